This is an optimization exercise on Yosys and OpenROAD, whose aim is small area and few clock cycles, not a production implementation. Only simulation tests tie the RTL to the original design; equivalence was not proved. Order is by start time. A run may have started before the one above it ended, and the first run may already hold edits. Some runs may be left out. An edit can pass the tests and still lose a function that they never use. Power and IR drop assume default switching activity. No driver is modelled on the clock port, so clocking that relies on it looks cheaper here than on a real chip.

$ cat flow/run.sh
#!/bin/bash
# synth_recipe.tcl (not shown) runs the flow's synth.tcl, then flattens the netlist and writes it again
# the make line also repeats each setting of config.mk as NAME=value (left out here)
make -C /OpenROAD-flow-scripts/flow DESIGN_CONFIG=/design/flow/config.mk WORK_HOME=/design/flow/orfs CLKGATE_MAP_FILE= SYNTH_SCRIPT=/design/flow/synth_recipe.tcl finish
$ cat flow/config.mk
export PLATFORM = sky130hd
export DESIGN_NAME = bnn_rocc_accel
export DESIGN_NICKNAME = bnn_rocc_accel
export VERILOG_FILES = /design/flow/design.v
export SDC_FILE = /design/flow/constraint.sdc
export NUM_CORES = 4
export LEC_CHECK = 0
export CAP_MARGIN = 20
export CORE_MARGIN = 2
export CORE_UTILIZATION = 40
export SLEW_MARGIN = 20
$ cat flow/constraint.sdc
create_clock -name core_clock -period 10.0 [get_ports {clk_i}]
set_input_delay 2.0000 -clock core_clock [delete_from_list [all_inputs] [get_ports {clk_i}]]
set_output_delay 2.0000 -clock core_clock [all_outputs]
set_load 0.01 [all_outputs]
$ cat flow/design.v
`default_nettype none
package bnn_pkg;
  localparam int XLEN      = 64;
  localparam int BUF_DEPTH = 8;
  localparam int IDX_W     = 3;
  localparam int CNT_W     = 4;
  localparam int SUM_W     = 10;
  localparam int TAG_W     = 8;
  localparam int POP_W     = 7;
  localparam logic [CNT_W-1:0] MAX_COUNT  = CNT_W'(BUF_DEPTH);
  localparam logic [XLEN-1:0]  WORD_BYTES = XLEN'(XLEN / 8);
  localparam logic [4:0] MEM_CMD_LOAD = 5'b00000;
  localparam logic [2:0] MEM_TYP_D    = 3'b011;
  typedef enum logic [6:0] {
    FUNCT_LOAD_W  = 7'd0,
    FUNCT_COMPUTE = 7'd1
  } bnn_funct_e;
  typedef enum logic [1:0] {
    MODE_NONE,
    MODE_LOAD,
    MODE_COMPUTE
  } job_mode_e;
  typedef struct packed {
    logic [6:0]      inst_funct;
    logic [4:0]      inst_rs2;
    logic [4:0]      inst_rs1;
    logic            inst_xd;
    logic            inst_xs1;
    logic            inst_xs2;
    logic [4:0]      inst_rd;
    logic [6:0]      inst_opcode;
    logic [XLEN-1:0] rs1;
    logic [XLEN-1:0] rs2;
  } rocc_cmd_t;
  typedef struct packed {
    logic [4:0]      rd;
    logic [XLEN-1:0] data;
  } rocc_resp_t;
  typedef struct packed {
    logic [XLEN-1:0]  addr;
    logic [TAG_W-1:0] tag;
    logic [4:0]       cmd;
    logic [2:0]       typ;
    logic [XLEN-1:0]  data;
  } mem_req_t;
  typedef struct packed {
    logic [TAG_W-1:0] tag;
    logic [XLEN-1:0]  data;
    logic             has_data;
  } mem_resp_t;
  typedef struct packed {
    logic busy;
  } ctrl_out_t;
  typedef struct packed {
    job_mode_e        mode;
    logic [4:0]       rd;
    logic             xd;
    logic [CNT_W-1:0] count;
    logic [XLEN-1:0]  base;
  } job_t;
endpackage
`default_nettype wire
`timescale 1ns/10ps
`default_nettype none
module bnn_ctrl_fsm (
  input  wire                             clk_i,
  input  wire                             rst_n_i,
  input  wire                             en_i,
  input  wire                             cmd_v_i,
  input  wire bnn_pkg::rocc_cmd_t         cmd_i,
  output logic                            cmd_ready_o,
  output bnn_pkg::job_t                   job_o,
  output logic                            job_start_o,
  input  wire                             job_done_i,
  input  wire [bnn_pkg::SUM_W-1:0]        sum_i,
  input  wire                             fire_i,
  output logic                            resp_v_o,
  output bnn_pkg::rocc_resp_t             resp_o,
  input  wire                             resp_ready_i,
  output logic                            busy_o
);
  typedef enum logic [1:0] {
    ST_IDLE,
    ST_RUN,
    ST_RESP
  } state_e;
  state_e        state_q;
  state_e        state_d;
  bnn_pkg::job_t job_q;
  bnn_pkg::job_t job_dec;
  logic          cmd_fire;
  always_comb begin
    job_dec.rd   = cmd_i.inst_rd;
    job_dec.xd   = cmd_i.inst_xd;
    job_dec.base = cmd_i.rs1;
    if (cmd_i.rs2 > bnn_pkg::BUF_DEPTH) begin
      job_dec.count = bnn_pkg::MAX_COUNT;
    end else begin
      job_dec.count = cmd_i.rs2[bnn_pkg::CNT_W-1:0];
    end
    case (cmd_i.inst_funct)
      bnn_pkg::FUNCT_LOAD_W:  job_dec.mode = bnn_pkg::MODE_LOAD;
      bnn_pkg::FUNCT_COMPUTE: job_dec.mode = bnn_pkg::MODE_COMPUTE;
      default: begin
        job_dec.mode  = bnn_pkg::MODE_NONE;
        job_dec.count = '0;
      end
    endcase
  end
  assign cmd_ready_o = (state_q == ST_IDLE) && en_i;
  assign cmd_fire    = cmd_v_i && cmd_ready_o;
  assign job_start_o = cmd_fire;
  assign job_o = (state_q == ST_IDLE) ? job_dec : job_q;
  always_comb begin
    state_d = state_q;
    case (state_q)
      ST_IDLE: begin
        if (cmd_fire) begin
          if (job_done_i) begin
            state_d = job_dec.xd ? ST_RESP : ST_IDLE;
          end else begin
            state_d = ST_RUN;
          end
        end
      end
      ST_RUN: begin
        if (job_done_i) begin
          state_d = job_q.xd ? ST_RESP : ST_IDLE;
        end
      end
      ST_RESP: begin
        if (resp_ready_i) begin
          state_d = ST_IDLE;
        end
      end
      default: state_d = ST_IDLE;
    endcase
  end
  always_ff @(posedge clk_i) begin
    if (!rst_n_i) begin
      state_q <= ST_IDLE;
      job_q   <= '0;
    end else begin
      state_q <= state_d;
      if (cmd_fire) begin
        job_q <= job_dec;
      end
    end
  end
  always_comb begin
    resp_o.rd   = job_q.rd;
    resp_o.data = '0;
    if (job_q.mode != bnn_pkg::MODE_NONE) begin
      resp_o.data[bnn_pkg::SUM_W-1:0] = sum_i;
      resp_o.data[bnn_pkg::XLEN-1]    = fire_i;
    end
  end
  assign resp_v_o = (state_q == ST_RESP);
  assign busy_o   = (state_q != ST_IDLE);
endmodule
`default_nettype wire
`timescale 1ns/10ps
`default_nettype none
module bnn_word_counter (
  input  wire                        clk_i,
  input  wire                        rst_n_i,
  input  wire                        job_start_i,
  input  wire [bnn_pkg::CNT_W-1:0]   count_i,
  input  wire                        req_fire_i,
  input  wire                        resp_fire_i,
  output logic [bnn_pkg::IDX_W-1:0]  issue_idx_o,
  output logic                       issue_more_o,
  output logic                       job_done_o
);
  logic [bnn_pkg::CNT_W-1:0] count_q;
  logic [bnn_pkg::CNT_W-1:0] issued_q;
  logic [bnn_pkg::CNT_W-1:0] returned_q;
  always_ff @(posedge clk_i) begin
    if (!rst_n_i) begin
      count_q    <= '0;
      issued_q   <= '0;
      returned_q <= '0;
    end else if (job_start_i) begin
      count_q    <= count_i;
      issued_q   <= '0;
      returned_q <= '0;
    end else begin
      if (req_fire_i) begin
        issued_q <= issued_q + 1'b1;
      end
      if (resp_fire_i) begin
        returned_q <= returned_q + 1'b1;
      end
    end
  end
  assign issue_idx_o  = issued_q[bnn_pkg::IDX_W-1:0];
  assign issue_more_o = (issued_q < count_q);
  assign job_done_o = (job_start_i && (count_i == '0)) ||
                      (resp_fire_i && (returned_q + 1'b1 == count_q));
endmodule
`default_nettype wire
`timescale 1ns/10ps
`default_nettype none
module bnn_addr_gen (
  input  wire                        clk_i,
  input  wire                        rst_n_i,
  input  wire                        job_start_i,
  input  wire [bnn_pkg::XLEN-1:0]    base_i,
  input  wire [bnn_pkg::IDX_W-1:0]   issue_idx_i,
  input  wire                        issue_more_i,
  input  wire                        mem_req_ready_i,
  output logic                       mem_req_v_o,
  output bnn_pkg::mem_req_t          mem_req_o,
  output logic                       req_fire_o
);
  logic [bnn_pkg::XLEN-1:0] addr_q;
  assign mem_req_v_o = issue_more_i;
  assign req_fire_o  = mem_req_v_o && mem_req_ready_i;
  always_ff @(posedge clk_i) begin
    if (!rst_n_i) begin
      addr_q <= '0;
    end else if (job_start_i) begin
      addr_q <= base_i;
    end else if (req_fire_o) begin
      addr_q <= addr_q + bnn_pkg::WORD_BYTES;
    end
  end
  always_comb begin
    mem_req_o.addr = addr_q;
    mem_req_o.tag  = {{(bnn_pkg::TAG_W - bnn_pkg::IDX_W){1'b0}}, issue_idx_i};
    mem_req_o.cmd  = bnn_pkg::MEM_CMD_LOAD;
    mem_req_o.typ  = bnn_pkg::MEM_TYP_D;
    mem_req_o.data = '0;
  end
endmodule
`default_nettype wire
`timescale 1ns/10ps
`default_nettype none
module bnn_weight_buf (
  input  wire                        clk_i,
  input  wire                        rst_n_i,
  input  wire                        wr_en_i,
  input  wire [bnn_pkg::TAG_W-1:0]   idx_i,
  input  wire [bnn_pkg::XLEN-1:0]    data_i,
  output logic [bnn_pkg::XLEN-1:0]   rd_data_o
);
  logic [bnn_pkg::XLEN-1:0] mem_q [bnn_pkg::BUF_DEPTH];
  logic [bnn_pkg::IDX_W-1:0] addr;
  assign addr = idx_i[bnn_pkg::IDX_W-1:0];
  always_ff @(posedge clk_i) begin
    if (wr_en_i) begin
      mem_q[addr] <= data_i;
    end
  end
  assign rd_data_o = mem_q[addr];
endmodule
`default_nettype wire
`timescale 1ns/10ps
`default_nettype none
module bnn_xnor_popcount (
  input  wire                        clk_i,
  input  wire                        rst_n_i,
  input  wire                        clear_i,
  input  wire                        add_i,
  input  wire [bnn_pkg::XLEN-1:0]    act_i,
  input  wire [bnn_pkg::XLEN-1:0]    weight_i,
  input  wire                        thresh_v_i,
  input  wire [bnn_pkg::XLEN-1:0]    thresh_i,
  output logic [bnn_pkg::SUM_W-1:0]  sum_o,
  output logic                       fire_o
);
  logic [bnn_pkg::XLEN-1:0]  match;
  logic [bnn_pkg::POP_W-1:0] pop_cnt;
  logic [bnn_pkg::SUM_W-1:0] acc_q;
  logic [bnn_pkg::SUM_W-1:0] thresh_q;
  function automatic logic [bnn_pkg::POP_W-1:0] popcount(
    input logic [bnn_pkg::XLEN-1:0] w
  );
    logic [bnn_pkg::POP_W-1:0] n;
    n = '0;
    for (int i = 0; i < bnn_pkg::XLEN; i++) begin
      n = n + w[i];
    end
    popcount = n;
  endfunction
  assign match   = ~(act_i ^ weight_i);
  assign pop_cnt = popcount(match);
  always_ff @(posedge clk_i) begin
    if (!rst_n_i) begin
      acc_q <= '0;
    end else if (clear_i) begin
      acc_q <= '0;
    end else if (add_i) begin
      acc_q <= acc_q + {{(bnn_pkg::SUM_W - bnn_pkg::POP_W){1'b0}}, pop_cnt};
    end
  end
  always_ff @(posedge clk_i) begin
    if (!rst_n_i) begin
      thresh_q <= '0;
    end else if (thresh_v_i) begin
      thresh_q <= thresh_i[bnn_pkg::SUM_W-1:0];
    end
  end
  assign sum_o  = acc_q;
  assign fire_o = (acc_q >= thresh_q);
endmodule
`default_nettype wire
`timescale 1ns/10ps
`default_nettype none
module bnn_rocc_accel (
  input  wire                        clk_i,
  input  wire                        rst_n_i,
  input  wire                        en_i,
  input  wire                        rocc_cmd_v_i,
  input  wire bnn_pkg::rocc_cmd_t    rocc_cmd_data_i,
  output logic                       rocc_cmd_ready_o,
  output logic                       rocc_resp_v_o,
  output bnn_pkg::rocc_resp_t        rocc_resp_data_o,
  input  wire                        rocc_resp_ready_i,
  output logic                       rocc_mem_req_v_o,
  output bnn_pkg::mem_req_t          rocc_mem_req_data_o,
  input  wire                        rocc_mem_req_ready_i,
  input  wire                        rocc_mem_resp_v_i,
  input  wire bnn_pkg::mem_resp_t    rocc_mem_resp_data_i,
  output bnn_pkg::ctrl_out_t         rocc_ctrl_o,
  input  wire                        manycore_req_val_i,
  input  wire [bnn_pkg::XLEN-1:0]    manycore_req_msg_i,
  output logic                       manycore_req_rdy_o
);
  bnn_pkg::job_t              job;
  logic                       job_start;
  logic                       job_done;
  logic [bnn_pkg::SUM_W-1:0]  sum;
  logic                       fire;
  logic                       busy;
  logic [bnn_pkg::IDX_W-1:0]  issue_idx;
  logic                       issue_more;
  logic                       req_fire;
  logic                       reply_v;
  logic                       load_wr;
  logic                       compute_add;
  logic [bnn_pkg::XLEN-1:0]   weight_rd;
  logic                       thresh_v;
  assign reply_v     = rocc_mem_resp_v_i && rocc_mem_resp_data_i.has_data;
  assign load_wr     = reply_v && (job.mode == bnn_pkg::MODE_LOAD);
  assign compute_add = reply_v && (job.mode == bnn_pkg::MODE_COMPUTE);
  assign manycore_req_rdy_o = !busy;
  assign thresh_v           = manycore_req_val_i && manycore_req_rdy_o;
  assign rocc_ctrl_o.busy   = busy;
  bnn_ctrl_fsm i_bnn_ctrl_fsm (
    .clk_i        (clk_i),
    .rst_n_i      (rst_n_i),
    .en_i         (en_i),
    .cmd_v_i      (rocc_cmd_v_i),
    .cmd_i        (rocc_cmd_data_i),
    .cmd_ready_o  (rocc_cmd_ready_o),
    .job_o        (job),
    .job_start_o  (job_start),
    .job_done_i   (job_done),
    .sum_i        (sum),
    .fire_i       (fire),
    .resp_v_o     (rocc_resp_v_o),
    .resp_o       (rocc_resp_data_o),
    .resp_ready_i (rocc_resp_ready_i),
    .busy_o       (busy)
  );
  bnn_word_counter i_bnn_word_counter (
    .clk_i        (clk_i),
    .rst_n_i      (rst_n_i),
    .job_start_i  (job_start),
    .count_i      (job.count),
    .req_fire_i   (req_fire),
    .resp_fire_i  (reply_v),
    .issue_idx_o  (issue_idx),
    .issue_more_o (issue_more),
    .job_done_o   (job_done)
  );
  bnn_addr_gen i_bnn_addr_gen (
    .clk_i           (clk_i),
    .rst_n_i         (rst_n_i),
    .job_start_i     (job_start),
    .base_i          (job.base),
    .issue_idx_i     (issue_idx),
    .issue_more_i    (issue_more),
    .mem_req_ready_i (rocc_mem_req_ready_i),
    .mem_req_v_o     (rocc_mem_req_v_o),
    .mem_req_o       (rocc_mem_req_data_o),
    .req_fire_o      (req_fire)
  );
  bnn_weight_buf i_bnn_weight_buf (
    .clk_i     (clk_i),
    .rst_n_i   (rst_n_i),
    .wr_en_i   (load_wr),
    .idx_i     (rocc_mem_resp_data_i.tag),
    .data_i    (rocc_mem_resp_data_i.data),
    .rd_data_o (weight_rd)
  );
  bnn_xnor_popcount i_bnn_xnor_popcount (
    .clk_i      (clk_i),
    .rst_n_i    (rst_n_i),
    .clear_i    (job_start),
    .add_i      (compute_add),
    .act_i      (rocc_mem_resp_data_i.data),
    .weight_i   (weight_rd),
    .thresh_v_i (thresh_v),
    .thresh_i   (manycore_req_msg_i),
    .sum_o      (sum),
    .fire_o     (fire)
  );
endmodule
`default_nettype wire
==> impl_metrics.py, run 1 <==
metrics = {
    "status": {
        "status": "no timing/DRC/antenna violations",
    },
    "sta": {
        "min_period_ns": 9.58,
        "relSlewSlack_pct": 23.0,
        "rsz0062_at_grt": "no",
        "tightest_slew_ns": 1.16,
        "setup_viol": 0,
        "final-hold-violation-count": 0,
        "max_freq_ghz": 0.104,
        "clock_skew_ns": 0.0210,
        "finalCritPeriodShare_pct": 95.8,
        "drv_slew": 0,
    },
    "synth": {
        "ys_warn_count": 5,
        "syn_inst": 2056,
        "ys_seq_area_share_pct": 63.6,
        "synth.ff_latch_count": 619,
        "synth_cell_type_count": 62,
        "synthTopCellsByArea": "edfxtp_1, dfxtp_1, a22oi_1, fa_1, buf_4",
        "synth_top_area_share_pct": 55.8,
        "synth_area_um2": 27600,
        "synthArstFlopShare_pct": 0,
        "yosys.area.top_type": "edfxtp_1",
        "synth-main-ff-cell": "edfxtp_1",
        "avgSynthCellArea_um2": 13.4,
        "synth-edff-count": 512,
    },
    "die": {
        "io_pins": 523,
        "row_count": 96,
        "start_util_pct": 40.3,
        "core-area_um2": 68300,
        "dieArea_um2": 71000,
        "die_h_um": 266,
        "dieWidth_um": 266,
    },
    "worst_setup_path": {
        "cp_max_fo": 16,
        "rr_endpoint": "i_bnn_xnor_popcount.acc_q[9]",
        "max_stage_delay_ns": 0.60,
        "critPathKind": "input pin to register",
        "rrSetupSlack_ns": 2.20,
        "ff2ff_path_depth": 29,
        "start_kind": "input pin",
        "critical_path_required_ns": 10.47,
        "worst_path_max_delay_cell": "fa_1",
        "worst_r2r_startpoint": "i_bnn_weight_buf.mem_q[1][0]",
        "cp.arrival_ns": 10.05,
        "worst_setup_path_end_kind": "register",
        "critPathMostFrequentCell": "fa_1",
    },
    "placed_design": {
        "gp_congestion": 0.869,
        "placedCellCount": 3271,
        "dpl.hpwl_mm": 52.0,
        "portBuffers": 314,
    },
    "layout": {
        "postLayoutCoreUtil_pct": 51.0,
        "area_growth_pct": 26.4,
        "instances_no_fill": 3415,
        "drive_gt1_share_pct": 12.7,
        "fillers": 5822,
        "finalNetCount": 2876,
    },
    "route": {
        "drt-vias-per-instance": 5.36,
        "detail-route-antenna-nets": 0,
        "post_drt_wl_per_cell_um": 22.7,
        "routed-via-count": 18290,
        "drcViolationCount": 0,
        "drt_wl_total_mm": 77.6,
        "drt_first_iter_violations": 1470,
        "firstDrtPassIters": 5,
    },
    "clock_tree": {
        "cts_buffer_depth": 3,
        "clk_latency_ns": 0.63,
        "htree_num_levels": 3,
        "clockRootBuffer": "clkbuf_16",
        "numCtsBuffers": 68,
        "clock_sinks": 619,
        "cts_tree": "done",
        "clk_pin_slew_ns": 0.06,
    },
    "global_route": {
        "grt_max_degree": 72,
        "grtUsageTotal_pct": 21.4,
        "grt_pass1_wl_mm": 115,
        "grt_antenna_before_repair": 8,
        "grt-ovfl-total": 0,
        "grt_pass1_vias": 18668,
    },
    "flow_run": {
        "maxCapViolations": 0,
    },
    "min_path": {
        "hold_path_startpoint": "i_bnn_addr_gen.addr_q[1]",
        "hold_class": "register to register",
        "hold_path_end": "i_bnn_addr_gen.addr_q[1]",
        "whs_path_depth": 2,
    },
}
per-layer routing:
metal	track usage, %	vias up	wire length (um)
li1	-	8383	-
met4	5.88	10	1620
met3	3.57	110	4370
met2	38.0	571	39500
met5	0	-	69
met1	27.0	9216	32000
critical path, delay by kind of cell:
| family | cells | cell delay [ns] |
|---|---|---|
| AND/OR/NAND/NOR | 5 | 0.66 |
| adder cells (fa/ha/maj) | 11 | 5.11 |
| XOR/XNOR | 3 | 0.40 |
| buffers and inverters | 7 | 1.05 |
| AO/OA/AOI/OAI | 5 | 0.81 |
cell type report:
type	count	area (um2)	area share, %
flip-flops and latches	619	17500	50.3
repair buffers	467	4580	13.2
inverters	83	312	0.895
clock buffers	86	1820	5.23
well taps	882	1100	3.17
diodes	4	10.0	0.0287
multi-input cells	1237	9110	26.1
clock inverters	37	370	1.06
worst max-delay path by stage:
stage                                  start                           end  slack (ns)  cells after the start
floorplan           rocc_mem_resp_data_i[65]  i_bnn_xnor_popcount.acc_q[9]        0.04                     32
global placement    rocc_mem_resp_data_i[67]  i_bnn_xnor_popcount.acc_q[9]       -0.85                     31
detailed placement  rocc_mem_resp_data_i[67]  i_bnn_xnor_popcount.acc_q[9]       -0.96                     31
CTS                 rocc_mem_resp_data_i[65]  i_bnn_xnor_popcount.acc_q[9]       0.009                     36
global route        rocc_mem_resp_data_i[67]  i_bnn_xnor_popcount.acc_q[9]         0.1                     35
finish              rocc_mem_resp_data_i[67]  i_bnn_xnor_popcount.acc_q[9]        0.42                     31
Yosys cell counts (11+ instances only):
library cell / n
o21ai_0: 64
and3_1: 11
ha_1: 40
nand3_1: 39
a21oi_1: 61
xor2_1: 38
a21boi_0: 24
edfxtp_1: 512
inv_1: 81
xnor2_1: 100
nand2_1: 87
clkbuf_1: 95
nor2_1: 47
dfxtp_1: 107
buf_4: 138
nor4_1: 46
nor2b_1: 14
fa_1: 55
nand4_1: 84
nor3_1: 42
a22oi_1: 256
stage by stage:
stage / hold WS, ns / TNS [ns] / setup WS, ns / instance area, um2
final: 0.452 / 0 / 0.420 / 34800
after global routing: 0.488 / 0 / 0.0954 / 34800
after CTS: 0.457 / 0 / 0.00916 / 34400
after detailed placement: 0.449 / -5.80 / -0.957 / 32100
after global placement: 0.446 / -5.06 / -0.851 / 32100
after floorplan: 0.441 / 0 / 0.0387 / 28100
registers in the layout, summed over array words and instances (netlist names):
signal                         flops
i_bnn_weight_buf.mem_q           512
i_bnn_addr_gen.addr_q             64
i_bnn_xnor_popcount.acc_q         10
i_bnn_xnor_popcount.thresh_q      10
i_bnn_ctrl_fsm.job_q               9
i_bnn_word_counter.count_q         4
i_bnn_word_counter.issued_q        4
i_bnn_word_counter.returned_q      4
i_bnn_ctrl_fsm.state_q             2
cell families (layout without fill, tap and decap cells):
kind of cell	Yosys count	after routing	synth area share [%]
other	2	134	0.0273
DFF	619	619	63.6
and+or+nand+nor	422	422	8.52
muxes	5	5	0.186
AOI/OAI and AO/OA	447	447	11.1
adders and majority gates	95	95	5.81
xor gates and xnor gates	138	138	4.39
buffers and inverters	328	673	6.39
layout by cell type (no fill, tap or decap), types with 6 or more instances in the layout:
master	count
edfxtp_1	512
clkdlybuf4s50_1	310
a22oi_1	246
conb_1	130
buf_4	122
dfxtp_1	107
xnor2_1	93
nand4_1	84
nand2_1	84
inv_1	78
clkbuf_16	72
o21ai_0	61
a21oi_1	57
fa_1	51
nor4_1	45
nor2_1	40
ha_1	40
nand3_1	39
nor3_1	38
xor2_1	32
a21boi_0	24
clkinv_1	17
clkbuf_1	15
buf_12	15
nor2b_1	14
a22oi_2	10
and3_1	10
buf_6	10
nor4_2	8
clkinv_2	8
nor2_4	7
a21o_1	7
xnor2_2	6
xor2_2	6
a211oi_1	6
and4_1	6
repair_timing:
item                                    CTS  global route
hold buffers                              0             0
setup buffers                             5            11
endpoints found under the setup margin    6             6
gates resized for setup                  12            62
endpoints found under the hold margin     0             0
gates cloned                              0             2
pin swaps                                 6            40
Testbench counts, summed over its fixed seeds: cycles 18,670.
Power of run 1 is not shown: the default activity estimate is doubtful for this run.
==> run 2: changes to the inputs <==
==> flow/design.v (replaced) <==
`default_nettype none
package bnn_pkg;
  localparam int XLEN      = 64;
  localparam int BUF_DEPTH = 8;
  localparam int IDX_W     = 3;
  localparam int CNT_W     = 4;
  localparam int SUM_W     = 10;
  localparam int TAG_W     = 8;
  localparam int POP_W     = 7;
  localparam logic [CNT_W-1:0] MAX_COUNT  = CNT_W'(BUF_DEPTH);
  localparam logic [XLEN-1:0]  WORD_BYTES = XLEN'(XLEN / 8);
  localparam logic [4:0] MEM_CMD_LOAD = 5'b00000;
  localparam logic [2:0] MEM_TYP_D    = 3'b011;
  typedef enum logic [6:0] {
    FUNCT_LOAD_W  = 7'd0,
    FUNCT_COMPUTE = 7'd1
  } bnn_funct_e;
  typedef enum logic [1:0] {
    MODE_NONE,
    MODE_LOAD,
    MODE_COMPUTE
  } job_mode_e;
  typedef struct packed {
    logic [6:0]      inst_funct;
    logic [4:0]      inst_rs2;
    logic [4:0]      inst_rs1;
    logic            inst_xd;
    logic            inst_xs1;
    logic            inst_xs2;
    logic [4:0]      inst_rd;
    logic [6:0]      inst_opcode;
    logic [XLEN-1:0] rs1;
    logic [XLEN-1:0] rs2;
  } rocc_cmd_t;
  typedef struct packed {
    logic [4:0]      rd;
    logic [XLEN-1:0] data;
  } rocc_resp_t;
  typedef struct packed {
    logic [XLEN-1:0]  addr;
    logic [TAG_W-1:0] tag;
    logic [4:0]       cmd;
    logic [2:0]       typ;
    logic [XLEN-1:0]  data;
  } mem_req_t;
  typedef struct packed {
    logic [TAG_W-1:0] tag;
    logic [XLEN-1:0]  data;
    logic             has_data;
  } mem_resp_t;
  typedef struct packed {
    logic busy;
  } ctrl_out_t;
  typedef struct packed {
    job_mode_e        mode;
    logic [4:0]       rd;
    logic             xd;
    logic [CNT_W-1:0] count;
    logic [XLEN-1:0]  base;
  } job_t;
endpackage
`default_nettype wire
`timescale 1ns/10ps
`default_nettype none
module bnn_rocc_accel (
  input  wire                        clk_i,
  input  wire                        rst_n_i,
  input  wire                        en_i,
  input  wire                        rocc_cmd_v_i,
  input  wire bnn_pkg::rocc_cmd_t    rocc_cmd_data_i,
  output logic                       rocc_cmd_ready_o,
  output logic                       rocc_resp_v_o,
  output bnn_pkg::rocc_resp_t        rocc_resp_data_o,
  input  wire                        rocc_resp_ready_i,
  output logic                       rocc_mem_req_v_o,
  output bnn_pkg::mem_req_t          rocc_mem_req_data_o,
  input  wire                        rocc_mem_req_ready_i,
  input  wire                        rocc_mem_resp_v_i,
  input  wire bnn_pkg::mem_resp_t    rocc_mem_resp_data_i,
  output bnn_pkg::ctrl_out_t         rocc_ctrl_o,
  input  wire                        manycore_req_val_i,
  input  wire [bnn_pkg::XLEN-1:0]    manycore_req_msg_i,
  output logic                       manycore_req_rdy_o
);
  localparam int XLEN  = bnn_pkg::XLEN;
  localparam int SUM_W = bnn_pkg::SUM_W;
  localparam int CNT_W = bnn_pkg::CNT_W;
  localparam int IDX_W = bnn_pkg::IDX_W;
  logic             dec_load, dec_comp, dec_mem, dec_big;
  logic [CNT_W-1:0] dec_cnt;
  assign dec_load = (rocc_cmd_data_i.inst_funct == bnn_pkg::FUNCT_LOAD_W);
  assign dec_comp = (rocc_cmd_data_i.inst_funct == bnn_pkg::FUNCT_COMPUTE);
  assign dec_mem  = dec_load | dec_comp;
  assign dec_big  = (|rocc_cmd_data_i.rs2[XLEN-1:CNT_W]) ||
                    (rocc_cmd_data_i.rs2[CNT_W-1:0] > bnn_pkg::MAX_COUNT);
  assign dec_cnt  = !dec_mem ? '0 :
                    dec_big  ? bnn_pkg::MAX_COUNT : rocc_cmd_data_i.rs2[CNT_W-1:0];
  logic             busy_q;
  logic             xd_q;
  logic             comp_q;
  logic             load_q;
  logic [4:0]       rd_q;
  logic [CNT_W-1:0] cnt_q;    
  logic [CNT_W-1:0] iss_q;    
  logic [CNT_W-1:0] rem_q;    
  logic [XLEN-1:0]  addr_q;   
  logic [SUM_W-1:0] acc_q;
  logic [SUM_W-1:0] thr_q;
  logic reply_v, done_now, finish, cmd_fire, issue_more, req_fire;
  assign reply_v    = rocc_mem_resp_v_i && rocc_mem_resp_data_i.has_data;
  assign done_now   = (rem_q == '0) || (reply_v && (rem_q == CNT_W'(1)));
  assign finish     = busy_q && done_now && (!xd_q || rocc_resp_ready_i);
  assign rocc_cmd_ready_o = en_i && (!busy_q || finish);
  assign cmd_fire         = rocc_cmd_v_i && rocc_cmd_ready_o;
  assign rocc_resp_v_o      = busy_q && xd_q && done_now;
  assign rocc_ctrl_o.busy   = busy_q;
  assign manycore_req_rdy_o = !busy_q;
  assign issue_more       = (iss_q != cnt_q);
  assign rocc_mem_req_v_o = issue_more || (cmd_fire && (dec_cnt != '0));
  assign req_fire         = rocc_mem_req_v_o && rocc_mem_req_ready_i;
  logic [XLEN-1:0] req_addr;
  assign req_addr = cmd_fire ? rocc_cmd_data_i.rs1 : addr_q;
  always_comb begin
    rocc_mem_req_data_o.addr = req_addr;
    rocc_mem_req_data_o.tag  = {{(bnn_pkg::TAG_W - IDX_W){1'b0}},
                                (cmd_fire ? {IDX_W{1'b0}} : iss_q[IDX_W-1:0])};
    rocc_mem_req_data_o.cmd  = bnn_pkg::MEM_CMD_LOAD;
    rocc_mem_req_data_o.typ  = bnn_pkg::MEM_TYP_D;
    rocc_mem_req_data_o.data = '0;
  end
  always_ff @(posedge clk_i) begin
    addr_q <= req_addr + (req_fire ? bnn_pkg::WORD_BYTES : '0);
  end
  logic [XLEN-1:0]  w_q [bnn_pkg::BUF_DEPTH];
  logic [IDX_W-1:0] beat_idx;
  logic [XLEN-1:0]  beat_data;
  logic [XLEN-1:0]  w_rd;
  assign beat_idx  = rocc_mem_resp_data_i.tag[IDX_W-1:0];
  assign beat_data = rocc_mem_resp_data_i.data;
  assign w_rd      = w_q[beat_idx];
  always_ff @(posedge clk_i) begin
    if (reply_v && load_q) begin
      w_q[beat_idx] <= beat_data;
    end
  end
  function automatic logic [bnn_pkg::POP_W-1:0] popcount(
    input logic [XLEN-1:0] w
  );
    logic [bnn_pkg::POP_W-1:0] n;
    n = '0;
    for (int i = 0; i < XLEN; i++) begin
      n = n + w[i];
    end
    popcount = n;
  endfunction
  logic [bnn_pkg::POP_W-1:0] pop;
  logic [SUM_W-1:0]          acc_d;
  assign pop   = popcount(~(beat_data ^ w_rd));
  assign acc_d = acc_q + ((reply_v && comp_q) ? {{(SUM_W - bnn_pkg::POP_W){1'b0}}, pop} : '0);
  always_comb begin
    rocc_resp_data_o.rd              = rd_q;
    rocc_resp_data_o.data            = '0;
    rocc_resp_data_o.data[SUM_W-1:0] = acc_d;
    rocc_resp_data_o.data[XLEN-1]    = (comp_q || load_q) && (acc_d >= thr_q);
  end
  always_ff @(posedge clk_i) begin
    if (cmd_fire) begin
      xd_q   <= rocc_cmd_data_i.inst_xd;
      rd_q   <= rocc_cmd_data_i.inst_rd;
      comp_q <= dec_comp;
      load_q <= dec_load;
      acc_q  <= '0;
    end else begin
      acc_q  <= acc_d;
    end
  end
  always_ff @(posedge clk_i) begin
    if (!rst_n_i) begin
      busy_q <= 1'b0;
      cnt_q  <= '0;
      iss_q  <= '0;
      rem_q  <= '0;
      thr_q  <= '0;
    end else begin
      if (manycore_req_val_i && !busy_q) begin
        thr_q <= manycore_req_msg_i[SUM_W-1:0];
      end
      if (cmd_fire) begin
        busy_q <= (dec_cnt != '0) || rocc_cmd_data_i.inst_xd;
        cnt_q  <= dec_cnt;
        iss_q  <= req_fire ? CNT_W'(1) : '0;
        rem_q  <= dec_cnt;
      end else begin
        if (finish) begin
          busy_q <= 1'b0;
        end
        if (req_fire) begin
          iss_q <= iss_q + 1'b1;
        end
        if (reply_v && (rem_q != '0)) begin
          rem_q <= rem_q - 1'b1;
        end
      end
    end
  end
endmodule
`default_nettype wire
==> impl_metrics.py, run 2 <==
metrics = {
    "route": {
        "post_drt_wl_per_cell_um": 23.1,
        "detail-route-antenna-nets": 0,
        "firstDrtPassIters": 5,
        "routed-via-count": 19690,
        "drt-vias-per-instance": 5.36,
        "drt_first_iter_violations": 1769,
        "drt_wl_total_mm": 84.9,
        "drcViolationCount": 0,
    },
    "layout": {
        "final_common_cell": "edfxtp_1",
        "fillers": 5624,
        "postLayoutCoreUtil_pct": 54.2,
        "final_cell_mix": "edfxtp_1, clkdlybuf4s50_1, nand2_1, a22oi_1, buf_4",
        "finalNetCount": 3083,
        "top_register": "w_q",
        "drive_gt1_share_pct": 20.6,
        "reg.largest.list": "w_q: 512 flops, addr_q: 64 flops",
        "largest_reg_flops": 512,
        "area_growth_pct": 33.8,
        "instances_no_fill": 3674,
    },
    "worst_setup_path": {
        "cp_max_fo": 4,
        "worst_setup_path_end_kind": "output port",
        "max_stage_delay_ns": 0.63,
        "critical_path_required_ns": 8.00,
        "critPathMostFrequentCell": "fa_1",
        "critPathKind": "input pin to output port",
        "cp.arrival_ns": 10.78,
        "worst_path_max_delay_cell": "fa_2",
        "start_kind": "input pin",
    },
    "sta": {
        "rsz0062_at_grt": "yes",
        "relSlewSlack_pct": 29.8,
        "tns_ns": -20.18,
        "min_period_ns": 12.78,
        "fin_ws_ns": -2.78,
        "clock_skew_ns": 0.0233,
        "drv_slew": 0,
        "tightest_slew_ns": 1.05,
        "setup_viol": 11,
        "max_freq_ghz": 0.0782,
        "finalCritPeriodShare_pct": 128,
        "final-hold-violation-count": 0,
    },
    "die": {
        "row_count": 96,
        "dieWidth_um": 268,
        "io_pins": 523,
        "start_util_pct": 40.5,
        "core-area_um2": 68700,
        "dieArea_um2": 71800,
        "die_h_um": 268,
    },
    "placed_design": {
        "dpl.hpwl_mm": 54.4,
        "placedCellCount": 3484,
        "portBuffers": 314,
        "gp_congestion": 0.890,
    },
    "status": {
        "status": "complete, but fails checks",
        "so_faults": "negative setup slack",
    },
    "global_route": {
        "grtUsageTotal_pct": 23.1,
        "grt_pass1_wl_mm": 124,
        "grt_max_degree": 54,
        "grt_pass1_vias": 19895,
        "grt_antenna_before_repair": 8,
        "grt-ovfl-total": 0,
    },
    "synth": {
        "synth-edff-count": 520,
        "ys_seq_area_share_pct": 63.0,
        "synth_area_um2": 27900,
        "syn_inst": 2116,
        "synthArstFlopShare_pct": 0,
        "synth_cell_type_count": 72,
        "ys_warn_count": 1,
        "synth_common_cells": "edfxtp_1, a22oi_1, nand2_1, buf_4, nand4_1",
        "synth_most_common_cell": "edfxtp_1",
        "synthTopCellsByArea": "edfxtp_1, dfxtp_1, a22oi_1, fa_1, buf_4",
        "synth_top_area_share_pct": 56.1,
        "yosys.area.top_type": "edfxtp_1",
        "synth-main-ff-cell": "edfxtp_1",
        "synth.ff_latch_count": 617,
        "avgSynthCellArea_um2": 13.2,
    },
    "clock_tree": {
        "cts_buffer_depth": 3,
        "numCtsBuffers": 69,
        "clockRootBuffer": "clkbuf_16",
        "cts_tree": "done",
        "htree_num_levels": 3,
        "clk_latency_ns": 0.61,
        "clk_pin_slew_ns": 0.05,
        "clock_sinks": 617,
        "holdBufCountCts": 0,
    },
    "min_path": {
        "hold_class": "register to register",
    },
    "flow_run": {
        "maxCapViolations": 0,
    },
}
## run 2: cell types whose count changed in the layout (fill, tap and decap cells not counted), moves of 13 or more
cell     previous run  this run
buf_6              10        41
nand2_1            84       220
a22oi_1           246       217
xor2_1             32        49
nor3_1             38        15
nor4_1             45        20
a22oi_2            10        40
nand4_1            84        98
buf_12             15        28
xnor2_1            93        67
and3_1             10        27
o21ai_0            61        24
a21oi_1            57        18
buf_4             122       204
## run 2: final timing paths
| check | from | endpoint | slack [ns] | cells after the start |
|---|---|---|---|---|
| min | addr_q[0] | addr_q[0] | 0.46 | 2 |
| min reg2reg | addr_q[0] | addr_q[0] | 0.46 | 2 |
| max | rocc_mem_resp_data_i[67] | rocc_resp_data_o[63] | -2.78 | 40 |
| max reg2reg | w_q[4][53] | acc_q[9] | 1.99 | 29 |
## run 2: cells by family (layout without fill, tap and decap cells)
family / count (synthesis) / after routing / synth area share [%]
compound gates: 386 / 386 / 10.2
xor+xnor: 138 / 138 / 4.34
fa+ha+maj: 93 / 93 / 5.66
buf+inv: 307 / 801 / 6.04
flops: 617 / 617 / 63.0
mux: 19 / 19 / 0.732
other cells: 2 / 134 / 0.0270
simple gates: 554 / 555 / 9.96
## run 2: what timing repair did
| action | 4_1_cts | 5_1_grt |
|---|---|---|
| resized for setup | 158 | 82 |
| gates cloned | 11 | 2 |
| pin swaps | 78 | 66 |
| setup endpoints to repair | 15 | 14 |
| setup buffers | 44 | 15 |
## run 2: layer usage
metal	wire length [um]	track usage [%]	up-vias
met5	44	0	-
met4	1900	6.27	8
met3	6440	4.07	118
met2	41700	38.8	858
met1	34700	31.0	9869
li1	-	-	8837
## run 2: cell type report
type / count / area, um2 / area share [%]
Antenna cell: 4 / 10.0 / 0.0269
Clock inverter: 40 / 503 / 1.35
Clock buffer: 85 / 1830 / 4.91
Timing Repair Buffer: 588 / 5920 / 15.9
Multi-Input combinational cell: 1321 / 9940 / 26.7
Inverter: 88 / 333 / 0.893
Sequential cell: 617 / 17600 / 47.1
Tap cell: 931 / 1160 / 3.13
## run 2: critical path: cells and delay by family
family | cells | cell delay (ns)
adders and majority gates | 12 | 5.15
AOI/OAI and AO/OA | 9 | 1.48
buffers and inverters | 12 | 1.11
and+or+nand+nor | 5 | 0.73
xor gates and xnor gates | 2 | 0.32
## run 2: stage by stage
| step | hold WS [ns] | cell area [um2] | setup slack, ns |
|---|---|---|---|
| finish | 0.458 | 37300 | -2.78 |
| global route | 0.470 | 37300 | -3.14 |
| CTS | 0.450 | 36800 | -2.89 |
| detailed placement | 0.436 | 33400 | -3.73 |
| global placement | 0.430 | 33400 | -3.66 |
| floorplan | 0.443 | 28700 | -2.11 |
Testbench counts for the RTL of run 2, summed over its fixed seeds: cycles 14,970.
Power of run 2 is not shown: the default activity estimate is doubtful for this run.
==> run 3: changes to the inputs <==
--- a/flow/design.v
+++ b/flow/design.v
@@ -109,10 +109,10 @@
   logic reply_v, done_now, finish, cmd_fire, issue_more, req_fire;
   assign reply_v    = rocc_mem_resp_v_i && rocc_mem_resp_data_i.has_data;
   assign done_now   = (rem_q == '0) || (reply_v && (rem_q == CNT_W'(1)));
-  assign finish     = busy_q && done_now && (!xd_q || rocc_resp_ready_i);
+  assign finish     = busy_q && (xd_q ? (rem_q == '0) && rocc_resp_ready_i : done_now);
   assign rocc_cmd_ready_o = en_i && (!busy_q || finish);
   assign cmd_fire         = rocc_cmd_v_i && rocc_cmd_ready_o;
-  assign rocc_resp_v_o      = busy_q && xd_q && done_now;
+  assign rocc_resp_v_o      = busy_q && xd_q && (rem_q == '0);
   assign rocc_ctrl_o.busy   = busy_q;
   assign manycore_req_rdy_o = !busy_q;
   assign issue_more       = (iss_q != cnt_q);
@@ -160,8 +160,8 @@
   always_comb begin
     rocc_resp_data_o.rd              = rd_q;
     rocc_resp_data_o.data            = '0;
-    rocc_resp_data_o.data[SUM_W-1:0] = acc_d;
-    rocc_resp_data_o.data[XLEN-1]    = (comp_q || load_q) && (acc_d >= thr_q);
+    rocc_resp_data_o.data[SUM_W-1:0] = acc_q;
+    rocc_resp_data_o.data[XLEN-1]    = (comp_q || load_q) && (acc_q >= thr_q);
   end
   always_ff @(posedge clk_i) begin
     if (cmd_fire) begin
==> impl_metrics.py, run 3 <==
metrics = {
    "die": {
        "core-area_um2": 68700,
        "dieArea_um2": 71800,
        "dieWidth_um": 268,
        "row_count": 96,
        "io_pins": 523,
        "die_h_um": 268,
        "start_util_pct": 40.5,
    },
    "global_route": {
        "grt_antenna_before_repair": 21,
        "grt_max_degree": 89,
        "grtUsageTotal_pct": 21.3,
        "grt_pass1_wl_mm": 114,
        "grt-ovfl-total": 0,
        "grt_pass1_vias": 18751,
    },
    "clock_tree": {
        "holdBufCountCts": 0,
        "numCtsBuffers": 68,
        "cts_tree": "done",
        "clockRootBuffer": "clkbuf_16",
        "clk_pin_slew_ns": 0.06,
        "clock_sinks": 617,
        "htree_num_levels": 3,
        "clk_latency_ns": 0.62,
        "cts_buffer_depth": 3,
    },
    "route": {
        "firstDrtPassIters": 7,
        "drt-vias-per-instance": 5.26,
        "drt_first_iter_violations": 1366,
        "routed-via-count": 18673,
        "post_drt_wl_per_cell_um": 21.9,
        "drcViolationCount": 0,
        "detail-route-antenna-nets": 0,
        "drt_wl_total_mm": 77.7,
    },
    "synth": {
        "synth.ff_latch_count": 617,
        "synth_cell_type_count": 63,
        "synth_top_area_share_pct": 56.1,
        "syn_inst": 2130,
        "synth_area_um2": 27900,
        "synthArstFlopShare_pct": 0,
        "ys_warn_count": 1,
        "synthTopCellsByArea": "edfxtp_1, dfxtp_1, a22oi_1, fa_1, buf_4",
        "yosys.area.top_type": "edfxtp_1",
        "avgSynthCellArea_um2": 13.1,
        "synth_most_common_cell": "edfxtp_1",
        "ys_seq_area_share_pct": 63.0,
        "synth-edff-count": 520,
        "synth_common_cells": "edfxtp_1, a22oi_1, nand2_1, buf_4, dfxtp_1",
        "synth-main-ff-cell": "edfxtp_1",
    },
    "sta": {
        "min_period_ns": 9.85,
        "relSlewSlack_pct": 23.2,
        "max_freq_ghz": 0.102,
        "tightest_slew_ns": 1.15,
        "drv_slew": 0,
        "final-hold-violation-count": 0,
        "rsz0062_at_grt": "yes",
        "setup_viol": 0,
        "clock_skew_ns": 0.0465,
        "finalCritPeriodShare_pct": 98.5,
    },
    "min_path": {
        "hold_class": "register to register",
        "hold_path_end": "addr_q[2]",
        "hold_path_startpoint": "addr_q[2]",
        "whs_path_depth": 2,
    },
    "status": {
        "status": "no timing/DRC/antenna violations",
    },
    "worst_setup_path": {
        "cp_max_fo": 29,
        "cp.arrival_ns": 10.28,
        "cp_top_family": "adder cells",
        "rr_endpoint": "acc_q[7]",
        "critical_path_required_ns": 10.43,
        "max_stage_delay_ns": 0.59,
        "start_kind": "input pin",
        "worst_path_max_delay_cell": "fa_1",
        "cp_num_buf_inv": 8,
        "worst_setup_path_end_kind": "register",
        "ff2ff_path_depth": 29,
        "critPathMostFrequentCell": "fa_1",
        "rrSetupSlack_ns": 2.18,
        "worst_r2r_startpoint": "w_q[5][35]",
        "critPathKind": "input pin to register",
    },
    "pwr": {
        "leakagePower_nw": 12.4,
        "vdd_drop_max_mv": 1.65,
        "finalPower_mw": 12.9,
        "cellPowerDensity_nw_per_um2": 368,
    },
    "placed_design": {
        "portBuffers": 314,
        "post_dp_cell_area_um2": 32600,
        "dpl.hpwl_mm": 51.7,
        "gp_congestion": 0.885,
    },
    "flow_run": {
        "maxCapViolations": 0,
    },
    "layout": {
        "final_cell_mix": "edfxtp_1, clkdlybuf4s50_1, a22oi_1, nand2_1, conb_1",
        "final_common_cell": "edfxtp_1",
        "top_register": "w_q",
        "area_growth_pct": 25.4,
        "reg.largest.list": "w_q: 512 flops, addr_q: 64 flops",
        "drive_gt1_share_pct": 10.6,
        "finalNetCount": 2949,
        "largest_reg_flops": 512,
        "fin_area_um2": 34900,
    },
}
## run 3: cell types whose count changed after synthesis, sizes merged, moves of 7 or more
cell / before / now
nor3: 21 / 28
nor2: 61 / 54
mux2i: 11 / 20
nand2: 223 / 249
o21ai: 27 / 36
inv: 88 / 72
a21boi: 19 / 12
## run 3: cell families after synthesis
kind of cell,synth area share [%]
AO/OA/AOI/OAI,9.60
XOR/XNOR,4.40
adder cells (fa/ha/maj),5.62
buffers and inverters,5.77
flip-flops,63.0
multiplexers,1.10
other,0.0270
AND/OR/NAND/NOR,10.5
## run 3: worst max path at each step
| stage | from | endpoint | slack, ns | cells after the start |
|---|---|---|---|---|
| floorplan | rocc_mem_resp_data_i[65] | acc_q[9] | 0.37 | 32 |
| global placement | rocc_mem_resp_data_i[67] | acc_q[9] | -0.61 | 34 |
| detailed placement | rocc_mem_resp_data_i[67] | acc_q[9] | -0.65 | 34 |
| CTS | rocc_mem_resp_data_i[66] | acc_q[9] | 0.03 | 34 |
| global route | rocc_mem_resp_data_i[66] | acc_q[7] | -0.21 | 34 |
| finish | rocc_mem_resp_data_i[66] | acc_q[7] | 0.15 | 33 |
## run 3: layout make-up
cell class / count / area, um2
Antenna cell: 13 / 32.5
Clock buffer: 89 / 1840
Clock inverter: 34 / 364
Fill cell: 5937 / 33800
Inverter: 72 / 273
Multi-Input combinational cell: 1348 / 9330
Sequential cell: 617 / 17600
Tap cell: 931 / 1160
Timing Repair Buffer: 445 / 4360
## run 3: worst reg2reg max path: cells and delay by family (launching register included)
kind,cells,cell delay [ns]
xor gates and xnor gates,3,0.51
buffers and inverters,5,0.31
AOI/OAI and AO/OA,7,1.16
adders and majority gates,10,4.79
DFF,1,0.35
and+or+nand+nor,4,0.53
## run 3: layer usage
metal	vias up	global-route usage, %	part of all wire (%)
met5	-	0	0.10
met4	14	7.82	2.7
met3	120	3.81	6.2
met2	605	35.7	50
met1	9335	27.6	41
li1	8599	-	-
## run 3: where the power goes
group | switching [mW] | leakage, nW | internal (mW)
Combinational | 3.55 | 5.83 | 3.94
Sequential | 0.0463 | 5.49 | 2.85
Clock | 1.03 | 1.07 | 1.44
Total | 4.63 | 12.4 | 8.24
## run 3: repair_timing
item / CTS / global route
resized for setup: 2 / 21
pin swaps: 0 / 9
setup endpoints to repair: 4 / 5
setup buffers: 0 / 2
## run 3: per-stage QoR
step           util, %  hold WS, ns  setup TNS, ns  cells  worst slack (ns)
2_1_floorplan        -        0.443              0   2258             0.375
3_3_place_gp      47.4        0.436          -3.42   3411            -0.613
3_5_place_dp      47.4        0.435          -3.59   3411            -0.646
4_1_cts           50.6        0.455              0   3534            0.0271
5_1_grt           50.8        0.478         -0.756   3549            -0.211
6_report          50.8        0.455              0   3549             0.149
Testbench counts for the RTL of run 3, summed over its fixed seeds: cycles 16,179.
==> run 4: changes to the inputs <==
--- a/flow/design.v
+++ b/flow/design.v
@@ -62,6 +62,282 @@
 `default_nettype wire
 `timescale 1ns/10ps
 `default_nettype none
+module bnn_xnor_popcount (
+  input  wire [63:0] act_i,
+  input  wire [63:0] weight_i,
+  input  wire [9:0]  acc_i,
+  input  wire [9:0]  thr_i,
+  output logic [9:0] sum_o,
+  output logic       ge_o
+);
+  logic [63:0] m;
+  assign m = ~(act_i ^ weight_i);
+  logic s1, c2, s3, c4, s5, c6, s7, c8, s9, c10, s11, c12, s13, c14, s15, c16, s17, c18, s19, c20, s21, c22, s23, c24, s25, c26, s27, c28, s29, c30, s31, c32, s33, c34, s35, c36, s37, c38, s39, c40, s41, c42, s43, c44, s45, c46, s47, c48, s49, c50, s51, c52, s53, c54, s55, c56, s57, c58, s59, c60, s61, c62, s63, c64, s65, c66, s67, c68, s69, c70, s71, c72, s73, c74, s75, c76, s77, c78, s79, c80, s81, c82, s83, c84, s85, c86, s87, c88, s89, c90, s91, c92, s93, c94, s95, c96, s97, c98, s99, c100, s101, c102, s103, c104, s105, c106, s107, c108, s109, c110, s111, c112, s113, c114, s115, c116, s117, c118, s119, c120, s121, c122, s123, c124, s125, c126;
+  assign s1 = acc_i[0] ^ m[0] ^ m[10];
+  assign c2 = (acc_i[0] & m[0]) | (acc_i[0] & m[10]) | (m[0] & m[10]);
+  assign s3 = m[11] ^ m[12] ^ m[13];
+  assign c4 = (m[11] & m[12]) | (m[11] & m[13]) | (m[12] & m[13]);
+  assign s5 = m[14] ^ m[15] ^ m[16];
+  assign c6 = (m[14] & m[15]) | (m[14] & m[16]) | (m[15] & m[16]);
+  assign s7 = m[17] ^ m[18] ^ m[19];
+  assign c8 = (m[17] & m[18]) | (m[17] & m[19]) | (m[18] & m[19]);
+  assign s9 = m[1] ^ m[20] ^ m[21];
+  assign c10 = (m[1] & m[20]) | (m[1] & m[21]) | (m[20] & m[21]);
+  assign s11 = m[22] ^ m[23] ^ m[24];
+  assign c12 = (m[22] & m[23]) | (m[22] & m[24]) | (m[23] & m[24]);
+  assign s13 = m[25] ^ m[26] ^ m[27];
+  assign c14 = (m[25] & m[26]) | (m[25] & m[27]) | (m[26] & m[27]);
+  assign s15 = m[28] ^ m[29] ^ m[2];
+  assign c16 = (m[28] & m[29]) | (m[28] & m[2]) | (m[29] & m[2]);
+  assign s17 = m[30] ^ m[31] ^ m[32];
+  assign c18 = (m[30] & m[31]) | (m[30] & m[32]) | (m[31] & m[32]);
+  assign s19 = m[33] ^ m[34] ^ m[35];
+  assign c20 = (m[33] & m[34]) | (m[33] & m[35]) | (m[34] & m[35]);
+  assign s21 = m[36] ^ m[37] ^ m[38];
+  assign c22 = (m[36] & m[37]) | (m[36] & m[38]) | (m[37] & m[38]);
+  assign s23 = m[39] ^ m[3] ^ m[40];
+  assign c24 = (m[39] & m[3]) | (m[39] & m[40]) | (m[3] & m[40]);
+  assign s25 = m[41] ^ m[42] ^ m[43];
+  assign c26 = (m[41] & m[42]) | (m[41] & m[43]) | (m[42] & m[43]);
+  assign s27 = m[44] ^ m[45] ^ m[46];
+  assign c28 = (m[44] & m[45]) | (m[44] & m[46]) | (m[45] & m[46]);
+  assign s29 = m[47] ^ m[48] ^ m[49];
+  assign c30 = (m[47] & m[48]) | (m[47] & m[49]) | (m[48] & m[49]);
+  assign s31 = m[4] ^ m[50] ^ m[51];
+  assign c32 = (m[4] & m[50]) | (m[4] & m[51]) | (m[50] & m[51]);
+  assign s33 = m[52] ^ m[53] ^ m[54];
+  assign c34 = (m[52] & m[53]) | (m[52] & m[54]) | (m[53] & m[54]);
+  assign s35 = m[55] ^ m[56] ^ m[57];
+  assign c36 = (m[55] & m[56]) | (m[55] & m[57]) | (m[56] & m[57]);
+  assign s37 = m[58] ^ m[59] ^ m[5];
+  assign c38 = (m[58] & m[59]) | (m[58] & m[5]) | (m[59] & m[5]);
+  assign s39 = m[60] ^ m[61] ^ m[62];
+  assign c40 = (m[60] & m[61]) | (m[60] & m[62]) | (m[61] & m[62]);
+  assign s41 = m[63] ^ m[6] ^ m[7];
+  assign c42 = (m[63] & m[6]) | (m[63] & m[7]) | (m[6] & m[7]);
+  assign s43 = m[8] ^ m[9] ^ s1;
+  assign c44 = (m[8] & m[9]) | (m[8] & s1) | (m[9] & s1);
+  assign s45 = s11 ^ s13 ^ s15;
+  assign c46 = (s11 & s13) | (s11 & s15) | (s13 & s15);
+  assign s47 = s17 ^ s19 ^ s21;
+  assign c48 = (s17 & s19) | (s17 & s21) | (s19 & s21);
+  assign s49 = s23 ^ s25 ^ s27;
+  assign c50 = (s23 & s25) | (s23 & s27) | (s25 & s27);
+  assign s51 = s29 ^ s3 ^ s31;
+  assign c52 = (s29 & s3) | (s29 & s31) | (s3 & s31);
+  assign s53 = s33 ^ s35 ^ s37;
+  assign c54 = (s33 & s35) | (s33 & s37) | (s35 & s37);
+  assign s55 = s39 ^ s41 ^ s5;
+  assign c56 = (s39 & s41) | (s39 & s5) | (s41 & s5);
+  assign s57 = s7 ^ s9 ^ s43;
+  assign c58 = (s7 & s9) | (s7 & s43) | (s9 & s43);
+  assign s59 = s45 ^ s47 ^ s49;
+  assign c60 = (s45 & s47) | (s45 & s49) | (s47 & s49);
+  assign s61 = s51 ^ s53 ^ s55;
+  assign c62 = (s51 & s53) | (s51 & s55) | (s53 & s55);
+  assign s63 = s57 ^ s59;
+  assign c64 = s57 & s59;
+  assign s65 = acc_i[1] ^ c10 ^ c12;
+  assign c66 = (acc_i[1] & c10) | (acc_i[1] & c12) | (c10 & c12);
+  assign s67 = c14 ^ c16 ^ c18;
+  assign c68 = (c14 & c16) | (c14 & c18) | (c16 & c18);
+  assign s69 = c2 ^ c20 ^ c22;
+  assign c70 = (c2 & c20) | (c2 & c22) | (c20 & c22);
+  assign s71 = c24 ^ c26 ^ c28;
+  assign c72 = (c24 & c26) | (c24 & c28) | (c26 & c28);
+  assign s73 = c30 ^ c32 ^ c34;
+  assign c74 = (c30 & c32) | (c30 & c34) | (c32 & c34);
+  assign s75 = c36 ^ c38 ^ c4;
+  assign c76 = (c36 & c38) | (c36 & c4) | (c38 & c4);
+  assign s77 = c40 ^ c42 ^ c6;
+  assign c78 = (c40 & c42) | (c40 & c6) | (c42 & c6);
+  assign s79 = c8 ^ c44 ^ c46;
+  assign c80 = (c8 & c44) | (c8 & c46) | (c44 & c46);
+  assign s81 = c48 ^ c50 ^ c52;
+  assign c82 = (c48 & c50) | (c48 & c52) | (c50 & c52);
+  assign s83 = c54 ^ c56 ^ s65;
+  assign c84 = (c54 & c56) | (c54 & s65) | (c56 & s65);
+  assign s85 = s67 ^ s69 ^ s71;
+  assign c86 = (s67 & s69) | (s67 & s71) | (s69 & s71);
+  assign s87 = s73 ^ s75 ^ s77;
+  assign c88 = (s73 & s75) | (s73 & s77) | (s75 & s77);
+  assign s89 = c58 ^ c60 ^ c62;
+  assign c90 = (c58 & c60) | (c58 & c62) | (c60 & c62);
+  assign s91 = s79 ^ s81 ^ s83;
+  assign c92 = (s79 & s81) | (s79 & s83) | (s81 & s83);
+  assign s93 = s85 ^ s87 ^ c64;
+  assign c94 = (s85 & s87) | (s85 & c64) | (s87 & c64);
+  assign s95 = s89 ^ s91;
+  assign c96 = s89 & s91;
+  assign s97 = acc_i[2] ^ c66 ^ c68;
+  assign c98 = (acc_i[2] & c66) | (acc_i[2] & c68) | (c66 & c68);
+  assign s99 = c70 ^ c72 ^ c74;
+  assign c100 = (c70 & c72) | (c70 & c74) | (c72 & c74);
+  assign s101 = c76 ^ c78 ^ c80;
+  assign c102 = (c76 & c78) | (c76 & c80) | (c78 & c80);
+  assign s103 = c82 ^ c84 ^ c86;
+  assign c104 = (c82 & c84) | (c82 & c86) | (c84 & c86);
+  assign s105 = c88 ^ s97 ^ s99;
+  assign c106 = (c88 & s97) | (c88 & s99) | (s97 & s99);
+  assign s107 = c90 ^ c92 ^ s101;
+  assign c108 = (c90 & c92) | (c90 & s101) | (c92 & s101);
+  assign s109 = s103 ^ s105 ^ c94;
+  assign c110 = (s103 & s105) | (s103 & c94) | (s105 & c94);
+  assign s111 = c96 ^ s107;
+  assign c112 = c96 & s107;
+  assign s113 = acc_i[3] ^ c100 ^ c98;
+  assign c114 = (acc_i[3] & c100) | (acc_i[3] & c98) | (c100 & c98);
+  assign s115 = c102 ^ c104 ^ c106;
+  assign c116 = (c102 & c104) | (c102 & c106) | (c104 & c106);
+  assign s117 = s113 ^ c108 ^ s115;
+  assign c118 = (s113 & c108) | (s113 & s115) | (c108 & s115);
+  assign s119 = c110 ^ c112;
+  assign c120 = c110 & c112;
+  assign s121 = acc_i[4] ^ c114 ^ c116;
+  assign c122 = (acc_i[4] & c114) | (acc_i[4] & c116) | (c114 & c116);
+  assign s123 = c118 ^ s121;
+  assign c124 = c118 & s121;
+  assign s125 = acc_i[5] ^ c122;
+  assign c126 = acc_i[5] & c122;
+  logic [9:0] ra, rb;
+  assign ra[0] = s61;
+  assign rb[0] = s63;
+  assign ra[1] = s95;
+  assign rb[1] = s93;
+  assign ra[2] = s111;
+  assign rb[2] = s109;
+  assign ra[3] = s117;
+  assign rb[3] = s119;
+  assign ra[4] = c120;
+  assign rb[4] = s123;
+  assign ra[5] = s125;
+  assign rb[5] = c124;
+  assign ra[6] = acc_i[6];
+  assign rb[6] = c126;
+  assign ra[7] = acc_i[7];
+  assign rb[7] = 1'b0;
+  assign ra[8] = acc_i[8];
+  assign rb[8] = 1'b0;
+  assign ra[9] = acc_i[9];
+  assign rb[9] = 1'b0;
+  logic [9:0] g0, p0, x0;
+  assign g0 = ra & rb;
+  assign p0 = ra | rb;
+  assign x0 = ra ^ rb;
+  logic sg0_1, sp0_1;
+  assign sg0_1 = g0[1] | (p0[1] & g0[0]);
+  assign sp0_1 = p0[1] & p0[0];
+  logic sg0_3, sp0_3;
+  assign sg0_3 = g0[3] | (p0[3] & g0[2]);
+  assign sp0_3 = p0[3] & p0[2];
+  logic sg0_5, sp0_5;
+  assign sg0_5 = g0[5] | (p0[5] & g0[4]);
+  assign sp0_5 = p0[5] & p0[4];
+  logic sg0_7, sp0_7;
+  assign sg0_7 = g0[7] | (p0[7] & g0[6]);
+  assign sp0_7 = p0[7] & p0[6];
+  logic sg0_9, sp0_9;
+  assign sg0_9 = g0[9] | (p0[9] & g0[8]);
+  assign sp0_9 = p0[9] & p0[8];
+  logic sg1_2, sp1_2;
+  assign sg1_2 = g0[2] | (p0[2] & sg0_1);
+  assign sp1_2 = p0[2] & sp0_1;
+  logic sg1_3, sp1_3;
+  assign sg1_3 = sg0_3 | (sp0_3 & sg0_1);
+  assign sp1_3 = sp0_3 & sp0_1;
+  logic sg1_6, sp1_6;
+  assign sg1_6 = g0[6] | (p0[6] & sg0_5);
+  assign sp1_6 = p0[6] & sp0_5;
+  logic sg1_7, sp1_7;
+  assign sg1_7 = sg0_7 | (sp0_7 & sg0_5);
+  assign sp1_7 = sp0_7 & sp0_5;
+  logic sg2_4, sp2_4;
+  assign sg2_4 = g0[4] | (p0[4] & sg1_3);
+  assign sp2_4 = p0[4] & sp1_3;
+  logic sg2_5, sp2_5;
+  assign sg2_5 = sg0_5 | (sp0_5 & sg1_3);
+  assign sp2_5 = sp0_5 & sp1_3;
+  logic sg2_6, sp2_6;
+  assign sg2_6 = sg1_6 | (sp1_6 & sg1_3);
+  assign sp2_6 = sp1_6 & sp1_3;
+  logic sg2_7, sp2_7;
+  assign sg2_7 = sg1_7 | (sp1_7 & sg1_3);
+  assign sp2_7 = sp1_7 & sp1_3;
+  logic sg3_8, sp3_8;
+  assign sg3_8 = g0[8] | (p0[8] & sg2_7);
+  assign sp3_8 = p0[8] & sp2_7;
+  logic sg3_9, sp3_9;
+  assign sg3_9 = sg0_9 | (sp0_9 & sg2_7);
+  assign sp3_9 = sp0_9 & sp2_7;
+  assign sum_o[0] = x0[0];
+  assign sum_o[1] = x0[1] ^ g0[0];
+  assign sum_o[2] = x0[2] ^ sg0_1;
+  assign sum_o[3] = x0[3] ^ sg1_2;
+  assign sum_o[4] = x0[4] ^ sg1_3;
+  assign sum_o[5] = x0[5] ^ sg2_4;
+  assign sum_o[6] = x0[6] ^ sg2_5;
+  assign sum_o[7] = x0[7] ^ sg2_6;
+  assign sum_o[8] = x0[8] ^ sg2_7;
+  assign sum_o[9] = x0[9] ^ sg3_8;
+  logic [9:0] nt, cx;
+  logic [10:0] cy;
+  assign nt = ~thr_i;
+  assign cx = ra ^ rb ^ nt;
+  assign cy[0] = 1'b1;
+  assign cy[10:1] = (ra & rb) | (ra & nt) | (rb & nt);
+  logic [9:0] g1, p1;
+  assign g1 = cx & cy[9:0];
+  assign p1 = cx | cy[9:0];
+  logic kg0_1, kp0_1;
+  assign kg0_1 = g1[1] | (p1[1] & g1[0]);
+  assign kp0_1 = p1[1] & p1[0];
+  logic kg0_3, kp0_3;
+  assign kg0_3 = g1[3] | (p1[3] & g1[2]);
+  assign kp0_3 = p1[3] & p1[2];
+  logic kg0_5, kp0_5;
+  assign kg0_5 = g1[5] | (p1[5] & g1[4]);
+  assign kp0_5 = p1[5] & p1[4];
+  logic kg0_7, kp0_7;
+  assign kg0_7 = g1[7] | (p1[7] & g1[6]);
+  assign kp0_7 = p1[7] & p1[6];
+  logic kg0_9, kp0_9;
+  assign kg0_9 = g1[9] | (p1[9] & g1[8]);
+  assign kp0_9 = p1[9] & p1[8];
+  logic kg1_2, kp1_2;
+  assign kg1_2 = g1[2] | (p1[2] & kg0_1);
+  assign kp1_2 = p1[2] & kp0_1;
+  logic kg1_3, kp1_3;
+  assign kg1_3 = kg0_3 | (kp0_3 & kg0_1);
+  assign kp1_3 = kp0_3 & kp0_1;
+  logic kg1_6, kp1_6;
+  assign kg1_6 = g1[6] | (p1[6] & kg0_5);
+  assign kp1_6 = p1[6] & kp0_5;
+  logic kg1_7, kp1_7;
+  assign kg1_7 = kg0_7 | (kp0_7 & kg0_5);
+  assign kp1_7 = kp0_7 & kp0_5;
+  logic kg2_4, kp2_4;
+  assign kg2_4 = g1[4] | (p1[4] & kg1_3);
+  assign kp2_4 = p1[4] & kp1_3;
+  logic kg2_5, kp2_5;
+  assign kg2_5 = kg0_5 | (kp0_5 & kg1_3);
+  assign kp2_5 = kp0_5 & kp1_3;
+  logic kg2_6, kp2_6;
+  assign kg2_6 = kg1_6 | (kp1_6 & kg1_3);
+  assign kp2_6 = kp1_6 & kp1_3;
+  logic kg2_7, kp2_7;
+  assign kg2_7 = kg1_7 | (kp1_7 & kg1_3);
+  assign kp2_7 = kp1_7 & kp1_3;
+  logic kg3_8, kp3_8;
+  assign kg3_8 = g1[8] | (p1[8] & kg2_7);
+  assign kp3_8 = p1[8] & kp2_7;
+  logic kg3_9, kp3_9;
+  assign kg3_9 = kg0_9 | (kp0_9 & kg2_7);
+  assign kp3_9 = kp0_9 & kp2_7;
+  assign ge_o = cy[10] | kg3_9;
+endmodule
+`default_nettype wire
+`timescale 1ns/10ps
+`default_nettype none
 module bnn_rocc_accel (
   input  wire                        clk_i,
   input  wire                        rst_n_i,
@@ -109,10 +385,10 @@
   logic reply_v, done_now, finish, cmd_fire, issue_more, req_fire;
   assign reply_v    = rocc_mem_resp_v_i && rocc_mem_resp_data_i.has_data;
   assign done_now   = (rem_q == '0) || (reply_v && (rem_q == CNT_W'(1)));
-  assign finish     = busy_q && (xd_q ? (rem_q == '0) && rocc_resp_ready_i : done_now);
+  assign finish     = busy_q && done_now && (!xd_q || rocc_resp_ready_i);
   assign rocc_cmd_ready_o = en_i && (!busy_q || finish);
   assign cmd_fire         = rocc_cmd_v_i && rocc_cmd_ready_o;
-  assign rocc_resp_v_o      = busy_q && xd_q && (rem_q == '0);
+  assign rocc_resp_v_o      = busy_q && xd_q && done_now;
   assign rocc_ctrl_o.busy   = busy_q;
   assign manycore_req_rdy_o = !busy_q;
   assign issue_more       = (iss_q != cnt_q);
@@ -143,25 +419,27 @@
       w_q[beat_idx] <= beat_data;
     end
   end
-  function automatic logic [bnn_pkg::POP_W-1:0] popcount(
-    input logic [XLEN-1:0] w
+  logic             add;
+  logic [SUM_W-1:0] tree_sum;
+  logic             tree_ge;
+  logic [SUM_W-1:0] acc_d;
+  logic             ge_d;
+  assign add = reply_v && comp_q;
+  bnn_xnor_popcount i_bnn_xnor_popcount (
+    .act_i    (beat_data),
+    .weight_i (w_rd),
+    .acc_i    (acc_q),
+    .thr_i    (thr_q),
+    .sum_o    (tree_sum),
+    .ge_o     (tree_ge)
   );
-    logic [bnn_pkg::POP_W-1:0] n;
-    n = '0;
-    for (int i = 0; i < XLEN; i++) begin
-      n = n + w[i];
-    end
-    popcount = n;
-  endfunction
-  logic [bnn_pkg::POP_W-1:0] pop;
-  logic [SUM_W-1:0]          acc_d;
-  assign pop   = popcount(~(beat_data ^ w_rd));
-  assign acc_d = acc_q + ((reply_v && comp_q) ? {{(SUM_W - bnn_pkg::POP_W){1'b0}}, pop} : '0);
+  assign acc_d = add ? tree_sum : acc_q;
+  assign ge_d  = add ? tree_ge  : (acc_q >= thr_q);
   always_comb begin
     rocc_resp_data_o.rd              = rd_q;
     rocc_resp_data_o.data            = '0;
-    rocc_resp_data_o.data[SUM_W-1:0] = acc_q;
-    rocc_resp_data_o.data[XLEN-1]    = (comp_q || load_q) && (acc_q >= thr_q);
+    rocc_resp_data_o.data[SUM_W-1:0] = acc_d;
+    rocc_resp_data_o.data[XLEN-1]    = (comp_q || load_q) && ge_d;
   end
   always_ff @(posedge clk_i) begin
     if (cmd_fire) begin
==> impl_metrics.py, run 4 <==
metrics = {
    "sta": {
        "finalCritPeriodShare_pct": 100,
        "whs_ns": 0.457,
        "final-hold-violation-count": 0,
        "min_period_ns": 10.00,
        "clock_skew_ns": 0.0217,
        "fin_ws_ns": -0.00494,
        "tightest_slew_ns": 1.08,
        "drv_slew": 0,
        "rsz0062_at_grt": "yes",
        "relSlewSlack_pct": 27.9,
        "max_freq_ghz": 0.100,
        "setup_viol": 1,
    },
    "worst_setup_path": {
        "cp.arrival_ns": 8.00,
        "start_kind": "input pin",
        "cp_max_fo": 8,
        "worst_setup_path_end_kind": "output port",
        "critical_path_required_ns": 8.00,
        "critPathKind": "input pin to output port",
    },
    "flow_run": {
        "maxCapViolations": 0,
    },
    "placed_design": {
        "placedCellCount": 3501,
        "dpl.hpwl_mm": 54.7,
        "portBuffers": 314,
        "gp_congestion": 0.917,
        "dp_slack_ns": -1.10,
    },
    "clock_tree": {
        "cts_tree": "done",
        "holdBufCountCts": 0,
        "numCtsBuffers": 69,
        "clk_latency_ns": 0.62,
        "htree_num_levels": 3,
        "clockRootBuffer": "clkbuf_16",
        "cts_buffer_depth": 3,
        "clock_sinks": 617,
        "clk_pin_slew_ns": 0.06,
    },
    "synth": {
        "synth_cell_type_count": 74,
        "synthTopCellsByArea": "edfxtp_1, dfxtp_1, a22oi_1, fa_1, buf_4",
        "avgSynthCellArea_um2": 12.9,
        "synth_common_cells": "edfxtp_1, a22oi_1, nand2_1, buf_4, inv_1",
        "synth_comb_area_leader": "simple AND/OR/NAND/NOR gates",
        "synthArstFlopShare_pct": 0,
        "synth_top_area_share_pct": 55.5,
        "synthMuxAreaShare_pct": 0.933,
        "synth_compound_area_share_pct": 9.57,
        "ys_seq_area_share_pct": 62.4,
        "yosys.area.top_type": "edfxtp_1",
        "synth-main-ff-cell": "edfxtp_1",
        "syn_inst": 2181,
        "synth_xor_area_share_pct": 4.14,
        "synth_area_um2": 28200,
        "ys_warn_count": 1,
        "synth-edff-count": 520,
        "synth_most_common_cell": "edfxtp_1",
        "synth.ff_latch_count": 617,
        "yosys.area_share.simple_pct": 10.4,
        "synth_adder_area_share_pct": 6.20,
    },
    "layout": {
        "final_cell_mix": "edfxtp_1, clkdlybuf4s50_1, nand2_1, a22oi_1, buf_4",
        "drive_gt1_share_pct": 18.9,
        "reg.largest.list": "w_q: 512 flops, addr_q: 64 flops",
        "largest_reg_flops": 512,
        "final_common_cell": "edfxtp_1",
        "top_register": "w_q",
        "finalNetCount": 3087,
        "instances_no_fill": 3683,
        "area_growth_pct": 32.0,
    },
    "pwr": {
        "cellPowerDensity_nw_per_um2": 308,
        "internal_power_mw": 7.30,
        "power.switching_mw": 4.16,
        "leakagePower_nw": 13.3,
        "p_sw_share_pct": 36.3,
        "finalPower_mw": 11.5,
        "vdd_drop_max_mv": 0.747,
        "combPwrFrac_pct": 53.0,
        "seqPwrFrac_pct": 25.3,
        "clkPwrFrac_pct": 21.7,
    },
    "die": {
        "io_pins": 523,
        "die_h_um": 269,
        "row_count": 97,
        "dieWidth_um": 269,
        "dieArea_um2": 72500,
        "start_util_pct": 40.3,
        "core-area_um2": 69900,
    },
    "global_route": {
        "grt-ovfl-total": 0,
        "grt_max_degree": 88,
        "grt_pass1_wl_mm": 125,
        "grt_pass1_vias": 19808,
        "grt_antenna_before_repair": 14,
        "grtUsageTotal_pct": 22.8,
    },
    "route": {
        "routed-via-count": 19677,
        "drt_wl_total_mm": 85.1,
        "post_drt_wl_per_cell_um": 23.1,
        "drt_first_iter_violations": 1760,
        "drt-vias-per-instance": 5.34,
        "detail-route-antenna-nets": 0,
        "drcViolationCount": 0,
        "firstDrtPassIters": 6,
    },
    "min_path": {
        "hold_class": "register to register",
    },
    "status": {
        "so_faults": "negative setup slack",
        "status": "complete, but fails checks",
    },
}
==> run 4: cell types whose count changed after synthesis, moves of 8 or more <==
cell      before  now
fa_1          55   66
a21boi_0      12    2
a21oi_1       19   31
buf_1         15    5
clkbuf_1      66   74
o21ai_0       35   21
xor2_1        52   39
inv_1         71  118
and3_1        34   17
nand3_1       43   78
==> run 4: through the flow <==
stage | utilization [%] | TNS [ns] | instance area (um2)
2_1_floorplan | - | 0 | 28600
3_3_place_gp | 47.5 | -6.57 | 33200
3_5_place_dp | 47.5 | -6.72 | 33200
4_1_cts | 52.2 | -0.0273 | 36500
5_1_grt | 53.1 | -0.259 | 37100
6_report | 53.1 | -0.00494 | 37200
==> run 4: final cells by class <==
class	count	area, um2
tap	940	1180
sequential	617	17600
multi-input combinational	1351	10200
inverter	120	455
clock inverter	37	384
fill	5814	32800
antenna	12	30.0
timing repair buffer	523	5540
clock buffer	83	1830
==> run 4: what timing repair did <==
item	in CTS	in global routing
gates resized for setup	184	78
gates cloned	12	4
setup buffers	20	15
setup endpoints to repair	9	8
pin swaps	80	77
==> run 4: logic make-up after synthesis <==
| group | Yosys count |
|---|---|
| adder cells (fa/ha/maj) | 100 |
| multiplexers | 26 |
| XOR/XNOR | 133 |
| buffers and inverters | 341 |
| other | 2 |
| AND/OR/NAND/NOR | 594 |
| AO/OA/AOI/OAI | 368 |
| flip-flops | 617 |
==> run 4: layer usage <==
layer | wire, um | up-vias | part of all wire, % | global-route usage, %
met3 | 5060 | 145 | 5.9 | 3.85
li1 | - | 8892 | - | -
met5 | 34 | - | 0.040 | 0
met2 | 42600 | 707 | 50 | 38.5
met4 | 2430 | 6 | 2.9 | 7.84
met1 | 34900 | 9927 | 41 | 29.7
==> run 4: worst paths after layout <==
path                       startpoint                   end  slack (ns)  cells after the start
max          rocc_mem_resp_data_i[65]  rocc_resp_data_o[63]      -0.005                     28
min reg2reg                 addr_q[0]             addr_q[0]        0.46                      2
max reg2reg                  rem_q[0]            addr_q[63]        4.37                     15
min                         addr_q[0]             addr_q[0]        0.46                      2
==> run 4: worst max-delay path: stages <==
cell and delay, ns:
buf_6 0.10, buf_8 0.14, nand2_4 0.07, nor2_4 0.05
buf_6 0.15, buf_12 0.15, buf_4 0.15, a22oi_1 0.16
nand4_1 0.16, xnor2_1 0.21, fa_2 0.55, fa_2 0.58
inv_1 0.06, fa_2 0.42, fa_2 0.38, inv_2 0.07
fa_2 0.44, ha_4 0.18, ha_4 0.26, inv_2 0.04
fa_2 0.51, inv_1 0.06, a31oi_1 0.16, nand3_1 0.12
a22o_1 0.23, a311oi_2 0.31, o41ai_2 0.09, buf_2 0.17
==> run 4: power groups by stage <==
stage	logic (mW)	clock network [mW]	registers (mW)
final	6.07	2.49	2.90
after global routing	6.75	2.63	2.90
after floorplan	3.13	0	2.94
after CTS	5.73	2.53	2.89
after global placement	4.86	0	2.95
after detailed placement	4.94	0	2.95
Testbench counts for the RTL of run 4, summed over its fixed seeds: cycles 14,970.
==> run 5: changes to the inputs <==
--- a/flow/config.mk
+++ b/flow/config.mk
@@ -8,4 +8,5 @@
 export CAP_MARGIN = 20
 export CORE_MARGIN = 2
 export CORE_UTILIZATION = 40
+export SETUP_SLACK_MARGIN = 0.3
 export SLEW_MARGIN = 20
==> impl_metrics.py, run 5 <==
metrics = {
    "status": {
        "status": "complete, but fails checks",
        "so_faults": "negative setup slack",
    },
    "min_path": {
        "hold_path_end": "addr_q[1]",
        "hold_path_startpoint": "addr_q[1]",
        "whs_path_depth": 2,
        "hold_class": "register to register",
    },
    "clock_tree": {
        "holdBufCountCts": 0,
        "clock_sinks": 617,
        "htree_num_levels": 3,
        "cts_buffer_depth": 3,
        "clockRootBuffer": "clkbuf_16",
        "clk_latency_ns": 0.63,
        "clk_pin_slew_ns": 0.06,
        "cts_tree": "done",
        "numCtsBuffers": 70,
    },
    "layout": {
        "finalNetCount": 3082,
        "area_growth_pct": 30.9,
        "multi_input_area_um2": 10100,
        "final_cell_mix": "edfxtp_1, clkdlybuf4s50_1, nand2_1, a22oi_1, buf_4",
        "largest_reg_flops": 512,
        "reg.largest.list": "w_q: 512 flops, addr_q: 64 flops",
        "top_register": "w_q",
        "drive_gt1_share_pct": 18.7,
        "seqCellArea_um2": 17600,
        "final_common_cell": "edfxtp_1",
        "fillers": 5897,
    },
    "pwr": {
        "vdd_drop_max_mv": 0.847,
        "cellPowerDensity_nw_per_um2": 328,
        "leakagePower_nw": 13.1,
    },
    "die": {
        "dieArea_um2": 72500,
        "die_h_um": 269,
        "core-area_um2": 69900,
        "io_pins": 523,
        "dieWidth_um": 269,
        "row_count": 97,
        "start_util_pct": 40.3,
    },
    "global_route": {
        "grt_pass1_vias": 19788,
        "grt-ovfl-total": 0,
        "grt_antenna_before_repair": 9,
        "grt_max_degree": 80,
        "grtUsageTotal_pct": 22.2,
        "grt_pass1_wl_mm": 122,
    },
    "synth": {
        "syn_inst": 2181,
        "synthArstFlopShare_pct": 0,
        "synthTopCellsByArea": "edfxtp_1, dfxtp_1, a22oi_1, fa_1, buf_4",
        "synth.ff_latch_count": 617,
        "yosys.area.top_type": "edfxtp_1",
        "avgSynthCellArea_um2": 12.9,
        "synth_common_cells": "edfxtp_1, a22oi_1, nand2_1, buf_4, inv_1",
        "synth-edff-count": 520,
        "ys_warn_count": 1,
        "synth_area_um2": 28200,
        "synth_cell_type_count": 74,
        "synth_top_area_share_pct": 55.5,
        "synth-main-ff-cell": "edfxtp_1",
        "ys_seq_area_share_pct": 62.4,
        "synth_most_common_cell": "edfxtp_1",
    },
    "route": {
        "met1_length_mm": 32.9,
        "firstDrtPassIters": 5,
        "wl_met2_mm": 41.3,
        "drcViolationCount": 0,
        "top_layer": "met5",
        "drt-vias-per-instance": 5.28,
        "drt_wl_total_mm": 82.4,
        "routed-via-count": 19391,
        "drt_first_iter_violations": 1696,
        "post_drt_wl_per_cell_um": 22.4,
        "detail-route-antenna-nets": 0,
        "route.met3.wl_mm": 5.32,
    },
    "worst_setup_path": {
        "critPathKind": "input pin to output port",
        "cp_max_fo": 6,
        "worst_r2r_startpoint": "rem_q[0]",
        "rrSetupSlack_ns": 4.10,
        "ff2ff_path_depth": 16,
        "cp.arrival_ns": 8.16,
        "worst_setup_path_end_kind": "output port",
        "start_kind": "input pin",
        "rr_endpoint": "addr_q[57]",
        "critical_path_required_ns": 8.00,
    },
    "placed_design": {
        "dp_slack_ns": -1.24,
        "dpl.hpwl_mm": 53.7,
        "gp_congestion": 0.906,
        "portBuffers": 314,
    },
    "sta": {
        "max_freq_ghz": 0.0985,
        "tns_ns": -0.161,
        "final-hold-violation-count": 0,
        "relSlewSlack_pct": 27.1,
        "setup_viol": 2,
        "rsz0062_at_grt": "yes",
        "min_period_ns": 10.16,
        "clock_skew_ns": 0.0500,
        "fin_ws_ns": -0.157,
        "drv_slew": 0,
        "finalCritPeriodShare_pct": 102,
        "tightest_slew_ns": 1.09,
    },
    "flow_run": {
        "maxCapViolations": 0,
    },
}
-- run 5: layout make-up --
cell class,instances,share of cell area (%)
Antenna cell,5,0.0340
Multi-Input combinational cell,1351,27.4
Clock inverter,39,1.21
Inverter,120,1.24
Sequential cell,617,47.6
Clock buffer,86,5.06
Tap cell,940,3.19
Timing Repair Buffer,517,14.2
-- run 5: per-layer routing --
| metal | vias up | GRT usage, % |
|---|---|---|
| met2 | 702 | 37.8 |
| met3 | 134 | 4.00 |
| met4 | 10 | 8.79 |
| met5 | - | 0 |
| li1 | 8869 | - |
| met1 | 9676 | 28.2 |
-- run 5: report_power, final --
group / leakage (nW) / internal (mW) / switching [mW] / total, mW
registers: 5.49 / 2.85 / 0.0459 / 2.89
logic: 6.51 / 3.34 / 3.30 / 6.63
clock network: 1.12 / 1.50 / 1.06 / 2.56
total: 13.1 / 7.69 / 4.41 / 12.1
-- run 5: cell families (layout without fill, tap and decap cells) --
family | count (synthesis) | after routing | synth area share (%)
flops | 617 | 617 | 62.4
simple gates | 594 | 594 | 10.4
xor+xnor | 133 | 133 | 4.14
compound gates | 368 | 368 | 9.57
mux | 26 | 26 | 0.933
buf+inv | 341 | 762 | 6.33
fa+ha+maj | 100 | 100 | 6.20
other cells | 2 | 135 | 0.0267
-- run 5: how the worst max path moves through the flow --
stage                                         from                   end  slack (ns)  cells past startpoint
final                     rocc_mem_resp_data_i[65]  rocc_resp_data_o[63]       -0.16                     26
after global placement    rocc_mem_resp_data_i[65]  rocc_resp_data_o[63]       -1.15                     27
after CTS                 rocc_mem_resp_data_i[66]  rocc_resp_data_o[63]       -0.19                     30
after floorplan           rocc_mem_resp_data_i[65]  rocc_resp_data_o[63]        0.30                     25
after global routing      rocc_mem_resp_data_i[66]  rocc_resp_data_o[63]       -0.39                     28
after detailed placement  rocc_mem_resp_data_i[65]  rocc_resp_data_o[63]       -1.24                     30
-- run 5: worst max-delay path, stage by stage --
cell	delay [ns]
buf_2	0.14
buf_6	0.14
and3b_4	0.26
buf_12	0.17
buf_6	0.13
a22oi_1	0.20
nand4_1	0.17
xnor2_2	0.19
buf_4	0.16
fa_2	0.39
fa_2	0.38
fa_1	0.51
fa_2	0.36
fa_2	0.37
fa_1	0.51
ha_4	0.30
inv_2	0.04
fa_1	0.51
nand2_2	0.07
a21boi_2	0.16
o221ai_2	0.06
nand3_1	0.10
a22o_1	0.23
a311oi_2	0.32
o41ai_2	0.09
buf_2	0.17
-- run 5: through the flow --
stage	std cells	utilization [%]	hold slack [ns]	power (mW)	cell area [um2]
floorplan	2309	-	0.436	6.06	28700
global placement	3513	47.7	0.430	7.83	33300
detailed placement	3513	47.7	0.433	7.87	33300
CTS	3664	52.2	0.450	11.3	36500
global route	3674	52.7	0.463	13.0	36800
finish	3675	52.7	0.449	12.1	36900
-- run 5: timing repair --
| item | in CTS | in global routing |
|---|---|---|
| endpoints found under the setup margin | 10 | 9 |
| pin swaps | 74 | 90 |
| setup buffers | 19 | 6 |
| cloned | 7 | 0 |
| resized for setup | 179 | 74 |
==> run 6: changes to the inputs <==
--- a/flow/config.mk
+++ b/flow/config.mk
@@ -8,5 +8,6 @@
 export CAP_MARGIN = 20
 export CORE_MARGIN = 2
 export CORE_UTILIZATION = 40
+export CTS_BUF_LIST = sky130_fd_sc_hd__clkbuf_4 sky130_fd_sc_hd__clkbuf_8
 export SETUP_SLACK_MARGIN = 0.3
 export SLEW_MARGIN = 20
==> impl_metrics.py, run 6 <==
metrics = {
    "clock_tree": {
        "cts_tree": "done",
        "clk_pin_slew_ns": 0.06,
        "cts_buffer_depth": 3,
        "holdBufCountCts": 0,
        "htree_num_levels": 3,
        "clock_sinks": 617,
        "clk_latency_ns": 0.72,
        "numCtsBuffers": 103,
        "clockRootBuffer": "clkbuf_8",
    },
    "global_route": {
        "grtUsageTotal_pct": 22.3,
        "grt_pass1_wl_mm": 123,
        "grt_antenna_before_repair": 8,
        "grt_max_degree": 80,
        "grt-ovfl-total": 0,
        "grt_pass1_vias": 20240,
    },
    "synth": {
        "synth_cell_type_count": 74,
        "synth-edff-count": 520,
        "synth-main-ff-cell": "edfxtp_1",
        "synth_most_common_cell": "edfxtp_1",
        "yosys.area.top_type": "edfxtp_1",
        "synthArstFlopShare_pct": 0,
        "ys_seq_area_share_pct": 62.4,
        "synthTopCellsByArea": "edfxtp_1, dfxtp_1, a22oi_1, fa_1, buf_4",
        "synth_top_area_share_pct": 55.5,
        "avgSynthCellArea_um2": 12.9,
        "synth.ff_latch_count": 617,
        "ys_warn_count": 1,
        "syn_inst": 2181,
        "synth_common_cells": "edfxtp_1, a22oi_1, nand2_1, buf_4, inv_1",
        "synth_area_um2": 28200,
    },
    "layout": {
        "final_common_cell": "edfxtp_1",
        "largest_reg_flops": 512,
        "finalNetCount": 3132,
        "area_growth_pct": 30.2,
        "instances_no_fill": 3756,
        "drive_gt1_share_pct": 20.0,
        "fin_area_um2": 36600,
        "final_cell_mix": "edfxtp_1, clkdlybuf4s50_1, nand2_1, a22oi_1, buf_4",
        "reg.largest.list": "w_q: 512 flops, addr_q: 64 flops",
        "top_register": "w_q",
    },
    "die": {
        "start_util_pct": 40.3,
        "core-area_um2": 69900,
        "dieWidth_um": 269,
        "io_pins": 523,
        "dieArea_um2": 72500,
        "row_count": 97,
        "die_h_um": 269,
    },
    "route": {
        "detail-route-antenna-nets": 0,
        "drcViolationCount": 0,
        "routed-via-count": 19693,
        "drt_first_iter_violations": 1628,
        "post_drt_wl_per_cell_um": 22.0,
        "drt-vias-per-instance": 5.24,
        "drt_wl_total_mm": 82.5,
        "firstDrtPassIters": 5,
    },
    "sta": {
        "drv_slew": 0,
        "min_period_ns": 10.10,
        "clock_skew_ns": 0.0528,
        "final-hold-violation-count": 0,
        "finalCritPeriodShare_pct": 101,
        "max_freq_ghz": 0.0990,
        "relSlewSlack_pct": 29.0,
        "fin_ws_ns": -0.104,
        "setup_viol": 1,
        "tightest_slew_ns": 1.07,
        "rsz0062_at_grt": "yes",
    },
    "placed_design": {
        "dp_slack_ns": -1.24,
        "gp_congestion": 0.906,
        "post_dp_cell_area_um2": 33300,
        "portBuffers": 314,
        "placedCellCount": 3513,
        "dpl.hpwl_mm": 53.7,
    },
    "worst_setup_path": {
        "cp_max_fo": 9,
        "worst_setup_path_end_kind": "output port",
        "worst_path_max_delay_cell": "fa_1",
        "cp_top_family": "adder cells",
        "cp_num_buf_inv": 7,
        "start_kind": "input pin",
        "critPathMostFrequentCell": "fa_2",
        "critPathKind": "input pin to output port",
        "max_stage_delay_ns": 0.50,
        "cp.arrival_ns": 8.10,
        "critical_path_required_ns": 8.00,
    },
    "pwr": {
        "vdd_drop_max_mv": 0.898,
        "finalPower_mw": 11.7,
        "leakagePower_nw": 13.1,
        "cellPowerDensity_nw_per_um2": 318,
    },
    "status": {
        "so_faults": "negative setup slack",
        "status": "complete, but fails checks",
    },
    "flow_run": {
        "maxCapViolations": 0,
    },
    "min_path": {
        "hold_class": "register to register",
    },
}
run 6: cell counts after synthesis:
No cell type changed its count.
run 6: layer usage:
metal / up-vias / global-route usage, % / wire length (um)
li1: 9002 / - / -
met1: 9856 / 28.2 / 33600
met2: 691 / 38.4 / 41700
met3: 138 / 3.54 / 4590
met4: 6 / 8.85 / 2500
met5: - / 0 / 40
run 6: kinds of logic after synthesis:
logic type	share of synthesized area (%)
flip-flops	62.4
multiplexers	0.933
AO/OA/AOI/OAI	9.57
XOR/XNOR	4.14
AND/OR/NAND/NOR	10.4
adder cells (fa/ha/maj)	6.20
other	0.0267
buffers and inverters	6.33
run 6: where the power goes:
group / leakage, nW / internal [mW] / switching, mW
Combinational: 6.60 / 3.34 / 3.27
Sequential: 5.49 / 2.85 / 0.0459
Clock: 1.05 / 1.12 / 1.02
Total: 13.1 / 7.31 / 4.34
run 6: area by class of cell:
class	instances	area [um2]
fillers	5948	33300
multi-input cells	1351	10000
flip-flops and latches	617	17600
diodes	5	12.5
inverters	120	455
repair buffers	534	5420
well taps	940	1180
clock inverters	53	284
clock buffers	136	1710
run 6: tightest hold or removal path: cells and delay by family, from the launching register on:
| kind | cells | cell delay [ns] |
|---|---|---|
| and+or+nand+nor | 2 | 0.11 |
| DFF | 1 | 0.30 |
run 6: final timing paths:
kind | startpoint | to | slack [ns] | depth (start not counted)
setup / recovery | rocc_mem_resp_data_i[67] | rocc_resp_data_o[63] | -0.10 | 26
hold / removal | addr_q[1] | addr_q[1] | 0.45 | 2
setup reg to reg | rem_q[0] | addr_q[57] | 4.09 | 16
hold reg to reg | addr_q[1] | addr_q[1] | 0.45 | 2
run 6: what timing repair did:
item,CTS,global route
gates resized for setup,204,37
gates cloned,8,0
setup buffers,31,10
setup endpoints to repair,10,9
pin swaps,71,38
run 6: metrics by stage:
step                utilization (%)  hold WS [ns]  TNS (ns)
floorplan                         -         0.436         0
global placement               47.7         0.430     -6.79
detailed placement             47.7         0.433     -8.05
CTS                            52.1         0.450    -0.185
global route                   52.4         0.464     -1.09
finish                         52.4         0.449    -0.104
==> run 7: changes to the inputs <==
==> flow/design.v: back to that of run 3 <==
==> flow/flow/run.sh (new file) <==
#!/bin/bash
# The standard layout, with the port buffers made from the smallest plain buffer instead of
# the delay buffer that buffer_ports picks by default; the resizer still upsizes where timing
# or slew needs it.
set -euo pipefail
export BUFFER_PORTS_ARGS="-buffer_cell sky130_fd_sc_hd__buf_1"
bash standard.sh > standard.log 2>&1
==> flow/standard.sh (new file) <==
#!/bin/bash
# synth_recipe.tcl (not shown) runs the flow's synth.tcl, then flattens the netlist and writes it again
# the make line also repeats each setting of config.mk as NAME=value (left out here)
make -C /OpenROAD-flow-scripts/flow DESIGN_CONFIG=/design/flow/config.mk WORK_HOME=/design/flow/orfs CLKGATE_MAP_FILE= SYNTH_SCRIPT=/design/flow/synth_recipe.tcl "${@:-finish}"
--- a/flow/config.mk
+++ b/flow/config.mk
@@ -8,6 +8,4 @@
 export CAP_MARGIN = 20
 export CORE_MARGIN = 2
 export CORE_UTILIZATION = 40
-export CTS_BUF_LIST = sky130_fd_sc_hd__clkbuf_4 sky130_fd_sc_hd__clkbuf_8
-export SETUP_SLACK_MARGIN = 0.3
 export SLEW_MARGIN = 20
removed: flow/run.sh
==> impl_metrics.py, run 7 <==
metrics = {
    "status": {
        "status": "no timing/DRC/antenna violations",
    },
    "layout": {
        "drive_gt1_share_pct": 9.77,
        "finalNetCount": 2936,
        "largest_reg_flops": 512,
        "fin_area_um2": 32800,
        "final_common_cell": "edfxtp_1",
        "reg.largest.list": "w_q: 512 flops, addr_q: 64 flops",
        "top_register": "w_q",
        "final_cell_mix": "edfxtp_1, buf_1, a22oi_1, nand2_1, conb_1",
        "area_growth_pct": 17.8,
        "postLayoutCoreUtil_pct": 47.7,
        "instances_no_fill": 3531,
    },
    "clock_tree": {
        "postCtsSetupBuffers": 0,
        "holdBufCountCts": 0,
        "cts_tree": "done",
        "clockRootBuffer": "clkbuf_16",
        "numCtsBuffers": 70,
        "clk_latency_ns": 0.62,
        "clk_pin_slew_ns": 0.06,
        "cts-resized-gates": 0,
        "clock_sinks": 617,
        "cts_buffer_depth": 3,
        "htree_num_levels": 3,
    },
    "global_route": {
        "grtUsageTotal_pct": 20.4,
        "grt_max_degree": 85,
        "grt-ovfl-total": 0,
        "grt_pass1_wl_mm": 111,
        "grt_pass1_vias": 18329,
        "grt_antenna_before_repair": 17,
    },
    "synth": {
        "synth_area_um2": 27900,
        "synth-edff-count": 520,
        "synthTopCellsByArea": "edfxtp_1, dfxtp_1, a22oi_1, fa_1, buf_4",
        "yosys.area.top_type": "edfxtp_1",
        "syn_inst": 2130,
        "ys_warn_count": 1,
        "synthArstFlopShare_pct": 0,
        "synth_most_common_cell": "edfxtp_1",
        "synth_common_cells": "edfxtp_1, a22oi_1, nand2_1, buf_4, dfxtp_1",
        "synth_cell_type_count": 63,
        "synth_top_area_share_pct": 56.1,
        "synth.ff_latch_count": 617,
        "synth-main-ff-cell": "edfxtp_1",
        "avgSynthCellArea_um2": 13.1,
        "ys_seq_area_share_pct": 63.0,
    },
    "route": {
        "firstDrtPassIters": 6,
        "routed-via-count": 18798,
        "post_drt_wl_per_cell_um": 21.5,
        "drt_first_iter_violations": 1560,
        "detail-route-antenna-nets": 0,
        "drt_wl_total_mm": 75.8,
        "drcViolationCount": 0,
        "drt-vias-per-instance": 5.32,
    },
    "sta": {
        "finalCritPeriodShare_pct": 96.4,
        "clock_skew_ns": 0.0594,
        "max_freq_ghz": 0.104,
        "final-hold-violation-count": 0,
        "min_period_ns": 9.64,
        "setup_viol": 0,
        "relSlewSlack_pct": 31.1,
        "tightest_slew_ns": 1.03,
        "drv_slew": 0,
        "rsz0062_at_grt": "no",
    },
    "worst_setup_path": {
        "cp_top_family": "adder cells",
        "cp_max_fo": 9,
        "worst_setup_path_end_kind": "register",
        "cp.arrival_ns": 10.06,
        "critical_path_required_ns": 10.42,
        "critPathMostFrequentCell": "fa_1",
        "worst_path_max_delay_cell": "fa_1",
        "rrSetupSlack_ns": 2.11,
        "max_stage_delay_ns": 0.62,
        "start_kind": "input pin",
        "cp_num_buf_inv": 6,
        "critPathKind": "input pin to register",
    },
    "placed_design": {
        "portBuffers": 314,
        "gp_congestion": 0.887,
        "placedCellCount": 3398,
        "dpl.hpwl_mm": 50.1,
        "post_dp_cell_area_um2": 30500,
    },
    "die": {
        "core-area_um2": 68700,
        "row_count": 96,
        "dieWidth_um": 268,
        "dieArea_um2": 71800,
        "start_util_pct": 40.5,
        "io_pins": 523,
        "die_h_um": 268,
    },
    "flow_run": {
        "maxCapViolations": 0,
    },
    "pwr": {
        "vdd_drop_max_mv": 1.48,
        "cellPowerDensity_nw_per_um2": 376,
        "leakagePower_nw": 11.5,
    },
    "min_path": {
        "hold_class": "register to register",
    },
}
run 7: path summary, 6_finish.rpt:
kind	from	to	depth (start not counted)
worst max register to register	w_q[1][35]	acc_q[7]	29
worst max-delay path	rocc_mem_resp_data_i[66]	acc_q[7]	31
worst min-delay path	addr_q[2]	addr_q[2]	2
worst min register to register	addr_q[2]	addr_q[2]	2
run 7: worst min-delay path, stage by stage, from the launching register on:
cell,delay (ns)
dfxtp_1,0.30
nand2_1,0.05
nand2_1,0.05
run 7: where the power goes:
part           internal, mW  leakage [nW]  switching (mW)
Clock                  1.41          1.06            1.04
Sequential             2.85          5.49          0.0461
Combinational          3.49          4.91            3.50
Total                  7.75          11.5            4.59
run 7: cell type report:
| cell class | instances | area [um2] |
|---|---|---|
| Timing Repair Buffer | 430 | 2290 |
| Sequential cell | 617 | 17600 |
| Fill cell | 6170 | 35900 |
| Clock inverter | 31 | 342 |
| Multi-Input combinational cell | 1348 | 9280 |
| Antenna cell | 10 | 25.0 |
| Tap cell | 931 | 1160 |
| Clock buffer | 92 | 1870 |
| Inverter | 72 | 273 |
run 7: metrics by stage:
step	setup WS (ns)	power, mW	hold slack [ns]	setup TNS [ns]
final	0.357	12.3	0.453	0
after global routing	0.00850	13.5	0.473	0
after CTS	0.206	12.4	0.453	0
after detailed placement	-0.350	9.84	0.439	-1.57
after global placement	-0.270	9.76	0.430	-1.23
after floorplan	0.375	7.44	0.443	0
run 7: layer usage:
layer  track usage [%]  vias up  part of all wire, %
met5                 0        -                0.092
met4              6.24       12                  2.6
met3              4.09      134                  6.8
met2              34.0      655                   49
met1              27.0     9425                   41
li1                  -     8572                    -
run 7: cells by family after synthesis:
kind of cell    Yosys count  synth area share [%]
other cells               2                0.0270
mux                      28                  1.10
buf+inv                 293                  5.77
xor+xnor                140                  4.40
flops                   617                  63.0
simple gates            589                  10.5
fa+ha+maj                92                  5.62
compound gates          369                  9.60
Testbench counts for the RTL of run 7, summed over its fixed seeds: cycles 16,179.
==> run 8: changes to the inputs <==
--- a/flow/design.v
+++ b/flow/design.v
@@ -62,6 +62,284 @@
 `default_nettype wire
 `timescale 1ns/10ps
 `default_nettype none
+module bnn_xnor_popcount (
+  input  wire [63:0] act_i,
+  input  wire [63:0] weight_i,
+  input  wire [9:0]  acc_i,
+  input  wire [9:0]  thr_i,
+  output logic [9:0] sum_o,
+  output logic       ge_o
+);
+  logic [63:0] x;
+  logic [9:0]  nacc;
+  assign x    = act_i ^ weight_i;
+  assign nacc = ~acc_i;
+  logic s1, c2, s3, c4, s5, c6, s7, c8, s9, c10, s11, c12, s13, c14, s15, c16, s17, c18, s19, c20, s21, c22, s23, c24, s25, c26, s27, c28, s29, c30, s31, c32, s33, c34, s35, c36, s37, c38, s39, c40, s41, c42, s43, c44, s45, c46, s47, c48, s49, c50, s51, c52, s53, c54, s55, c56, s57, c58, s59, c60, s61, c62, s63, c64, s65, c66, s67, c68, s69, c70, s71, c72, s73, c74, s75, c76, s77, c78, s79, c80, s81, c82, s83, c84, s85, c86, s87, c88, s89, c90, s91, c92, s93, c94, s95, c96, s97, c98, s99, c100, s101, c102, s103, c104, s105, c106, s107, c108, s109, c110, s111, c112, s113, c114, s115, c116, s117, c118, s119, c120, s121, c122, s123, c124, s125, c126;
+  assign s1 = nacc[0] ^ x[0] ^ x[10];
+  assign c2 = (nacc[0] & x[0]) | (nacc[0] & x[10]) | (x[0] & x[10]);
+  assign s3 = x[11] ^ x[12] ^ x[13];
+  assign c4 = (x[11] & x[12]) | (x[11] & x[13]) | (x[12] & x[13]);
+  assign s5 = x[14] ^ x[15] ^ x[16];
+  assign c6 = (x[14] & x[15]) | (x[14] & x[16]) | (x[15] & x[16]);
+  assign s7 = x[17] ^ x[18] ^ x[19];
+  assign c8 = (x[17] & x[18]) | (x[17] & x[19]) | (x[18] & x[19]);
+  assign s9 = x[1] ^ x[20] ^ x[21];
+  assign c10 = (x[1] & x[20]) | (x[1] & x[21]) | (x[20] & x[21]);
+  assign s11 = x[22] ^ x[23] ^ x[24];
+  assign c12 = (x[22] & x[23]) | (x[22] & x[24]) | (x[23] & x[24]);
+  assign s13 = x[25] ^ x[26] ^ x[27];
+  assign c14 = (x[25] & x[26]) | (x[25] & x[27]) | (x[26] & x[27]);
+  assign s15 = x[28] ^ x[29] ^ x[2];
+  assign c16 = (x[28] & x[29]) | (x[28] & x[2]) | (x[29] & x[2]);
+  assign s17 = x[30] ^ x[31] ^ x[32];
+  assign c18 = (x[30] & x[31]) | (x[30] & x[32]) | (x[31] & x[32]);
+  assign s19 = x[33] ^ x[34] ^ x[35];
+  assign c20 = (x[33] & x[34]) | (x[33] & x[35]) | (x[34] & x[35]);
+  assign s21 = x[36] ^ x[37] ^ x[38];
+  assign c22 = (x[36] & x[37]) | (x[36] & x[38]) | (x[37] & x[38]);
+  assign s23 = x[39] ^ x[3] ^ x[40];
+  assign c24 = (x[39] & x[3]) | (x[39] & x[40]) | (x[3] & x[40]);
+  assign s25 = x[41] ^ x[42] ^ x[43];
+  assign c26 = (x[41] & x[42]) | (x[41] & x[43]) | (x[42] & x[43]);
+  assign s27 = x[44] ^ x[45] ^ x[46];
+  assign c28 = (x[44] & x[45]) | (x[44] & x[46]) | (x[45] & x[46]);
+  assign s29 = x[47] ^ x[48] ^ x[49];
+  assign c30 = (x[47] & x[48]) | (x[47] & x[49]) | (x[48] & x[49]);
+  assign s31 = x[4] ^ x[50] ^ x[51];
+  assign c32 = (x[4] & x[50]) | (x[4] & x[51]) | (x[50] & x[51]);
+  assign s33 = x[52] ^ x[53] ^ x[54];
+  assign c34 = (x[52] & x[53]) | (x[52] & x[54]) | (x[53] & x[54]);
+  assign s35 = x[55] ^ x[56] ^ x[57];
+  assign c36 = (x[55] & x[56]) | (x[55] & x[57]) | (x[56] & x[57]);
+  assign s37 = x[58] ^ x[59] ^ x[5];
+  assign c38 = (x[58] & x[59]) | (x[58] & x[5]) | (x[59] & x[5]);
+  assign s39 = x[60] ^ x[61] ^ x[62];
+  assign c40 = (x[60] & x[61]) | (x[60] & x[62]) | (x[61] & x[62]);
+  assign s41 = x[63] ^ x[6] ^ x[7];
+  assign c42 = (x[63] & x[6]) | (x[63] & x[7]) | (x[6] & x[7]);
+  assign s43 = x[8] ^ x[9] ^ s1;
+  assign c44 = (x[8] & x[9]) | (x[8] & s1) | (x[9] & s1);
+  assign s45 = s11 ^ s13 ^ s15;
+  assign c46 = (s11 & s13) | (s11 & s15) | (s13 & s15);
+  assign s47 = s17 ^ s19 ^ s21;
+  assign c48 = (s17 & s19) | (s17 & s21) | (s19 & s21);
+  assign s49 = s23 ^ s25 ^ s27;
+  assign c50 = (s23 & s25) | (s23 & s27) | (s25 & s27);
+  assign s51 = s29 ^ s3 ^ s31;
+  assign c52 = (s29 & s3) | (s29 & s31) | (s3 & s31);
+  assign s53 = s33 ^ s35 ^ s37;
+  assign c54 = (s33 & s35) | (s33 & s37) | (s35 & s37);
+  assign s55 = s39 ^ s41 ^ s5;
+  assign c56 = (s39 & s41) | (s39 & s5) | (s41 & s5);
+  assign s57 = s7 ^ s9 ^ s43;
+  assign c58 = (s7 & s9) | (s7 & s43) | (s9 & s43);
+  assign s59 = s45 ^ s47 ^ s49;
+  assign c60 = (s45 & s47) | (s45 & s49) | (s47 & s49);
+  assign s61 = s51 ^ s53 ^ s55;
+  assign c62 = (s51 & s53) | (s51 & s55) | (s53 & s55);
+  assign s63 = ~(s57 ^ s59);
+  assign c64 = s57 | s59;
+  assign s65 = nacc[1] ^ c10 ^ c12;
+  assign c66 = (nacc[1] & c10) | (nacc[1] & c12) | (c10 & c12);
+  assign s67 = c14 ^ c16 ^ c18;
+  assign c68 = (c14 & c16) | (c14 & c18) | (c16 & c18);
+  assign s69 = c2 ^ c20 ^ c22;
+  assign c70 = (c2 & c20) | (c2 & c22) | (c20 & c22);
+  assign s71 = c24 ^ c26 ^ c28;
+  assign c72 = (c24 & c26) | (c24 & c28) | (c26 & c28);
+  assign s73 = c30 ^ c32 ^ c34;
+  assign c74 = (c30 & c32) | (c30 & c34) | (c32 & c34);
+  assign s75 = c36 ^ c38 ^ c4;
+  assign c76 = (c36 & c38) | (c36 & c4) | (c38 & c4);
+  assign s77 = c40 ^ c42 ^ c6;
+  assign c78 = (c40 & c42) | (c40 & c6) | (c42 & c6);
+  assign s79 = c8 ^ c44 ^ c46;
+  assign c80 = (c8 & c44) | (c8 & c46) | (c44 & c46);
+  assign s81 = c48 ^ c50 ^ c52;
+  assign c82 = (c48 & c50) | (c48 & c52) | (c50 & c52);
+  assign s83 = c54 ^ c56 ^ s65;
+  assign c84 = (c54 & c56) | (c54 & s65) | (c56 & s65);
+  assign s85 = s67 ^ s69 ^ s71;
+  assign c86 = (s67 & s69) | (s67 & s71) | (s69 & s71);
+  assign s87 = s73 ^ s75 ^ s77;
+  assign c88 = (s73 & s75) | (s73 & s77) | (s75 & s77);
+  assign s89 = c58 ^ c60 ^ c62;
+  assign c90 = (c58 & c60) | (c58 & c62) | (c60 & c62);
+  assign s91 = s79 ^ s81 ^ s83;
+  assign c92 = (s79 & s81) | (s79 & s83) | (s81 & s83);
+  assign s93 = s85 ^ s87 ^ c64;
+  assign c94 = (s85 & s87) | (s85 & c64) | (s87 & c64);
+  assign s95 = ~(s89 ^ s91);
+  assign c96 = s89 | s91;
+  assign s97 = nacc[2] ^ c66 ^ c68;
+  assign c98 = (nacc[2] & c66) | (nacc[2] & c68) | (c66 & c68);
+  assign s99 = c70 ^ c72 ^ c74;
+  assign c100 = (c70 & c72) | (c70 & c74) | (c72 & c74);
+  assign s101 = c76 ^ c78 ^ c80;
+  assign c102 = (c76 & c78) | (c76 & c80) | (c78 & c80);
+  assign s103 = c82 ^ c84 ^ c86;
+  assign c104 = (c82 & c84) | (c82 & c86) | (c84 & c86);
+  assign s105 = c88 ^ s97 ^ s99;
+  assign c106 = (c88 & s97) | (c88 & s99) | (s97 & s99);
+  assign s107 = c90 ^ c92 ^ s101;
+  assign c108 = (c90 & c92) | (c90 & s101) | (c92 & s101);
+  assign s109 = s103 ^ s105 ^ c94;
+  assign c110 = (s103 & s105) | (s103 & c94) | (s105 & c94);
+  assign s111 = ~(c96 ^ s107);
+  assign c112 = c96 | s107;
+  assign s113 = nacc[3] ^ c100 ^ c98;
+  assign c114 = (nacc[3] & c100) | (nacc[3] & c98) | (c100 & c98);
+  assign s115 = c102 ^ c104 ^ c106;
+  assign c116 = (c102 & c104) | (c102 & c106) | (c104 & c106);
+  assign s117 = s113 ^ c108 ^ s115;
+  assign c118 = (s113 & c108) | (s113 & s115) | (c108 & s115);
+  assign s119 = ~(c110 ^ c112);
+  assign c120 = c110 | c112;
+  assign s121 = nacc[4] ^ c114 ^ c116;
+  assign c122 = (nacc[4] & c114) | (nacc[4] & c116) | (c114 & c116);
+  assign s123 = ~(c118 ^ s121);
+  assign c124 = c118 | s121;
+  assign s125 = ~(nacc[5] ^ c122);
+  assign c126 = nacc[5] | c122;
+  logic [9:0] ra, rb;
+  assign ra[0] = ~s61;
+  assign rb[0] = ~s63;
+  assign ra[1] = ~s95;
+  assign rb[1] = ~s93;
+  assign ra[2] = ~s111;
+  assign rb[2] = ~s109;
+  assign ra[3] = ~s117;
+  assign rb[3] = ~s119;
+  assign ra[4] = ~c120;
+  assign rb[4] = ~s123;
+  assign ra[5] = ~s125;
+  assign rb[5] = ~c124;
+  assign ra[6] = ~nacc[6];
+  assign rb[6] = ~c126;
+  assign ra[7] = ~nacc[7];
+  assign rb[7] = 1'b0;
+  assign ra[8] = ~nacc[8];
+  assign rb[8] = 1'b0;
+  assign ra[9] = ~nacc[9];
+  assign rb[9] = 1'b0;
+  logic [9:0] g0, p0, x0;
+  assign g0 = ra & rb;
+  assign p0 = ra | rb;
+  assign x0 = ra ^ rb;
+  logic sg0_1, sp0_1;
+  assign sg0_1 = g0[1] | (p0[1] & g0[0]);
+  assign sp0_1 = p0[1] & p0[0];
+  logic sg0_3, sp0_3;
+  assign sg0_3 = g0[3] | (p0[3] & g0[2]);
+  assign sp0_3 = p0[3] & p0[2];
+  logic sg0_5, sp0_5;
+  assign sg0_5 = g0[5] | (p0[5] & g0[4]);
+  assign sp0_5 = p0[5] & p0[4];
+  logic sg0_7, sp0_7;
+  assign sg0_7 = g0[7] | (p0[7] & g0[6]);
+  assign sp0_7 = p0[7] & p0[6];
+  logic sg0_9, sp0_9;
+  assign sg0_9 = g0[9] | (p0[9] & g0[8]);
+  assign sp0_9 = p0[9] & p0[8];
+  logic sg1_2, sp1_2;
+  assign sg1_2 = g0[2] | (p0[2] & sg0_1);
+  assign sp1_2 = p0[2] & sp0_1;
+  logic sg1_3, sp1_3;
+  assign sg1_3 = sg0_3 | (sp0_3 & sg0_1);
+  assign sp1_3 = sp0_3 & sp0_1;
+  logic sg1_6, sp1_6;
+  assign sg1_6 = g0[6] | (p0[6] & sg0_5);
+  assign sp1_6 = p0[6] & sp0_5;
+  logic sg1_7, sp1_7;
+  assign sg1_7 = sg0_7 | (sp0_7 & sg0_5);
+  assign sp1_7 = sp0_7 & sp0_5;
+  logic sg2_4, sp2_4;
+  assign sg2_4 = g0[4] | (p0[4] & sg1_3);
+  assign sp2_4 = p0[4] & sp1_3;
+  logic sg2_5, sp2_5;
+  assign sg2_5 = sg0_5 | (sp0_5 & sg1_3);
+  assign sp2_5 = sp0_5 & sp1_3;
+  logic sg2_6, sp2_6;
+  assign sg2_6 = sg1_6 | (sp1_6 & sg1_3);
+  assign sp2_6 = sp1_6 & sp1_3;
+  logic sg2_7, sp2_7;
+  assign sg2_7 = sg1_7 | (sp1_7 & sg1_3);
+  assign sp2_7 = sp1_7 & sp1_3;
+  logic sg3_8, sp3_8;
+  assign sg3_8 = g0[8] | (p0[8] & sg2_7);
+  assign sp3_8 = p0[8] & sp2_7;
+  logic sg3_9, sp3_9;
+  assign sg3_9 = sg0_9 | (sp0_9 & sg2_7);
+  assign sp3_9 = sp0_9 & sp2_7;
+  assign sum_o[0] = x0[0];
+  assign sum_o[1] = x0[1] ^ g0[0];
+  assign sum_o[2] = x0[2] ^ sg0_1;
+  assign sum_o[3] = x0[3] ^ sg1_2;
+  assign sum_o[4] = x0[4] ^ sg1_3;
+  assign sum_o[5] = x0[5] ^ sg2_4;
+  assign sum_o[6] = x0[6] ^ sg2_5;
+  assign sum_o[7] = x0[7] ^ sg2_6;
+  assign sum_o[8] = x0[8] ^ sg2_7;
+  assign sum_o[9] = x0[9] ^ sg3_8;
+  logic [9:0] nt, cx;
+  logic [10:0] cy;
+  assign nt = ~thr_i;
+  assign cx = ra ^ rb ^ nt;
+  assign cy[0] = 1'b1;
+  assign cy[10:1] = (ra & rb) | (ra & nt) | (rb & nt);
+  logic [9:0] g1, p1;
+  assign g1 = cx & cy[9:0];
+  assign p1 = cx | cy[9:0];
+  logic kg0_1, kp0_1;
+  assign kg0_1 = g1[1] | (p1[1] & g1[0]);
+  assign kp0_1 = p1[1] & p1[0];
+  logic kg0_3, kp0_3;
+  assign kg0_3 = g1[3] | (p1[3] & g1[2]);
+  assign kp0_3 = p1[3] & p1[2];
+  logic kg0_5, kp0_5;
+  assign kg0_5 = g1[5] | (p1[5] & g1[4]);
+  assign kp0_5 = p1[5] & p1[4];
+  logic kg0_7, kp0_7;
+  assign kg0_7 = g1[7] | (p1[7] & g1[6]);
+  assign kp0_7 = p1[7] & p1[6];
+  logic kg0_9, kp0_9;
+  assign kg0_9 = g1[9] | (p1[9] & g1[8]);
+  assign kp0_9 = p1[9] & p1[8];
+  logic kg1_2, kp1_2;
+  assign kg1_2 = g1[2] | (p1[2] & kg0_1);
+  assign kp1_2 = p1[2] & kp0_1;
+  logic kg1_3, kp1_3;
+  assign kg1_3 = kg0_3 | (kp0_3 & kg0_1);
+  assign kp1_3 = kp0_3 & kp0_1;
+  logic kg1_6, kp1_6;
+  assign kg1_6 = g1[6] | (p1[6] & kg0_5);
+  assign kp1_6 = p1[6] & kp0_5;
+  logic kg1_7, kp1_7;
+  assign kg1_7 = kg0_7 | (kp0_7 & kg0_5);
+  assign kp1_7 = kp0_7 & kp0_5;
+  logic kg2_4, kp2_4;
+  assign kg2_4 = g1[4] | (p1[4] & kg1_3);
+  assign kp2_4 = p1[4] & kp1_3;
+  logic kg2_5, kp2_5;
+  assign kg2_5 = kg0_5 | (kp0_5 & kg1_3);
+  assign kp2_5 = kp0_5 & kp1_3;
+  logic kg2_6, kp2_6;
+  assign kg2_6 = kg1_6 | (kp1_6 & kg1_3);
+  assign kp2_6 = kp1_6 & kp1_3;
+  logic kg2_7, kp2_7;
+  assign kg2_7 = kg1_7 | (kp1_7 & kg1_3);
+  assign kp2_7 = kp1_7 & kp1_3;
+  logic kg3_8, kp3_8;
+  assign kg3_8 = g1[8] | (p1[8] & kg2_7);
+  assign kp3_8 = p1[8] & kp2_7;
+  logic kg3_9, kp3_9;
+  assign kg3_9 = kg0_9 | (kp0_9 & kg2_7);
+  assign kp3_9 = kp0_9 & kp2_7;
+  assign ge_o = cy[10] | kg3_9;
+endmodule
+`default_nettype wire
+`timescale 1ns/10ps
+`default_nettype none
 module bnn_rocc_accel (
   input  wire                        clk_i,
   input  wire                        rst_n_i,
@@ -109,10 +387,10 @@
   logic reply_v, done_now, finish, cmd_fire, issue_more, req_fire;
   assign reply_v    = rocc_mem_resp_v_i && rocc_mem_resp_data_i.has_data;
   assign done_now   = (rem_q == '0) || (reply_v && (rem_q == CNT_W'(1)));
-  assign finish     = busy_q && (xd_q ? (rem_q == '0) && rocc_resp_ready_i : done_now);
+  assign finish     = busy_q && done_now && (!xd_q || rocc_resp_ready_i);
   assign rocc_cmd_ready_o = en_i && (!busy_q || finish);
   assign cmd_fire         = rocc_cmd_v_i && rocc_cmd_ready_o;
-  assign rocc_resp_v_o      = busy_q && xd_q && (rem_q == '0);
+  assign rocc_resp_v_o      = busy_q && xd_q && done_now;
   assign rocc_ctrl_o.busy   = busy_q;
   assign manycore_req_rdy_o = !busy_q;
   assign issue_more       = (iss_q != cnt_q);
@@ -143,25 +421,27 @@
       w_q[beat_idx] <= beat_data;
     end
   end
-  function automatic logic [bnn_pkg::POP_W-1:0] popcount(
-    input logic [XLEN-1:0] w
+  logic             add;
+  logic [SUM_W-1:0] tree_sum;
+  logic             tree_ge;
+  logic [SUM_W-1:0] acc_d;
+  logic             ge_d;
+  assign add = reply_v && comp_q;
+  bnn_xnor_popcount i_bnn_xnor_popcount (
+    .act_i    (beat_data),
+    .weight_i (w_rd),
+    .acc_i    (acc_q),
+    .thr_i    (thr_q),
+    .sum_o    (tree_sum),
+    .ge_o     (tree_ge)
   );
-    logic [bnn_pkg::POP_W-1:0] n;
-    n = '0;
-    for (int i = 0; i < XLEN; i++) begin
-      n = n + w[i];
-    end
-    popcount = n;
-  endfunction
-  logic [bnn_pkg::POP_W-1:0] pop;
-  logic [SUM_W-1:0]          acc_d;
-  assign pop   = popcount(~(beat_data ^ w_rd));
-  assign acc_d = acc_q + ((reply_v && comp_q) ? {{(SUM_W - bnn_pkg::POP_W){1'b0}}, pop} : '0);
+  assign acc_d = add ? tree_sum : acc_q;
+  assign ge_d  = add ? tree_ge  : (acc_q >= thr_q);
   always_comb begin
     rocc_resp_data_o.rd              = rd_q;
     rocc_resp_data_o.data            = '0;
-    rocc_resp_data_o.data[SUM_W-1:0] = acc_q;
-    rocc_resp_data_o.data[XLEN-1]    = (comp_q || load_q) && (acc_q >= thr_q);
+    rocc_resp_data_o.data[SUM_W-1:0] = acc_d;
+    rocc_resp_data_o.data[XLEN-1]    = (comp_q || load_q) && ge_d;
   end
   always_ff @(posedge clk_i) begin
     if (cmd_fire) begin
==> flow/flow/run.sh (replaced) <==
#!/bin/bash
# The standard layout with two changes:
# - synthesis leaves full adders to abc (no ADDER_MAP_FILE), so the popcount tree is mapped
#   for delay as a whole; the registers are the standard synthesis's, unchanged;
# - the port buffers are the smallest plain buffer; the resizer upsizes them where needed.
set -euo pipefail
bash standard.sh ADDER_MAP_FILE= "BUFFER_PORTS_ARGS=-buffer_cell sky130_fd_sc_hd__buf_1" finish > standard.log 2>&1
==> impl_metrics.py, run 8 <==
metrics = {
    "synth": {
        "synth_common_cells": "edfxtp_1, nand2_1, mux2i_1, buf_4, xnor2_1",
        "synthMuxAreaShare_pct": 8.21,
        "synth_most_common_cell": "edfxtp_1",
        "synth_comb_area_leader": "XOR/XNOR gates",
        "synth_top_area_share_pct": 53.5,
        "synth_area_um2": 29200,
        "ys_seq_area_share_pct": 60.1,
        "ys_warn_count": 1,
        "yosys.area_share.simple_pct": 7.74,
        "synth-edff-count": 520,
        "synthTopCellsByArea": "edfxtp_1, dfxtp_1, mux2i_1, buf_4, xnor2_1",
        "synth_cell_type_count": 94,
        "synth-main-ff-cell": "edfxtp_1",
        "synth_adder_area_share_pct": 2.17,
        "synthArstFlopShare_pct": 0,
        "synth_xor_area_share_pct": 8.71,
        "synth.ff_latch_count": 617,
        "syn_inst": 2175,
        "yosys.area.top_type": "edfxtp_1",
        "synth_compound_area_share_pct": 7.17,
        "avgSynthCellArea_um2": 13.4,
    },
    "worst_setup_path": {
        "start_kind": "input pin",
        "critical_path_required_ns": 8.00,
        "worst_setup_path_end_kind": "output port",
        "cp.arrival_ns": 7.70,
        "cp_max_fo": 36,
        "critPathKind": "input pin to output port",
    },
    "min_path": {
        "hold_class": "register to register",
    },
    "sta": {
        "tightest_slew_ns": 0.898,
        "drv_slew": 0,
        "clock_skew_ns": 0.0418,
        "finalCritPeriodShare_pct": 97.0,
        "rsz0062_at_grt": "no",
        "final-hold-violation-count": 0,
        "setup_viol": 0,
        "relSlewSlack_pct": 40.1,
        "min_period_ns": 9.70,
        "max_freq_ghz": 0.103,
        "whs_ns": 0.452,
        "tns_ns": 0,
    },
    "die": {
        "io_pins": 523,
        "dieWidth_um": 274,
        "row_count": 99,
        "start_util_pct": 40.2,
        "die_h_um": 274,
        "core-area_um2": 72600,
        "dieArea_um2": 75200,
    },
    "layout": {
        "drive_gt1_share_pct": 11.4,
        "final_common_cell": "edfxtp_1",
        "instances_no_fill": 3595,
        "final_cell_mix": "edfxtp_1, buf_1, nand2_1, mux2i_1, conb_1",
        "top_register": "w_q",
        "fillers": 6491,
        "reg.largest.list": "w_q: 512 flops, addr_q: 64 flops",
        "fin_area_um2": 33700,
        "finalNetCount": 2879,
        "largest_reg_flops": 512,
        "area_growth_pct": 15.5,
    },
    "flow_run": {
        "maxCapViolations": 0,
    },
    "clock_tree": {
        "clk_pin_slew_ns": 0.06,
        "cts_buffer_depth": 3,
        "htree_num_levels": 3,
        "numCtsBuffers": 67,
        "clockRootBuffer": "clkbuf_16",
        "clock_sinks": 617,
        "cts_tree": "done",
        "clk_latency_ns": 0.62,
        "holdBufCountCts": 0,
    },
    "placed_design": {
        "placedCellCount": 3460,
        "portBuffers": 314,
        "gp_congestion": 0.862,
        "dpl.hpwl_mm": 50.0,
        "post_dp_cell_area_um2": 31500,
    },
    "route": {
        "drcViolationCount": 0,
        "drt-vias-per-instance": 5.17,
        "routed-via-count": 18571,
        "detail-route-antenna-nets": 0,
        "firstDrtPassIters": 5,
        "post_drt_wl_per_cell_um": 20.6,
        "drt_wl_total_mm": 74.1,
        "drt_first_iter_violations": 1251,
    },
    "pwr": {
        "vdd_drop_max_mv": 0.626,
        "cellPowerDensity_nw_per_um2": 317,
        "finalPower_mw": 10.7,
        "leakagePower_nw": 12.2,
    },
    "global_route": {
        "grt_antenna_before_repair": 14,
        "grt_pass1_vias": 18244,
        "grt_pass1_wl_mm": 110,
        "grtUsageTotal_pct": 19.2,
        "grt_max_degree": 68,
        "grt-ovfl-total": 0,
    },
    "status": {
        "status": "no timing/DRC/antenna violations",
    },
}
==> run 8: cell count changes in the layout (fill, tap and decap cells not counted), sizes merged, moves of 27 or more <==
cell and delta:
a221oi +27, a22oi -214, fa -55, ha -37, maj3 +62, mux2 +28
mux2i +165, nand2 -47, nand4 -77, nor2 +38, o22ai +46, xnor2 +37
==> run 8: cells by family after synthesis <==
group / count (synthesis)
compound gates: 288
xor+xnor: 226
other cells: 2
flops: 617
fa+ha+maj: 62
simple gates: 478
buf+inv: 275
mux: 227
==> run 8: path summary, 6_finish.rpt <==
check	cells past startpoint	to	start	slack (ns)
max reg2reg	18	addr_q[63]	rem_q[1]	3.24
min	2	addr_q[1]	addr_q[1]	0.45
max	21	rocc_resp_data_o[9]	rocc_mem_resp_data_i[67]	0.30
min reg2reg	2	addr_q[1]	addr_q[1]	0.45
==> run 8: cell type report <==
class | instances | area [um2] | area share (%)
Multi-Input combinational cell | 1411 | 10500 | 31.1
Tap cell | 959 | 1200 | 3.56
Antenna cell | 10 | 25.0 | 0.0742
Inverter | 57 | 219 | 0.650
Clock inverter | 37 | 312 | 0.924
Sequential cell | 617 | 17600 | 52.1
Clock buffer | 84 | 1800 | 5.35
Timing Repair Buffer | 420 | 2100 | 6.24
==> run 8: timing repair <==
| item | 4_1_cts | 5_1_grt |
|---|---|---|
| resized for setup | 0 | 8 |
| setup buffers | 0 | 4 |
| setup endpoints to repair | 0 | 6 |
==> run 8: stage by stage <==
stage,worst slack (ns),utilization (%)
after floorplan,1.10,-
after global routing,0.0136,46.4
after CTS,0.216,46.3
after detailed placement,0.236,43.4
final,0.303,46.4
after global placement,0.290,43.4
==> run 8: critical path, cell delays in order <==
cell and delay (ns):
buf_4 0.43, buf_12 0.31, nand2b_1 0.09, buf_4 0.24, o22ai_1 0.18, nor2_1 0.07, xnor2_1 0.48, xor3_1 0.47
xor3_1 0.43, maj3_1 0.45, xnor2_4 0.18, xnor2_1 0.15, maj3_1 0.36, o221a_2 0.30, xnor2_4 0.14, maj3_4 0.37
a221oi_2 0.29, and3_4 0.27, o211ai_2 0.12, xnor2_1 0.16, buf_1 0.17
==> run 8: routing by layer <==
| metal | wire [um] | GRT usage (%) | vias up |
|---|---|---|---|
| met4 | 1490 | 5.56 | 8 |
| li1 | - | - | 8635 |
| met1 | 32100 | 25.6 | 9257 |
| met2 | 35700 | 31.3 | 560 |
| met3 | 4690 | 4.44 | 111 |
| met5 | 48 | 0 | - |
==> run 8: power by group <==
group          switching [mW]  internal (mW)  total (mW)
Combinational            2.82           2.63        5.44
Clock                    1.03           1.35        2.38
Sequential             0.0300           2.84        2.87
Total                    3.88           6.81        10.7
Testbench counts for the RTL of run 8, summed over its fixed seeds: cycles 14,970.
==> run 9: changes to the inputs <==
--- a/flow/config.mk
+++ b/flow/config.mk
@@ -7,5 +7,5 @@
 export LEC_CHECK = 0
 export CAP_MARGIN = 20
 export CORE_MARGIN = 2
-export CORE_UTILIZATION = 40
+export CORE_UTILIZATION = 60
 export SLEW_MARGIN = 20
==> impl_metrics.py, run 9 <==
metrics = {
    "synth": {
        "synth_compound_area_share_pct": 7.17,
        "yosys.area.top_type": "edfxtp_1",
        "synth_comb_area_leader": "XOR/XNOR gates",
        "synth_most_common_cell": "edfxtp_1",
        "ys_seq_area_share_pct": 60.1,
        "synth_adder_area_share_pct": 2.17,
        "synth_xor_area_share_pct": 8.71,
        "yosys.area_share.simple_pct": 7.74,
        "synth_area_um2": 29200,
        "synthArstFlopShare_pct": 0,
        "synth.ff_latch_count": 617,
        "synth-edff-count": 520,
        "syn_inst": 2175,
        "synth_common_cells": "edfxtp_1, nand2_1, mux2i_1, buf_4, xnor2_1",
        "synth_cell_type_count": 94,
        "synth_top_area_share_pct": 53.5,
        "ys_warn_count": 1,
        "synthTopCellsByArea": "edfxtp_1, dfxtp_1, mux2i_1, buf_4, xnor2_1",
        "synth-main-ff-cell": "edfxtp_1",
        "avgSynthCellArea_um2": 13.4,
        "synthMuxAreaShare_pct": 8.21,
    },
    "route": {
        "post_drt_wl_per_cell_um": 22.2,
        "detail-route-antenna-nets": 0,
        "routed-via-count": 18626,
        "drt_first_iter_violations": 1388,
        "drcViolationCount": 0,
        "drt_wl_total_mm": 71.5,
        "firstDrtPassIters": 5,
        "drt-vias-per-instance": 5.77,
    },
    "layout": {
        "instances_no_fill": 3228,
        "seqCellArea_um2": 17600,
        "drive_gt1_share_pct": 10.7,
        "finalNetCount": 2861,
        "final_common_cell": "edfxtp_1",
        "fillers": 3432,
        "area_growth_pct": 13.2,
        "reg.largest.list": "w_q: 512 flops, addr_q: 64 flops",
        "multi_input_area_um2": 10500,
        "largest_reg_flops": 512,
        "final_cell_mix": "edfxtp_1, buf_1, nand2_1, mux2i_1, conb_1",
        "top_register": "w_q",
    },
    "global_route": {
        "grt_pass1_vias": 17725,
        "grt_max_degree": 66,
        "grtUsageTotal_pct": 27.9,
        "grt_pass1_wl_mm": 106,
        "grt-ovfl-total": 0,
        "grt_antenna_before_repair": 9,
    },
    "die": {
        "die_h_um": 225,
        "dieWidth_um": 225,
        "row_count": 80,
        "core-area_um2": 47800,
        "dieArea_um2": 50400,
        "io_pins": 523,
        "start_util_pct": 61.0,
    },
    "worst_setup_path": {
        "cp_top_family": "XOR/XNOR gates",
        "cp.arrival_ns": 7.79,
        "worst_r2r_startpoint": "rem_q[1]",
        "cp_max_fo": 18,
        "crit_start": "rocc_mem_resp_data_i[65]",
        "worst_setup_path_end_kind": "output port",
        "max_stage_delay_ns": 0.69,
        "ff2ff_path_depth": 18,
        "critPathMostFrequentCell": "xnor2_1",
        "worstPathCellList": "clkbuf_4 -> nor2_2 -> buf_12 -> a22oi_1 -> nand2_1 -> xnor2_1 -> xor3_1 -> xor3_1 -> maj3_1 -> xnor2_4 -> xnor2_1 -> maj3_1 -> o221a_2 -> xnor2_4 -> maj3_4 -> a221oi_2 -> and3_4 -> o211ai_2 -> xnor2_1 -> buf_1",
        "path_depth": 20,
        "cp_num_buf_inv": 3,
        "critPathCapture": "rocc_resp_data_o[9]",
        "start_kind": "input pin",
        "worst_path_max_delay_cell": "nor2_2",
        "critPathKind": "input pin to output port",
        "critical_path_required_ns": 8.00,
        "rrSetupSlack_ns": 3.52,
        "rr_endpoint": "addr_q[63]",
    },
    "flow_run": {
        "maxCapViolations": 0,
    },
    "pwr": {
        "cellPowerDensity_nw_per_um2": 316,
        "internal_power_mw": 6.52,
        "power.switching_mw": 3.93,
        "clkPwrFrac_pct": 21.3,
        "combPwrFrac_pct": 51.2,
        "p_sw_share_pct": 37.6,
        "vdd_drop_max_mv": 0.864,
        "leakagePower_nw": 12.1,
        "seqPwrFrac_pct": 27.5,
    },
    "sta": {
        "relSlewSlack_pct": 39.3,
        "max_freq_ghz": 0.102,
        "finalCritPeriodShare_pct": 97.9,
        "tns_ns": 0,
        "tightest_slew_ns": 0.911,
        "rsz0062_at_grt": "no",
        "min_period_ns": 9.79,
        "clock_skew_ns": 0.0346,
        "setup_viol": 0,
        "drv_slew": 0,
        "final-hold-violation-count": 0,
    },
    "clock_tree": {
        "cts_buffer_depth": 3,
        "cts_tree": "done",
        "numCtsBuffers": 60,
        "htree_num_levels": 2,
        "postCtsSetupBuffers": 0,
        "clock_sinks": 617,
        "clk_latency_ns": 0.63,
        "clk_pin_slew_ns": 0.06,
        "clockRootBuffer": "clkbuf_16",
    },
    "placed_design": {
        "dpl.hpwl_mm": 48.2,
        "portBuffers": 314,
        "placedCellCount": 3109,
        "gp_congestion": 0.860,
    },
    "min_path": {
        "hold_path_startpoint": "addr_q[0]",
        "hold_class": "register to register",
    },
    "status": {
        "status": "no timing/DRC/antenna violations",
    },
}
run 9: cell counts after synthesis:
No cell type changed its count.
run 9: logic make-up (layout without fill, tap and decap cells):
group	Yosys count	count (layout)
and+or+nand+nor	478	478
xor gates and xnor gates	226	226
AOI/OAI and AO/OA	288	288
buffers and inverters	275	580
muxes	227	227
other	2	135
adders and majority gates	62	62
DFF	617	617
run 9: area by class of cell:
cell class                      instances  area share (%)
Sequential cell                       617            53.1
Multi-Input combinational cell       1411            31.8
Timing Repair Buffer                  409            6.15
Clock buffer                           78            4.87
Tap cell                              615            2.33
Clock inverter                         36            1.04
Inverter                               57           0.651
Antenna cell                            5          0.0379
run 9: how the worst min path moves through the flow:
stage / endpoint / slack [ns] / depth (start not counted)
4_1_cts: addr_q[2] / 0.46 / 2
2_1_floorplan: thr_q[3] / 0.44 / 2
6_report: addr_q[0] / 0.45 / 2
3_3_place_gp: addr_q[1] / 0.43 / 2
5_1_grt: addr_q[0] / 0.48 / 2
3_5_place_dp: addr_q[2] / 0.44 / 2
run 9: power groups by stage:
stage	combinational (mW)	clock (mW)	sequential, mW
after floorplan	4.00	0	2.92
after global placement	5.08	0	2.92
after detailed placement	5.21	0	2.93
after CTS	5.24	2.26	2.87
after global routing	5.88	2.36	2.88
final	5.35	2.22	2.87
run 9: timing repair:
action                     in CTS  in global routing
setup endpoints to repair       0                  7
gates resized for setup         0                 11
hold buffers                    0                  0
run 9: metrics by stage:
step	utilization (%)	hold slack, ns	total power [mW]	setup slack, ns	cell area (um2)
after floorplan	-	0.443	6.92	1.10	29700
final	69.1	0.451	10.4	0.212	33100
after detailed placement	64.9	0.442	8.14	0.158	31000
after global routing	69.1	0.475	11.1	0.00112	33000
after global placement	64.9	0.427	8.01	0.269	31000
after CTS	68.9	0.458	10.4	0.115	33000
run 9: metal layers:
layer | global-route usage, % | wire [um]
met5 | 0 | 78
met4 | 6.77 | 1310
met3 | 5.38 | 4950
met2 | 45.5 | 34600
met1 | 39.2 | 30600
run 9: worst min-delay path, stage by stage (launching register included):
cell and delay [ns]:
dfxtp_1 0.31, nand2_1 0.04, nand2_1 0.07
==> run 10: changes to the inputs <==
==> flow/flow/run.sh (replaced) <==
#!/bin/bash
# The standard layout with three changes:
# - synthesis leaves full adders to abc (no ADDER_MAP_FILE), so the popcount tree is mapped
#   for delay as a whole; the registers are the standard synthesis's, unchanged;
# - the port buffers are the smallest plain buffer; the resizer upsizes them where needed;
# - the clock tree uses larger sink clusters and no dummy loads.
set -euo pipefail
bash standard.sh ADDER_MAP_FILE= "BUFFER_PORTS_ARGS=-buffer_cell sky130_fd_sc_hd__buf_1" \
  "CTS_ARGS=-sink_clustering_enable -repair_clock_nets -sink_clustering_size 30 -sink_clustering_max_diameter 150 -dont_use_dummy_load" \
  finish > standard.log 2>&1
--- a/flow/config.mk
+++ b/flow/config.mk
@@ -7,5 +7,5 @@
 export LEC_CHECK = 0
 export CAP_MARGIN = 20
 export CORE_MARGIN = 2
-export CORE_UTILIZATION = 60
+export CORE_UTILIZATION = 40
 export SLEW_MARGIN = 20
==> impl_metrics.py, run 10 <==
metrics = {
    "clock_tree": {
        "cts_tree": "done",
        "cts_buffer_depth": 3,
        "clock_sinks": 617,
        "clk_pin_slew_ns": 0.11,
        "numCtsBuffers": 24,
        "clockRootBuffer": "clkbuf_16",
        "htree_num_levels": 1,
        "clk_latency_ns": 0.64,
        "postCtsSetupBuffers": 0,
    },
    "worst_setup_path": {
        "rrSetupSlack_ns": 3.26,
        "worstPathCellList": "clkbuf_4 -> inv_1 -> a21oi_1 -> o21ai_0 -> a21oi_1 -> xor2_1 -> xor3_1 -> maj3_1 -> o21a_1 -> maj3_1 -> maj3_1 -> maj3_1 -> or2_1 -> mux2_2 -> o311ai_1 -> nor3_1 -> nand3_1 -> nand4b_1 -> buf_1",
        "cp_max_fo": 27,
        "cp_top_family": "adder cells",
        "rr_endpoint": "addr_q[63]",
        "worst_setup_path_end_kind": "output port",
        "path_depth": 19,
        "max_stage_delay_ns": 0.60,
        "worst_path_max_delay_cell": "xor3_1",
        "cp.arrival_ns": 7.74,
        "critical_path_required_ns": 8.00,
        "crit_start": "rocc_mem_resp_data_i[67]",
        "critPathCapture": "rocc_resp_data_o[63]",
        "critPathKind": "input pin to output port",
        "worst_r2r_startpoint": "rem_q[1]",
        "critPathMostFrequentCell": "maj3_1",
        "cp_num_buf_inv": 3,
        "ff2ff_path_depth": 18,
        "start_kind": "input pin",
    },
    "synth": {
        "synth_top_area_share_pct": 53.5,
        "synth-main-ff-cell": "edfxtp_1",
        "synth_most_common_cell": "edfxtp_1",
        "syn_inst": 2175,
        "ys_seq_area_share_pct": 60.1,
        "synth.ff_latch_count": 617,
        "synthArstFlopShare_pct": 0,
        "synth_common_cells": "edfxtp_1, nand2_1, mux2i_1, buf_4, xnor2_1",
        "synth_area_um2": 29200,
        "synth_cell_type_count": 94,
        "synthTopCellsByArea": "edfxtp_1, dfxtp_1, mux2i_1, buf_4, xnor2_1",
        "ys_warn_count": 1,
        "avgSynthCellArea_um2": 13.4,
        "synth-edff-count": 520,
        "yosys.area.top_type": "edfxtp_1",
    },
    "global_route": {
        "grt_max_degree": 68,
        "grt_pass1_vias": 17782,
        "grt_pass1_wl_mm": 107,
        "grt-ovfl-total": 0,
        "grtUsageTotal_pct": 18.6,
        "grt_antenna_before_repair": 13,
    },
    "flow_run": {
        "maxCapViolations": 0,
    },
    "layout": {
        "fillers": 6596,
        "top_register": "w_q",
        "final_cell_mix": "edfxtp_1, buf_1, nand2_1, mux2i_1, conb_1",
        "final_common_cell": "edfxtp_1",
        "reg.largest.list": "w_q: 512 flops, addr_q: 64 flops",
        "largest_reg_flops": 512,
        "finalNetCount": 2832,
        "fin_area_um2": 32100,
        "area_growth_pct": 10.1,
        "drive_gt1_share_pct": 8.67,
    },
    "sta": {
        "relSlewSlack_pct": 39.5,
        "final-hold-violation-count": 0,
        "rsz0062_at_grt": "no",
        "drv_slew": 0,
        "tightest_slew_ns": 0.907,
        "max_freq_ghz": 0.103,
        "tns_ns": 0,
        "min_period_ns": 9.74,
        "fin_ws_ns": 0.261,
        "finalCritPeriodShare_pct": 97.4,
        "setup_viol": 0,
        "whs_ns": 0.459,
        "clock_skew_ns": 0.0835,
    },
    "die": {
        "dieWidth_um": 274,
        "row_count": 99,
        "die_h_um": 274,
        "core-area_um2": 72600,
        "dieArea_um2": 75200,
        "io_pins": 523,
        "start_util_pct": 40.2,
    },
    "route": {
        "drt_first_iter_violations": 1345,
        "drcViolationCount": 0,
        "drt_wl_total_mm": 72.9,
        "detail-route-antenna-nets": 0,
        "routed-via-count": 18206,
        "drt-vias-per-instance": 5.21,
        "firstDrtPassIters": 5,
        "post_drt_wl_per_cell_um": 20.9,
    },
    "pwr": {
        "finalPower_mw": 9.49,
        "cellPowerDensity_nw_per_um2": 295,
        "vdd_drop_max_mv": 0.621,
        "leakagePower_nw": 11.5,
    },
    "placed_design": {
        "post_dp_cell_area_um2": 31500,
        "dp_slack_ns": 0.236,
        "dpl.hpwl_mm": 50.0,
        "gp_congestion": 0.862,
        "portBuffers": 314,
    },
    "min_path": {
        "hold_class": "register to register",
    },
    "status": {
        "status": "no timing/DRC/antenna violations",
    },
}
-- run 10: cell counts after synthesis --
Identical to the previous run, type by type.
-- run 10: routing by layer --
| metal | part of all wire (%) | global-route usage (%) |
|---|---|---|
| met5 | 0.075 | 0 |
| met4 | 1.8 | 3.73 |
| met3 | 5.9 | 3.22 |
| met2 | 48 | 31.1 |
| met1 | 44 | 25.7 |
-- run 10: report_power, final --
part | switching, mW | internal, mW | total (mW)
combinational | 2.83 | 2.62 | 5.45
sequential | 0.0300 | 2.84 | 2.87
clock | 0.739 | 0.434 | 1.17
-- run 10: worst min-delay path by stage --
stage	start	cells past startpoint	slack, ns	to
2_1_floorplan	thr_q[3]	2	0.44	thr_q[3]
3_3_place_gp	addr_q[1]	2	0.43	addr_q[1]
3_5_place_dp	addr_q[2]	2	0.44	addr_q[2]
4_1_cts	addr_q[0]	2	0.46	addr_q[0]
5_1_grt	addr_q[0]	2	0.49	addr_q[0]
6_report	addr_q[1]	2	0.46	addr_q[1]
-- run 10: logic make-up after synthesis --
kind of cell	count (synthesis)	synth area share, %
multiplexers	227	8.21
XOR/XNOR	226	8.71
other	2	0.0257
buffers and inverters	275	5.82
AND/OR/NAND/NOR	478	7.74
flip-flops	617	60.1
AO/OA/AOI/OAI	288	7.17
adder cells (fa/ha/maj)	62	2.17
-- run 10: final cells by class --
cell class / count / area [um2] / area share (%)
Sequential cell: 617 / 17600 / 54.6
Multi-Input combinational cell: 1411 / 10500 / 32.6
Timing Repair Buffer: 416 / 2060 / 6.42
Tap cell: 959 / 1200 / 3.73
Clock buffer: 24 / 601 / 1.87
Inverter: 57 / 215 / 0.669
Antenna cell: 10 / 25.0 / 0.0778
-- run 10: worst min-delay path: cells and delay by family (launching register included) --
kind             cells  cell delay [ns]
DFF                  1             0.32
and+or+nand+nor      2             0.11
-- run 10: through the flow --
step	util, %	std cells
2_1_floorplan	-	2303
3_3_place_gp	43.4	3460
3_5_place_dp	43.4	3460
4_1_cts	44.2	3484
5_1_grt	44.3	3491
6_report	44.3	3494
-- run 10: timing repair --
action	in CTS	in global routing
endpoints found under the hold margin	0	0
gates resized for setup	0	6
hold buffers	0	0
setup endpoints to repair	0	6
==> run 11: changes to the inputs <==
==> flow/flow/run.sh (replaced) <==
#!/bin/bash
# The standard layout with four changes:
# - synthesis leaves full adders to abc (no ADDER_MAP_FILE), so the popcount tree is mapped
#   for delay as a whole; the registers are the standard synthesis's, unchanged;
# - the port buffers are the smallest plain buffer; the resizer upsizes them where needed;
# - the clock tree uses larger sink clusters and no dummy loads;
# - after global routing, gates off the critical paths are downsized (RECOVER_POWER).
set -euo pipefail
bash standard.sh ADDER_MAP_FILE= "BUFFER_PORTS_ARGS=-buffer_cell sky130_fd_sc_hd__buf_1" \
  "CTS_ARGS=-sink_clustering_enable -repair_clock_nets -sink_clustering_size 30 -sink_clustering_max_diameter 150 -dont_use_dummy_load" \
  RECOVER_POWER=100 \
  finish > standard.log 2>&1
==> impl_metrics.py, run 11 <==
metrics = {
    "layout": {
        "fin_area_um2": 32000,
        "reg.largest.list": "w_q: 512 flops, addr_q: 64 flops",
        "instances_no_fill": 3493,
        "drive_gt1_share_pct": 7.41,
        "area_growth_pct": 9.65,
        "largest_reg_flops": 512,
        "finalNetCount": 2832,
        "final_cell_mix": "edfxtp_1, buf_1, nand2_1, mux2i_1, conb_1",
        "top_register": "w_q",
        "fillers": 6625,
        "final_common_cell": "edfxtp_1",
    },
    "worst_setup_path": {
        "cp.arrival_ns": 7.74,
        "worst_setup_path_end_kind": "output port",
        "start_kind": "input pin",
        "cp_max_fo": 27,
        "ff2ff_path_depth": 18,
        "rrSetupSlack_ns": 2.26,
        "critPathKind": "input pin to output port",
        "critical_path_required_ns": 8.00,
    },
    "global_route": {
        "grt_pass1_vias": 17782,
        "grt_max_degree": 68,
        "grt_pass1_wl_mm": 107,
        "met2_usage_pct": 31.1,
        "grt_use_met1_pct": 25.7,
        "use_met3_pct": 3.22,
        "top_usage_layer": "met2",
        "grt-ovfl-total": 0,
        "grt_antenna_before_repair": 13,
        "grtUsageTotal_pct": 18.6,
    },
    "flow_run": {
        "maxCapViolations": 15,
    },
    "clock_tree": {
        "numCtsBuffers": 24,
        "cts_buffer_depth": 3,
        "clock_sinks": 617,
        "clk_latency_ns": 0.63,
        "clk_pin_slew_ns": 0.11,
        "cts_tree": "done",
        "clockRootBuffer": "clkbuf_16",
        "htree_num_levels": 1,
        "holdBufCountCts": 0,
    },
    "min_path": {
        "hold_class": "register to register",
        "whs_path_depth": 2,
    },
    "sta": {
        "max_freq_ghz": 0.103,
        "clock_skew_ns": 0.0802,
        "rsz0062_at_grt": "no",
        "setup_viol": 0,
        "min_period_ns": 9.74,
        "tightest_slew_ns": 3.73,
        "relSlewSlack_pct": -149,
        "finalCritPeriodShare_pct": 97.4,
        "drv_slew": 532,
        "final-hold-violation-count": 0,
        "tns_ns": 0,
        "whs_ns": 0.459,
    },
    "die": {
        "start_util_pct": 40.2,
        "die_h_um": 274,
        "core-area_um2": 72600,
        "dieArea_um2": 75200,
        "dieWidth_um": 274,
        "row_count": 99,
        "io_pins": 523,
    },
    "synth": {
        "synthArstFlopShare_pct": 0,
        "yosys.area.top_type": "edfxtp_1",
        "avgSynthCellArea_um2": 13.4,
        "synth.ff_latch_count": 617,
        "synth-main-ff-cell": "edfxtp_1",
        "synth_cell_type_count": 94,
        "synth-edff-count": 520,
        "syn_inst": 2175,
        "ys_warn_count": 1,
        "synthTopCellsByArea": "edfxtp_1, dfxtp_1, mux2i_1, buf_4, xnor2_1",
        "synth_top_area_share_pct": 53.5,
        "synth_most_common_cell": "edfxtp_1",
        "synth_common_cells": "edfxtp_1, nand2_1, mux2i_1, buf_4, xnor2_1",
        "synth_area_um2": 29200,
        "ys_seq_area_share_pct": 60.1,
    },
    "pwr": {
        "combPwrFrac_pct": 57.1,
        "seqPwrFrac_pct": 30.5,
        "finalPower_mw": 9.41,
        "internal_power_mw": 5.82,
        "leakagePower_nw": 11.4,
        "power.switching_mw": 3.60,
        "cellPowerDensity_nw_per_um2": 294,
        "p_sw_share_pct": 38.2,
        "clkPwrFrac_pct": 12.4,
        "vdd_drop_max_mv": 0.619,
    },
    "status": {
        "so_faults": "max-capacitance violations, max-slew violations",
        "status": "complete, but fails checks",
    },
    "route": {
        "firstDrtPassIters": 5,
        "drt_first_iter_violations": 1333,
        "drcViolationCount": 0,
        "drt-vias-per-instance": 5.21,
        "drt_wl_total_mm": 72.9,
        "post_drt_wl_per_cell_um": 20.9,
        "routed-via-count": 18214,
        "detail-route-antenna-nets": 0,
    },
    "placed_design": {
        "post_dp_cell_area_um2": 31500,
        "gp_congestion": 0.862,
        "portBuffers": 314,
        "placedCellCount": 3460,
        "dpl.hpwl_mm": 50.0,
    },
}
run 11: cell counts after synthesis:
No cell type changed its count.
run 11: final timing paths:
kind,startpoint,end
worst min register to register,addr_q[1],addr_q[1]
worst min-delay path,addr_q[1],addr_q[1]
worst max register to register,rem_q[1],addr_q[63]
worst max-delay path,rocc_mem_resp_data_i[67],rocc_resp_data_o[63]
run 11: kinds of logic (layout without fill, tap and decap cells):
family / after synthesis / after routing / share of synthesized area (%)
compound gates: 288 / 288 / 7.17
other cells: 2 / 139 / 0.0257
simple gates: 478 / 478 / 7.74
fa+ha+maj: 62 / 62 / 2.17
xor+xnor: 226 / 226 / 8.71
buf+inv: 275 / 497 / 5.82
flops: 617 / 617 / 60.1
mux: 227 / 227 / 8.21
run 11: repair_timing:
action / 4_1_cts / 5_1_grt
gates resized for setup: 0 / 6
setup buffers: 0 / 0
endpoints found under the hold margin: 0 / 0
setup endpoints to repair: 0 / 6
run 11: cell type report:
cell class | instances | area [um2] | share of cell area [%]
antenna | 9 | 22.5 | 0.0704
clock buffer | 24 | 601 | 1.88
inverter | 57 | 215 | 0.672
timing repair buffer | 416 | 1990 | 6.21
tap | 959 | 1200 | 3.75
multi-input combinational | 1411 | 10400 | 32.6
sequential | 617 | 17600 | 54.9
run 11: stage by stage:
stage          utilization, %  setup WS (ns)
4_1_cts                  44.2          0.221
3_5_place_dp             43.4          0.236
3_3_place_gp             43.4          0.290
2_1_floorplan               -           1.10
6_report                 44.1          0.257
5_1_grt                  44.1        0.00349
run 11: power by group through the flow:
stage / sequential [mW] / clock (mW) / combinational (mW)
5_1_grt: 2.88 / 1.29 / 5.88
3_3_place_gp: 2.92 / 0 / 5.37
3_5_place_dp: 2.93 / 0 / 5.45
2_1_floorplan: 2.92 / 0 / 4.00
6_report: 2.87 / 1.17 / 5.37
4_1_cts: 2.87 / 1.21 / 5.49
run 11: metal layers:
metal  vias up  wire length, um
met4         8             1280
li1       8478                -
met2       520            35200
met5         -               57
met3        77             4320
met1      9131            32100
run 11: worst max-delay path: stages:
cell and delay (ns):
clkbuf_4 0.45, inv_1 0.38, a21oi_1 0.21, o21ai_0 0.13, a21oi_1 0.22, xor2_1 0.42, xor3_1 0.60, maj3_1 0.46
o21a_1 0.24, maj3_1 0.37, maj3_1 0.44, maj3_1 0.43, or2_1 0.27, mux2_2 0.27, o311ai_1 0.33, nor3_1 0.13
nand3_1 0.10, nand4b_1 0.10, buf_1 0.17
==> run 12: changes to the inputs <==
==> flow/flow/run.sh (replaced) <==
#!/bin/bash
# The standard layout with three changes:
# - synthesis leaves full adders to abc (no ADDER_MAP_FILE), so the popcount tree is mapped
#   for delay as a whole; the registers are the standard synthesis's, unchanged;
# - the port buffers are the smallest plain buffer; the resizer upsizes them where needed;
# - the clock tree uses larger sink clusters and no dummy loads.
set -euo pipefail
bash standard.sh ADDER_MAP_FILE= "BUFFER_PORTS_ARGS=-buffer_cell sky130_fd_sc_hd__buf_1" \
  "CTS_ARGS=-sink_clustering_enable -repair_clock_nets -sink_clustering_size 30 -sink_clustering_max_diameter 150 -dont_use_dummy_load" \
  SKIP_REPAIR_TIE_FANOUT=1 \
  finish > standard.log 2>&1
==> impl_metrics.py, run 12 <==
metrics = {
    "route": {
        "detail-route-antenna-nets": 0,
        "drt-vias-per-instance": 5.36,
        "post_drt_wl_per_cell_um": 22.2,
        "routed-via-count": 18001,
        "firstDrtPassIters": 7,
        "drt_wl_total_mm": 74.5,
        "drcViolationCount": 0,
        "drt_first_iter_violations": 1266,
    },
    "worst_setup_path": {
        "max_stage_delay_ns": 0.55,
        "cp_max_fo": 32,
        "cp_top_family": "XOR/XNOR gates",
        "worst_setup_path_end_kind": "output port",
        "cp_num_buf_inv": 4,
        "worstPathCellList": "clkbuf_4 -> buf_12 -> mux2_2 -> a32oi_1 -> o21ai_0 -> xor2_1 -> xor3_1 -> xor3_1 -> maj3_1 -> xnor2_4 -> xnor2_1 -> maj3_1 -> o221a_2 -> xnor2_4 -> maj3_4 -> a221oi_2 -> and3_4 -> o211ai_2 -> xnor2_1 -> buf_4 -> buf_1",
        "ff2ff_path_depth": 18,
        "critical_path_required_ns": 8.00,
        "critPathKind": "input pin to output port",
        "start_kind": "input pin",
        "cp.arrival_ns": 7.71,
        "path_depth": 21,
        "worst_path_max_delay_cell": "xor3_1",
    },
    "clock_tree": {
        "htree_num_levels": 1,
        "clockRootBuffer": "clkbuf_16",
        "clk_pin_slew_ns": 0.10,
        "holdBufCountCts": 0,
        "clk_latency_ns": 0.61,
        "clock_sinks": 617,
        "cts_tree": "done",
        "cts_buffer_depth": 3,
        "numCtsBuffers": 24,
    },
    "pwr": {
        "combPwrFrac_pct": 56.9,
        "clkPwrFrac_pct": 12.5,
        "internal_power_mw": 5.74,
        "vdd_drop_max_mv": 0.569,
        "p_sw_share_pct": 38.7,
        "cellPowerDensity_nw_per_um2": 295,
        "finalPower_mw": 9.36,
        "leakagePower_nw": 11.1,
        "seqPwrFrac_pct": 30.6,
        "power.switching_mw": 3.62,
    },
    "sta": {
        "max_freq_ghz": 0.103,
        "tightest_slew_ns": 0.796,
        "finalCritPeriodShare_pct": 97.1,
        "tns_ns": 0,
        "min_period_ns": 9.71,
        "drv_slew": 0,
        "whs_ns": 0.466,
        "final-hold-violation-count": 0,
        "setup_viol": 0,
        "fin_ws_ns": 0.285,
        "relSlewSlack_pct": 46.9,
        "clock_skew_ns": 0.0394,
    },
    "global_route": {
        "grtUsageTotal_pct": 19.2,
        "grt_antenna_before_repair": 15,
        "grt_max_degree": 129,
        "grt_pass1_wl_mm": 110,
        "grt-ovfl-total": 0,
        "grt_pass1_vias": 17749,
    },
    "synth": {
        "ys_warn_count": 1,
        "synth_most_common_cell": "edfxtp_1",
        "synthTopCellsByArea": "edfxtp_1, dfxtp_1, mux2i_1, buf_4, xnor2_1",
        "synth_cell_type_count": 94,
        "synth.ff_latch_count": 617,
        "avgSynthCellArea_um2": 13.4,
        "syn_inst": 2175,
        "yosys.area.top_type": "edfxtp_1",
        "ys_seq_area_share_pct": 60.1,
        "synth-main-ff-cell": "edfxtp_1",
        "synth_common_cells": "edfxtp_1, nand2_1, mux2i_1, buf_4, xnor2_1",
        "synth-edff-count": 520,
        "synth_area_um2": 29200,
        "synth_top_area_share_pct": 53.5,
        "synthArstFlopShare_pct": 0,
    },
    "layout": {
        "final_common_cell": "edfxtp_1",
        "postLayoutCoreUtil_pct": 43.7,
        "drive_gt1_share_pct": 9.32,
        "final_cell_mix": "edfxtp_1, buf_1, nand2_1, mux2i_1, xnor2_1",
        "largest_reg_flops": 512,
        "reg.largest.list": "w_q: 512 flops, addr_q: 64 flops",
        "area_growth_pct": 8.77,
        "finalNetCount": 2699,
        "top_register": "w_q",
    },
    "min_path": {
        "whs_path_depth": 2,
        "hold_class": "register to register",
    },
    "die": {
        "dieWidth_um": 274,
        "core-area_um2": 72600,
        "start_util_pct": 40.2,
        "dieArea_um2": 75200,
        "row_count": 99,
        "die_h_um": 274,
        "io_pins": 523,
    },
    "placed_design": {
        "dpl.hpwl_mm": 51.3,
        "gp_congestion": 0.842,
        "dp_slack_ns": 0.0975,
        "portBuffers": 314,
    },
    "flow_run": {
        "maxCapViolations": 0,
    },
    "status": {
        "status": "no timing/DRC/antenna violations",
    },
}
-- run 12: cell counts after synthesis --
No cell type changed its count.
-- run 12: path summary, 6_finish.rpt --
path,from,endpoint,slack [ns]
setup / recovery,rocc_mem_resp_data_i[66],rocc_resp_data_o[9],0.29
hold / removal,addr_q[2],addr_q[2],0.47
setup reg to reg,rem_q[1],addr_q[63],3.48
hold reg to reg,addr_q[2],addr_q[2],0.47
-- run 12: routing by layer --
metal  global-route usage [%]  up-vias  share of wire [%]
met5                        0        -               0.12
met4                     3.96       14                2.0
met3                     3.78       98                6.0
met2                     31.7      494                 48
met1                     26.4     9056                 44
li1                         -     8339                  -
-- run 12: worst register-to-register path: stages, from the launching register on --
cell	delay, ns
dfxtp_1	0.37
or3_1	0.45
o31ai_1	0.50
nand3_2	0.56
clkinv_2	0.34
mux2_2	0.24
o2111a_1	0.26
nand4_1	0.15
and4b_1	0.41
and4_1	0.45
nand4_1	0.23
nor4b_1	0.49
nand4b_1	0.30
nor4_2	0.38
nand4_1	0.29
nor4_2	0.40
nand2_1	0.16
nor3b_1	0.32
xor2_1	0.17
-- run 12: cells by family (layout without fill, tap and decap cells) --
family / after synthesis / in the layout / synth area share, %
fa+ha+maj: 62 / 62 / 2.17
flops: 617 / 617 / 60.1
compound gates: 288 / 288 / 7.17
simple gates: 478 / 478 / 7.74
other cells: 2 / 8 / 0.0257
buf+inv: 275 / 492 / 5.82
mux: 227 / 227 / 8.21
xor+xnor: 226 / 226 / 8.71
-- run 12: power by group through the flow --
stage	Clock (mW)	Combinational (mW)	Sequential, mW
floorplan	0	4.00	2.92
global route	1.28	5.83	2.88
detailed placement	0	5.26	2.93
CTS	1.21	5.30	2.87
global placement	0	5.15	2.92
finish	1.17	5.32	2.87
-- run 12: layout make-up --
class,count,area (um2)
flip-flops and latches,617,17600
inverters,57,215
clock buffers,24,601
well taps,959,1200
repair buffers,411,2120
fillers,6645,40800
diodes,6,15.0
multi-input cells,1283,10000
-- run 12: what timing repair did --
| action | CTS | global route |
|---|---|---|
| hold endpoints to repair | 0 | 0 |
| gates resized for setup | 0 | 18 |
| setup buffers | 0 | 1 |
| setup endpoints to repair | 0 | 7 |
-- run 12: through the flow --
step / area [um2] / instances
finish: 31800 / 3357
global route: 31800 / 3357
CTS: 31600 / 3349
detailed placement: 31000 / 3325
global placement: 31000 / 3325
floorplan: 29200 / 2175
==> run 13: changes to the inputs <==
--- a/flow/design.v
+++ b/flow/design.v
@@ -62,6 +62,99 @@
 `default_nettype wire
 `timescale 1ns/10ps
 `default_nettype none
+module bnn_pop_stage (
+  input  wire [63:0] m_i,
+  output logic [41:0] st_o
+);
+  logic s1, c2, s3, c4, s5, c6, s7, c8, s9, c10, s11, c12, s13, c14, s15, c16, s17, c18, s19, c20, s21, c22, s23, c24, s25, c26, s27, c28, s29, c30, s31, c32, s33, c34, s35, c36, s37, c38, s39, c40, s41, c42;
+  assign s1 = m_i[0] ^ m_i[1] ^ m_i[2];
+  assign c2 = (m_i[0] & m_i[1]) | (m_i[0] & m_i[2]) | (m_i[1] & m_i[2]);
+  assign s3 = m_i[3] ^ m_i[4] ^ m_i[5];
+  assign c4 = (m_i[3] & m_i[4]) | (m_i[3] & m_i[5]) | (m_i[4] & m_i[5]);
+  assign s5 = m_i[6] ^ m_i[7] ^ m_i[8];
+  assign c6 = (m_i[6] & m_i[7]) | (m_i[6] & m_i[8]) | (m_i[7] & m_i[8]);
+  assign s7 = m_i[9] ^ m_i[10] ^ m_i[11];
+  assign c8 = (m_i[9] & m_i[10]) | (m_i[9] & m_i[11]) | (m_i[10] & m_i[11]);
+  assign s9 = m_i[12] ^ m_i[13] ^ m_i[14];
+  assign c10 = (m_i[12] & m_i[13]) | (m_i[12] & m_i[14]) | (m_i[13] & m_i[14]);
+  assign s11 = m_i[15] ^ m_i[16] ^ m_i[17];
+  assign c12 = (m_i[15] & m_i[16]) | (m_i[15] & m_i[17]) | (m_i[16] & m_i[17]);
+  assign s13 = m_i[18] ^ m_i[19] ^ m_i[20];
+  assign c14 = (m_i[18] & m_i[19]) | (m_i[18] & m_i[20]) | (m_i[19] & m_i[20]);
+  assign s15 = m_i[21] ^ m_i[22] ^ m_i[23];
+  assign c16 = (m_i[21] & m_i[22]) | (m_i[21] & m_i[23]) | (m_i[22] & m_i[23]);
+  assign s17 = m_i[24] ^ m_i[25] ^ m_i[26];
+  assign c18 = (m_i[24] & m_i[25]) | (m_i[24] & m_i[26]) | (m_i[25] & m_i[26]);
+  assign s19 = m_i[27] ^ m_i[28] ^ m_i[29];
+  assign c20 = (m_i[27] & m_i[28]) | (m_i[27] & m_i[29]) | (m_i[28] & m_i[29]);
+  assign s21 = m_i[30] ^ m_i[31] ^ m_i[32];
+  assign c22 = (m_i[30] & m_i[31]) | (m_i[30] & m_i[32]) | (m_i[31] & m_i[32]);
+  assign s23 = m_i[33] ^ m_i[34] ^ m_i[35];
+  assign c24 = (m_i[33] & m_i[34]) | (m_i[33] & m_i[35]) | (m_i[34] & m_i[35]);
+  assign s25 = m_i[36] ^ m_i[37] ^ m_i[38];
+  assign c26 = (m_i[36] & m_i[37]) | (m_i[36] & m_i[38]) | (m_i[37] & m_i[38]);
+  assign s27 = m_i[39] ^ m_i[40] ^ m_i[41];
+  assign c28 = (m_i[39] & m_i[40]) | (m_i[39] & m_i[41]) | (m_i[40] & m_i[41]);
+  assign s29 = m_i[42] ^ m_i[43] ^ m_i[44];
+  assign c30 = (m_i[42] & m_i[43]) | (m_i[42] & m_i[44]) | (m_i[43] & m_i[44]);
+  assign s31 = m_i[45] ^ m_i[46] ^ m_i[47];
+  assign c32 = (m_i[45] & m_i[46]) | (m_i[45] & m_i[47]) | (m_i[46] & m_i[47]);
+  assign s33 = m_i[48] ^ m_i[49] ^ m_i[50];
+  assign c34 = (m_i[48] & m_i[49]) | (m_i[48] & m_i[50]) | (m_i[49] & m_i[50]);
+  assign s35 = m_i[51] ^ m_i[52] ^ m_i[53];
+  assign c36 = (m_i[51] & m_i[52]) | (m_i[51] & m_i[53]) | (m_i[52] & m_i[53]);
+  assign s37 = m_i[54] ^ m_i[55] ^ m_i[56];
+  assign c38 = (m_i[54] & m_i[55]) | (m_i[54] & m_i[56]) | (m_i[55] & m_i[56]);
+  assign s39 = m_i[57] ^ m_i[58] ^ m_i[59];
+  assign c40 = (m_i[57] & m_i[58]) | (m_i[57] & m_i[59]) | (m_i[58] & m_i[59]);
+  assign s41 = m_i[60] ^ m_i[61] ^ m_i[62];
+  assign c42 = (m_i[60] & m_i[61]) | (m_i[60] & m_i[62]) | (m_i[61] & m_i[62]);
+  assign st_o[0] = s1;
+  assign st_o[1] = s3;
+  assign st_o[2] = s5;
+  assign st_o[3] = s7;
+  assign st_o[4] = s9;
+  assign st_o[5] = s11;
+  assign st_o[6] = s13;
+  assign st_o[7] = s15;
+  assign st_o[8] = s17;
+  assign st_o[9] = s19;
+  assign st_o[10] = s21;
+  assign st_o[11] = s23;
+  assign st_o[12] = s25;
+  assign st_o[13] = s27;
+  assign st_o[14] = s29;
+  assign st_o[15] = s31;
+  assign st_o[16] = s33;
+  assign st_o[17] = s35;
+  assign st_o[18] = s37;
+  assign st_o[19] = s39;
+  assign st_o[20] = s41;
+  assign st_o[21] = c2;
+  assign st_o[22] = c4;
+  assign st_o[23] = c6;
+  assign st_o[24] = c8;
+  assign st_o[25] = c10;
+  assign st_o[26] = c12;
+  assign st_o[27] = c14;
+  assign st_o[28] = c16;
+  assign st_o[29] = c18;
+  assign st_o[30] = c20;
+  assign st_o[31] = c22;
+  assign st_o[32] = c24;
+  assign st_o[33] = c26;
+  assign st_o[34] = c28;
+  assign st_o[35] = c30;
+  assign st_o[36] = c32;
+  assign st_o[37] = c34;
+  assign st_o[38] = c36;
+  assign st_o[39] = c38;
+  assign st_o[40] = c40;
+  assign st_o[41] = c42;
+endmodule
+`default_nettype wire
+`timescale 1ns/10ps
+`default_nettype none
 module bnn_xnor_popcount (
   input  wire [63:0] act_i,
   input  wire [63:0] weight_i,
@@ -70,91 +163,52 @@
   output logic [9:0] sum_o,
   output logic       ge_o
 );
-  logic [63:0] x;
-  logic [9:0]  nacc;
-  assign x    = act_i ^ weight_i;
-  assign nacc = ~acc_i;
-  logic s1, c2, s3, c4, s5, c6, s7, c8, s9, c10, s11, c12, s13, c14, s15, c16, s17, c18, s19, c20, s21, c22, s23, c24, s25, c26, s27, c28, s29, c30, s31, c32, s33, c34, s35, c36, s37, c38, s39, c40, s41, c42, s43, c44, s45, c46, s47, c48, s49, c50, s51, c52, s53, c54, s55, c56, s57, c58, s59, c60, s61, c62, s63, c64, s65, c66, s67, c68, s69, c70, s71, c72, s73, c74, s75, c76, s77, c78, s79, c80, s81, c82, s83, c84, s85, c86, s87, c88, s89, c90, s91, c92, s93, c94, s95, c96, s97, c98, s99, c100, s101, c102, s103, c104, s105, c106, s107, c108, s109, c110, s111, c112, s113, c114, s115, c116, s117, c118, s119, c120, s121, c122, s123, c124, s125, c126;
-  assign s1 = nacc[0] ^ x[0] ^ x[10];
-  assign c2 = (nacc[0] & x[0]) | (nacc[0] & x[10]) | (x[0] & x[10]);
-  assign s3 = x[11] ^ x[12] ^ x[13];
-  assign c4 = (x[11] & x[12]) | (x[11] & x[13]) | (x[12] & x[13]);
-  assign s5 = x[14] ^ x[15] ^ x[16];
-  assign c6 = (x[14] & x[15]) | (x[14] & x[16]) | (x[15] & x[16]);
-  assign s7 = x[17] ^ x[18] ^ x[19];
-  assign c8 = (x[17] & x[18]) | (x[17] & x[19]) | (x[18] & x[19]);
-  assign s9 = x[1] ^ x[20] ^ x[21];
-  assign c10 = (x[1] & x[20]) | (x[1] & x[21]) | (x[20] & x[21]);
-  assign s11 = x[22] ^ x[23] ^ x[24];
-  assign c12 = (x[22] & x[23]) | (x[22] & x[24]) | (x[23] & x[24]);
-  assign s13 = x[25] ^ x[26] ^ x[27];
-  assign c14 = (x[25] & x[26]) | (x[25] & x[27]) | (x[26] & x[27]);
-  assign s15 = x[28] ^ x[29] ^ x[2];
-  assign c16 = (x[28] & x[29]) | (x[28] & x[2]) | (x[29] & x[2]);
-  assign s17 = x[30] ^ x[31] ^ x[32];
-  assign c18 = (x[30] & x[31]) | (x[30] & x[32]) | (x[31] & x[32]);
-  assign s19 = x[33] ^ x[34] ^ x[35];
-  assign c20 = (x[33] & x[34]) | (x[33] & x[35]) | (x[34] & x[35]);
-  assign s21 = x[36] ^ x[37] ^ x[38];
-  assign c22 = (x[36] & x[37]) | (x[36] & x[38]) | (x[37] & x[38]);
-  assign s23 = x[39] ^ x[3] ^ x[40];
-  assign c24 = (x[39] & x[3]) | (x[39] & x[40]) | (x[3] & x[40]);
-  assign s25 = x[41] ^ x[42] ^ x[43];
-  assign c26 = (x[41] & x[42]) | (x[41] & x[43]) | (x[42] & x[43]);
-  assign s27 = x[44] ^ x[45] ^ x[46];
-  assign c28 = (x[44] & x[45]) | (x[44] & x[46]) | (x[45] & x[46]);
-  assign s29 = x[47] ^ x[48] ^ x[49];
-  assign c30 = (x[47] & x[48]) | (x[47] & x[49]) | (x[48] & x[49]);
-  assign s31 = x[4] ^ x[50] ^ x[51];
-  assign c32 = (x[4] & x[50]) | (x[4] & x[51]) | (x[50] & x[51]);
-  assign s33 = x[52] ^ x[53] ^ x[54];
-  assign c34 = (x[52] & x[53]) | (x[52] & x[54]) | (x[53] & x[54]);
-  assign s35 = x[55] ^ x[56] ^ x[57];
-  assign c36 = (x[55] & x[56]) | (x[55] & x[57]) | (x[56] & x[57]);
-  assign s37 = x[58] ^ x[59] ^ x[5];
-  assign c38 = (x[58] & x[59]) | (x[58] & x[5]) | (x[59] & x[5]);
-  assign s39 = x[60] ^ x[61] ^ x[62];
-  assign c40 = (x[60] & x[61]) | (x[60] & x[62]) | (x[61] & x[62]);
-  assign s41 = x[63] ^ x[6] ^ x[7];
-  assign c42 = (x[63] & x[6]) | (x[63] & x[7]) | (x[6] & x[7]);
-  assign s43 = x[8] ^ x[9] ^ s1;
-  assign c44 = (x[8] & x[9]) | (x[8] & s1) | (x[9] & s1);
-  assign s45 = s11 ^ s13 ^ s15;
-  assign c46 = (s11 & s13) | (s11 & s15) | (s13 & s15);
-  assign s47 = s17 ^ s19 ^ s21;
-  assign c48 = (s17 & s19) | (s17 & s21) | (s19 & s21);
-  assign s49 = s23 ^ s25 ^ s27;
-  assign c50 = (s23 & s25) | (s23 & s27) | (s25 & s27);
-  assign s51 = s29 ^ s3 ^ s31;
-  assign c52 = (s29 & s3) | (s29 & s31) | (s3 & s31);
-  assign s53 = s33 ^ s35 ^ s37;
-  assign c54 = (s33 & s35) | (s33 & s37) | (s35 & s37);
-  assign s55 = s39 ^ s41 ^ s5;
-  assign c56 = (s39 & s41) | (s39 & s5) | (s41 & s5);
-  assign s57 = s7 ^ s9 ^ s43;
-  assign c58 = (s7 & s9) | (s7 & s43) | (s9 & s43);
+  logic [63:0] m;
+  logic [41:0] st;
+  assign m = ~(act_i ^ weight_i);
+  bnn_pop_stage i_bnn_pop_stage (
+    .m_i  (m),
+    .st_o (st)
+  );
+  logic s43, c44, s45, c46, s47, c48, s49, c50, s51, c52, s53, c54, s55, c56, s57, c58, s59, c60, s61, c62, s63, c64, s65, c66, s67, c68, s69, c70, s71, c72, s73, c74, s75, c76, s77, c78, s79, c80, s81, c82, s83, c84, s85, c86, s87, c88, s89, c90, s91, c92, s93, c94, s95, c96, s97, c98, s99, c100, s101, c102, s103, c104, s105, c106, s107, c108, s109, c110, s111, c112, s113, c114, s115, c116, s117, c118, s119, c120, s121, c122, s123, c124, s125, c126;
+  assign s43 = acc_i[0] ^ m[63] ^ st[0];
+  assign c44 = (acc_i[0] & m[63]) | (acc_i[0] & st[0]) | (m[63] & st[0]);
+  assign s45 = st[10] ^ st[11] ^ st[12];
+  assign c46 = (st[10] & st[11]) | (st[10] & st[12]) | (st[11] & st[12]);
+  assign s47 = st[13] ^ st[14] ^ st[15];
+  assign c48 = (st[13] & st[14]) | (st[13] & st[15]) | (st[14] & st[15]);
+  assign s49 = st[16] ^ st[17] ^ st[18];
+  assign c50 = (st[16] & st[17]) | (st[16] & st[18]) | (st[17] & st[18]);
+  assign s51 = st[19] ^ st[1] ^ st[20];
+  assign c52 = (st[19] & st[1]) | (st[19] & st[20]) | (st[1] & st[20]);
+  assign s53 = st[2] ^ st[3] ^ st[4];
+  assign c54 = (st[2] & st[3]) | (st[2] & st[4]) | (st[3] & st[4]);
+  assign s55 = st[5] ^ st[6] ^ st[7];
+  assign c56 = (st[5] & st[6]) | (st[5] & st[7]) | (st[6] & st[7]);
+  assign s57 = st[8] ^ st[9] ^ s43;
+  assign c58 = (st[8] & st[9]) | (st[8] & s43) | (st[9] & s43);
   assign s59 = s45 ^ s47 ^ s49;
   assign c60 = (s45 & s47) | (s45 & s49) | (s47 & s49);
   assign s61 = s51 ^ s53 ^ s55;
   assign c62 = (s51 & s53) | (s51 & s55) | (s53 & s55);
-  assign s63 = ~(s57 ^ s59);
-  assign c64 = s57 | s59;
-  assign s65 = nacc[1] ^ c10 ^ c12;
-  assign c66 = (nacc[1] & c10) | (nacc[1] & c12) | (c10 & c12);
-  assign s67 = c14 ^ c16 ^ c18;
-  assign c68 = (c14 & c16) | (c14 & c18) | (c16 & c18);
-  assign s69 = c2 ^ c20 ^ c22;
-  assign c70 = (c2 & c20) | (c2 & c22) | (c20 & c22);
-  assign s71 = c24 ^ c26 ^ c28;
-  assign c72 = (c24 & c26) | (c24 & c28) | (c26 & c28);
-  assign s73 = c30 ^ c32 ^ c34;
-  assign c74 = (c30 & c32) | (c30 & c34) | (c32 & c34);
-  assign s75 = c36 ^ c38 ^ c4;
-  assign c76 = (c36 & c38) | (c36 & c4) | (c38 & c4);
-  assign s77 = c40 ^ c42 ^ c6;
-  assign c78 = (c40 & c42) | (c40 & c6) | (c42 & c6);
-  assign s79 = c8 ^ c44 ^ c46;
-  assign c80 = (c8 & c44) | (c8 & c46) | (c44 & c46);
+  assign s63 = s57 ^ s59;
+  assign c64 = s57 & s59;
+  assign s65 = acc_i[1] ^ st[21] ^ st[22];
+  assign c66 = (acc_i[1] & st[21]) | (acc_i[1] & st[22]) | (st[21] & st[22]);
+  assign s67 = st[23] ^ st[24] ^ st[25];
+  assign c68 = (st[23] & st[24]) | (st[23] & st[25]) | (st[24] & st[25]);
+  assign s69 = st[26] ^ st[27] ^ st[28];
+  assign c70 = (st[26] & st[27]) | (st[26] & st[28]) | (st[27] & st[28]);
+  assign s71 = st[29] ^ st[30] ^ st[31];
+  assign c72 = (st[29] & st[30]) | (st[29] & st[31]) | (st[30] & st[31]);
+  assign s73 = st[32] ^ st[33] ^ st[34];
+  assign c74 = (st[32] & st[33]) | (st[32] & st[34]) | (st[33] & st[34]);
+  assign s75 = st[35] ^ st[36] ^ st[37];
+  assign c76 = (st[35] & st[36]) | (st[35] & st[37]) | (st[36] & st[37]);
+  assign s77 = st[38] ^ st[39] ^ st[40];
+  assign c78 = (st[38] & st[39]) | (st[38] & st[40]) | (st[39] & st[40]);
+  assign s79 = st[41] ^ c44 ^ c46;
+  assign c80 = (st[41] & c44) | (st[41] & c46) | (c44 & c46);
   assign s81 = c48 ^ c50 ^ c52;
   assign c82 = (c48 & c50) | (c48 & c52) | (c50 & c52);
   assign s83 = c54 ^ c56 ^ s65;
@@ -169,10 +223,10 @@
   assign c92 = (s79 & s81) | (s79 & s83) | (s81 & s83);
   assign s93 = s85 ^ s87 ^ c64;
   assign c94 = (s85 & s87) | (s85 & c64) | (s87 & c64);
-  assign s95 = ~(s89 ^ s91);
-  assign c96 = s89 | s91;
-  assign s97 = nacc[2] ^ c66 ^ c68;
-  assign c98 = (nacc[2] & c66) | (nacc[2] & c68) | (c66 & c68);
+  assign s95 = s89 ^ s91;
+  assign c96 = s89 & s91;
+  assign s97 = acc_i[2] ^ c66 ^ c68;
+  assign c98 = (acc_i[2] & c66) | (acc_i[2] & c68) | (c66 & c68);
   assign s99 = c70 ^ c72 ^ c74;
   assign c100 = (c70 & c72) | (c70 & c74) | (c72 & c74);
   assign s101 = c76 ^ c78 ^ c80;
@@ -185,42 +239,42 @@
   assign c108 = (c90 & c92) | (c90 & s101) | (c92 & s101);
   assign s109 = s103 ^ s105 ^ c94;
   assign c110 = (s103 & s105) | (s103 & c94) | (s105 & c94);
-  assign s111 = ~(c96 ^ s107);
-  assign c112 = c96 | s107;
-  assign s113 = nacc[3] ^ c100 ^ c98;
-  assign c114 = (nacc[3] & c100) | (nacc[3] & c98) | (c100 & c98);
-  assign s115 = c102 ^ c104 ^ c106;
-  assign c116 = (c102 & c104) | (c102 & c106) | (c104 & c106);
-  assign s117 = s113 ^ c108 ^ s115;
-  assign c118 = (s113 & c108) | (s113 & s115) | (c108 & s115);
-  assign s119 = ~(c110 ^ c112);
-  assign c120 = c110 | c112;
-  assign s121 = nacc[4] ^ c114 ^ c116;
-  assign c122 = (nacc[4] & c114) | (nacc[4] & c116) | (c114 & c116);
-  assign s123 = ~(c118 ^ s121);
-  assign c124 = c118 | s121;
-  assign s125 = ~(nacc[5] ^ c122);
-  assign c126 = nacc[5] | c122;
+  assign s111 = c96 ^ s107;
+  assign c112 = c96 & s107;
+  assign s113 = acc_i[3] ^ c100 ^ c98;
+  assign c114 = (acc_i[3] & c100) | (acc_i[3] & c98) | (c100 & c98);
+  assign s115 = s113 ^ c102 ^ c104;
+  assign c116 = (s113 & c102) | (s113 & c104) | (c102 & c104);
+  assign s117 = c106 ^ c108 ^ s115;
+  assign c118 = (c106 & c108) | (c106 & s115) | (c108 & s115);
+  assign s119 = c112 ^ c110;
+  assign c120 = c112 & c110;
+  assign s121 = acc_i[4] ^ c114 ^ c116;
+  assign c122 = (acc_i[4] & c114) | (acc_i[4] & c116) | (c114 & c116);
+  assign s123 = c118 ^ s121;
+  assign c124 = c118 & s121;
+  assign s125 = acc_i[5] ^ c122;
+  assign c126 = acc_i[5] & c122;
   logic [9:0] ra, rb;
-  assign ra[0] = ~s61;
-  assign rb[0] = ~s63;
-  assign ra[1] = ~s95;
-  assign rb[1] = ~s93;
-  assign ra[2] = ~s111;
-  assign rb[2] = ~s109;
-  assign ra[3] = ~s117;
-  assign rb[3] = ~s119;
-  assign ra[4] = ~c120;
-  assign rb[4] = ~s123;
-  assign ra[5] = ~s125;
-  assign rb[5] = ~c124;
-  assign ra[6] = ~nacc[6];
-  assign rb[6] = ~c126;
-  assign ra[7] = ~nacc[7];
+  assign ra[0] = s61;
+  assign rb[0] = s63;
+  assign ra[1] = s93;
+  assign rb[1] = s95;
+  assign ra[2] = s111;
+  assign rb[2] = s109;
+  assign ra[3] = s117;
+  assign rb[3] = s119;
+  assign ra[4] = c120;
+  assign rb[4] = s123;
+  assign ra[5] = c124;
+  assign rb[5] = s125;
+  assign ra[6] = acc_i[6];
+  assign rb[6] = c126;
+  assign ra[7] = acc_i[7];
   assign rb[7] = 1'b0;
-  assign ra[8] = ~nacc[8];
+  assign ra[8] = acc_i[8];
   assign rb[8] = 1'b0;
-  assign ra[9] = ~nacc[9];
+  assign ra[9] = acc_i[9];
   assign rb[9] = 1'b0;
   logic [9:0] g0, p0, x0;
   assign g0 = ra & rb;
==> flow/flow/run.sh (replaced) <==
#!/bin/bash
# The standard layout with these changes:
# - synthesis maps only the first full-adder layer of the popcount tree (module bnn_pop_stage)
#   to full-adder cells, in the canonicalize step (flow/canon.tcl), and leaves the rest of the
#   tree to abc (no ADDER_MAP_FILE), so it is mapped for delay as a whole; the registers are
#   the standard synthesis's, unchanged;
# - the port buffers are the smallest plain buffer; the resizer upsizes them where needed;
# - the clock tree uses larger sink clusters and no dummy loads.
set -euo pipefail
here=$(pwd)
bash standard.sh ADDER_MAP_FILE= "SYNTH_CANONICALIZE_TCL=$here/flow/canon.tcl" \
  "BUFFER_PORTS_ARGS=-buffer_cell sky130_fd_sc_hd__buf_1" \
  "CTS_ARGS=-sink_clustering_enable -repair_clock_nets -sink_clustering_size 30 -sink_clustering_max_diameter 150 -dont_use_dummy_load" \
  finish > standard.log 2>&1
==> flow/flow/canon.tcl (new file) <==
# Canonicalize hook (SYNTH_CANONICALIZE_TCL): map the first popcount layer (module
# bnn_pop_stage) to full-adder cells; the rest of synthesis leaves full adders to abc.
yosys hierarchy -check -top $::env(DESIGN_NAME)
yosys select -module bnn_pop_stage
yosys proc
yosys opt -fast
yosys techmap
yosys opt -fast
yosys extract_fa
yosys techmap -map $::env(PLATFORM_DIR)/cells_adders_hd.v
yosys opt -fast -purge
yosys select -clear
==> impl_metrics.py, run 13 <==
metrics = {
    "status": {
        "status": "no timing/DRC/antenna violations",
    },
    "worst_setup_path": {
        "critPathMostFrequentCell": "buf_4",
        "worstPathCellList": "buf_2 -> buf_4 -> nor3b_4 -> buf_4 -> buf_4 -> a22oi_1 -> nand4_1 -> xnor2_1 -> fa_1 -> maj3_1 -> xnor3_1 -> and3b_1 -> o31ai_2 -> xnor3_1 -> or4b_1 -> maj3_1 -> a2111oi_2 -> nand4_1 -> o211ai_1 -> buf_1",
        "start_kind": "input pin",
        "worst_setup_path_end_kind": "output port",
        "critical_path_required_ns": 8.00,
        "cp_top_family": "adder cells",
        "cp_max_fo": 10,
        "max_stage_delay_ns": 0.60,
        "worst_path_max_delay_cell": "fa_1",
        "cp_num_buf_inv": 5,
        "cp.arrival_ns": 7.68,
        "critPathKind": "input pin to output port",
    },
    "layout": {
        "fin_area_um2": 30500,
        "seqCellArea_um2": 17600,
        "drive_gt1_share_pct": 6.78,
        "top_register": "w_q",
        "fillers": 6193,
        "final_cell_mix": "edfxtp_1, buf_1, a22oi_1, xnor2_1, nand2_1",
        "reg.largest.list": "w_q: 512 flops, addr_q: 64 flops",
        "final_common_cell": "edfxtp_1",
        "multi_input_area_um2": 8980,
        "instances_no_fill": 3251,
        "finalNetCount": 2689,
        "area_growth_pct": 11.1,
        "largest_reg_flops": 512,
    },
    "sta": {
        "relSlewSlack_pct": 27.0,
        "max_freq_ghz": 0.103,
        "final-hold-violation-count": 0,
        "drv_slew": 0,
        "min_period_ns": 9.68,
        "finalCritPeriodShare_pct": 96.8,
        "tightest_slew_ns": 1.09,
        "clock_skew_ns": 0.0588,
        "setup_viol": 0,
    },
    "synth": {
        "synthTopCellsByArea": "edfxtp_1, dfxtp_1, a22oi_1, xnor2_1, buf_4",
        "ys_warn_count": 1,
        "synth-edff-count": 520,
        "synth_area_um2": 27400,
        "ys_seq_area_share_pct": 64.0,
        "yosys.area.top_type": "edfxtp_1",
        "synth.ff_latch_count": 617,
        "synthArstFlopShare_pct": 0,
        "synth_top_area_share_pct": 56.9,
        "synth_common_cells": "edfxtp_1, a22oi_1, xnor2_1, nand2_1, buf_4",
        "synth_cell_type_count": 74,
        "synth-main-ff-cell": "edfxtp_1",
        "synth_most_common_cell": "edfxtp_1",
        "avgSynthCellArea_um2": 13.5,
        "syn_inst": 2029,
    },
    "route": {
        "met1_length_mm": 29.2,
        "post_drt_wl_per_cell_um": 21.7,
        "routed-via-count": 17174,
        "drt_first_iter_violations": 1317,
        "detail-route-antenna-nets": 0,
        "top_layer": "met5",
        "drt-vias-per-instance": 5.28,
        "firstDrtPassIters": 5,
        "route.met3.wl_mm": 4.44,
        "drt_wl_total_mm": 70.5,
        "drcViolationCount": 0,
        "wl_met2_mm": 35.5,
    },
    "flow_run": {
        "maxCapViolations": 0,
    },
    "pwr": {
        "cellPowerDensity_nw_per_um2": 285,
        "seqPwrFrac_pct": 33.0,
        "finalPower_mw": 8.68,
        "leakagePower_nw": 10.0,
        "vdd_drop_max_mv": 0.528,
        "p_sw_share_pct": 36.8,
        "clkPwrFrac_pct": 13.5,
        "internal_power_mw": 5.49,
        "combPwrFrac_pct": 53.6,
        "power.switching_mw": 3.19,
    },
    "die": {
        "row_count": 96,
        "start_util_pct": 40.2,
        "core-area_um2": 68200,
        "die_h_um": 266,
        "io_pins": 523,
        "dieArea_um2": 70700,
        "dieWidth_um": 266,
    },
    "placed_design": {
        "placedCellCount": 3218,
        "dpl.hpwl_mm": 46.0,
        "portBuffers": 314,
        "gp_congestion": 0.860,
        "post_dp_cell_area_um2": 29800,
    },
    "clock_tree": {
        "holdBufCountCts": 0,
        "numCtsBuffers": 24,
        "clockRootBuffer": "clkbuf_16",
        "clk_pin_slew_ns": 0.11,
        "clock_sinks": 617,
        "cts_buffer_depth": 3,
        "cts_tree": "done",
        "htree_num_levels": 1,
        "clk_latency_ns": 0.62,
    },
    "global_route": {
        "grt-ovfl-total": 0,
        "grt_max_degree": 81,
        "grt_pass1_vias": 16698,
        "grtUsageTotal_pct": 19.2,
        "grt_antenna_before_repair": 16,
        "grt_pass1_wl_mm": 103,
    },
    "min_path": {
        "hold_class": "register to register",
    },
}
## run 13: cell count changes in the layout (fill, tap and decap cells not counted), sizes merged, moves of 41 or more
cell	before	now
a22oi	42	254
mux2i	185	39
conb	2	130
nand4	16	75
xnor2	125	171
o22ai	47	2
nand2	202	161
## run 13: timing repair
action / in CTS / in global routing
endpoints found under the setup margin: 2 / 4
setup buffers: 0 / 1
gates resized for setup: 4 / 12
pin swaps: 0 / 1
## run 13: layout make-up
type,count,share of cell area (%)
Antenna cell,8,0.0657
Clock buffer,24,1.97
Inverter,62,0.780
Multi-Input combinational cell,1266,29.5
Sequential cell,617,57.6
Tap cell,882,3.62
Timing Repair Buffer,392,6.50
## run 13: worst paths after layout
kind	slack (ns)	end	from	depth (start not counted)
max	0.32	rocc_resp_data_o[63]	rocc_mem_resp_data_i[65]	20
min	0.46	addr_q[0]	addr_q[0]	2
max reg2reg	4.80	acc_q[6]	w_q[0][42]	17
min reg2reg	0.46	addr_q[0]	addr_q[0]	2
## run 13: routing by layer
| layer | vias to the layer above | GRT usage (%) |
|---|---|---|
| met5 | - | 0 |
| met2 | 552 | 33.5 |
| li1 | 7970 | - |
| met3 | 88 | 3.35 |
| met1 | 8544 | 24.9 |
| met4 | 20 | 4.68 |
## run 13: logic make-up after synthesis
| family | count (synthesis) | synth area share (%) |
|---|---|---|
| flip-flops | 617 | 64.0 |
| AND/OR/NAND/NOR | 456 | 8.28 |
| AO/OA/AOI/OAI | 356 | 9.56 |
| buffers and inverters | 274 | 5.56 |
| XOR/XNOR | 217 | 7.76 |
| adder cells (fa/ha/maj) | 62 | 3.04 |
| multiplexers | 45 | 1.77 |
| other | 2 | 0.0274 |
## run 13: stage by stage
stage,worst slack (ns),setup TNS (ns),hold slack (ns),utilization (%)
3_3_place_gp,-0.114,-0.118,0.428,43.7
5_1_grt,-0.00284,-0.00284,0.481,44.7
3_5_place_dp,-0.225,-0.314,0.430,43.7
2_1_floorplan,0.773,0,0.468,-
6_report,0.317,0,0.456,44.7
4_1_cts,0.0594,0,0.455,44.6
## run 13: power groups by stage
stage	combinational [mW]	clock [mW]	sequential (mW)
after floorplan	3.49	0	2.91
after global placement	4.54	0	2.92
after detailed placement	4.61	0	2.92
after CTS	4.63	1.20	2.86
after global routing	5.06	1.28	2.87
final	4.65	1.17	2.86
## run 13: worst reg2reg max path: cells and delay by family, from the launching register on
kind,cells,cell delay (ns)
xor+xnor,5,1.47
fa+ha+maj,3,1.46
simple gates,4,0.81
compound gates,4,0.75
flops,1,0.39
buf+inv,1,0.17
Testbench counts for the RTL of run 13, summed over its fixed seeds: cycles 14,970.
==> run 14: changes to the inputs <==
--- a/flow/config.mk
+++ b/flow/config.mk
@@ -5,7 +5,7 @@
 export SDC_FILE = /design/flow/constraint.sdc
 export NUM_CORES = 4
 export LEC_CHECK = 0
-export CAP_MARGIN = 20
+export CAP_MARGIN = 5
 export CORE_MARGIN = 2
 export CORE_UTILIZATION = 40
-export SLEW_MARGIN = 20
+export SLEW_MARGIN = 5
==> impl_metrics.py, run 14 <==
metrics = {
    "synth": {
        "synth_area_um2": 27400,
        "synthArstFlopShare_pct": 0,
        "synth.ff_latch_count": 617,
        "yosys.area.top_type": "edfxtp_1",
        "synth-edff-count": 520,
        "synth-main-ff-cell": "edfxtp_1",
        "ys_warn_count": 1,
        "ys_seq_area_share_pct": 64.0,
        "syn_inst": 2029,
        "synth_top_area_share_pct": 56.9,
        "synth_common_cells": "edfxtp_1, a22oi_1, xnor2_1, nand2_1, buf_4",
        "avgSynthCellArea_um2": 13.5,
        "synth_cell_type_count": 74,
        "synth_most_common_cell": "edfxtp_1",
        "synthTopCellsByArea": "edfxtp_1, dfxtp_1, a22oi_1, xnor2_1, buf_4",
    },
    "worst_setup_path": {
        "critPathMostFrequentCell": "buf_4",
        "worst_r2r_startpoint": "w_q[0][42]",
        "critical_path_required_ns": 8.00,
        "cp_max_fo": 10,
        "worstPathCellList": "buf_2 -> buf_4 -> nor3b_4 -> buf_4 -> buf_4 -> a22oi_1 -> nand4_1 -> xnor2_1 -> fa_1 -> maj3_1 -> xnor3_1 -> and3b_1 -> o31ai_2 -> xnor3_1 -> or4b_1 -> maj3_1 -> a2111oi_2 -> nand4_1 -> o211ai_1 -> buf_1",
        "ff2ff_path_depth": 17,
        "max_stage_delay_ns": 0.60,
        "cp.arrival_ns": 7.68,
        "worst_path_max_delay_cell": "fa_1",
        "critPathKind": "input pin to output port",
        "worst_setup_path_end_kind": "output port",
        "crit_start": "rocc_mem_resp_data_i[65]",
        "start_kind": "input pin",
    },
    "global_route": {
        "grt_pass1_vias": 16698,
        "grtUsageTotal_pct": 19.2,
        "grt_use_met1_pct": 24.9,
        "grt_antenna_before_repair": 16,
        "grt-ovfl-total": 0,
        "grt_pass1_wl_mm": 103,
        "top_usage_layer": "met2",
        "met2_usage_pct": 33.5,
        "grt_max_degree": 81,
        "use_met3_pct": 3.35,
    },
    "route": {
        "drt-vias-per-instance": 5.28,
        "drt_first_iter_violations": 1317,
        "post_drt_wl_per_cell_um": 21.7,
        "detail-route-antenna-nets": 0,
        "routed-via-count": 17174,
        "drt_wl_total_mm": 70.5,
        "drcViolationCount": 0,
        "firstDrtPassIters": 5,
    },
    "sta": {
        "relSlewSlack_pct": 27.0,
        "tightest_slew_ns": 1.09,
        "clock_skew_ns": 0.0588,
        "fin_ws_ns": 0.317,
        "final-hold-violation-count": 0,
        "setup_viol": 0,
        "finalCritPeriodShare_pct": 96.8,
        "drv_slew": 0,
        "whs_ns": 0.456,
        "max_freq_ghz": 0.103,
        "tns_ns": 0,
        "min_period_ns": 9.68,
    },
    "clock_tree": {
        "clock_sinks": 617,
        "clockRootBuffer": "clkbuf_16",
        "holdBufCountCts": 0,
        "clk_latency_ns": 0.62,
        "cts_tree": "done",
        "htree_num_levels": 1,
        "numCtsBuffers": 24,
        "clk_pin_slew_ns": 0.11,
        "cts_buffer_depth": 3,
    },
    "die": {
        "io_pins": 523,
        "dieWidth_um": 266,
        "start_util_pct": 40.2,
        "dieArea_um2": 70700,
        "die_h_um": 266,
        "row_count": 96,
        "core-area_um2": 68200,
    },
    "layout": {
        "postLayoutCoreUtil_pct": 44.7,
        "fin_area_um2": 30500,
        "largest_reg_flops": 512,
        "fillers": 6193,
        "top_register": "w_q",
        "instances_no_fill": 3251,
        "reg.largest.list": "w_q: 512 flops, addr_q: 64 flops",
        "finalNetCount": 2689,
        "final_cell_mix": "edfxtp_1, buf_1, a22oi_1, xnor2_1, nand2_1",
        "multi_input_area_um2": 8980,
        "seqCellArea_um2": 17600,
        "area_growth_pct": 11.1,
        "final_common_cell": "edfxtp_1",
        "drive_gt1_share_pct": 6.78,
    },
    "placed_design": {
        "gp_congestion": 0.860,
        "portBuffers": 314,
        "dp_slack_ns": -0.225,
        "post_dp_cell_area_um2": 29800,
        "placedCellCount": 3218,
        "dpl.hpwl_mm": 46.0,
    },
    "status": {
        "status": "no timing/DRC/antenna violations",
    },
    "min_path": {
        "hold_path_startpoint": "addr_q[0]",
        "whs_path_depth": 2,
        "hold_class": "register to register",
    },
    "flow_run": {
        "maxCapViolations": 0,
    },
    "pwr": {
        "leakagePower_nw": 10.0,
        "finalPower_mw": 8.68,
        "cellPowerDensity_nw_per_um2": 285,
        "vdd_drop_max_mv": 0.528,
    },
}
## run 14: cell counts after synthesis
Identical to the previous run, type by type.
## run 14: routing by layer
| layer | wire (um) | vias to the layer above |
|---|---|---|
| met2 | 35500 | 552 |
| met3 | 4440 | 88 |
| met1 | 29200 | 8544 |
| met4 | 1310 | 20 |
| li1 | - | 7970 |
| met5 | 125 | - |
## run 14: repair_timing
| action | in CTS | in global routing |
|---|---|---|
| setup buffers | 0 | 1 |
| gates resized for setup | 4 | 12 |
| setup endpoints to repair | 2 | 4 |
| pin swaps | 0 | 1 |
## run 14: where the power goes
part / switching [mW] / internal, mW / total [mW]
registers: 0.0275 / 2.84 / 2.86
logic: 2.43 / 2.22 / 4.65
clock network: 0.734 / 0.433 / 1.17
## run 14: cell families after synthesis
logic type,synth area share (%)
DFF,64.0
and+or+nand+nor,8.28
AOI/OAI and AO/OA,9.56
buffers and inverters,5.56
xor gates and xnor gates,7.76
adders and majority gates,3.04
muxes,1.77
other,0.0274
## run 14: path summary, 6_finish.rpt
kind / endpoint / slack (ns)
worst max register to register: acc_q[6] / 4.80
worst min register to register: addr_q[0] / 0.46
worst min-delay path: addr_q[0] / 0.46
worst max-delay path: rocc_resp_data_o[63] / 0.32
## run 14: cell type report
class | instances | share of cell area, %
clock buffer | 24 | 1.97
timing repair buffer | 392 | 6.50
sequential | 617 | 57.6
tap | 882 | 3.62
antenna | 8 | 0.0657
multi-input combinational | 1266 | 29.5
inverter | 62 | 0.780
## run 14: critical path: cells and delay by family
family / cells / cell delay (ns)
buffers and inverters: 5 / 0.94
adder cells (fa/ha/maj): 3 / 1.46
AND/OR/NAND/NOR: 5 / 1.16
AO/OA/AOI/OAI: 4 / 0.94
XOR/XNOR: 3 / 1.14
==> run 15: changes to the inputs <==
--- a/flow/config.mk
+++ b/flow/config.mk
@@ -5,7 +5,8 @@
 export SDC_FILE = /design/flow/constraint.sdc
 export NUM_CORES = 4
 export LEC_CHECK = 0
-export CAP_MARGIN = 5
+export CAP_MARGIN = 20
 export CORE_MARGIN = 2
 export CORE_UTILIZATION = 40
-export SLEW_MARGIN = 5
+export GPL_TIMING_DRIVEN = 0
+export SLEW_MARGIN = 20
==> impl_metrics.py, run 15 <==
metrics = {
    "sta": {
        "fin_ws_ns": 0.231,
        "relSlewSlack_pct": 30.0,
        "rsz0062_at_grt": "yes",
        "finalCritPeriodShare_pct": 97.7,
        "min_period_ns": 9.77,
        "drv_slew": 0,
        "clock_skew_ns": 0.0528,
        "max_freq_ghz": 0.102,
        "tightest_slew_ns": 1.05,
        "setup_viol": 0,
        "final-hold-violation-count": 0,
    },
    "route": {
        "firstDrtPassIters": 7,
        "detail-route-antenna-nets": 0,
        "drt_first_iter_violations": 1752,
        "post_drt_wl_per_cell_um": 23.8,
        "drt_wl_total_mm": 81.9,
        "drt-vias-per-instance": 5.37,
        "routed-via-count": 18480,
        "drcViolationCount": 0,
    },
    "synth": {
        "synth_most_common_cell": "edfxtp_1",
        "synth_cell_type_count": 74,
        "synthArstFlopShare_pct": 0,
        "ys_warn_count": 1,
        "synth.ff_latch_count": 617,
        "ys_seq_area_share_pct": 64.0,
        "synth-edff-count": 520,
        "avgSynthCellArea_um2": 13.5,
        "synthTopCellsByArea": "edfxtp_1, dfxtp_1, a22oi_1, xnor2_1, buf_4",
        "synth-main-ff-cell": "edfxtp_1",
        "synth_common_cells": "edfxtp_1, a22oi_1, xnor2_1, nand2_1, buf_4",
        "synth_area_um2": 27400,
        "synth_top_area_share_pct": 56.9,
        "yosys.area.top_type": "edfxtp_1",
        "syn_inst": 2029,
    },
    "global_route": {
        "grt_max_degree": 31,
        "grt-ovfl-total": 0,
        "grt_antenna_before_repair": 15,
        "grt_pass1_vias": 17747,
        "met2_usage_pct": 37.4,
        "top_usage_layer": "met2",
        "grt_use_met1_pct": 29.2,
        "grt_pass1_wl_mm": 116,
        "grtUsageTotal_pct": 22.4,
        "use_met3_pct": 4.16,
    },
    "clock_tree": {
        "clockRootBuffer": "clkbuf_16",
        "htree_num_levels": 1,
        "clk_pin_slew_ns": 0.12,
        "clock_sinks": 617,
        "cts_buffer_depth": 3,
        "clk_latency_ns": 0.61,
        "cts_tree": "done",
        "numCtsBuffers": 24,
    },
    "status": {
        "status": "no timing/DRC/antenna violations",
    },
    "worst_setup_path": {
        "critical_path_required_ns": 8.00,
        "worst_setup_path_end_kind": "output port",
        "cp_max_fo": 10,
        "critPathMostFrequentCell": "maj3_1",
        "worst_path_max_delay_cell": "fa_1",
        "worstPathCellList": "buf_2 -> clkbuf_8 -> nor3_4 -> buf_4 -> clkbuf_8 -> a22oi_1 -> nand4_1 -> xnor2_2 -> fa_1 -> xor3_1 -> maj3_1 -> maj3_2 -> maj3_1 -> nand3_1 -> nand2_1 -> o21a_1 -> nor2_2 -> xor2_1 -> maj3_1 -> a2111oi_2 -> nand4_1 -> o211ai_1 -> buf_1",
        "critPathKind": "input pin to output port",
        "cp.arrival_ns": 7.77,
        "start_kind": "input pin",
        "max_stage_delay_ns": 0.50,
    },
    "flow_run": {
        "maxCapViolations": 0,
    },
    "die": {
        "row_count": 96,
        "dieArea_um2": 70700,
        "core-area_um2": 68200,
        "die_h_um": 266,
        "start_util_pct": 40.2,
        "dieWidth_um": 266,
        "io_pins": 523,
    },
    "layout": {
        "final_cell_mix": "edfxtp_1, buf_1, a22oi_1, nand2_1, buf_4",
        "multi_input_area_um2": 9170,
        "drive_gt1_share_pct": 14.0,
        "postLayoutCoreUtil_pct": 47.3,
        "reg.largest.list": "w_q: 512 flops, addr_q: 64 flops",
        "fillers": 6074,
        "seqCellArea_um2": 17600,
        "final_common_cell": "edfxtp_1",
        "top_register": "w_q",
        "finalNetCount": 2879,
        "largest_reg_flops": 512,
        "area_growth_pct": 17.7,
    },
    "min_path": {
        "hold_class": "register to register",
    },
    "pwr": {
        "vdd_drop_max_mv": 0.868,
        "leakagePower_nw": 11.2,
        "cellPowerDensity_nw_per_um2": 268,
    },
    "placed_design": {
        "dp_slack_ns": -1.47,
        "gp_congestion": 0.878,
        "portBuffers": 314,
        "dpl.hpwl_mm": 58.6,
    },
}
run 15: critical path, delay by kind of cell:
family | cells | cell delay [ns]
and+or+nand+nor | 6 | 1.02
buffers and inverters | 5 | 1.03
xor gates and xnor gates | 3 | 0.74
adders and majority gates | 5 | 2.09
AOI/OAI and AO/OA | 4 | 0.84
run 15: logic make-up (layout without fill, tap and decap cells):
kind of cell    Yosys count  after routing  synth area share [%]
fa+ha+maj                62             62                  3.04
xor+xnor                217            217                  7.76
buf+inv                 274            668                  5.56
mux                      45             45                  1.77
simple gates            456            456                  8.28
flops                   617            617                  64.0
compound gates          356            356                  9.56
other cells               2            140                0.0274
run 15: layout make-up:
| class | count | share of cell area (%) |
|---|---|---|
| tap | 882 | 3.42 |
| inverter | 62 | 0.736 |
| buffer | 209 | 5.09 |
| timing repair buffer | 373 | 6.06 |
| clock buffer | 24 | 1.86 |
| sequential | 617 | 54.4 |
| antenna | 10 | 0.0775 |
| multi-input combinational | 1266 | 28.4 |
run 15: path summary, 6_finish.rpt:
path,startpoint,endpoint,slack (ns),cells past startpoint
min,addr_q[2],addr_q[2],0.46,2
max reg2reg,rem_q[1],busy_q,4.73,12
min reg2reg,addr_q[2],addr_q[2],0.46,2
max,rocc_mem_resp_data_i[65],rocc_resp_data_o[63],0.23,23
run 15: timing repair:
item | 4_1_cts | 5_1_grt
hold buffers | 0 | 0
setup buffers | 2 | 2
pin swaps | 2 | 3
setup endpoints to repair | 10 | 8
resized for setup | 162 | 36
run 15: power breakdown:
part	internal [mW]	switching (mW)	total [mW]
clock network	0.434	0.736	1.17
logic	2.12	2.48	4.61
registers	2.84	0.0241	2.86
total	5.39	3.24	8.64
run 15: stage by stage:
step                      TNS (ns)  std cells  total power [mW]  hold WS (ns)  instance area [um2]
after floorplan                  0       2157              6.40         0.468                27900
after global placement     -811.65       3353              7.22         0.430                30200
after detailed placement     -9.90       3408              7.28         0.439                31000
after CTS                        0       3432              8.48         0.463                32100
after global routing       -0.0403       3440              9.20         0.496                32300
final                            0       3443              8.64         0.461                32300
run 15: layer usage:
metal / vias up / routed length (um)
met3: 156 / 6840
li1: 8366 / -
met1: 9129 / 32400
met4: 16 / 3150
met5: - / 99
met2: 813 / 39400
==> run 16: changes to the inputs <==
--- a/flow/config.mk
+++ b/flow/config.mk
@@ -7,6 +7,6 @@
 export LEC_CHECK = 0
 export CAP_MARGIN = 20
 export CORE_MARGIN = 2
-export CORE_UTILIZATION = 40
-export GPL_TIMING_DRIVEN = 0
+export CORE_UTILIZATION = 55
+export PLACE_DENSITY = 0.75
 export SLEW_MARGIN = 20
==> impl_metrics.py, run 16 <==
metrics = {
    "status": {
        "status": "no timing/DRC/antenna violations",
    },
    "synth": {
        "synthTopCellsByArea": "edfxtp_1, dfxtp_1, a22oi_1, xnor2_1, buf_4",
        "yosys.area.top_type": "edfxtp_1",
        "ys_warn_count": 1,
        "synth_common_cells": "edfxtp_1, a22oi_1, xnor2_1, nand2_1, buf_4",
        "syn_inst": 2029,
        "ys_seq_area_share_pct": 64.0,
        "synth-main-ff-cell": "edfxtp_1",
        "synth-edff-count": 520,
        "synth.ff_latch_count": 617,
        "synth_area_um2": 27400,
        "synth_most_common_cell": "edfxtp_1",
        "avgSynthCellArea_um2": 13.5,
        "synthArstFlopShare_pct": 0,
        "synth_top_area_share_pct": 56.9,
        "synth_cell_type_count": 74,
    },
    "flow_run": {
        "maxCapViolations": 0,
    },
    "sta": {
        "setup_viol": 0,
        "relSlewSlack_pct": 28.8,
        "finalCritPeriodShare_pct": 97.6,
        "clock_skew_ns": 0.0843,
        "whs_ns": 0.456,
        "tightest_slew_ns": 1.07,
        "rsz0062_at_grt": "no",
        "final-hold-violation-count": 0,
        "min_period_ns": 9.76,
        "tns_ns": 0,
        "fin_ws_ns": 0.245,
        "max_freq_ghz": 0.103,
        "drv_slew": 0,
    },
    "worst_setup_path": {
        "cp_max_fo": 15,
        "max_stage_delay_ns": 0.54,
        "start_kind": "input pin",
        "rr_endpoint": "acc_q[6]",
        "rrSetupSlack_ns": 4.76,
        "critPathKind": "input pin to output port",
        "ff2ff_path_depth": 17,
        "worst_path_max_delay_cell": "fa_1",
        "worst_setup_path_end_kind": "output port",
        "worst_r2r_startpoint": "w_q[1][42]",
        "critical_path_required_ns": 8.00,
        "cp.arrival_ns": 7.76,
        "critPathMostFrequentCell": "maj3_1",
        "worstPathCellList": "clkbuf_2 -> nor3b_2 -> buf_12 -> buf_4 -> a22oi_1 -> nand4_1 -> xnor2_1 -> fa_1 -> maj3_1 -> maj3_1 -> maj3_1 -> maj3_1 -> nand3_1 -> nand2_1 -> o21a_1 -> nor2_1 -> xor2_1 -> maj3_1 -> a2111oi_1 -> nand4_1 -> o211ai_1 -> buf_4",
    },
    "min_path": {
        "hold_path_startpoint": "addr_q[2]",
        "hold_path_end": "addr_q[2]",
        "hold_class": "register to register",
        "whs_path_depth": 2,
    },
    "die": {
        "core-area_um2": 49100,
        "dieArea_um2": 51700,
        "start_util_pct": 55.9,
        "row_count": 81,
        "io_pins": 523,
        "die_h_um": 227,
        "dieWidth_um": 227,
    },
    "route": {
        "drt_wl_total_mm": 68.5,
        "detail-route-antenna-nets": 0,
        "drt_first_iter_violations": 1592,
        "routed-via-count": 17579,
        "firstDrtPassIters": 5,
        "post_drt_wl_per_cell_um": 22.6,
        "drcViolationCount": 0,
        "drt-vias-per-instance": 5.80,
    },
    "layout": {
        "fillers": 3715,
        "final_common_cell": "edfxtp_1",
        "reg.largest.list": "w_q: 512 flops, addr_q: 64 flops",
        "final_cell_mix": "edfxtp_1, buf_1, a22oi_1, xnor2_1, nand2_1",
        "top_register": "w_q",
        "largest_reg_flops": 512,
        "area_growth_pct": 9.90,
        "drive_gt1_share_pct": 6.37,
        "finalNetCount": 2682,
    },
    "pwr": {
        "finalPower_mw": 8.82,
        "vdd_drop_max_mv": 0.684,
        "cellPowerDensity_nw_per_um2": 293,
        "leakagePower_nw": 9.98,
    },
    "global_route": {
        "grt_pass1_wl_mm": 98.5,
        "grt_antenna_before_repair": 18,
        "grtUsageTotal_pct": 25.6,
        "grt_pass1_vias": 17066,
        "grt-ovfl-total": 0,
        "grt_max_degree": 81,
    },
    "placed_design": {
        "gp_congestion": 0.838,
        "portBuffers": 314,
        "dp_slack_ns": 0.0624,
        "dpl.hpwl_mm": 44.6,
    },
    "clock_tree": {
        "clock_sinks": 617,
        "htree_num_levels": 1,
        "cts_tree": "done",
        "numCtsBuffers": 24,
        "clk_latency_ns": 0.62,
        "clockRootBuffer": "clkbuf_16",
        "clk_pin_slew_ns": 0.08,
        "cts_buffer_depth": 3,
    },
}
## run 16: cell counts after synthesis
Identical to the previous run, type by type.
## run 16: worst max-delay path, delay by kind of cell
| family | cells | cell delay [ns] |
|---|---|---|
| xor+xnor | 2 | 0.41 |
| buf+inv | 4 | 0.74 |
| fa+ha+maj | 6 | 2.70 |
| simple gates | 6 | 0.96 |
| compound gates | 4 | 0.92 |
## run 16: final cells by class
type / instances / area (um2) / area share [%]
antenna: 14 / 35.0 / 0.116
tap: 664 / 831 / 2.76
sequential: 617 / 17600 / 58.2
clock buffer: 24 / 601 / 1.99
timing repair buffer: 385 / 1920 / 6.38
multi-input combinational: 1266 / 8960 / 29.7
inverter: 62 / 238 / 0.789
## run 16: metrics by stage
step	instances	utilization, %	area, um2
global placement	2992	60.0	29400
global route	3030	61.4	30100
finish	3032	61.5	30100
floorplan	2157	-	27900
detailed placement	2992	60.0	29400
CTS	3016	61.2	30000
## run 16: what timing repair did
action,4_1_cts,5_1_grt
setup buffers,0,1
hold buffers,0,0
endpoints found under the setup margin,0,6
endpoints found under the hold margin,0,0
resized for setup,0,12
## run 16: logic make-up (layout without fill, tap and decap cells)
group	count (synthesis)	count (layout)	synth area share (%)
flops	617	617	64.0
simple gates	456	456	8.28
compound gates	356	356	9.56
buf+inv	274	471	5.56
xor+xnor	217	217	7.76
fa+ha+maj	62	62	3.04
mux	45	45	1.77
other cells	2	144	0.0274
## run 16: how the worst max path moves through the flow
stage	from	to	depth (start not counted)
3_3_place_gp	rocc_mem_resp_data_i[65]	rocc_resp_data_o[63]	22
5_1_grt	rocc_mem_resp_data_i[65]	rocc_resp_data_o[63]	22
2_1_floorplan	rocc_mem_resp_data_i[65]	rocc_resp_data_o[63]	20
6_report	rocc_mem_resp_data_i[65]	rocc_resp_data_o[63]	22
4_1_cts	rocc_mem_resp_data_i[67]	rocc_resp_data_o[9]	23
3_5_place_dp	rocc_mem_resp_data_i[66]	rocc_resp_data_o[63]	22
## run 16: where the power goes
part | leakage [nW] | internal [mW] | total, mW | switching [mW]
clock network | 0.296 | 0.433 | 1.15 | 0.716
registers | 5.49 | 2.84 | 2.86 | 0.0285
logic | 4.19 | 2.31 | 4.81 | 2.50
## run 16: routing by layer
metal	GRT usage (%)	share of wire (%)	vias up
met5	0	0.070	-
met4	14.1	5.2	8
met3	4.61	7.9	148
met2	43.1	49	753
met1	31.4	37	8701
li1	-	-	7969
==> run 17: changes to the inputs <==
--- a/flow/flow/run.sh
+++ b/flow/flow/run.sh
@@ -10,5 +10,5 @@
 here=$(pwd)
 bash standard.sh ADDER_MAP_FILE= "SYNTH_CANONICALIZE_TCL=$here/flow/canon.tcl" \
   "BUFFER_PORTS_ARGS=-buffer_cell sky130_fd_sc_hd__buf_1" \
-  "CTS_ARGS=-sink_clustering_enable -repair_clock_nets -sink_clustering_size 30 -sink_clustering_max_diameter 150 -dont_use_dummy_load" \
+  "CTS_ARGS=-sink_clustering_enable -repair_clock_nets -sink_clustering_size 20 -sink_clustering_max_diameter 100 -dont_use_dummy_load" \
   finish > standard.log 2>&1
--- a/flow/config.mk
+++ b/flow/config.mk
@@ -7,6 +7,5 @@
 export LEC_CHECK = 0
 export CAP_MARGIN = 20
 export CORE_MARGIN = 2
-export CORE_UTILIZATION = 55
-export PLACE_DENSITY = 0.75
+export CORE_UTILIZATION = 40
 export SLEW_MARGIN = 20
==> impl_metrics.py, run 17 <==
metrics = {
    "status": {
        "status": "no timing/DRC/antenna violations",
    },
    "worst_setup_path": {
        "critical_path_required_ns": 8.00,
        "critPathMostFrequentCell": "buf_4",
        "critPathKind": "input pin to output port",
        "worstPathCellList": "buf_2 -> buf_4 -> nor3b_4 -> buf_4 -> buf_4 -> a22oi_1 -> nand4_1 -> xnor2_1 -> fa_1 -> maj3_1 -> xnor3_1 -> and3b_1 -> o31ai_2 -> xnor3_1 -> buf_4 -> xnor2_1 -> maj3_1 -> or2_1 -> o2111ai_1 -> a21oi_2 -> nand3_1 -> xnor2_1 -> buf_1",
        "cp.arrival_ns": 7.67,
        "start_kind": "input pin",
        "crit_start": "rocc_mem_resp_data_i[65]",
        "max_stage_delay_ns": 0.60,
        "worst_setup_path_end_kind": "output port",
        "rrSetupSlack_ns": 4.83,
        "worst_r2r_startpoint": "w_q[7][57]",
        "cp_max_fo": 10,
        "cp_top_family": "XOR/XNOR gates",
        "cp_num_buf_inv": 6,
        "worst_path_max_delay_cell": "fa_1",
    },
    "die": {
        "start_util_pct": 40.2,
        "io_pins": 523,
        "dieWidth_um": 266,
        "die_h_um": 266,
        "core-area_um2": 68200,
        "row_count": 96,
        "dieArea_um2": 70700,
    },
    "route": {
        "drt_first_iter_violations": 1276,
        "post_drt_wl_per_cell_um": 21.7,
        "detail-route-antenna-nets": 0,
        "drcViolationCount": 0,
        "routed-via-count": 17293,
        "firstDrtPassIters": 5,
        "drt-vias-per-instance": 5.30,
        "drt_wl_total_mm": 71.0,
    },
    "sta": {
        "final-hold-violation-count": 0,
        "tns_ns": 0,
        "finalCritPeriodShare_pct": 96.7,
        "relSlewSlack_pct": 26.9,
        "setup_viol": 0,
        "clock_skew_ns": 0.0409,
        "tightest_slew_ns": 1.10,
        "min_period_ns": 9.67,
        "max_freq_ghz": 0.103,
        "whs_ns": 0.452,
        "drv_slew": 0,
    },
    "pwr": {
        "cellPowerDensity_nw_per_um2": 291,
        "finalPower_mw": 8.98,
        "vdd_drop_max_mv": 0.531,
        "leakagePower_nw": 10.2,
    },
    "clock_tree": {
        "clk_pin_slew_ns": 0.09,
        "holdBufCountCts": 0,
        "clock_sinks": 617,
        "cts_tree": "done",
        "cts_buffer_depth": 3,
        "clockRootBuffer": "clkbuf_16",
        "numCtsBuffers": 38,
        "htree_num_levels": 2,
        "clk_latency_ns": 0.58,
    },
    "synth": {
        "ys_seq_area_share_pct": 64.0,
        "yosys.area.top_type": "edfxtp_1",
        "synth_most_common_cell": "edfxtp_1",
        "synth_cell_type_count": 74,
        "synth.ff_latch_count": 617,
        "synth_comb_area_leader": "compound AO/OA/AOI/OAI gates",
        "synthMuxAreaShare_pct": 1.77,
        "synth-main-ff-cell": "edfxtp_1",
        "synth_top_area_share_pct": 56.9,
        "synth_common_cells": "edfxtp_1, a22oi_1, xnor2_1, nand2_1, buf_4",
        "synth-edff-count": 520,
        "synth_compound_area_share_pct": 9.56,
        "synth_area_um2": 27400,
        "syn_inst": 2029,
        "synthTopCellsByArea": "edfxtp_1, dfxtp_1, a22oi_1, xnor2_1, buf_4",
        "synth_adder_area_share_pct": 3.04,
        "synthArstFlopShare_pct": 0,
        "ys_warn_count": 1,
        "synth_xor_area_share_pct": 7.76,
        "yosys.area_share.simple_pct": 8.28,
        "avgSynthCellArea_um2": 13.5,
    },
    "layout": {
        "final_common_cell": "edfxtp_1",
        "fin_area_um2": 30800,
        "reg.largest.list": "w_q: 512 flops, addr_q: 64 flops",
        "largest_reg_flops": 512,
        "drive_gt1_share_pct": 7.33,
        "fillers": 6160,
        "final_cell_mix": "edfxtp_1, buf_1, a22oi_1, xnor2_1, nand2_1",
        "finalNetCount": 2703,
        "area_growth_pct": 12.4,
        "top_register": "w_q",
    },
    "placed_design": {
        "post_dp_cell_area_um2": 29800,
        "gp_congestion": 0.860,
        "dpl.hpwl_mm": 46.0,
        "portBuffers": 314,
    },
    "min_path": {
        "hold_path_startpoint": "addr_q[0]",
        "hold_class": "register to register",
    },
    "flow_run": {
        "maxCapViolations": 0,
    },
    "global_route": {
        "grt_pass1_wl_mm": 104,
        "grt_max_degree": 81,
        "grt_pass1_vias": 16769,
        "grtUsageTotal_pct": 19.5,
        "grt_antenna_before_repair": 16,
        "grt-ovfl-total": 0,
    },
}
[run 17: cell counts after synthesis]
Identical to the previous run, type by type.
[run 17: repair_timing]
| item | 4_1_cts | 5_1_grt |
|---|---|---|
| setup buffers | 0 | 1 |
| pin swaps | 0 | 1 |
| endpoints found under the setup margin | 2 | 3 |
| resized for setup | 4 | 12 |
| gates cloned | 0 | 0 |
[run 17: final timing paths]
check | end | cells past startpoint
setup reg to reg | acc_q[6] | 17
setup / recovery | rocc_resp_data_o[9] | 23
hold / removal | addr_q[0] | 2
hold reg to reg | addr_q[0] | 2
[run 17: layout make-up]
| class | count | area [um2] | share of cell area (%) |
|---|---|---|---|
| inverters | 62 | 238 | 0.771 |
| repair buffers | 392 | 1980 | 6.42 |
| multi-input cells | 1266 | 8980 | 29.1 |
| clock buffers | 38 | 951 | 3.08 |
| diodes | 8 | 20.0 | 0.0649 |
| well taps | 882 | 1100 | 3.58 |
| flip-flops and latches | 617 | 17600 | 56.9 |
[run 17: cells by family after synthesis]
logic type	after synthesis
other cells	2
xor+xnor	217
mux	45
flops	617
compound gates	356
simple gates	456
buf+inv	274
fa+ha+maj	62
[run 17: power by group]
part | leakage, nW | total (mW) | internal [mW] | switching, mW
Sequential | 5.49 | 2.86 | 2.83 | 0.0275
Combinational | 4.22 | 4.65 | 2.22 | 2.43
Clock | 0.468 | 1.47 | 0.676 | 0.795
[run 17: tightest hold or removal path: cells and delay by family (launching register included)]
family	cells	cell delay [ns]
flip-flops	1	0.31
AND/OR/NAND/NOR	2	0.10
[run 17: metal layers]
metal	share of wire [%]	GRT usage [%]
met5	0.18	0
met4	2.2	5.38
met3	6.5	3.95
met2	50	33.5
met1	42	25.0
[run 17: stage by stage]
stage	utilization [%]	setup slack [ns]	std cells
after floorplan	-	0.773	2157
after global placement	43.7	-0.114	3218
after detailed placement	43.7	-0.225	3218
after CTS	45.1	0.0594	3256
after global routing	45.2	-0.00365	3263
final	45.2	0.329	3265
==> run 18: changes to the inputs <==
--- a/flow/design.v
+++ b/flow/design.v
@@ -155,6 +155,49 @@
 `default_nettype wire
 `timescale 1ns/10ps
 `default_nettype none
+module bnn_addr_inc (
+  input  wire [63:0] addr_i,
+  input  wire        inc_i,
+  output logic [63:0] addr_o
+);
+  localparam int LO  = 3;
+  localparam int W   = 64 - LO;
+  localparam int BLK = 8;
+  localparam int NB  = (W + BLK - 1) / BLK;
+  logic [W-1:0] a;
+  logic [W:0]   c;
+  logic [NB:0]  bc;
+  logic [NB-1:0] ones;
+  assign a = addr_i[63:LO];
+  always_comb begin
+    for (int k = 0; k < NB; k++) begin
+      ones[k] = 1'b1;
+      for (int i = k * BLK; i < (k + 1) * BLK && i < W; i++) begin
+        ones[k] = ones[k] & a[i];
+      end
+    end
+  end
+  assign bc[0] = inc_i;
+  genvar k;
+  generate
+    for (k = 0; k < NB; k++) begin : g_blk
+      assign bc[k + 1] = bc[k] & ones[k];
+    end
+  endgenerate
+  always_comb begin
+    for (int i = 0; i < W; i++) begin
+      if (i % BLK == 0) begin
+        c[i] = bc[i / BLK];
+      end
+      addr_o[LO + i] = a[i] ^ c[i];
+      c[i + 1]       = a[i] & c[i];
+    end
+    addr_o[LO-1:0] = addr_i[LO-1:0];
+  end
+endmodule
+`default_nettype wire
+`timescale 1ns/10ps
+`default_nettype none
 module bnn_xnor_popcount (
   input  wire [63:0] act_i,
   input  wire [63:0] weight_i,
@@ -460,8 +503,14 @@
     rocc_mem_req_data_o.typ  = bnn_pkg::MEM_TYP_D;
     rocc_mem_req_data_o.data = '0;
   end
+  logic [XLEN-1:0] next_addr;
+  bnn_addr_inc i_bnn_addr_inc (
+    .addr_i (req_addr),
+    .inc_i  (req_fire),
+    .addr_o (next_addr)
+  );
   always_ff @(posedge clk_i) begin
-    addr_q <= req_addr + (req_fire ? bnn_pkg::WORD_BYTES : '0);
+    addr_q <= next_addr;
   end
   logic [XLEN-1:0]  w_q [bnn_pkg::BUF_DEPTH];
   logic [IDX_W-1:0] beat_idx;
==> flow/flow/run.sh (replaced) <==
#!/bin/bash
# The standard layout with these changes:
# - synthesis maps only the first full-adder layer of the popcount tree (module bnn_pop_stage)
#   to full-adder cells, in the canonicalize step (flow/canon.tcl), and leaves the rest of the
#   tree to abc (no ADDER_MAP_FILE), so it is mapped for delay as a whole; the registers are
#   the standard synthesis's, unchanged; the address incrementer (module bnn_addr_inc) is
#   mapped to half-adder cells in the same step;
# - the port buffers are the smallest plain buffer; the resizer upsizes them where needed;
# - the clock tree uses larger sink clusters and no dummy loads.
set -euo pipefail
here=$(pwd)
bash standard.sh ADDER_MAP_FILE= "SYNTH_CANONICALIZE_TCL=$here/flow/canon.tcl" \
  "BUFFER_PORTS_ARGS=-buffer_cell sky130_fd_sc_hd__buf_1" \
  "CTS_ARGS=-sink_clustering_enable -repair_clock_nets -sink_clustering_size 30 -sink_clustering_max_diameter 150 -dont_use_dummy_load" \
  finish > standard.log 2>&1
--- a/flow/flow/canon.tcl
+++ b/flow/flow/canon.tcl
@@ -10,3 +10,13 @@
 yosys techmap -map $::env(PLATFORM_DIR)/cells_adders_hd.v
 yosys opt -fast -purge
 yosys select -clear
+# the address incrementer (module bnn_addr_inc) to half-adder cells
+yosys select -module bnn_addr_inc
+yosys proc
+yosys opt -fast
+yosys techmap
+yosys opt -fast
+yosys extract_fa
+yosys techmap -map $::env(PLATFORM_DIR)/cells_adders_hd.v
+yosys opt -fast -purge
+yosys select -clear
--- a/flow/config.mk
+++ b/flow/config.mk
@@ -7,5 +7,6 @@
 export LEC_CHECK = 0
 export CAP_MARGIN = 20
 export CORE_MARGIN = 2
-export CORE_UTILIZATION = 40
+export CORE_UTILIZATION = 55
+export PLACE_DENSITY = 0.75
 export SLEW_MARGIN = 20
==> impl_metrics.py, run 18 <==
metrics = {
    "status": {
        "status": "no timing/DRC/antenna violations",
    },
    "sta": {
        "setup_viol": 0,
        "final-hold-violation-count": 0,
        "clock_skew_ns": 0.0303,
        "max_freq_ghz": 0.103,
        "drv_slew": 0,
        "relSlewSlack_pct": 28.1,
        "tns_ns": 0,
        "whs_ns": 0.457,
        "finalCritPeriodShare_pct": 97.5,
        "tightest_slew_ns": 1.08,
        "min_period_ns": 9.75,
        "fin_ws_ns": 0.252,
    },
    "worst_setup_path": {
        "path_depth": 21,
        "cp_num_buf_inv": 4,
        "cp.arrival_ns": 7.75,
        "ff2ff_path_depth": 21,
        "critPathKind": "input pin to output port",
        "cp_max_fo": 14,
        "worst_setup_path_end_kind": "output port",
        "max_stage_delay_ns": 0.52,
        "critical_path_required_ns": 8.00,
        "worst_path_max_delay_cell": "fa_1",
        "worstPathCellList": "buf_1 -> buf_4 -> and3_2 -> buf_4 -> a22oi_1 -> nand4_1 -> xnor2_1 -> fa_1 -> maj3_1 -> maj3_1 -> maj3_2 -> maj3_1 -> and3_1 -> nor3_2 -> nor2_1 -> xnor3_2 -> mux2i_1 -> a2111oi_1 -> nand2_1 -> a21oi_1 -> buf_4",
        "start_kind": "input pin",
        "cp_top_family": "adder cells",
    },
    "layout": {
        "postLayoutCoreUtil_pct": 61.2,
        "finalNetCount": 2702,
        "seqCellArea_um2": 17600,
        "drive_gt1_share_pct": 7.07,
        "largest_reg_flops": 512,
        "multi_input_area_um2": 9060,
        "final_cell_mix": "edfxtp_1, buf_1, a22oi_1, nand2_1, conb_1",
        "reg.largest.list": "w_q: 512 flops, addr_q: 64 flops",
        "final_common_cell": "edfxtp_1",
        "area_growth_pct": 9.79,
        "top_register": "w_q",
        "fillers": 3729,
    },
    "synth": {
        "avgSynthCellArea_um2": 13.7,
        "synth-edff-count": 520,
        "synth_common_cells": "edfxtp_1, a22oi_1, nand2_1, buf_4, xnor2_1",
        "ys_seq_area_share_pct": 64.2,
        "synthTopCellsByArea": "edfxtp_1, dfxtp_1, a22oi_1, buf_4, nand2_1",
        "synth.ff_latch_count": 617,
        "synthArstFlopShare_pct": 0,
        "synth_cell_type_count": 73,
        "synth-main-ff-cell": "edfxtp_1",
        "synth_top_area_share_pct": 57.1,
        "yosys.area.top_type": "edfxtp_1",
        "synth_most_common_cell": "edfxtp_1",
        "syn_inst": 2002,
        "ys_warn_count": 1,
        "synth_area_um2": 27300,
    },
    "clock_tree": {
        "clock_sinks": 617,
        "clk_pin_slew_ns": 0.11,
        "cts_buffer_depth": 3,
        "clockRootBuffer": "clkbuf_16",
        "numCtsBuffers": 24,
        "holdBufCountCts": 0,
        "cts_tree": "done",
        "htree_num_levels": 1,
        "clk_latency_ns": 0.59,
    },
    "die": {
        "die_h_um": 227,
        "core-area_um2": 49100,
        "row_count": 81,
        "dieArea_um2": 51500,
        "dieWidth_um": 227,
        "start_util_pct": 55.8,
        "io_pins": 523,
    },
    "pwr": {
        "vdd_drop_max_mv": 0.680,
        "finalPower_mw": 9.67,
        "leakagePower_nw": 10.4,
        "cellPowerDensity_nw_per_um2": 322,
    },
    "min_path": {
        "hold_class": "register to register",
        "whs_path_depth": 2,
    },
    "route": {
        "detail-route-antenna-nets": 0,
        "post_drt_wl_per_cell_um": 22.6,
        "routed-via-count": 17539,
        "drcViolationCount": 0,
        "drt-vias-per-instance": 5.86,
        "drt_wl_total_mm": 67.5,
        "firstDrtPassIters": 5,
        "drt_first_iter_violations": 1347,
    },
    "global_route": {
        "grtUsageTotal_pct": 25.4,
        "grt_pass1_wl_mm": 98.6,
        "grt_max_degree": 81,
        "grt-ovfl-total": 0,
        "grt_antenna_before_repair": 10,
        "grt_pass1_vias": 16822,
    },
    "placed_design": {
        "gp_congestion": 0.889,
        "dp_slack_ns": -0.0763,
        "portBuffers": 314,
        "dpl.hpwl_mm": 43.7,
    },
    "flow_run": {
        "maxCapViolations": 0,
    },
}
[run 18: changes by cell type after synthesis, moves of 6 or more]
cell	change
and2_1	+7
ha_1	+53
inv_1	-29
mux2i_1	-28
nand2_1	+85
nand3_1	-10
nand4_1	+7
nor2_1	-44
xnor2_1	-67
xor2_1	-6
[run 18: tightest hold or removal path, stage by stage (launching register included)]
cell     delay, ns
dfxtp_1       0.32
nand2_1       0.05
nand2_1       0.05
[run 18: stage by stage]
stage	cell area, um2	instances
2_1_floorplan	27800	2130
3_3_place_gp	29200	2958
3_5_place_dp	29200	2958
4_1_cts	29800	2982
5_1_grt	30000	2986
6_report	30000	2991
[run 18: report_power, final]
part	leakage (nW)	total, mW	switching, mW	internal (mW)
combinational	4.63	5.64	3.11	2.53
sequential	5.50	2.89	0.0352	2.85
clock	0.296	1.15	0.714	0.434
[run 18: layer usage]
layer	up-vias	track usage [%]	part of all wire, %	wire [um]
li1	7935	-	-	-
met1	8705	33.5	39	26500
met2	773	42.7	49	33200
met3	110	5.70	8.7	5900
met4	16	6.66	2.7	1810
met5	-	0	0.14	92
[run 18: timing repair]
action	4_1_cts	5_1_grt
resized for setup	2	32
endpoints found under the setup margin	2	6
pin swaps	0	4
setup buffers	0	3
[run 18: final timing paths]
check / startpoint / end / slack [ns]
worst min-delay path: addr_q[0] / addr_q[0] / 0.46
worst max-delay path: rocc_mem_resp_data_i[67] / rocc_resp_data_o[63] / 0.25
worst max register to register: rem_q[1] / addr_q[58] / 4.25
worst min register to register: addr_q[0] / addr_q[0] / 0.46
[run 18: area by class of cell]
class	instances	area share [%]
clock buffer	24	2.00
tap	664	2.77
antenna	6	0.0500
inverter	32	0.400
timing repair buffer	382	6.11
multi-input combinational	1266	30.2
sequential	617	58.5
[run 18: cell families (layout without fill, tap and decap cells)]
logic type	after synthesis	after routing	share of synthesized area, %
AO/OA/AOI/OAI	363	363	9.86
XOR/XNOR	152	152	6.00
adder cells (fa/ha/maj)	112	112	5.37
buffers and inverters	247	438	5.22
flip-flops	617	617	64.2
multiplexers	16	16	0.732
other	2	136	0.0275
AND/OR/NAND/NOR	493	493	8.59
Testbench counts for the RTL of run 18, summed over its fixed seeds: cycles 14,970.

## separate check: timing with driven ports
Ports are ideal in the flow. The routed layouts listed here were re-timed in OpenROAD. Step 1 sets driving cells, clkbuf_16 on the clock port and buf_2 on the other inputs (assumed; they add their load-dependent delay and slew). Step 2 adds t to the input delays and takes it off the output delays; t is the mean of the earliest and latest rising clock arrival at the registers after step 1. Input paths then give back, and output paths get back, about the clock's delay inside the block. Slacks: ideal / step 1 / step 2; pairs: ideal / step 1.
run	t, ns	setup WS [ns]	worst register clock-pin slew, ns
run 1	0.676	0.420 / 0.462 / -0.214	0.06 / 0.06
run 2	0.665	-2.780 / -2.840 / -2.840	0.06 / 0.06
run 3	0.663	0.149 / 0.195 / -0.468	0.06 / 0.06
run 4	0.684	-0.005 / -0.036 / -0.036	0.06 / 0.06
run 5	0.670	-0.157 / -0.179 / -0.179	0.06 / 0.06
run 6	0.754	-0.104 / -0.136 / -0.136	0.07 / 0.07
run 7	0.655	0.357 / 0.401 / -0.254	0.06 / 0.06
run 8	0.647	0.303 / 0.211 / 0.211	0.06 / 0.06
run 9	0.663	0.212 / 0.186 / 0.186	0.06 / 0.06
run 10	0.641	0.261 / 0.169 / 0.169	0.12 / 0.12
run 11	0.636	0.257 / 0.165 / 0.165	0.12 / 0.12
run 12	0.661	0.285 / 0.236 / 0.236	0.13 / 0.13
run 13	0.651	0.317 / 0.241 / 0.241	0.12 / 0.12
run 14	0.651	0.317 / 0.241 / 0.241	0.12 / 0.12
run 15	0.648	0.231 / 0.178 / 0.178	0.12 / 0.12
run 16	0.637	0.245 / 0.224 / 0.224	0.12 / 0.12
run 17	0.615	0.329 / 0.253 / 0.253	0.09 / 0.09
run 18	0.624	0.252 / 0.168 / 0.168	0.12 / 0.12
Met with ideal ports but missed after step 2: setup timing in run 1, run 3 and run 7. For run 1, which loses most, drivers alone change the setup slack by +0.042 ns; drivers and shift together by -0.634 ns.
